Background: an optimization exercise with open tools, aiming at small area, a short achievable clock period and few clock cycles. Do not read the settings as production practice.
RTL that was checked went through simulation tests only; none was proved equivalent to the original.
Order is by start time. A run may have started before the one above it ended, and the first run may already hold edits.
The series may have gaps, and a smaller design here may also do less where the tests do not look.
The RTL of runs 3, 5, 6, 8 to 12 and 14 was laid out without a check of its function.
Power is estimated from default activity; no workload was simulated.

==> flow/design.v <==
package dctd_pkg;
  localparam int STAMP_W = 32;
  localparam int GAP_W   = 16;
  localparam int PADDR_W = 3;
  localparam logic [GAP_W-1:0] MIN_GAP_RESET = 16'd400;
  localparam logic [GAP_W-1:0] MAX_GAP_RESET = 16'd1000;
  localparam logic REG_MIN_GAP = 1'b0;
  localparam logic REG_MAX_GAP = 1'b1;
  typedef struct packed {
    logic wr_en;
    logic clear;
  } ring_ctl_t;
  typedef struct packed {
    logic load_on;
    logic toggled;
  } result_t;
endpackage
module dctd_ring
#(
  parameter int RING_DEPTH = 16
) (
  input  logic                          clk,
  input  logic                          rst,
  input  dctd_pkg::ring_ctl_t                     ctl,
  input  logic [$clog2(RING_DEPTH)-1:0] wr_addr,
  input  logic [dctd_pkg::STAMP_W-1:0]            wr_data,
  input  logic [$clog2(RING_DEPTH)-1:0] rd_a_addr,
  input  logic [$clog2(RING_DEPTH)-1:0] rd_b_addr,
  output logic [dctd_pkg::STAMP_W-1:0]            rd_a_data,
  output logic [dctd_pkg::STAMP_W-1:0]            rd_b_data
);
  logic [dctd_pkg::STAMP_W-1:0]    mem [RING_DEPTH];
  logic [RING_DEPTH-1:0] valid;
  logic [dctd_pkg::STAMP_W-1:0]    rd_a_q;
  logic [dctd_pkg::STAMP_W-1:0]    rd_b_q;
  logic                  rd_a_vld;
  logic                  rd_b_vld;
  always_ff @(posedge clk) begin
    if (ctl.wr_en) begin
      mem[wr_addr] <= wr_data;
    end
  end
  always_ff @(posedge clk) begin
    rd_a_q   <= mem[rd_a_addr];
    rd_b_q   <= mem[rd_b_addr];
    rd_a_vld <= valid[rd_a_addr];
    rd_b_vld <= valid[rd_b_addr];
  end
  always_ff @(posedge clk) begin
    if (rst) begin
      valid <= '0;
    end else if (ctl.clear) begin
      valid <= '0;
    end else if (ctl.wr_en) begin
      valid[wr_addr] <= 1'b1;
    end
  end
  assign rd_a_data = rd_a_vld ? rd_a_q : '0;
  assign rd_b_data = rd_b_vld ? rd_b_q : '0;
endmodule
module dctd_ctrl
#(
  parameter int RING_DEPTH = 16
) (
  input  logic                          clk,
  input  logic                          rst,
  input  logic                          in_valid,
  output logic                          in_stall,
  input  logic [dctd_pkg::STAMP_W-1:0]            event_time_ms,
  input  logic [dctd_pkg::GAP_W-1:0]              min_gap_ms,
  input  logic [dctd_pkg::GAP_W-1:0]              max_gap_ms,
  output dctd_pkg::ring_ctl_t                     ring_ctl,
  output logic [$clog2(RING_DEPTH)-1:0] wr_addr,
  output logic [dctd_pkg::STAMP_W-1:0]            wr_data,
  output logic [$clog2(RING_DEPTH)-1:0] rd_a_addr,
  output logic [$clog2(RING_DEPTH)-1:0] rd_b_addr,
  input  logic [dctd_pkg::STAMP_W-1:0]            rd_a_data,
  input  logic [dctd_pkg::STAMP_W-1:0]            rd_b_data,
  output logic                          res_valid,
  output dctd_pkg::result_t                       res,
  input  logic                          res_ready
);
  localparam int AW = $clog2(RING_DEPTH);
  localparam logic [AW-1:0] LAST_IDX = AW'(RING_DEPTH - 1);
  localparam logic [1:0] ST_IDLE  = 2'd0;
  localparam logic [1:0] ST_CHECK = 2'd1;
  localparam logic [1:0] ST_SCAN  = 2'd2;
  localparam logic [1:0] ST_DONE  = 2'd3;
  logic [1:0]         state;
  logic [dctd_pkg::STAMP_W-1:0] stamp;
  logic [AW-1:0]      pos;
  logic [AW-1:0]      pos_inc;
  logic               load_state;
  logic               flip;
  logic [AW-1:0]      scan_i;
  logic [AW-1:0]      scan_j;
  logic               issue_done;
  logic               cmp_vld;
  logic               cmp_last;
  logic               scan_last;
  logic               dup;
  logic [dctd_pkg::STAMP_W-1:0] gap;
  logic               hit;
  assign in_stall  = (state != ST_IDLE);
  assign pos_inc   = (pos == LAST_IDX) ? '0 : pos + 1'b1;
  assign scan_last = (scan_i == LAST_IDX) && (scan_j == LAST_IDX);
  assign dup = (rd_a_data == stamp);
  assign gap = rd_b_data - rd_a_data;
  assign hit = cmp_vld && (gap > dctd_pkg::STAMP_W'(min_gap_ms)) && (gap < dctd_pkg::STAMP_W'(max_gap_ms));
  assign rd_a_addr      = (state == ST_IDLE) ? pos : scan_i;
  assign rd_b_addr      = scan_j;
  assign wr_addr        = pos_inc;
  assign wr_data        = stamp;
  assign ring_ctl.wr_en = (state == ST_CHECK) && !dup;
  assign ring_ctl.clear = (state == ST_SCAN) && hit;
  assign res_valid   = (state == ST_DONE);
  assign res.load_on = load_state;
  assign res.toggled = flip;
  always_ff @(posedge clk) begin
    if (rst) begin
      state      <= ST_IDLE;
      pos        <= '0;
      load_state <= 1'b0;
      flip       <= 1'b0;
      issue_done <= 1'b0;
      cmp_vld    <= 1'b0;
      cmp_last   <= 1'b0;
      scan_i     <= '0;
      scan_j     <= '0;
    end else begin
      unique case (state)
        ST_IDLE: begin
          if (in_valid) begin
            state <= ST_CHECK;
          end
        end
        ST_CHECK: begin
          if (dup) begin
            state <= ST_IDLE;
          end else begin
            pos        <= pos_inc;
            scan_i     <= '0;
            scan_j     <= '0;
            issue_done <= 1'b0;
            cmp_vld    <= 1'b0;
            cmp_last   <= 1'b0;
            state      <= ST_SCAN;
          end
        end
        ST_SCAN: begin
          cmp_vld  <= !issue_done;
          cmp_last <= scan_last;
          if (!issue_done) begin
            if (scan_last) begin
              issue_done <= 1'b1;
            end else if (scan_j == LAST_IDX) begin
              scan_j <= '0;
              scan_i <= scan_i + 1'b1;
            end else begin
              scan_j <= scan_j + 1'b1;
            end
          end
          if (hit) begin
            load_state <= !load_state;
            flip       <= 1'b1;
            issue_done <= 1'b1;
            cmp_vld    <= 1'b0;
            state      <= ST_DONE;
          end else if (cmp_vld && cmp_last) begin
            flip    <= 1'b0;
            cmp_vld <= 1'b0;
            state   <= ST_DONE;
          end
        end
        ST_DONE: begin
          if (res_ready) begin
            state <= ST_IDLE;
          end
        end
        default: begin
          state <= ST_IDLE;
        end
      endcase
    end
  end
  always_ff @(posedge clk) begin
    if (state == ST_IDLE && in_valid) begin
      stamp <= event_time_ms;
    end
  end
endmodule
module double_clap_toggle_detector
#(
  parameter int RING_DEPTH = 16
) (
  input  logic               clk,
  input  logic               rst,
  input  logic               psel,
  input  logic               penable,
  input  logic               pwrite,
  input  logic [dctd_pkg::PADDR_W-1:0] paddr,
  input  logic [31:0]        pwdata,
  output logic [31:0]        prdata,
  output logic               pready,
  input  logic               in_valid,
  output logic               in_stall,
  input  logic [dctd_pkg::STAMP_W-1:0] event_time_ms,
  output logic               out_valid,
  input  logic               out_stall,
  output logic               load_on,
  output logic               toggled
);
  localparam int AW = $clog2(RING_DEPTH);
  logic [dctd_pkg::GAP_W-1:0]   min_gap_ms;
  logic [dctd_pkg::GAP_W-1:0]   max_gap_ms;
  logic               cfg_wr;
  dctd_pkg::ring_ctl_t          ring_ctl;
  logic [AW-1:0]      wr_addr;
  logic [dctd_pkg::STAMP_W-1:0] wr_data;
  logic [AW-1:0]      rd_a_addr;
  logic [AW-1:0]      rd_b_addr;
  logic [dctd_pkg::STAMP_W-1:0] rd_a_data;
  logic [dctd_pkg::STAMP_W-1:0] rd_b_data;
  logic               res_valid;
  dctd_pkg::result_t            res;
  logic               res_ready;
  assign pready = 1'b1;
  assign cfg_wr = psel && penable && pwrite;
  always_ff @(posedge clk) begin
    if (rst) begin
      min_gap_ms <= dctd_pkg::MIN_GAP_RESET;
      max_gap_ms <= dctd_pkg::MAX_GAP_RESET;
    end else if (cfg_wr) begin
      unique case (paddr[2])
        dctd_pkg::REG_MIN_GAP: min_gap_ms <= pwdata[dctd_pkg::GAP_W-1:0];
        dctd_pkg::REG_MAX_GAP: max_gap_ms <= pwdata[dctd_pkg::GAP_W-1:0];
        default: ;
      endcase
    end
  end
  always_comb begin
    unique case (paddr[2])
      dctd_pkg::REG_MIN_GAP: prdata = {{(32-dctd_pkg::GAP_W){1'b0}}, min_gap_ms};
      dctd_pkg::REG_MAX_GAP: prdata = {{(32-dctd_pkg::GAP_W){1'b0}}, max_gap_ms};
      default:     prdata = '0;
    endcase
  end
  dctd_ring #(
    .RING_DEPTH(RING_DEPTH)
  ) u_ring (
    .clk      (clk),
    .rst      (rst),
    .ctl      (ring_ctl),
    .wr_addr  (wr_addr),
    .wr_data  (wr_data),
    .rd_a_addr(rd_a_addr),
    .rd_b_addr(rd_b_addr),
    .rd_a_data(rd_a_data),
    .rd_b_data(rd_b_data)
  );
  dctd_ctrl #(
    .RING_DEPTH(RING_DEPTH)
  ) u_ctrl (
    .clk          (clk),
    .rst          (rst),
    .in_valid     (in_valid),
    .in_stall     (in_stall),
    .event_time_ms(event_time_ms),
    .min_gap_ms   (min_gap_ms),
    .max_gap_ms   (max_gap_ms),
    .ring_ctl     (ring_ctl),
    .wr_addr      (wr_addr),
    .wr_data      (wr_data),
    .rd_a_addr    (rd_a_addr),
    .rd_b_addr    (rd_b_addr),
    .rd_a_data    (rd_a_data),
    .rd_b_data    (rd_b_data),
    .res_valid    (res_valid),
    .res          (res),
    .res_ready    (res_ready)
  );
  assign res_ready = !out_valid || !out_stall;
  always_ff @(posedge clk) begin
    if (rst) begin
      out_valid <= 1'b0;
    end else if (res_valid && res_ready) begin
      out_valid <= 1'b1;
    end else if (!out_stall) begin
      out_valid <= 1'b0;
    end
  end
  always_ff @(posedge clk) begin
    if (res_valid && res_ready) begin
      load_on <= res.load_on;
      toggled <= res.toggled;
    end
  end
endmodule
==> flow/run.sh <==
#!/bin/bash
# synth_recipe.tcl (not shown) runs the flow's synth.tcl, then flattens the netlist and writes it again
# the make line also repeats each setting of config.mk as NAME=value (left out here)
make -C /OpenROAD-flow-scripts/flow DESIGN_CONFIG=/design/flow/config.mk WORK_HOME=/design/flow/orfs CLKGATE_MAP_FILE= SYNTH_SCRIPT=/design/flow/synth_recipe.tcl finish
==> flow/config.mk <==
export PLATFORM = sky130hd
export DESIGN_NAME = double_clap_toggle_detector
export DESIGN_NICKNAME = double_clap_toggle_detector
export VERILOG_FILES = /design/flow/design.v
export SDC_FILE = /design/flow/constraint.sdc
export NUM_CORES = 4
export LEC_CHECK = 0
export CAP_MARGIN = 20
export CORE_MARGIN = 2
export CORE_UTILIZATION = 40
export PLACE_DENSITY = 0.6
export SLEW_MARGIN = 20
==> flow/constraint.sdc <==
create_clock -name core_clock -period 5.5 [get_ports {clk}]
set_input_delay 1.1000 -clock core_clock [delete_from_list [all_inputs] [get_ports {clk}]]
set_output_delay 1.1000 -clock core_clock [all_outputs]
set_load 0.01 [all_outputs]
==> metrics.cfg, run 1 <==
[run_status]
status=timing/DRC/antenna clean

[power]
powerDensity_mw_per_mm2=392
ir_drop_uv=239
comb_power_share=0.227
power.leakage_nw=13.0
p_int_mw=10.7
p_sw_mw=4.43
seqPwrFrac=0.429
p_clk_frac=0.344
switching_share=0.294

[sta]
fmax_ghz=0.192
finClkSkew_ps=22.0
relSlewSlack=0.190
finalHoldViolCount=0
holdWs_ps=442
fin_crit_sh=0.948
slew_viol_final=0
tns_ps=0
worst_pin_slew_ps=1220
setup_violations=0
min_period_ps=5210

[critical_path]
critical_path_peak_fanout=4
crit_chain=and2_1 -> ha_1 -> a21oi_2 -> a21oi_1 -> a211oi_4 -> o21ai_2 -> a31oi_1 -> o21ai_0 -> xor2_1 -> ha_1 -> and4_1 -> nand4_1 -> nor2_1 -> a2111oi_2 -> o2111ai_1 -> or4_4 -> a2111oi_4 -> nand3_2 -> a31o_1 -> a32o_1
cp.required_ps=6000
crit_path_end_kind=flip-flop
cp-start-kind=flip-flop
worstPathArrival_ps=5720
path_delay_family=compound AO/OA/AOI/OAI gates
path_class=flip-flop to flip-flop
cp_common_cell=ha_1
cp_num_buf_inv=0
slowest_stage=or4_4
max_stage_delay_ps=540

[grt]
track_usage=0.228
antenna_found_initial=3
grt_max_degree=68
grt_pass1_vias=22728
grt_pass1_wl_um=146000
overflow=0

[clock_tree]
cts_max_level=3
numCtsBuffers=78
clock_latency_ps=630
clockBufferDepth=3
cts.clk_slew.worst_paths_ps=60
cts_tree=done
root_buffer=clkbuf_16
clock_sinks=680
hold_buffers=0

[synthesis]
yosys-top-cells-area=edfxtp_1 49%, mux4_2 13%, dfxtp_1 8.0%
ys_top_cells_by_count=546 x edfxtp_1, 301 x nand2_1, 198 x mux4_2
synth_area_per_cell_um2=13.4
ys_types=82
synth_area_leader_cell=edfxtp_1
synth-seq-cells=680
async_flop_share=0
ys_warn_count=3
synth_area_mm2=0.0334
synth_edf_count=546
synth.yosys.seq_area_share=0.570
ys_dominant_reg_cell=edfxtp_1
synth_cells=2491
synth.top_cell.area_share=0.490
yosysMostFrequentCell=edfxtp_1

[routing]
vias=22502
wl_met3_um=7210
ant_nets=0
m1WireLength_um=41800
dr_wl_met2_um=46700
firstDrtPassIters=5
drtIter0Drc=2134
top_layer_used=met4
routedWlPerCell_um=26.4
avgViaCountPerCell=6.04
post-route-drc-count=0
drt-total-wl_um=98300

[finish]
nNetsFinal=2728
n_antenna_cell=0
syn_to_final_growth_pct=15.1
final_cell_area_mm2=0.0385
drive_gt1_frac=0.186

[floorplanning]
die_w_um=293
core_mm2=0.0832
core.rowCount=106
die-area_mm2=0.0859
ioPinCount=111
die_h_um=293
initial_utilization=0.402

[placement]
hpwl_um=59900
dpl_cell_area_mm2=0.0358
gp_congestion=0.913
io_buffers=75

[worst_hold_path]
hold_class=flip-flop to flip-flop

[run]
max_cap_violations=0

-- layout by cell type (no fill, tap or decap), types with 8 or more instances in the layout --
cell type / Yosys / final
and2_1: 73 / 71
nor2_1: 95 / 77
a22oi_1: 44 / 44
buf_4: 19 / 78
clkbuf_8: 0 / 8
nor3_1: 19 / 19
xor2_1: 14 / 14
nand3_1: 25 / 24
and3_1: 10 / 10
mux2_2: 26 / 26
a211oi_1: 41 / 40
a221oi_1: 34 / 34
mux4_2: 198 / 198
edfxtp_1: 546 / 546
clkbuf_16: 0 / 79
a31oi_1: 62 / 62
o211ai_1: 15 / 15
mux2i_1: 119 / 115
inv_1: 58 / 58
o31ai_1: 11 / 11
buf_12: 0 / 10
clkinv_2: 0 / 12
a21o_1: 17 / 17
clkdlybuf4s50_1: 0 / 75
ha_1: 73 / 73
xnor2_1: 27 / 27
nand2_1: 301 / 299
nand4_1: 17 / 17
dfxtp_1: 134 / 127
o21ai_0: 120 / 120
nor2_4: 0 / 16
nor4_1: 9 / 9
conb_1: 2 / 17
clkbuf_1: 102 / 21
a21oi_1: 117 / 114
-- per-stage QoR --
| stage | power [mW] | std cells | util | worst slack [ps] |
|---|---|---|---|---|
| floorplan | 8.72 | 2506 | - | 17.8 |
| global placement | 9.84 | 3576 | 0.431 | 139 |
| detailed placement | 9.94 | 3576 | 0.431 | 97.2 |
| CTS | 15.1 | 3721 | 0.462 | 79.6 |
| global route | 15.7 | 3725 | 0.463 | -26.9 |
| finish | 15.1 | 3725 | 0.463 | 285 |
-- layer usage --
layer | up-vias | global-route usage
met1 | 11509 | 0.313
li1 | 9910 | -
met3 | 153 | 0.0321
met4 | 0 | 0.0745
met5 | - | 0
met2 | 930 | 0.373
-- worst paths after layout --
kind                                          startpoint           endpoint  cells after the start  slack (ps)
worst max-delay path             u_ring.rd_b_vld$_DFF_P_          flip-flop                     20         290
worst min-delay path            u_ctrl.flip$_SDFFE_PP0P_  toggled$_DFFE_PP_                      0         440
worst max register to register   u_ring.rd_b_vld$_DFF_P_          flip-flop                     20         290
worst min register to register  u_ctrl.flip$_SDFFE_PP0P_  toggled$_DFFE_PP_                      0         440
-- flip-flops by register name (all words and copies together), names as in the netlist, 4 cells and up, named ones only --
register / count
u_ring.valid: 16
u_ring.rd_a_q: 32
u_ctrl.stamp: 32
u_ctrl.pos: 4
u_ring.rd_b_q: 32
min_gap_ms: 16
u_ctrl.scan_i: 4
u_ring.mem: 512
max_gap_ms: 16
u_ctrl.scan_j: 4
-- power groups by stage --
stage               combinational (mW)  sequential, mW  clock, mW
detailed placement                3.36            6.57          0
global placement                  3.30            6.54          0
floorplan                         2.34            6.38          0
CTS                               3.38            6.47       5.29
global route                      3.70            6.52       5.49
finish                            3.42            6.48       5.19
-- cells by family after synthesis --
group           synth area share
mux                        0.178
compound gates             0.103
simple gates              0.0812
other cells             0.000225
xor+xnor                  0.0107
buf+inv                   0.0285
flops                      0.570
fa+ha+maj                 0.0282
-- timing repair --
item / in CTS / in global routing
setup buffers: 0 / 4
endpoints found under the setup margin: 0 / 22
resized for setup: 0 / 17
-- cell type report --
class,count,area (µm²)
Multi-Input combinational cell,1597,13700
Inverter,58,218
Clock buffer,108,2170
Sequential cell,680,19100
Fill cell,7152,44700
Clock inverter,37,402
Timing Repair Buffer,165,1560
Tap cell,1080,1350
Testbench counts, summed over its fixed seeds: cycles 695,468.
==> inputs of run 2 (changes only) <==
==> flow/design.v (replaced) <==
package dctd_pkg;
  localparam int STAMP_W = 32;
  localparam int GAP_W   = 16;
  localparam int PADDR_W = 3;
  localparam int DEPTH   = 16;
  localparam logic [GAP_W-1:0] MIN_GAP_RESET = 16'd400;
  localparam logic [GAP_W-1:0] MAX_GAP_RESET = 16'd1000;
  localparam int QDEPTH = 4;
  localparam logic REG_MIN_GAP = 1'b0;
  localparam logic REG_MAX_GAP = 1'b1;
endpackage
module dctd_ring (
  input  logic                                          clk,
  input  logic                                          rst,
  input  logic                                          push,     
  input  logic                                          rotate,   
  input  logic                                          clear,    
  input  logic [dctd_pkg::STAMP_W-1:0]                  din,
  output logic [dctd_pkg::DEPTH-1:0][dctd_pkg::STAMP_W-1:0] slot,
  output logic [dctd_pkg::DEPTH-1:0]                    valid
);
  localparam int N = dctd_pkg::DEPTH;
  logic move;
  assign move = push || rotate;
  always_ff @(posedge clk) begin
    if (move) begin
      slot[0] <= rotate ? slot[N-1] : din;
      for (int e = 1; e < N; e++) slot[e] <= slot[e-1];
    end
  end
  always_ff @(posedge clk) begin
    if (rst) begin
      valid <= '0;
    end else if (push) begin
      valid <= clear ? {{(N-1){1'b0}}, 1'b1} : {valid[N-2:0], 1'b1};
    end else if (rotate) begin
      valid <= {valid[N-2:0], valid[N-1]};
    end else if (clear) begin
      valid <= '0;
    end
  end
endmodule
module dctd_win (
  input  logic [dctd_pkg::STAMP_W-1:0] s,
  input  logic [dctd_pkg::STAMP_W-1:0] v,
  input  logic [dctd_pkg::GAP_W-1:0]   min_gap,
  input  logic [dctd_pkg::GAP_W-1:0]   maxm1,
  input  logic                         ok,
  output logic                         hit
);
  logic [31:0] d;
  logic        neg;
  logic        hi_ok;
  logic [15:0] t;
  logic [16:0] above;
  logic [16:0] below;
  assign d     = s - v;
  assign neg   = d[31];
  assign hi_ok = neg ? (&d[31:16]) : ~(|d[31:16]);
  assign t     = d[15:0] ^ {16{neg}};
  assign above = {1'b0, t} + {1'b0, ~min_gap} + {16'd0, neg};
  assign below = {1'b0, maxm1} + {1'b0, ~t} + {16'd0, ~neg};
  assign hit   = ok && hi_ok && above[16] && below[16];
endmodule
module dctd_ctrl (
  input  logic                         clk,
  input  logic                         rst,
  input  logic                         in_valid,
  output logic                         in_stall,
  input  logic [dctd_pkg::STAMP_W-1:0] event_time_ms,
  input  logic [dctd_pkg::GAP_W-1:0]   min_gap,
  input  logic [dctd_pkg::GAP_W-1:0]   maxm1,
  input  logic                         win_ok,
  input  logic                         cfg_wr,
  output logic                         out_valid,
  input  logic                         out_stall,
  output logic                         load_on,
  output logic                         toggled
);
  localparam int N  = dctd_pkg::DEPTH;
  localparam int SW = dctd_pkg::STAMP_W;
  localparam int QD = dctd_pkg::QDEPTH;
  logic [N-1:0][SW-1:0] slot;
  logic [N-1:0]         valid;
  logic                 push;
  logic                 hit_now;
  logic       sc_init;
  logic       sc_run;
  logic [4:0] sc_left;
  logic [3:0] rot;
  logic [4:0] sc_left_dec;
  logic [3:0] rot_inc;
  logic       busy_d;
  logic       sc_init_d;
  logic       sc_run_d;
  assign sc_left_dec = (sc_left != 5'd0) ? sc_left - 5'd1 : 5'd0;
  assign rot_inc     = rot + 4'd1;
  always_comb begin
    sc_init_d = 1'b0;
    sc_run_d  = 1'b0;
    if (cfg_wr) begin
      sc_init_d = 1'b1;
    end else if (sc_init) begin
      sc_run_d = 1'b1;
    end else if (sc_run) begin
      sc_run_d = (sc_left_dec != 5'd0) || (rot_inc != 4'd0);
    end
  end
  assign busy_d = sc_init_d || sc_run_d;
  always_ff @(posedge clk) begin
    if (rst) begin
      sc_init <= 1'b0;
      sc_run  <= 1'b0;
      sc_left <= '0;
      rot     <= '0;
    end else begin
      sc_init <= sc_init_d;
      sc_run  <= sc_run_d;
      if (sc_init && !cfg_wr) sc_left <= 5'd16;
      else if (sc_run)        sc_left <= sc_left_dec;
      if (sc_run) rot <= rot_inc;
    end
  end
  logic          a_v;
  logic [SW-1:0] s_q;
  logic          accept;
  assign accept = in_valid && !in_stall;
  always_ff @(posedge clk) begin
    if (!in_stall)    s_q <= event_time_ms;
    else if (sc_init) s_q <= valid[N-1] ? slot[N-1] : '0;
    else if (sc_run)  s_q <= valid[N-2] ? slot[N-2] : '0;
  end
  always_ff @(posedge clk) begin
    if (rst) a_v <= 1'b0;
    else     a_v <= accept;
  end
  logic [N-2:0] w;
  logic         wz;
  logic [N-2:0] incl;
  logic [N-2:0] w_sel;
  logic         w_any;
  logic         zs;
  logic         eqs;
  logic         dup;
  for (genvar e = 0; e < N - 1; e++) begin : g_win
    dctd_win u_win (
      .s      (s_q),
      .v      (slot[e]),
      .min_gap(min_gap),
      .maxm1  (maxm1),
      .ok     (win_ok),
      .hit    (w[e])
    );
    assign incl[e]  = !(sc_run && rot == 4'(e + 1));
    assign w_sel[e] = incl[e] && (valid[e] ? w[e] : wz);
  end
  dctd_win u_win_zero (
    .s      (s_q),
    .v      ({SW{1'b0}}),
    .min_gap(min_gap),
    .maxm1  (maxm1),
    .ok     (win_ok),
    .hit    (wz)
  );
  assign w_any = |w_sel;
  assign zs   = (s_q == '0);
  assign eqs  = (s_q == slot[0]);
  assign dup  = hit_now ? zs : (valid[0] ? eqs : zs);
  assign push = a_v && !dup;
  dctd_ring u_ring (
    .clk   (clk),
    .rst   (rst),
    .push  (push),
    .rotate(sc_run),
    .clear (hit_now),
    .din   (s_q),
    .slot  (slot),
    .valid (valid)
  );
  logic c_v;
  logic c_any;
  logic c_zero;
  logic prev_hit;
  logic pair_q;
  logic load_q;
  always_ff @(posedge clk) begin
    c_any  <= w_any;
    c_zero <= wz;
  end
  assign hit_now = c_v && (pair_q || (prev_hit ? c_zero : c_any));
  always_ff @(posedge clk) begin
    if (rst) begin
      c_v      <= 1'b0;
      prev_hit <= 1'b0;
      pair_q   <= 1'b0;
      load_q   <= 1'b0;
    end else begin
      c_v      <= push;
      prev_hit <= hit_now;
      if (cfg_wr)                             pair_q <= 1'b0;
      else if (sc_run && rot != 4'd0 && w_any) pair_q <= 1'b1;
      else if (hit_now)                        pair_q <= 1'b0;
      if (hit_now) load_q <= !load_q;
    end
  end
  logic [QD-1:0][1:0] q;
  logic [2:0]         cnt;
  logic [2:0]         cnt_d;
  logic [2:0]         wr_idx;
  logic               pop;
  logic [3:0]         room;
  assign pop    = out_valid && !out_stall;
  assign cnt_d  = cnt + {2'b0, c_v} - {2'b0, pop};
  assign wr_idx = cnt - {2'b0, pop};
  always_ff @(posedge clk) begin
    for (int i = 0; i < QD; i++) begin
      if (c_v && wr_idx == 3'(i)) q[i] <= {load_q ^ hit_now, hit_now};
      else if (pop)               q[i] <= (i < QD - 1) ? q[i+1] : q[i];
    end
  end
  assign room = {1'b0, cnt_d} + {3'b0, a_v} + {3'b0, accept};
  always_ff @(posedge clk) begin
    if (rst) begin
      cnt       <= '0;
      out_valid <= 1'b0;
      in_stall  <= 1'b0;
    end else begin
      cnt       <= cnt_d;
      out_valid <= (cnt_d != 3'd0);
      in_stall  <= busy_d || (room >= 4'(QD));
    end
  end
  assign load_on = q[0][1];
  assign toggled = q[0][0];
endmodule
module double_clap_toggle_detector (
  input  logic                         clk,
  input  logic                         rst,
  input  logic                         psel,
  input  logic                         penable,
  input  logic                         pwrite,
  input  logic [dctd_pkg::PADDR_W-1:0] paddr,
  input  logic [31:0]                  pwdata,
  output logic [31:0]                  prdata,
  output logic                         pready,
  input  logic                         in_valid,
  output logic                         in_stall,
  input  logic [dctd_pkg::STAMP_W-1:0] event_time_ms,
  output logic                         out_valid,
  input  logic                         out_stall,
  output logic                         load_on,
  output logic                         toggled
);
  localparam int GW = dctd_pkg::GAP_W;
  logic [GW-1:0] min_gap_ms;
  logic [GW-1:0] max_gap_ms;
  logic [GW-1:0] maxm1;
  logic          win_ok;
  logic          cfg_wr;
  assign pready = 1'b1;
  assign cfg_wr = psel && penable && pwrite;
  always_ff @(posedge clk) begin
    if (rst) begin
      min_gap_ms <= dctd_pkg::MIN_GAP_RESET;
      max_gap_ms <= dctd_pkg::MAX_GAP_RESET;
    end else if (cfg_wr) begin
      if (paddr[2] == dctd_pkg::REG_MAX_GAP) max_gap_ms <= pwdata[GW-1:0];
      else                                   min_gap_ms <= pwdata[GW-1:0];
    end
  end
  always_ff @(posedge clk) begin
    if (rst) begin
      maxm1  <= dctd_pkg::MAX_GAP_RESET - 16'd1;
      win_ok <= 1'b1;
    end else begin
      maxm1  <= max_gap_ms - 16'd1;
      win_ok <= ({1'b0, max_gap_ms} > {1'b0, min_gap_ms} + 17'd1);
    end
  end
  assign prdata = {{(32-GW){1'b0}}, (paddr[2] == dctd_pkg::REG_MAX_GAP) ? max_gap_ms : min_gap_ms};
  dctd_ctrl u_ctrl (
    .clk          (clk),
    .rst          (rst),
    .in_valid     (in_valid),
    .in_stall     (in_stall),
    .event_time_ms(event_time_ms),
    .min_gap      (min_gap_ms),
    .maxm1        (maxm1),
    .win_ok       (win_ok),
    .cfg_wr       (cfg_wr),
    .out_valid    (out_valid),
    .out_stall    (out_stall),
    .load_on      (load_on),
    .toggled      (toggled)
  );
endmodule
==> run 2 against run 1 <==
Net effect:
- now fails the layout checks on negative setup slack
- worst setup slack worse by 1100 ps
- clock skew is 18 ps higher
- non-clock buffer count is 1764 higher
- global-route usage is 11 points higher
- final cell count grew to 3.2 times the previous value
- routed wire length grew to 3.0 times the previous value
- core utilization is 7.0 points higher
- sequential share of layout area is 29 points lower
- count of clock-buffer cells in the layout is 2 lower
- synthesized cell count grew to 3.1 times the previous value
- highest routed layer is now met5
==> metrics.cfg, run 2 <==
[synthesis]
yosys-top-cells-area=edfxtp_1 25%, ha_1 18%, xnor2_1 5.0%
ys_types=108
muxShareOfSynthArea=0.00964
ys_top_cells_by_count=974 x ha_1, 832 x inv_1, 667 x a21oi_1
synth_edf_count=552
synth-seq-cells=640
synth.yosys.seq_area_share=0.277
synth_xor_area_frac=0.0926
synthAdderAreaFrac=0.189
yosysMostFrequentCell=ha_1
ys_warn_count=3
synth_area_mm2=0.0663
synth_area_per_cell_um2=8.60
synth_cells=7707
synth.top_cell.area_share=0.250
async_flop_share=0
synthSimpleGateAreaFrac=0.163
synth-compound-area-share=0.207
synth_comb_area_leader=compound AO/OA/AOI/OAI gates
synth_area_leader_cell=edfxtp_1
ys_dominant_reg_cell=edfxtp_1

[finish]
postLayoutCoreUtil=0.533
largest_reg_flops=512
layout_commonest_cell=buf_4
final_cell_area_mm2=0.0878
multi_input_area_mm2=0.0452
drive_gt1_frac=0.240
nNetsFinal=10561
seqCellArea_mm2=0.0183
final_cell_mix=1790 x buf_4, 959 x ha_1, 829 x inv_1
reg.largest.list=u_ctrl.u_ring.slot x512, u_ctrl.s_q x32
top_register=u_ctrl.u_ring.slot
nFillCells=15274
syn_to_final_growth_pct=32.4

[routing]
drtIter0Drc=7613
avgViaCountPerCell=5.80
vias=68216
ant_nets=0
post-route-drc-count=0
routedWlPerCell_um=24.9
drt-total-wl_um=293000
firstDrtPassIters=6

[critical_path]
cp-start-kind=flip-flop
path_class=flip-flop to flip-flop
crit-reg2reg-launch=u_ctrl.s_q[1]$_DFFE_PP_
cp.required_ps=6170
rr_worst_depth=27
worstPathArrival_ps=6940
critical_path_peak_fanout=8
crit_path_end_kind=flip-flop
crit_start=u_ctrl.s_q[1]$_DFFE_PP_

[sta]
finClkSkew_ps=40.4
slew_viol_final=0
min_period_ps=6280
finalHoldViolCount=0
fin_crit_sh=1.14
relSlewSlack=0.139
setup_ws_ps=-776
holdWs_ps=444
setup_violations=2
worst_pin_slew_ps=1280
fmax_ghz=0.159
grt_setup_unrepaired=true

[grt]
antenna_found_initial=10
track_usage=0.335
grt_pass1_vias=63948
grt_max_degree=92
grt_pass1_wl_um=421000
overflow=0

[run]
max_cap_violations=0

[clock_tree]
numCtsBuffers=84
cts_max_level=3
clock_sinks=640
root_buffer=clkbuf_16
cts.clk_slew.worst_paths_ps=70
clock_latency_ps=720
cts_tree=done
clockBufferDepth=3
hold_buffers=0

[floorplanning]
core_mm2=0.165
die_h_um=411
initial_utilization=0.402
core.rowCount=149
die-area_mm2=0.169
die_w_um=411
ioPinCount=111

[run_status]
status=finished with violations
so.violations=negative setup slack

[worst_hold_path]
hold_depth=0
hold_start=u_ctrl.u_ring.slot[189]$_DFFE_PP_
hold_class=flip-flop to flip-flop

[placement]
io_buffers=75
dpl_cell_area_mm2=0.0831
hpwl_um=235000
gp_congestion=1.06

==> run 2: logic make-up (layout without fill, tap and decap cells) <==
family                     Yosys count  count (layout)
AOI/OAI and AO/OA                 2125            2125
and+or+nand+nor                   2122            2122
buffers and inverters             1072            2918
adders and majority gates          990             990
xor gates and xnor gates           697             697
DFF                                640             640
muxes                               59              59
other                                2              22
==> run 2: per-layer routing <==
metal  GRT usage  wire length (µm)  vias to the layer above
met4       0.152             16200                       12
met3      0.0722             29100                      620
met1       0.467            127000                    32722
met2       0.492            120000                     3147
li1            -                 -                    31715
met5           0               290                        -
==> run 2: stage by stage <==
step | setup TNS [ps] | worst slack [ps] | std cells
after CTS | -1210 | -699 | 11740
after floorplan | -249140 | -950 | 7722
final | -1320 | -776 | 11762
after detailed placement | -2260 | -1280 | 11562
after global placement | -2260 | -1280 | 11562
after global routing | -1650 | -911 | 11758
==> run 2: layout make-up <==
type | count | share of cell area
clock buffer | 106 | 0.0262
tap | 2189 | 0.0312
sequential | 640 | 0.209
multi-input combinational | 6010 | 0.516
antenna | 5 | 0.000143
inverter | 832 | 0.0356
clock inverter | 51 | 0.00730
timing repair buffer | 1929 | 0.175
==> run 2: worst max-delay path, stage by stage (launching register included) <==
cell and delay [ps]:
edfxtp_1 430, buf_12 160, ha_1 290, nor2b_2 170
o2111ai_2 240, a21boi_2 110, o41ai_4 430, buf_12 170
o311ai_4 100, a41oi_4 240, xnor2_4 200, buf_12 200
buf_12 160, xor2_2 180, inv_1 70, ha_1 290
nand4_1 190, buf_4 210, nor4_4 280, o21ai_2 150
nor4_2 160, o2111ai_1 140, or3_1 400, or4_4 440
a311oi_4 420, a211o_1 190, o311ai_1 110, nand2_1 100
==> run 2: path summary, 6_finish.rpt <==
check                                      endpoint  slack [ps]
hold reg to reg   u_ctrl.u_ring.slot[221]$_DFFE_PP_         440
hold / removal    u_ctrl.u_ring.slot[221]$_DFFE_PP_         440
setup / recovery         u_ctrl.pair_q$_SDFFE_PP0P_        -780
setup reg to reg         u_ctrl.pair_q$_SDFFE_PP0P_        -780
==> run 2: what timing repair did <==
action / 4_1_cts / 5_1_grt
hold endpoints to repair: 0 / 0
setup buffers: 22 / 16
cloned: 1 / 1
endpoints found under the setup margin: 2 / 2
gates resized for setup: 119 / 123
pin swaps: 30 / 54
Testbench counts for the RTL of run 2, summed over its fixed seeds: cycles 3,224.
Power of run 2 is left out: the tool's default activity adds up to more than one toggle a clock period on the data nets, which glitch-free logic cannot reach.
==> inputs of run 3 (changes only) <==
==> flow/design.v (replaced) <==
package dctd_pkg;
  localparam int STAMP_W = 32;
  localparam int GAP_W   = 16;
  localparam int PADDR_W = 3;
  localparam int DEPTH   = 16;
  localparam logic [GAP_W-1:0] MIN_GAP_RESET = 16'd400;
  localparam logic [GAP_W-1:0] MAX_GAP_RESET = 16'd1000;
  localparam int QDEPTH = 5;
  localparam logic REG_MIN_GAP = 1'b0;
  localparam logic REG_MAX_GAP = 1'b1;
endpackage
module dctd_ring (
  input  logic                                              clk,
  input  logic                                              rst,
  input  logic                                              push,     
  input  logic                                              rotate,   
  input  logic                                              clear,    
  input  logic [dctd_pkg::STAMP_W-1:0]                      din,
  output logic [dctd_pkg::DEPTH-1:0][dctd_pkg::STAMP_W-1:0] slot,
  output logic [dctd_pkg::DEPTH-1:0]                        valid
);
  localparam int N = dctd_pkg::DEPTH;
  logic move;
  assign move = push || rotate;
  always_ff @(posedge clk) begin
    if (move) begin
      slot[0] <= rotate ? slot[N-1] : din;
      for (int e = 1; e < N; e++) slot[e] <= slot[e-1];
    end
  end
  always_ff @(posedge clk) begin
    if (rst) begin
      valid <= '0;
    end else if (push) begin
      valid <= clear ? {{(N-1){1'b0}}, 1'b1} : {valid[N-2:0], 1'b1};
    end else if (rotate) begin
      valid <= {valid[N-2:0], valid[N-1]};
    end else if (clear) begin
      valid <= '0;
    end
  end
endmodule
module dctd_win (
  input  logic [15:0]      v_hi,
  input  logic [15:0]      v_lo,
  input  logic [15:0]      s_hi_m1,   
  input  logic [15:0]      s_hi,
  input  logic [15:0]      s_hi_p1,   
  input  logic [3:0][15:0] b_lo,      
  input  logic [3:0]       b_hi,      
  output logic             hit
);
  logic       rm, rz, rp;
  logic [3:0] c;     
  logic [3:0] ok;    
  function automatic logic gt16(input logic [15:0] a, input logic [15:0] b);
    logic [15:0] d, g;
    logic [7:0]  d1, g1;
    logic [3:0]  d2, g2;
    logic [1:0]  d3, g3;
    logic        r;
    d = a ^ b;
    g = a;
    for (int i = 0; i < 8; i++) begin
      d1[i] = d[2*i+1] | d[2*i];
      g1[i] = d[2*i+1] ? g[2*i+1] : g[2*i];
    end
    for (int i = 0; i < 4; i++) begin
      d2[i] = d1[2*i+1] | d1[2*i];
      g2[i] = d1[2*i+1] ? g1[2*i+1] : g1[2*i];
    end
    for (int i = 0; i < 2; i++) begin
      d3[i] = d2[2*i+1] | d2[2*i];
      g3[i] = d2[2*i+1] ? g2[2*i+1] : g2[2*i];
    end
    r = (d3[1] | d3[0]) & (d3[1] ? g3[1] : g3[0]);
    gt16 = r;
  endfunction
  assign rm = (v_hi == s_hi_m1);
  assign rz = (v_hi == s_hi);
  assign rp = (v_hi == s_hi_p1);
  assign c[0] = gt16(v_lo, b_lo[0]);
  assign c[1] = gt16(b_lo[1], v_lo);
  assign c[2] = gt16(v_lo, b_lo[2]);
  assign c[3] = gt16(b_lo[3], v_lo);
  assign ok[0] = b_hi[0] ? (rz || rp || (rm && c[0])) : (rp || (rz && c[0]));
  assign ok[1] = b_hi[1] ? (rm && c[1])               : (rm || (rz && c[1]));
  assign ok[2] = b_hi[2] ? (rp && c[2])               : (rp || (rz && c[2]));
  assign ok[3] = b_hi[3] ? (rm || rz || (rp && c[3])) : (rm || (rz && c[3]));
  assign hit = (ok[0] && ok[1]) || (ok[2] && ok[3]);
endmodule
module dctd_ctrl (
  input  logic                         clk,
  input  logic                         rst,
  input  logic                         in_valid,
  output logic                         in_stall,
  input  logic [dctd_pkg::STAMP_W-1:0] event_time_ms,
  input  logic [dctd_pkg::GAP_W-1:0]   min_gap,
  input  logic [dctd_pkg::GAP_W-1:0]   max_gap,
  input  logic                         cfg_wr,
  output logic                         out_valid,
  input  logic                         out_stall,
  output logic                         load_on,
  output logic                         toggled
);
  localparam int N  = dctd_pkg::DEPTH;
  localparam int SW = dctd_pkg::STAMP_W;
  localparam int QD = dctd_pkg::QDEPTH;
  logic [N-1:0][SW-1:0] slot;
  logic [N-1:0]         valid;
  logic                 push;
  logic                 hit_now;
  logic       sc_busy;
  logic [1:0] sc_ph;
  logic [4:0] sc_left;
  logic [3:0] rot;
  logic [4:0] sc_left_dec;
  logic [3:0] rot_inc;
  logic       sc_cmp;
  logic       busy_d;
  assign sc_left_dec = (sc_left != 5'd0) ? sc_left - 5'd1 : 5'd0;
  assign rot_inc     = rot + 4'd1;
  assign sc_cmp      = sc_busy && (sc_ph == 2'd2) && !cfg_wr;
  assign busy_d      = cfg_wr || (sc_busy && !(sc_cmp && sc_left_dec == 5'd0 && rot_inc == 4'd0));
  always_ff @(posedge clk) begin
    if (rst) begin
      sc_busy <= 1'b0;
      sc_ph   <= '0;
      sc_left <= '0;
      rot     <= '0;
    end else if (cfg_wr) begin
      sc_busy <= 1'b1;
      sc_ph   <= '0;
      sc_left <= 5'd16;
    end else if (sc_busy) begin
      sc_busy <= busy_d;
      sc_ph   <= (sc_ph == 2'd2) ? 2'd0 : sc_ph + 2'd1;
      if (sc_cmp) begin
        sc_left <= sc_left_dec;
        rot     <= rot_inc;
      end
    end
  end
  logic          a_v;
  logic [SW-1:0] s_q;
  logic          accept;
  assign accept = in_valid && !in_stall;
  always_ff @(posedge clk) begin
    if (sc_busy) s_q <= valid[N-1] ? slot[N-1] : '0;
    else         s_q <= event_time_ms;
  end
  logic               b_v;
  logic [SW-1:0]      s2_q;
  logic               s2_zero;
  logic [15:0]        sh_m1;
  logic [15:0]        sh_p1;
  logic [3:0][15:0]   b_lo;
  logic [3:0]         b_hi;
  logic [3:0][16:0]   bnd;
  assign bnd[0] = {1'b0, s_q[15:0]} - {1'b0, max_gap};
  assign bnd[1] = {1'b0, s_q[15:0]} - {1'b0, min_gap};
  assign bnd[2] = {1'b0, s_q[15:0]} + {1'b0, min_gap};
  assign bnd[3] = {1'b0, s_q[15:0]} + {1'b0, max_gap};
  always_ff @(posedge clk) begin
    s2_q    <= s_q;
    s2_zero <= (s_q == '0);
    sh_m1   <= s_q[31:16] - 16'd1;
    sh_p1   <= s_q[31:16] + 16'd1;
    for (int k = 0; k < 4; k++) begin
      b_lo[k] <= bnd[k][15:0];
      b_hi[k] <= bnd[k][16];
    end
  end
  always_ff @(posedge clk) begin
    if (rst) b_v <= 1'b0;
    else     b_v <= a_v;
  end
  always_ff @(posedge clk) begin
    if (rst) a_v <= 1'b0;
    else     a_v <= accept;
  end
  logic [N-2:0] w;
  logic         wz;
  logic [N-2:0] incl;
  logic [N-2:0] w_sel;
  logic         w_any;
  logic         eqs;
  logic         dup;
  for (genvar e = 0; e < N - 1; e++) begin : g_win
    dctd_win u_win (
      .v_hi   (slot[e][31:16]),
      .v_lo   (slot[e][15:0]),
      .s_hi_m1(sh_m1),
      .s_hi   (s2_q[31:16]),
      .s_hi_p1(sh_p1),
      .b_lo   (b_lo),
      .b_hi   (b_hi),
      .hit    (w[e])
    );
    assign incl[e]  = !(sc_busy && rot == 4'(e + 1));
    assign w_sel[e] = incl[e] && (valid[e] ? w[e] : wz);
  end
  dctd_win u_win_zero (
    .v_hi   (16'd0),
    .v_lo   (16'd0),
    .s_hi_m1(sh_m1),
    .s_hi   (s2_q[31:16]),
    .s_hi_p1(sh_p1),
    .b_lo   (b_lo),
    .b_hi   (b_hi),
    .hit    (wz)
  );
  assign w_any = |w_sel;
  assign eqs  = (s2_q == slot[0]);
  assign dup  = (hit_now || !valid[0]) ? s2_zero : eqs;
  assign push = b_v && !dup;
  dctd_ring u_ring (
    .clk   (clk),
    .rst   (rst),
    .push  (push),
    .rotate(sc_cmp),
    .clear (hit_now),
    .din   (s2_q),
    .slot  (slot),
    .valid (valid)
  );
  logic c_v;
  logic c_any;
  logic c_zero;
  logic prev_hit;
  logic pair_q;
  logic load_q;
  always_ff @(posedge clk) begin
    c_any  <= w_any;
    c_zero <= wz;
  end
  assign hit_now = c_v && (pair_q || (prev_hit ? c_zero : c_any));
  always_ff @(posedge clk) begin
    if (rst) begin
      c_v      <= 1'b0;
      prev_hit <= 1'b0;
      pair_q   <= 1'b0;
      load_q   <= 1'b0;
    end else begin
      c_v      <= push;
      prev_hit <= hit_now;
      if (cfg_wr)                              pair_q <= 1'b0;
      else if (sc_cmp && rot != 4'd0 && w_any) pair_q <= 1'b1;
      else if (hit_now)                        pair_q <= 1'b0;
      if (hit_now) load_q <= !load_q;
    end
  end
  logic [QD-1:0][1:0] q;
  logic [2:0]         cnt;
  logic [2:0]         cnt_d;
  logic [2:0]         wr_idx;
  logic               pop;
  logic [3:0]         room;
  assign pop    = out_valid && !out_stall;
  assign cnt_d  = cnt + {2'b0, c_v} - {2'b0, pop};
  assign wr_idx = cnt - {2'b0, pop};
  always_ff @(posedge clk) begin
    for (int i = 0; i < QD; i++) begin
      if (c_v && wr_idx == 3'(i)) q[i] <= {load_q ^ hit_now, hit_now};
      else if (pop)               q[i] <= (i < QD - 1) ? q[i+1] : q[i];
    end
  end
  assign room = {1'b0, cnt_d} + {3'b0, b_v} + {3'b0, a_v} + {3'b0, accept};
  always_ff @(posedge clk) begin
    if (rst) begin
      cnt       <= '0;
      out_valid <= 1'b0;
      in_stall  <= 1'b0;
    end else begin
      cnt       <= cnt_d;
      out_valid <= (cnt_d != 3'd0);
      in_stall  <= busy_d || (room >= 4'(QD));
    end
  end
  assign load_on = q[0][1];
  assign toggled = q[0][0];
endmodule
module double_clap_toggle_detector (
  input  logic                         clk,
  input  logic                         rst,
  input  logic                         psel,
  input  logic                         penable,
  input  logic                         pwrite,
  input  logic [dctd_pkg::PADDR_W-1:0] paddr,
  input  logic [31:0]                  pwdata,
  output logic [31:0]                  prdata,
  output logic                         pready,
  input  logic                         in_valid,
  output logic                         in_stall,
  input  logic [dctd_pkg::STAMP_W-1:0] event_time_ms,
  output logic                         out_valid,
  input  logic                         out_stall,
  output logic                         load_on,
  output logic                         toggled
);
  localparam int GW = dctd_pkg::GAP_W;
  logic [GW-1:0] min_gap_ms;
  logic [GW-1:0] max_gap_ms;
  logic          cfg_wr;
  assign pready = 1'b1;
  assign cfg_wr = psel && penable && pwrite;
  always_ff @(posedge clk) begin
    if (rst) begin
      min_gap_ms <= dctd_pkg::MIN_GAP_RESET;
      max_gap_ms <= dctd_pkg::MAX_GAP_RESET;
    end else if (cfg_wr) begin
      if (paddr[2] == dctd_pkg::REG_MAX_GAP) max_gap_ms <= pwdata[GW-1:0];
      else                                   min_gap_ms <= pwdata[GW-1:0];
    end
  end
  assign prdata = {{(32-GW){1'b0}}, (paddr[2] == dctd_pkg::REG_MAX_GAP) ? max_gap_ms : min_gap_ms};
  dctd_ctrl u_ctrl (
    .clk          (clk),
    .rst          (rst),
    .in_valid     (in_valid),
    .in_stall     (in_stall),
    .event_time_ms(event_time_ms),
    .min_gap      (min_gap_ms),
    .max_gap      (max_gap_ms),
    .cfg_wr       (cfg_wr),
    .out_valid    (out_valid),
    .out_stall    (out_stall),
    .load_on      (load_on),
    .toggled      (toggled)
  );
endmodule
==> run 3 against run 2 <==
Net effect:
- synthesized area fell by 18%
- highest routed layer is now met4
- non-clock buffer count decreased by 1644
- worst setup slack better by 1300 ps
- now clean on timing, DRC and antenna
- global-route usage decreased by 4.2 points
- routed wire length is 28% lower
- critical path type unchanged
==> metrics.cfg, run 3 <==
[run_status]
status=timing/DRC/antenna clean

[floorplanning]
die-area_mm2=0.139
die_h_um=373
ioPinCount=111
die_w_um=373
initial_utilization=0.403
core_mm2=0.135
core.rowCount=135

[synthesis]
async_flop_share=0
synth.top_cell.area_share=0.287
synth.yosys.seq_area_share=0.373
synth_edf_count=522
ys_top_cells_by_count=846 x xnor2_1, 524 x xor2_1, 522 x edfxtp_1
yosysMostFrequentCell=xnor2_1
synth_area_per_cell_um2=9.36
ys_dominant_reg_cell=edfxtp_1
ys_types=88
synth-seq-cells=757
synth_area_mm2=0.0546
synth_cells=5834
yosys-top-cells-area=edfxtp_1 29%, xnor2_1 14%, dfxtp_1 8.6%
synth_area_leader_cell=edfxtp_1
ys_warn_count=4

[routing]
drt-total-wl_um=211000
firstDrtPassIters=6
routedWlPerCell_um=27.9
drtIter0Drc=5980
ant_nets=0
avgViaCountPerCell=6.12
post-route-drc-count=0
vias=46317

[finish]
largest_reg_flops=512
layout_commonest_cell=xnor2_1
n_antenna_cell=0
final_cell_area_mm2=0.0603
final_cell_mix=846 x xnor2_1, 524 x xor2_1, 522 x edfxtp_1
reg.largest.list=u_ctrl.u_ring.slot x512, u_ctrl.b_lo x62
top_register=u_ctrl.u_ring.slot
drive_gt1_frac=0.0703
syn_to_final_growth_pct=10.4
nNetsFinal=5875

[critical_path]
cp_num_buf_inv=0
crit_path_end_kind=flip-flop
path_delay_family=adder cells
crit_chain=nor2b_1 -> maj3_1 -> maj3_1 -> maj3_2 -> maj3_2 -> maj3_1 -> o41ai_1 -> o311ai_1 -> maj3_2 -> o21ai_1 -> o211a_1 -> nand4_1 -> o2bb2ai_1
slowest_stage=o41ai_1
worstPathArrival_ps=5600
rr_worst_depth=13
cp-start-kind=flip-flop
cp.required_ps=6090
cp.depth=13
critical_path_peak_fanout=5
max_stage_delay_ps=570
path_class=flip-flop to flip-flop
reg2reg_slack_ps=490

[grt]
track_usage=0.293
antenna_found_initial=1
grt_pass1_wl_um=304000
overflow=0
grt_pass1_vias=44073
grt_max_degree=147

[clock_tree]
root_buffer=clkbuf_16
cts_max_level=3
numCtsBuffers=87
cts_resized=0
postCtsSetupBuffers=0
clockBufferDepth=3
clock_sinks=757
cts.clk_slew.worst_paths_ps=60
clock_latency_ps=720
cts_tree=done
hold_buffers=0

[sta]
holdWs_ps=447
grt_setup_unrepaired=false
min_period_ps=5010
finClkSkew_ps=27.3
worst_pin_slew_ps=1150
relSlewSlack=0.210
fin_crit_sh=0.911
setup_violations=0
finalHoldViolCount=0
slew_viol_final=0
fmax_ghz=0.200
tns_ps=0

[run]
max_cap_violations=0

[worst_hold_path]
hold_depth=0
hold_class=flip-flop to flip-flop

[power]
power.leakage_nw=20.4
ir_drop_uv=295
powerDensity_mw_per_mm2=316
p_int_mw=12.2
p_clk_frac=0.321
switching_share=0.357
comb_power_share=0.297
seqPwrFrac=0.382
p_sw_mw=6.80

[placement]
hpwl_um=151000
dpl_cell_area_mm2=0.0573
io_buffers=75
gp_congestion=0.983

[run 3: changes by cell type in the layout (fill, tap and decap cells not counted), sizes merged, moves of 105 or more]
cell / previous run / this run
a21o: 285 / 11
a21oi: 672 / 250
o21a: 108 / 3
inv: 832 / 285
buf: 1853 / 211
xnor2: 385 / 846
nand2: 554 / 347
ha: 974 / 79
maj3: 0 / 396
dfxtp: 88 / 235
xor2: 312 / 524
nor2: 446 / 252
o21ai: 397 / 190
[run 3: worst paths after layout]
path / startpoint / end
worst max-delay path: u_ctrl.u_ring.slot[288]$_DFFE_PP_ / u_ctrl.pair_q$_SDFFE_PP0P_
worst min-delay path: u_ctrl.s_q[17]$_DFF_P_ / u_ctrl.s2_q[17]$_DFF_P_
worst max register to register: u_ctrl.u_ring.slot[288]$_DFFE_PP_ / u_ctrl.pair_q$_SDFFE_PP0P_
worst min register to register: u_ctrl.s_q[17]$_DFF_P_ / u_ctrl.s2_q[17]$_DFF_P_
[run 3: logic make-up (layout without fill, tap and decap cells)]
kind of cell | Yosys count | after routing | share of synthesized area
compound gates | 956 | 956 | 0.116
xor+xnor | 1370 | 1370 | 0.220
fa+ha+maj | 482 | 482 | 0.0937
buf+inv | 802 | 740 | 0.0566
flops | 757 | 757 | 0.373
mux | 13 | 13 | 0.00259
other cells | 2 | 17 | 0.000138
simple gates | 1452 | 1452 | 0.138
[run 3: final cells by class]
cell class,count,area (µm²)
tap,1781,2230
fill,12957,75200
clock buffer,116,2480
inverter,294,1100
sequential,757,20400
multi-input combinational,4290,31200
timing repair buffer,285,2370
clock inverter,45,475
[run 3: routing by layer]
layer | up-vias | GRT usage | routed length [µm]
li1 | 20237 | - | -
met1 | 22739 | 0.403 | 86800
met2 | 2817 | 0.431 | 89400
met3 | 524 | 0.0534 | 21700
met4 | 0 | 0.167 | 13200
met5 | - | 0 | 0
[run 3: per-stage QoR]
| stage | worst slack [ps] | std cells | power, mW | utilization |
|---|---|---|---|---|
| after floorplan | 276 | 5849 | 10.8 | - |
| after global placement | 632 | 7407 | 12.8 | 0.423 |
| after detailed placement | 610 | 7407 | 12.8 | 0.423 |
| after CTS | 596 | 7568 | 18.9 | 0.445 |
| after global routing | 493 | 7568 | 19.6 | 0.445 |
| final | 489 | 7568 | 19.0 | 0.445 |
[run 3: power groups by stage]
stage | Sequential (mW) | Combinational [mW] | Clock [mW]
2_1_floorplan | 6.86 | 3.96 | 0
3_3_place_gp | 7.34 | 5.43 | 0
3_5_place_dp | 7.33 | 5.50 | 0
4_1_cts | 7.22 | 5.52 | 6.17
5_1_grt | 7.29 | 5.99 | 6.37
6_report | 7.26 | 5.65 | 6.10
==> inputs of run 4 (changes only) <==
--- a/flow/design.v
+++ b/flow/design.v
@@ -5,40 +5,24 @@
   localparam int DEPTH   = 16;
   localparam logic [GAP_W-1:0] MIN_GAP_RESET = 16'd400;
   localparam logic [GAP_W-1:0] MAX_GAP_RESET = 16'd1000;
-  localparam int QDEPTH = 5;
+  localparam int QDEPTH = 6;
   localparam logic REG_MIN_GAP = 1'b0;
   localparam logic REG_MAX_GAP = 1'b1;
 endpackage
 module dctd_ring (
   input  logic                                              clk,
-  input  logic                                              rst,
   input  logic                                              push,     
   input  logic                                              rotate,   
-  input  logic                                              clear,    
   input  logic [dctd_pkg::STAMP_W-1:0]                      din,
-  output logic [dctd_pkg::DEPTH-1:0][dctd_pkg::STAMP_W-1:0] slot,
-  output logic [dctd_pkg::DEPTH-1:0]                        valid
+  output logic [dctd_pkg::DEPTH-1:0][dctd_pkg::STAMP_W-1:0] slot
 );
   localparam int N = dctd_pkg::DEPTH;
-  logic move;
-  assign move = push || rotate;
   always_ff @(posedge clk) begin
-    if (move) begin
+    if (push || rotate) begin
       slot[0] <= rotate ? slot[N-1] : din;
       for (int e = 1; e < N; e++) slot[e] <= slot[e-1];
     end
   end
-  always_ff @(posedge clk) begin
-    if (rst) begin
-      valid <= '0;
-    end else if (push) begin
-      valid <= clear ? {{(N-1){1'b0}}, 1'b1} : {valid[N-2:0], 1'b1};
-    end else if (rotate) begin
-      valid <= {valid[N-2:0], valid[N-1]};
-    end else if (clear) begin
-      valid <= '0;
-    end
-  end
 endmodule
 module dctd_win (
   input  logic [15:0]      v_hi,
@@ -109,7 +93,6 @@
   logic [N-1:0][SW-1:0] slot;
   logic [N-1:0]         valid;
   logic                 push;
-  logic                 hit_now;
   logic       sc_busy;
   logic [1:0] sc_ph;
   logic [4:0] sc_left;
@@ -120,7 +103,7 @@
   logic       busy_d;
   assign sc_left_dec = (sc_left != 5'd0) ? sc_left - 5'd1 : 5'd0;
   assign rot_inc     = rot + 4'd1;
-  assign sc_cmp      = sc_busy && (sc_ph == 2'd2) && !cfg_wr;
+  assign sc_cmp      = sc_busy && (sc_ph == 2'd2);
   assign busy_d      = cfg_wr || (sc_busy && !(sc_cmp && sc_left_dec == 5'd0 && rot_inc == 4'd0));
   always_ff @(posedge clk) begin
     if (rst) begin
@@ -128,16 +111,15 @@
       sc_ph   <= '0;
       sc_left <= '0;
       rot     <= '0;
-    end else if (cfg_wr) begin
-      sc_busy <= 1'b1;
-      sc_ph   <= '0;
-      sc_left <= 5'd16;
-    end else if (sc_busy) begin
+    end else begin
       sc_busy <= busy_d;
-      sc_ph   <= (sc_ph == 2'd2) ? 2'd0 : sc_ph + 2'd1;
-      if (sc_cmp) begin
-        sc_left <= sc_left_dec;
-        rot     <= rot_inc;
+      if (sc_cmp) rot <= rot_inc;
+      if (cfg_wr) begin
+        sc_ph   <= '0;
+        sc_left <= 5'd16;
+      end else if (sc_busy) begin
+        sc_ph <= (sc_ph == 2'd2) ? 2'd0 : sc_ph + 2'd1;
+        if (sc_cmp) sc_left <= sc_left_dec;
       end
     end
   end
@@ -149,6 +131,10 @@
     if (sc_busy) s_q <= valid[N-1] ? slot[N-1] : '0;
     else         s_q <= event_time_ms;
   end
+  always_ff @(posedge clk) begin
+    if (rst) a_v <= 1'b0;
+    else     a_v <= accept;
+  end
   logic               b_v;
   logic [SW-1:0]      s2_q;
   logic               s2_zero;
@@ -175,17 +161,8 @@
     if (rst) b_v <= 1'b0;
     else     b_v <= a_v;
   end
-  always_ff @(posedge clk) begin
-    if (rst) a_v <= 1'b0;
-    else     a_v <= accept;
-  end
   logic [N-2:0] w;
   logic         wz;
-  logic [N-2:0] incl;
-  logic [N-2:0] w_sel;
-  logic         w_any;
-  logic         eqs;
-  logic         dup;
   for (genvar e = 0; e < N - 1; e++) begin : g_win
     dctd_win u_win (
       .v_hi   (slot[e][31:16]),
@@ -197,8 +174,6 @@
       .b_hi   (b_hi),
       .hit    (w[e])
     );
-    assign incl[e]  = !(sc_busy && rot == 4'(e + 1));
-    assign w_sel[e] = incl[e] && (valid[e] ? w[e] : wz);
   end
   dctd_win u_win_zero (
     .v_hi   (16'd0),
@@ -210,71 +185,99 @@
     .b_hi   (b_hi),
     .hit    (wz)
   );
-  assign w_any = |w_sel;
-  assign eqs  = (s2_q == slot[0]);
-  assign dup  = (hit_now || !valid[0]) ? s2_zero : eqs;
-  assign push = b_v && !dup;
+  assign push = b_v && (s2_q != slot[0]);
   dctd_ring u_ring (
     .clk   (clk),
-    .rst   (rst),
     .push  (push),
     .rotate(sc_cmp),
-    .clear (hit_now),
     .din   (s2_q),
-    .slot  (slot),
-    .valid (valid)
+    .slot  (slot)
   );
-  logic c_v;
-  logic c_any;
-  logic c_zero;
-  logic prev_hit;
-  logic pair_q;
-  logic load_q;
-  always_ff @(posedge clk) begin
-    c_any  <= w_any;
-    c_zero <= wz;
-  end
-  assign hit_now = c_v && (pair_q || (prev_hit ? c_zero : c_any));
+  logic         c_v;
+  logic [N-2:0] w_q;
+  logic         wz_q;
+  logic         c_zero;
+  logic         shifted;
+  logic         sc_acc;
+  logic [3:0]   sc_rot;
+  logic [N-2:0] vold;
+  logic [N-2:0] w_sel;
+  logic         w_any;
+  logic         dup;
+  logic         written;
+  logic         hit;
+  logic         pair_q;
+  logic         load_q;
+  logic [N-1:0] v_res;
+  always_ff @(posedge clk) begin
+    w_q     <= w;
+    wz_q    <= wz;
+    c_zero  <= s2_zero;
+    shifted <= push || sc_cmp;
+    sc_rot  <= rot;
+  end
+  assign vold = shifted ? valid[N-1:1] : valid[N-2:0];
+  for (genvar e = 0; e < N - 1; e++) begin : g_sel
+    assign w_sel[e] = !(sc_acc && sc_rot == 4'(e + 1)) && (vold[e] ? w_q[e] : wz_q);
+  end
+  assign w_any   = |w_sel;
+  assign dup     = vold[0] ? !shifted : c_zero;
+  assign written = c_v && !dup;
+  assign hit     = written && (pair_q || w_any);
+  assign v_res = hit ? '0 : {valid[N-1:1], valid[0] || written};
   always_ff @(posedge clk) begin
     if (rst) begin
-      c_v      <= 1'b0;
-      prev_hit <= 1'b0;
-      pair_q   <= 1'b0;
-      load_q   <= 1'b0;
+      c_v    <= 1'b0;
+      sc_acc <= 1'b0;
+      pair_q <= 1'b0;
+      load_q <= 1'b0;
+      valid  <= '0;
     end else begin
-      c_v      <= push;
-      prev_hit <= hit_now;
-      if (cfg_wr)                              pair_q <= 1'b0;
-      else if (sc_cmp && rot != 4'd0 && w_any) pair_q <= 1'b1;
-      else if (hit_now)                        pair_q <= 1'b0;
-      if (hit_now) load_q <= !load_q;
+      c_v    <= b_v;
+      sc_acc <= sc_cmp && rot != 4'd0 && !cfg_wr;
+      if (cfg_wr)               pair_q <= 1'b0;
+      else if (sc_acc && w_any) pair_q <= 1'b1;
+      else if (hit)             pair_q <= 1'b0;
+      if (hit) load_q <= !load_q;
+      if (sc_cmp)    valid <= {v_res[N-2:0], v_res[N-1]};
+      else if (push) valid <= {v_res[N-2:0], 1'b0};
+      else           valid <= v_res;
     end
   end
   logic [QD-1:0][1:0] q;
+  logic [QD-1:0][1:0] q_keep;
+  logic [QD-1:0][1:0] q_pop;
+  logic [1:0]         res;
   logic [2:0]         cnt;
-  logic [2:0]         cnt_d;
-  logic [2:0]         wr_idx;
+  logic [2:0]         cnt_c;
+  logic [3:0]         base;
   logic               pop;
-  logic [3:0]         room;
-  assign pop    = out_valid && !out_stall;
-  assign cnt_d  = cnt + {2'b0, c_v} - {2'b0, pop};
-  assign wr_idx = cnt - {2'b0, pop};
-  always_ff @(posedge clk) begin
-    for (int i = 0; i < QD; i++) begin
-      if (c_v && wr_idx == 3'(i)) q[i] <= {load_q ^ hit_now, hit_now};
-      else if (pop)               q[i] <= (i < QD - 1) ? q[i+1] : q[i];
+  logic               stall_d;
+  assign pop   = out_valid && !out_stall;
+  assign res   = {load_q ^ hit, hit};
+  assign cnt_c = cnt + {2'b0, written};
+  assign base  = {1'b0, cnt} + {3'b0, c_v} + {3'b0, b_v} + {3'b0, a_v};
+  for (genvar i = 0; i < QD; i++) begin : g_q
+    assign q_keep[i] = (written && cnt == 3'(i)) ? res : q[i];
+    if (i < QD - 1) begin : g_next
+      assign q_pop[i] = (written && cnt == 3'(i + 1)) ? res : q[i+1];
+    end else begin : g_last
+      assign q_pop[i] = q[i];
     end
   end
-  assign room = {1'b0, cnt_d} + {3'b0, b_v} + {3'b0, a_v} + {3'b0, accept};
+  always_ff @(posedge clk) begin
+    q <= pop ? q_pop : q_keep;
+  end
+  assign stall_d = accept ? (base >= 4'(QD - 1)) : (base >= 4'(QD));
   always_ff @(posedge clk) begin
     if (rst) begin
       cnt       <= '0;
       out_valid <= 1'b0;
       in_stall  <= 1'b0;
     end else begin
-      cnt       <= cnt_d;
-      out_valid <= (cnt_d != 3'd0);
-      in_stall  <= busy_d || (room >= 4'(QD));
+      cnt       <= pop ? cnt_c - 3'd1 : cnt_c;
+      out_valid <= pop ? (cnt_c >= 3'd2) : (cnt_c != 3'd0);
+      in_stall  <= busy_d || stall_d;
     end
   end
   assign load_on = q[0][1];
--- a/flow/config.mk
+++ b/flow/config.mk
@@ -9,4 +9,7 @@
 export CORE_MARGIN = 2
 export CORE_UTILIZATION = 40
 export PLACE_DENSITY = 0.6
+export SETUP_SLACK_MARGIN = 2.5
 export SLEW_MARGIN = 20
+export SYNTH_HIERARCHICAL = 1
+export SYNTH_MINIMUM_KEEP_SIZE = 0
==> run 4 against run 3 <==
Net effect:
- sequential share of layout area decreased by 2.8 points
- total power increased by 2.3%
- via count increased by 7.5%
- core utilization increased by 0.60 points
- first-iteration DRC count decreased by 9.5%
- synthesized area increased by 10%
- register-to-register slack improved by 2000 ps
- combinational power decreased by 5.8%
- worst setup slack improved by 2000 ps
- critical path depth decreased by 5
- critical endpoint is now u_ctrl.u_ring.slot[371]$_DFFE_PP_
- highest routed layer unchanged
==> metrics.cfg, run 4 <==
[grt]
overflow=0
track_usage=0.265
grt_pass1_wl_um=307000
antenna_found_initial=1
grt_pass1_vias=47828
grt_max_degree=124

[routing]
vias=49776
top_layer_used=met4
post-route-drc-count=0
drt-total-wl_um=208000
avgViaCountPerCell=5.86
drtIter0Drc=5413
ant_nets=0
firstDrtPassIters=7
dr_wl_met2_um=91200
m1WireLength_um=89000
routedWlPerCell_um=24.5
wl_met3_um=17300

[power]
power.leakage_nw=24.3
ir_drop_uv=250
powerDensity_mw_per_mm2=289

[placement]
place_inst=8277
hpwl_um=144000
gp_congestion=0.935
io_buffers=75
dpl_cell_area_mm2=0.0634

[finish]
reg.largest.list=u_ctrl.u_ring.slot x512, u_ctrl.b_lo x62
largest_reg_flops=512
layout.cells.non_filler=8498
nNetsFinal=6557
postLayoutCoreUtil=0.451
final_cell_mix=808 x xor2_1, 664 x xnor2_1, 516 x edfxtp_1
nFillCells=14084
layout_commonest_cell=xor2_1
syn_to_final_growth_pct=12.2
multi_input_area_mm2=0.0368
seqCellArea_mm2=0.0209
drive_gt1_frac=0.0988
final_cell_area_mm2=0.0674
top_register=u_ctrl.u_ring.slot

[sta]
relSlewSlack=0.255
fin_crit_sh=0.554
min_period_ps=3050
worst_pin_slew_ps=1120
finClkSkew_ps=42.0
finalHoldViolCount=0
slew_viol_final=0
tns_ps=0
fmax_ghz=0.328
grt_setup_unrepaired=true
setup_violations=0
holdWs_ps=332

[critical_path]
cp_num_buf_inv=3
path_delay_family=buffers and inverters
cp-start-kind=flip-flop
cp.required_ps=5840
crit_path_end_kind=flip-flop
max_stage_delay_ps=600
slowest_stage=edfxtp_1
crit_chain=xor2_2 -> nor4_1 -> nand4_1 -> o21ai_0 -> buf_4 -> inv_1 -> or2_4 -> buf_16
critical_path_peak_fanout=123
worstPathArrival_ps=3380
path_class=flip-flop to flip-flop

[floorplanning]
core_mm2=0.149
die_w_um=392
die-area_mm2=0.153
die_h_um=392
ioPinCount=111
initial_utilization=0.402
core.rowCount=142

[clock_tree]
clock_latency_ps=740
numCtsBuffers=94
cts_tree=done
cts_max_level=3
clockBufferDepth=3
root_buffer=clkbuf_16
clock_sinks=779
cts.clk_slew.worst_paths_ps=60

[synthesis]
synth_cells=6203
ys_warn_count=10
synthAdderAreaFrac=0.0792
ys_dominant_reg_cell=edfxtp_1
ys_types=98
muxShareOfSynthArea=0.0237
yosysMostFrequentCell=xor2_1
yosys-top-cells-area=edfxtp_1 26%, xor2_1 12%, xnor2_1 9.7%
ys_top_cells_by_count=815 x xor2_1, 664 x xnor2_1, 516 x edfxtp_1
synth_area_mm2=0.0601
synth_edf_count=516
synth_xor_area_frac=0.216
async_flop_share=0
synth.top_cell.area_share=0.258
synth_area_leader_cell=edfxtp_1
synth-seq-cells=779
synthSimpleGateAreaFrac=0.159
synth.yosys.seq_area_share=0.346
synth-compound-area-share=0.127
synth_comb_area_leader=XOR/XNOR gates
synth_area_per_cell_um2=9.68

[worst_hold_path]
hold_class=flip-flop to flip-flop

[run_status]
status=timing/DRC/antenna clean

[run]
max_cap_violations=0

==> run 4: layout make-up <==
cell class,count,share of cell area
multi-input combinational,4844,0.547
timing repair buffer,240,0.0320
clock buffer,142,0.0435
sequential,779,0.310
tap,2016,0.0374
antenna,1,0.0000371
clock inverter,36,0.00570
inverter,440,0.0247
==> run 4: per-module statistics from Yosys (local to each module, per instance) <==
module | copies in the design | cells inside | cell area (µm²)
dctd_win | 16 | 273 | 1970
dctd_ctrl | 1 | 1119 | 10900
double_clap_toggle_detector | 1 | 167 | 1700
dctd_ring | 1 | 549 | 15900
==> run 4: metrics by stage <==
stage | setup WS (ps) | power (mW)
floorplan | 242 | 11.0
global placement | 1360 | 12.6
detailed placement | 1320 | 12.7
CTS | 2500 | 19.4
global route | 2400 | 20.2
finish | 2450 | 19.4
==> run 4: kinds of logic after synthesis <==
group / Yosys count
simple gates: 1675
xor+xnor: 1479
compound gates: 1034
flops: 779
buf+inv: 672
fa+ha+maj: 436
mux: 125
other cells: 3
==> run 4: power breakdown <==
part | internal, mW | leakage, nW | total (mW) | switching [mW]
logic | 2.29 | 15.8 | 5.32 | 3.03
clock network | 3.89 | 1.62 | 6.66 | 2.76
registers | 6.56 | 6.93 | 7.48 | 0.917
total | 12.7 | 24.3 | 19.4 | 6.71
==> run 4: worst register-to-register path, stage by stage, from the launching register on <==
cell,delay [ps]
edfxtp_1,600
xor2_2,490
nor4_1,90
nand4_1,100
o21ai_0,90
buf_4,220
inv_1,60
or2_4,360
buf_16,450
==> run 4: repair_timing <==
item	CTS	global route
hold buffers	0	0
resized for setup	67	17
setup buffers	16	24
gates cloned	2	0
endpoints found under the setup margin	565	534
pin swaps	4	6
==> run 4: routing by layer <==
layer  vias to the layer above  track usage
li1                      22603            -
met1                     24336        0.361
met2                      2402        0.410
met3                       435       0.0381
met4                         0        0.131
met5                         -            0
==> run 4: worst paths after layout <==
path                                        start                                end  slack, ps  cells after the start
setup / recovery  u_ctrl.u_ring.slot[4]$_DFFE_PP_  u_ctrl.u_ring.slot[371]$_DFFE_PP_       2450                      8
hold / removal             u_ctrl.s2_zero$_DFF_P_              u_ctrl.c_zero$_DFF_P_        330                      0
setup reg to reg  u_ctrl.u_ring.slot[4]$_DFFE_PP_  u_ctrl.u_ring.slot[371]$_DFFE_PP_       2450                      8
hold reg to reg            u_ctrl.s2_zero$_DFF_P_              u_ctrl.c_zero$_DFF_P_        330                      0
Testbench counts for the RTL of run 4, summed over its fixed seeds: cycles 3,232.
==> inputs of run 5 (changes only) <==
--- a/flow/design.v
+++ b/flow/design.v
@@ -31,12 +31,9 @@
   input  logic [15:0]      s_hi,
   input  logic [15:0]      s_hi_p1,   
   input  logic [3:0][15:0] b_lo,      
-  input  logic [3:0]       b_hi,      
-  output logic             hit
+  output logic [2:0]       rel,       
+  output logic [3:0]       c          
 );
-  logic       rm, rz, rp;
-  logic [3:0] c;     
-  logic [3:0] ok;    
   function automatic logic gt16(input logic [15:0] a, input logic [15:0] b);
     logic [15:0] d, g;
     logic [7:0]  d1, g1;
@@ -60,13 +57,23 @@
     r = (d3[1] | d3[0]) & (d3[1] ? g3[1] : g3[0]);
     gt16 = r;
   endfunction
-  assign rm = (v_hi == s_hi_m1);
-  assign rz = (v_hi == s_hi);
-  assign rp = (v_hi == s_hi_p1);
+  assign rel[0] = (v_hi == s_hi_m1);
+  assign rel[1] = (v_hi == s_hi);
+  assign rel[2] = (v_hi == s_hi_p1);
   assign c[0] = gt16(v_lo, b_lo[0]);
   assign c[1] = gt16(b_lo[1], v_lo);
   assign c[2] = gt16(v_lo, b_lo[2]);
   assign c[3] = gt16(b_lo[3], v_lo);
+endmodule
+module dctd_win_fold (
+  input  logic [2:0] rel,
+  input  logic [3:0] c,
+  input  logic [3:0] b_hi,
+  output logic       hit
+);
+  logic       rm, rz, rp;
+  logic [3:0] ok;    
+  assign {rp, rz, rm} = rel;
   assign ok[0] = b_hi[0] ? (rz || rp || (rm && c[0])) : (rp || (rz && c[0]));
   assign ok[1] = b_hi[1] ? (rm && c[1])               : (rm || (rz && c[1]));
   assign ok[2] = b_hi[2] ? (rp && c[2])               : (rp || (rz && c[2]));
@@ -92,7 +99,6 @@
   localparam int QD = dctd_pkg::QDEPTH;
   logic [N-1:0][SW-1:0] slot;
   logic [N-1:0]         valid;
-  logic                 push;
   logic       sc_busy;
   logic [1:0] sc_ph;
   logic [4:0] sc_left;
@@ -135,9 +141,11 @@
     if (rst) a_v <= 1'b0;
     else     a_v <= accept;
   end
+  logic               push;
   logic               b_v;
   logic [SW-1:0]      s2_q;
   logic               s2_zero;
+  logic               same_q;
   logic [15:0]        sh_m1;
   logic [15:0]        sh_p1;
   logic [3:0][15:0]   b_lo;
@@ -150,6 +158,7 @@
   always_ff @(posedge clk) begin
     s2_q    <= s_q;
     s2_zero <= (s_q == '0);
+    same_q  <= push ? (s_q == s2_q) : (s_q == slot[0]);
     sh_m1   <= s_q[31:16] - 16'd1;
     sh_p1   <= s_q[31:16] + 16'd1;
     for (int k = 0; k < 4; k++) begin
@@ -161,8 +170,10 @@
     if (rst) b_v <= 1'b0;
     else     b_v <= a_v;
   end
-  logic [N-2:0] w;
-  logic         wz;
+  logic [N-2:0][2:0] rel;
+  logic [N-2:0][3:0] cmp;
+  logic [2:0]        rel_z;
+  logic [3:0]        cmp_z;
   for (genvar e = 0; e < N - 1; e++) begin : g_win
     dctd_win u_win (
       .v_hi   (slot[e][31:16]),
@@ -171,8 +182,8 @@
       .s_hi   (s2_q[31:16]),
       .s_hi_p1(sh_p1),
       .b_lo   (b_lo),
-      .b_hi   (b_hi),
-      .hit    (w[e])
+      .rel    (rel[e]),
+      .c      (cmp[e])
     );
   end
   dctd_win u_win_zero (
@@ -182,10 +193,10 @@
     .s_hi   (s2_q[31:16]),
     .s_hi_p1(sh_p1),
     .b_lo   (b_lo),
-    .b_hi   (b_hi),
-    .hit    (wz)
+    .rel    (rel_z),
+    .c      (cmp_z)
   );
-  assign push = b_v && (s2_q != slot[0]);
+  assign push = b_v && !same_q;
   dctd_ring u_ring (
     .clk   (clk),
     .push  (push),
@@ -193,9 +204,14 @@
     .din   (s2_q),
     .slot  (slot)
   );
-  logic         c_v;
-  logic [N-2:0] w_q;
-  logic         wz_q;
+  logic              c_v;
+  logic [N-2:0][2:0] rel_q;
+  logic [N-2:0][3:0] cmp_q;
+  logic [2:0]        rel_zq;
+  logic [3:0]        cmp_zq;
+  logic [3:0]        c_hi;
+  logic [N-2:0]      w_q;
+  logic              wz_q;
   logic         c_zero;
   logic         shifted;
   logic         sc_acc;
@@ -210,12 +226,29 @@
   logic         load_q;
   logic [N-1:0] v_res;
   always_ff @(posedge clk) begin
-    w_q     <= w;
-    wz_q    <= wz;
+    rel_q   <= rel;
+    cmp_q   <= cmp;
+    rel_zq  <= rel_z;
+    cmp_zq  <= cmp_z;
+    c_hi    <= b_hi;
     c_zero  <= s2_zero;
     shifted <= push || sc_cmp;
     sc_rot  <= rot;
   end
+  for (genvar e = 0; e < N - 1; e++) begin : g_fold
+    dctd_win_fold u_fold (
+      .rel (rel_q[e]),
+      .c   (cmp_q[e]),
+      .b_hi(c_hi),
+      .hit (w_q[e])
+    );
+  end
+  dctd_win_fold u_fold_zero (
+    .rel (rel_zq),
+    .c   (cmp_zq),
+    .b_hi(c_hi),
+    .hit (wz_q)
+  );
   assign vold = shifted ? valid[N-1:1] : valid[N-2:0];
   for (genvar e = 0; e < N - 1; e++) begin : g_sel
     assign w_sel[e] = !(sc_acc && sc_rot == 4'(e + 1)) && (vold[e] ? w_q[e] : wz_q);
--- a/flow/config.mk
+++ b/flow/config.mk
@@ -9,7 +9,5 @@
 export CORE_MARGIN = 2
 export CORE_UTILIZATION = 40
 export PLACE_DENSITY = 0.6
-export SETUP_SLACK_MARGIN = 2.5
+export SETUP_SLACK_MARGIN = 2.6
 export SLEW_MARGIN = 20
-export SYNTH_HIERARCHICAL = 1
-export SYNTH_MINIMUM_KEEP_SIZE = 0
==> run 5 against run 4 <==
Net effect:
- design area fell by 4.4%
- routed wire length is 0.37% lower
- synthesized cell count is 5.8% lower
- clock power up 6.6%
- still clean
- highest routed layer is now met5
- synthesized area shrank 6.3%
- critical path depth rose by 3
- global-route usage rose by 1.8 points
- worst setup slack lost 54 ps
- clock skew grew 31 ps
==> metrics.cfg, run 5 <==
[finish]
largest_reg_flops=512
reg.largest.list=u_ctrl.u_ring.slot x512, u_ctrl.b_lo x62, u_ctrl.cmp_q x60
nFillCells=13050
nNetsFinal=5909
drive_gt1_frac=0.141
final_cell_mix=1068 x xnor2_1, 516 x edfxtp_1, 396 x nand2_1
syn_to_final_growth_pct=14.4
final_cell_area_mm2=0.0644
top_register=u_ctrl.u_ring.slot
layout_commonest_cell=xnor2_1

[sta]
fmax_ghz=0.323
slew_viol_final=0
grt_setup_unrepaired=true
fin_crit_sh=0.564
min_period_ps=3100
worst_pin_slew_ps=1120
finalHoldViolCount=0
setup_violations=0
finClkSkew_ps=73.0
tns_ps=0
holdWs_ps=325
relSlewSlack=0.250

[clock_tree]
clock_sinks=878
hold_buffers=0
cts.clk_slew.worst_paths_ps=60
numCtsBuffers=101
cts_max_level=3
clock_latency_ps=750
root_buffer=clkbuf_16
cts_tree=done
clockBufferDepth=3

[synthesis]
synth-seq-cells=878
synth_edf_count=516
synth.yosys.seq_area_share=0.404
synth_cells=5846
synth.top_cell.area_share=0.275
synth_comb_area_leader=XOR/XNOR gates
async_flop_share=0
ys_top_cells_by_count=1068 x xnor2_1, 516 x edfxtp_1, 397 x clkbuf_1
synthSimpleGateAreaFrac=0.124
ys_dominant_reg_cell=edfxtp_1
muxShareOfSynthArea=0.00962
synth_area_leader_cell=edfxtp_1
yosysMostFrequentCell=xnor2_1
synth_area_mm2=0.0563
ys_warn_count=4
synth-compound-area-share=0.123
ys_types=88
synth_xor_area_frac=0.198
synth_area_per_cell_um2=9.63
yosys-top-cells-area=edfxtp_1 28%, xnor2_1 17%, dfxtp_1 13%
synthAdderAreaFrac=0.0910

[critical_path]
critical_path_peak_fanout=6
reg2reg_slack_ps=2400
slowest_stage=dfxtp_4
crit_path_end_kind=flip-flop
cp-start-kind=flip-flop
crit_chain=buf_4 -> buf_4 -> nor2b_4 -> maj3_2 -> maj3_2 -> maj3_2 -> maj3_2 -> maj3_2 -> maj3_2 -> a211oi_2 -> o21ai_1
cp_common_cell=maj3_2
path_class=flip-flop to flip-flop
worstPathArrival_ps=3710
max_stage_delay_ps=440
cp.required_ps=6110

[floorplanning]
ioPinCount=111
core.rowCount=137
die_w_um=379
core_mm2=0.140
die_h_um=379
initial_utilization=0.403
die-area_mm2=0.144

[run]
max_cap_violations=0

[power]
power.leakage_nw=21.2
power_mw=20.8
powerDensity_mw_per_mm2=324
ir_drop_uv=248

[routing]
avgViaCountPerCell=6.08
drtIter0Drc=6091
ant_nets=0
drt-total-wl_um=208000
post-route-drc-count=0
routedWlPerCell_um=26.9
vias=46895
firstDrtPassIters=8

[grt]
overflow=0
track_usage=0.283
grt_max_degree=142
grt_pass1_vias=44846
antenna_found_initial=3
grt_pass1_wl_um=301000

[placement]
io_buffers=75
gp_congestion=0.928
hpwl_um=138000
dpl_cell_area_mm2=0.0583

[worst_hold_path]
hold_class=flip-flop to flip-flop

[run_status]
status=timing/DRC/antenna clean

==> run 5: logic make-up (layout without fill, tap and decap cells) <==
logic type                 count (synthesis)  in the layout
and+or+nand+nor                         1370           1370
muxes                                     51             51
AOI/OAI and AO/OA                       1051           1052
xor gates and xnor gates                1270           1270
adders and majority gates                482            482
DFF                                      878            878
other                                      2             18
buffers and inverters                    742            716
==> run 5: layout make-up <==
| class | instances | area (µm²) | share of cell area |
|---|---|---|---|
| timing repair buffer | 290 | 2630 | 0.0408 |
| tap | 1876 | 2350 | 0.0365 |
| inverter | 236 | 986 | 0.0153 |
| clock buffer | 134 | 2950 | 0.0459 |
| sequential | 878 | 22900 | 0.356 |
| antenna | 1 | 2.50 | 0.0000389 |
| timing repair inverter | 1 | 7.51 | 0.000117 |
| multi-input combinational | 4242 | 32000 | 0.497 |
| clock inverter | 55 | 544 | 0.00845 |
==> run 5: what timing repair did <==
item / 4_1_cts / 5_1_grt
pin swaps: 119 / 158
endpoints found under the setup margin: 350 / 163
gates cloned: 4 / 0
resized for setup: 327 / 196
setup buffers: 87 / 30
==> run 5: report_power, final <==
group / switching (mW) / total [mW] / internal (mW)
logic: 3.22 / 5.43 / 2.22
registers: 0.896 / 8.29 / 7.40
clock network: 3.05 / 7.10 / 4.05
==> run 5: metal layers <==
| metal | track usage | share of wire | wire, µm |
|---|---|---|---|
| met5 | 0 | 0.000063 | 13 |
| met4 | 0.153 | 0.059 | 12200 |
| met3 | 0.0568 | 0.11 | 22000 |
| met2 | 0.420 | 0.43 | 89700 |
| met1 | 0.386 | 0.40 | 83800 |
==> run 5: worst paths after layout <==
kind	start	end	depth (start not counted)
worst max-delay path	u_ctrl.b_lo[48]$_DFF_P_	u_ctrl.cmp_q[56]$_DFF_P_	11
worst min-delay path	u_ctrl.b_hi[0]$_DFF_P_	u_ctrl.c_hi[0]$_DFF_P_	0
worst max register to register	u_ctrl.b_lo[48]$_DFF_P_	u_ctrl.cmp_q[56]$_DFF_P_	11
worst min register to register	u_ctrl.b_hi[0]$_DFF_P_	u_ctrl.c_hi[0]$_DFF_P_	0
==> run 5: critical path: cells and delay by family (launching register included) <==
| kind | cells | cell delay, ps |
|---|---|---|
| adder cells (fa/ha/maj) | 6 | 1920 |
| flip-flops | 1 | 440 |
| buffers and inverters | 2 | 290 |
| AO/OA/AOI/OAI | 2 | 270 |
| AND/OR/NAND/NOR | 1 | 40 |
==> run 5: per-stage QoR <==
stage,worst slack [ps],util,cells
6_report,2400,0.461,7713
2_1_floorplan,2610,-,5861
3_5_place_dp,1300,0.418,7402
3_3_place_gp,1290,0.418,7402
5_1_grt,2360,0.461,7713
4_1_cts,2280,0.455,7682
==> inputs of run 6 (changes only) <==
--- a/flow/design.v
+++ b/flow/design.v
@@ -349,7 +349,12 @@
       else                                   min_gap_ms <= pwdata[GW-1:0];
     end
   end
-  assign prdata = {{(32-GW){1'b0}}, (paddr[2] == dctd_pkg::REG_MAX_GAP) ? max_gap_ms : min_gap_ms};
+  logic [GW-1:0] rd_q;
+  always_ff @(posedge clk) begin
+    if (rst) rd_q <= (paddr[2] == dctd_pkg::REG_MAX_GAP) ? dctd_pkg::MAX_GAP_RESET : dctd_pkg::MIN_GAP_RESET;
+    else     rd_q <= (paddr[2] == dctd_pkg::REG_MAX_GAP) ? max_gap_ms : min_gap_ms;
+  end
+  assign prdata = {{(32-GW){1'b0}}, rd_q};
   dctd_ctrl u_ctrl (
     .clk          (clk),
     .rst          (rst),
--- a/flow/config.mk
+++ b/flow/config.mk
@@ -9,5 +9,5 @@
 export CORE_MARGIN = 2
 export CORE_UTILIZATION = 40
 export PLACE_DENSITY = 0.6
-export SETUP_SLACK_MARGIN = 2.6
+export SETUP_SLACK_MARGIN = 3.0
 export SLEW_MARGIN = 20
==> run 6 against run 5 <==
Net effect:
- sequential power rose by 0.5%
- clock skew fell by 18 ps
- first-iteration DRC count fell by 5.8%
- combinational power rose by 9.8%
- global-route usage fell by 0.53 points
- critical path depth did not move
- sequential cell count rose by 16
- die area rose by 1.5%
- total power rose by 3.9%
- routed wire length rose by 1.3%
- worst setup slack improved by 150 ps
==> metrics.cfg, run 6 <==
[floorplanning]
die-area_mm2=0.146
initial_utilization=0.403
core.rowCount=138
ioPinCount=111
die_h_um=382
die_w_um=382
core_mm2=0.142

[critical_path]
max_stage_delay_ps=380
cp_common_cell=maj3_2
cp_num_buf_inv=3
crit_path_end_kind=flip-flop
cp.required_ps=6150
worstPathArrival_ps=3600
path_class=flip-flop to flip-flop
rr_endpoint=u_ctrl.cmp_q[18]$_DFF_P_
crit_chain=buf_12 -> inv_4 -> buf_8 -> a221o_1 -> a221oi_4 -> o211ai_1 -> a31o_1 -> maj3_2 -> maj3_2 -> maj3_2 -> maj3_2
crit-reg2reg-launch=u_ctrl.b_lo[34]$_DFF_P_
rr_worst_depth=11
cp-start-kind=flip-flop
reg2reg_slack_ps=2550
critical_path_peak_fanout=3
slowest_stage=a221o_1
path_delay_family=adder cells

[finish]
layout_commonest_cell=xnor2_1
nFillCells=13059
top_register=u_ctrl.u_ring.slot
final_cell_mix=1071 x xnor2_1, 516 x edfxtp_1, 401 x nand2_1
reg.largest.list=u_ctrl.u_ring.slot x512, u_ctrl.b_lo x62, u_ctrl.cmp_q x60
largest_reg_flops=512
syn_to_final_growth_pct=18.0
drive_gt1_frac=0.180
nNetsFinal=6120

[power]
powerDensity_mw_per_mm2=321
power_mw=21.6
p_sw_mw=7.39
ir_drop_uv=285
comb_power_share=0.275
p_clk_frac=0.340
seqPwrFrac=0.385
power.leakage_nw=22.4
switching_share=0.342
p_int_mw=14.3

[routing]
ant_nets=0
post-route-drc-count=0
drt-total-wl_um=210000
routedWlPerCell_um=26.5
avgViaCountPerCell=6.08
firstDrtPassIters=6
drtIter0Drc=5738
vias=48277

[clock_tree]
hold_buffers=0
cts.clk_slew.worst_paths_ps=70
clock_sinks=894
numCtsBuffers=102
clockBufferDepth=3
clock_latency_ps=760
root_buffer=clkbuf_16
cts_tree=done
cts_max_level=3

[synthesis]
synth_area_per_cell_um2=9.56
ys_dominant_reg_cell=edfxtp_1
synth-seq-cells=894
yosys-top-cells-area=edfxtp_1 27%, xnor2_1 16%, dfxtp_1 13%
yosysMostFrequentCell=xnor2_1
ys_types=85
synth_cells=5978
async_flop_share=0
synth_area_mm2=0.0571
synth_area_leader_cell=edfxtp_1
ys_warn_count=4
ys_top_cells_by_count=1074 x xnor2_1, 516 x edfxtp_1, 406 x nand2_1
synth.yosys.seq_area_share=0.404
synth_edf_count=516
synth.top_cell.area_share=0.271

[sta]
holdWs_ps=326
min_period_ps=2950
fin_crit_sh=0.537
relSlewSlack=0.265
tns_ps=0
grt_setup_unrepaired=true
finClkSkew_ps=55.5
setup_ws_ps=2550
finalHoldViolCount=0
fmax_ghz=0.339
setup_violations=0
slew_viol_final=0
worst_pin_slew_ps=1100

[worst_hold_path]
hold_start=u_ctrl.b_hi[1]$_DFF_P_
hold_path_end=u_ctrl.c_hi[1]$_DFF_P_
hold_class=flip-flop to flip-flop
hold_depth=0

[grt]
grt_max_degree=126
overflow=0
grt_pass1_vias=46236
grt_pass1_wl_um=305000
antenna_found_initial=6
track_usage=0.278

[placement]
hpwl_um=138000
pre_cts_ws_ps=1510
io_buffers=75
gp_congestion=0.943

[run_status]
status=timing/DRC/antenna clean

[run]
max_cap_violations=0

-- run 6: timing repair --
item / in CTS / in global routing
cloned: 2 / 3
gates resized for setup: 493 / 223
endpoints found under the setup margin: 581 / 325
pin swaps: 230 / 258
setup buffers: 142 / 47
-- run 6: area by class of cell --
type                       count  area (µm²)  area share
antenna                        3        7.51    0.000111
clock buffer                 135        2960      0.0438
clock inverter                57         662     0.00982
inverter                     260        1100      0.0164
multi-input combinational   4327       33600       0.499
sequential                   894       23200       0.345
tap                         1890        2360      0.0351
timing repair buffer         376        3470      0.0514
-- run 6: how the worst max path moves through the flow --
stage               cells past startpoint                               to                      start  slack (ps)
detailed placement                      9       u_ctrl.valid[1]$_SDFF_PP0_     u_ctrl.c_hi[3]$_DFF_P_        1510
global placement                        9       u_ctrl.valid[1]$_SDFF_PP0_     u_ctrl.c_hi[3]$_DFF_P_        1550
finish                                 11         u_ctrl.cmp_q[18]$_DFF_P_    u_ctrl.b_lo[34]$_DFF_P_        2550
CTS                                    10         u_ctrl.cmp_q[18]$_DFF_P_    u_ctrl.b_lo[33]$_DFF_P_        2500
floorplan                               7  u_ctrl.u_ring.slot[0]$_DFFE_PP_  u_ctrl.sc_busy$_SDFF_PP0_        2700
global route                           10         u_ctrl.cmp_q[25]$_DFF_P_    u_ctrl.b_lo[32]$_DFF_P_        2490
-- run 6: layer usage --
layer	GRT usage	share of wire
met1	0.376	0.40
met2	0.416	0.43
met3	0.0451	0.10
met4	0.165	0.067
met5	0	0
-- run 6: kinds of logic after synthesis --
kind of cell               after synthesis  share of synthesized area
other                                    2                   0.000131
buffers and inverters                  773                     0.0526
and+or+nand+nor                       1412                      0.127
xor gates and xnor gates              1278                      0.196
DFF                                    894                      0.404
muxes                                   58                     0.0104
AOI/OAI and AO/OA                     1121                      0.128
adders and majority gates              440                     0.0828
-- run 6: worst register-to-register path, cell delays in order (launching register included) --
cell	delay [ps]
dfxtp_4	360
buf_12	110
inv_4	30
buf_8	110
a221o_1	380
a221oi_4	310
o211ai_1	150
a31o_1	250
maj3_2	310
maj3_2	290
maj3_2	290
maj3_2	290
-- run 6: through the flow --
| stage | util | instances | cell area (µm²) |
|---|---|---|---|
| floorplan | - | 5993 | 57300 |
| finish | 0.476 | 7942 | 67400 |
| detailed placement | 0.418 | 7553 | 59200 |
| CTS | 0.466 | 7889 | 66000 |
| global route | 0.476 | 7941 | 67400 |
| global placement | 0.418 | 7553 | 59200 |
-- run 6: power groups by stage --
stage | logic, mW | clock network [mW] | registers, mW
after global placement | 4.99 | 0 | 8.43
after floorplan | 3.86 | 0 | 7.87
final | 5.96 | 7.35 | 8.33
after global routing | 6.29 | 7.68 | 8.35
after detailed placement | 5.07 | 0 | 8.42
after CTS | 5.60 | 7.42 | 8.28
==> inputs of run 7 (changes only) <==
==> flow/design.v: back to that of run 4 <==
--- a/flow/config.mk
+++ b/flow/config.mk
@@ -9,5 +9,5 @@
 export CORE_MARGIN = 2
 export CORE_UTILIZATION = 40
 export PLACE_DENSITY = 0.6
-export SETUP_SLACK_MARGIN = 3.0
+export SETUP_SLACK_MARGIN = 2.5
 export SLEW_MARGIN = 20
==> run 7 against run 6 <==
Net effect:
- still clean on timing, DRC and antenna
- total power down 12%
- sequential power down 13%
- maximum frequency down 6.5%
- first-iteration DRC count up 17%
- final cell count down 2.6%
- combinational power down 2%
- design area down 7.1%
- sequential share of layout area down 1.1 points
- core utilization down 2.0 points
- register-to-register slack worse by 200 ps
- synthesized cell count down 0.99%
==> metrics.cfg, run 7 <==
[synthesis]
synth_edf_count=516
ys_warn_count=4
synth_area_per_cell_um2=9.31
yosysMostFrequentCell=xnor2_1
ys_dominant_reg_cell=edfxtp_1
synth_cells=5919
synth.top_cell.area_share=0.281
synth.yosys.seq_area_share=0.377
synth_area_mm2=0.0551
yosys-top-cells-area=edfxtp_1 28%, xnor2_1 11%, xor2_1 9.8%
ys_top_cells_by_count=704 x xnor2_1, 615 x xor2_1, 516 x edfxtp_1
ys_types=92
synth_area_leader_cell=edfxtp_1
synth-seq-cells=779
async_flop_share=0

[grt]
overflow=0
track_usage=0.301
grt_max_degree=70
antenna_found_initial=7
grt_pass1_vias=45490
grt_pass1_wl_um=314000

[floorplanning]
die_w_um=375
ioPinCount=111
die_h_um=375
initial_utilization=0.402
core_mm2=0.137
core.rowCount=136
die-area_mm2=0.141

[sta]
relSlewSlack=0.256
slew_viol_final=0
finalHoldViolCount=0
setup_violations=0
fin_crit_sh=0.574
worst_pin_slew_ps=1110
finClkSkew_ps=25.4
tns_ps=0
grt_setup_unrepaired=true
holdWs_ps=371
min_period_ps=3160
fmax_ghz=0.317

[clock_tree]
clock_latency_ps=720
root_buffer=clkbuf_16
clockBufferDepth=3
cts_tree=done
numCtsBuffers=87
cts_max_level=3
hold_buffers=0
clock_sinks=779
cts.clk_slew.worst_paths_ps=60

[critical_path]
crit_start=u_ctrl.sh_m1[10]$_DFF_P_
crit_path_end=u_ctrl.w_q[4]$_DFF_P_
rr_worst_depth=7
cp-start-kind=flip-flop
path_class=flip-flop to flip-flop
crit-reg2reg-launch=u_ctrl.sh_m1[10]$_DFF_P_
crit_path_end_kind=flip-flop
cp.required_ps=6080
worstPathArrival_ps=3740
reg2reg_slack_ps=2340
rr_endpoint=u_ctrl.w_q[4]$_DFF_P_
critical_path_peak_fanout=9

[finish]
largest_reg_flops=512
nFillCells=13021
drive_gt1_frac=0.112
syn_to_final_growth_pct=13.6
layout_commonest_cell=xnor2_1
final_cell_area_mm2=0.0626
top_register=u_ctrl.u_ring.slot
final_cell_mix=703 x xnor2_1, 615 x xor2_1, 516 x edfxtp_1
reg.largest.list=u_ctrl.u_ring.slot x512, u_ctrl.b_lo x62
nNetsFinal=6028

[routing]
avgViaCountPerCell=6.25
firstDrtPassIters=6
routedWlPerCell_um=28.5
drtIter0Drc=6694
drt-total-wl_um=221000
post-route-drc-count=0
ant_nets=0
vias=48314

[worst_hold_path]
hold_class=flip-flop to flip-flop
hold_depth=0

[run_status]
status=timing/DRC/antenna clean

[power]
ir_drop_uv=223
powerDensity_mw_per_mm2=304
power.leakage_nw=21.9

[placement]
gp_congestion=0.971
io_buffers=75
dpl_cell_area_mm2=0.0573
hpwl_um=151000

[run]
max_cap_violations=0

==> run 7: cell count changes after synthesis, sizes merged, moves of 58 or more <==
cell	change
nand4	-90
nor2	+58
xnor2	-369
dfxtp	-115
a21oi	-85
xor2	+411
==> run 7: cells by family (layout without fill, tap and decap cells) <==
group | count (synthesis) | after routing | synth area share
flops | 779 | 779 | 0.377
simple gates | 1483 | 1487 | 0.136
mux | 51 | 51 | 0.00940
other cells | 2 | 19 | 0.000136
compound gates | 1065 | 1065 | 0.132
fa+ha+maj | 405 | 405 | 0.0783
buf+inv | 814 | 816 | 0.0575
xor+xnor | 1320 | 1320 | 0.210
==> run 7: cell type report <==
class                           instances  area (µm²)  area share
Multi-Input combinational cell       4345       32000       0.511
Sequential cell                       779       20900       0.333
Timing Repair Buffer                  364        3510      0.0560
Clock buffer                          109        2390      0.0382
Tap cell                             1794        2240      0.0359
Inverter                              291        1170      0.0188
Clock inverter                         50         428     0.00684
Timing Repair inverter                  2        15.0    0.000240
Antenna cell                            2        5.00   0.0000799
==> run 7: per-layer routing <==
layer	part of all wire	GRT usage	up-vias
met4	0.064	0.172	4
met1	0.39	0.398	23593
met5	0.00010	0.00137	-
li1	-	-	20872
met2	0.43	0.446	3210
met3	0.12	0.0744	635
==> run 7: per-stage QoR <==
stage | cells | total power, mW | setup WS [ps] | util
after floorplan | 5934 | 10.6 | 2500 | -
after global placement | 7433 | 12.4 | 1240 | 0.418
after detailed placement | 7433 | 12.5 | 1200 | 0.418
after CTS | 7654 | 18.7 | 2320 | 0.448
after global routing | 7734 | 19.6 | 2400 | 0.456
final | 7736 | 19.0 | 2340 | 0.456
==> run 7: worst min-delay path by stage <==
| stage | end | start |
|---|---|---|
| after floorplan | u_ctrl.c_zero$_DFF_P_ | u_ctrl.s2_zero$_DFF_P_ |
| after global placement | u_ctrl.c_zero$_DFF_P_ | u_ctrl.s2_zero$_DFF_P_ |
| after detailed placement | u_ctrl.c_zero$_DFF_P_ | u_ctrl.s2_zero$_DFF_P_ |
| after CTS | u_ctrl.c_zero$_DFF_P_ | u_ctrl.s2_zero$_DFF_P_ |
| after global routing | u_ctrl.c_zero$_DFF_P_ | u_ctrl.s2_zero$_DFF_P_ |
| final | u_ctrl.c_zero$_DFF_P_ | u_ctrl.s2_zero$_DFF_P_ |
==> run 7: critical path, stage by stage, from the launching register on <==
cell and delay (ps):
dfxtp_2 630, buf_4 360, xnor2_1 160, nand4_1 90, or4_1 830, a31oi_2 460
a311oi_1 110, o22ai_1 360
==> run 7: power by group <==
part / switching, mW / leakage [nW] / internal (mW)
registers: 0.654 / 6.93 / 6.57
logic: 3.60 / 13.6 / 2.24
clock network: 2.64 / 1.39 / 3.33
total: 6.90 / 21.9 / 12.1
==> run 7: timing repair <==
action                                  CTS  global route
endpoints found under the setup margin  586           525
setup buffers                            51            73
gates resized for setup                 195           115
pin swaps                                18            29
cloned                                   11             7
endpoints found under the hold margin     0             0
Testbench counts for the RTL of run 7, summed over its fixed seeds: cycles 3,232.
==> inputs of run 8 (changes only) <==
--- a/flow/design.v
+++ b/flow/design.v
@@ -27,16 +27,12 @@
 module dctd_win (
   input  logic [15:0]      v_hi,
   input  logic [15:0]      v_lo,
-  input  logic [15:0]      s_hi_m1,   
   input  logic [15:0]      s_hi,
-  input  logic [15:0]      s_hi_p1,   
+  input  logic [15:0]      s_hi_far,  
   input  logic [3:0][15:0] b_lo,      
-  input  logic [3:0]       b_hi,      
-  output logic             hit
+  output logic [2:0]       rel,       
+  output logic [3:0]       c          
 );
-  logic       rm, rz, rp;
-  logic [3:0] c;     
-  logic [3:0] ok;    
   function automatic logic gt16(input logic [15:0] a, input logic [15:0] b);
     logic [15:0] d, g;
     logic [7:0]  d1, g1;
@@ -60,13 +56,31 @@
     r = (d3[1] | d3[0]) & (d3[1] ? g3[1] : g3[0]);
     gt16 = r;
   endfunction
-  assign rm = (v_hi == s_hi_m1);
-  assign rz = (v_hi == s_hi);
-  assign rp = (v_hi == s_hi_p1);
+  logic [15:0] z;
+  logic        upper_eq;
+  logic        near;
+  logic        far;
+  assign z        = v_hi ^ s_hi;
+  assign upper_eq = ~(|z[15:1]);
+  assign near     = upper_eq && z[0];
+  assign far      = (z == s_hi_far);
+  assign rel[0] = s_hi[0] ? near : far;
+  assign rel[1] = upper_eq && !z[0];
+  assign rel[2] = s_hi[0] ? far : near;
   assign c[0] = gt16(v_lo, b_lo[0]);
   assign c[1] = gt16(b_lo[1], v_lo);
   assign c[2] = gt16(v_lo, b_lo[2]);
   assign c[3] = gt16(b_lo[3], v_lo);
+endmodule
+module dctd_win_fold (
+  input  logic [2:0] rel,
+  input  logic [3:0] c,
+  input  logic [3:0] b_hi,
+  output logic       hit
+);
+  logic       rm, rz, rp;
+  logic [3:0] ok;    
+  assign {rp, rz, rm} = rel;
   assign ok[0] = b_hi[0] ? (rz || rp || (rm && c[0])) : (rp || (rz && c[0]));
   assign ok[1] = b_hi[1] ? (rm && c[1])               : (rm || (rz && c[1]));
   assign ok[2] = b_hi[2] ? (rp && c[2])               : (rp || (rz && c[2]));
@@ -92,7 +106,6 @@
   localparam int QD = dctd_pkg::QDEPTH;
   logic [N-1:0][SW-1:0] slot;
   logic [N-1:0]         valid;
-  logic                 push;
   logic       sc_busy;
   logic [1:0] sc_ph;
   logic [4:0] sc_left;
@@ -135,11 +148,12 @@
     if (rst) a_v <= 1'b0;
     else     a_v <= accept;
   end
+  logic               push;
   logic               b_v;
   logic [SW-1:0]      s2_q;
   logic               s2_zero;
-  logic [15:0]        sh_m1;
-  logic [15:0]        sh_p1;
+  logic               same_q;
+  logic [15:0]        sh_far;
   logic [3:0][15:0]   b_lo;
   logic [3:0]         b_hi;
   logic [3:0][16:0]   bnd;
@@ -150,8 +164,8 @@
   always_ff @(posedge clk) begin
     s2_q    <= s_q;
     s2_zero <= (s_q == '0);
-    sh_m1   <= s_q[31:16] - 16'd1;
-    sh_p1   <= s_q[31:16] + 16'd1;
+    same_q  <= push ? (s_q == s2_q) : (s_q == slot[0]);
+    sh_far  <= s_q[16] ? (s_q[31:16] ^ (s_q[31:16] + 16'd1)) : (s_q[31:16] ^ (s_q[31:16] - 16'd1));
     for (int k = 0; k < 4; k++) begin
       b_lo[k] <= bnd[k][15:0];
       b_hi[k] <= bnd[k][16];
@@ -161,31 +175,31 @@
     if (rst) b_v <= 1'b0;
     else     b_v <= a_v;
   end
-  logic [N-2:0] w;
-  logic         wz;
+  logic [N-2:0][2:0] rel;
+  logic [N-2:0][3:0] cmp;
+  logic [2:0]        rel_z;
+  logic [3:0]        cmp_z;
   for (genvar e = 0; e < N - 1; e++) begin : g_win
     dctd_win u_win (
       .v_hi   (slot[e][31:16]),
       .v_lo   (slot[e][15:0]),
-      .s_hi_m1(sh_m1),
-      .s_hi   (s2_q[31:16]),
-      .s_hi_p1(sh_p1),
+      .s_hi    (s2_q[31:16]),
+      .s_hi_far(sh_far),
       .b_lo   (b_lo),
-      .b_hi   (b_hi),
-      .hit    (w[e])
+      .rel    (rel[e]),
+      .c      (cmp[e])
     );
   end
   dctd_win u_win_zero (
     .v_hi   (16'd0),
     .v_lo   (16'd0),
-    .s_hi_m1(sh_m1),
-    .s_hi   (s2_q[31:16]),
-    .s_hi_p1(sh_p1),
+    .s_hi    (s2_q[31:16]),
+    .s_hi_far(sh_far),
     .b_lo   (b_lo),
-    .b_hi   (b_hi),
-    .hit    (wz)
+    .rel    (rel_z),
+    .c      (cmp_z)
   );
-  assign push = b_v && (s2_q != slot[0]);
+  assign push = b_v && !same_q;
   dctd_ring u_ring (
     .clk   (clk),
     .push  (push),
@@ -193,9 +207,14 @@
     .din   (s2_q),
     .slot  (slot)
   );
-  logic         c_v;
-  logic [N-2:0] w_q;
-  logic         wz_q;
+  logic              c_v;
+  logic [N-2:0][2:0] rel_q;
+  logic [N-2:0][3:0] cmp_q;
+  logic [2:0]        rel_zq;
+  logic [3:0]        cmp_zq;
+  logic [3:0]        c_hi;
+  logic [N-2:0]      w_q;
+  logic              wz_q;
   logic         c_zero;
   logic         shifted;
   logic         sc_acc;
@@ -210,12 +229,29 @@
   logic         load_q;
   logic [N-1:0] v_res;
   always_ff @(posedge clk) begin
-    w_q     <= w;
-    wz_q    <= wz;
+    rel_q   <= rel;
+    cmp_q   <= cmp;
+    rel_zq  <= rel_z;
+    cmp_zq  <= cmp_z;
+    c_hi    <= b_hi;
     c_zero  <= s2_zero;
     shifted <= push || sc_cmp;
     sc_rot  <= rot;
   end
+  for (genvar e = 0; e < N - 1; e++) begin : g_fold
+    dctd_win_fold u_fold (
+      .rel (rel_q[e]),
+      .c   (cmp_q[e]),
+      .b_hi(c_hi),
+      .hit (w_q[e])
+    );
+  end
+  dctd_win_fold u_fold_zero (
+    .rel (rel_zq),
+    .c   (cmp_zq),
+    .b_hi(c_hi),
+    .hit (wz_q)
+  );
   assign vold = shifted ? valid[N-1:1] : valid[N-2:0];
   for (genvar e = 0; e < N - 1; e++) begin : g_sel
     assign w_sel[e] = !(sc_acc && sc_rot == 4'(e + 1)) && (vold[e] ? w_q[e] : wz_q);
@@ -316,7 +352,12 @@
       else                                   min_gap_ms <= pwdata[GW-1:0];
     end
   end
-  assign prdata = {{(32-GW){1'b0}}, (paddr[2] == dctd_pkg::REG_MAX_GAP) ? max_gap_ms : min_gap_ms};
+  logic [GW-1:0] rd_q;
+  always_ff @(posedge clk) begin
+    if (rst) rd_q <= (paddr[2] == dctd_pkg::REG_MAX_GAP) ? dctd_pkg::MAX_GAP_RESET : dctd_pkg::MIN_GAP_RESET;
+    else     rd_q <= (paddr[2] == dctd_pkg::REG_MAX_GAP) ? max_gap_ms : min_gap_ms;
+  end
+  assign prdata = {{(32-GW){1'b0}}, rd_q};
   dctd_ctrl u_ctrl (
     .clk          (clk),
     .rst          (rst),
--- a/flow/config.mk
+++ b/flow/config.mk
@@ -9,5 +9,7 @@
 export CORE_MARGIN = 2
 export CORE_UTILIZATION = 40
 export PLACE_DENSITY = 0.6
-export SETUP_SLACK_MARGIN = 2.5
+export SETUP_SLACK_MARGIN = 3.2
 export SLEW_MARGIN = 20
+export SYNTH_HIERARCHICAL = 1
+export SYNTH_MINIMUM_KEEP_SIZE = 100
==> run 8 against run 7 <==
Net effect:
- total power increased by 12%
- maximum frequency grew 4.0%
- global-route usage decreased by 5.7 points
- still clean
- sequential share of layout area rose by 0.19 points
- critical path type unchanged
==> metrics.cfg, run 8 <==
[synthesis]
yosysMostFrequentCell=xor2_1
synth.yosys.seq_area_share=0.384
synth_edf_count=516
ys_top_cells_by_count=662 x xor2_1, 579 x xnor2_1, 516 x edfxtp_1
synth_area_mm2=0.0594
synth_area_per_cell_um2=10.1
synth.top_cell.area_share=0.261
synth-seq-cells=880
synth_cells=5867
ys_dominant_reg_cell=edfxtp_1
synth_area_leader_cell=edfxtp_1
async_flop_share=0
yosys-top-cells-area=edfxtp_1 26%, dfxtp_1 12%, xor2_1 9.8%
ys_types=92
ys_warn_count=10

[finish]
top_register=u_ctrl.u_ring.slot
postLayoutCoreUtil=0.464
largest_reg_flops=512
syn_to_final_growth_pct=15.3
final_cell_mix=662 x xor2_1, 572 x xnor2_1, 516 x edfxtp_1
drive_gt1_frac=0.159
layout.cells.non_filler=8085
final_cell_area_mm2=0.0684
reg.largest.list=u_ctrl.u_ring.slot x512, u_ctrl.b_lo x62, u_ctrl.cmp_q x60
nNetsFinal=6243
n_antenna_cell=0
layout_commonest_cell=xor2_1

[power]
p_clk_frac=0.317
p_sw_mw=7.34
switching_share=0.343
p_int_mw=14.1
comb_power_share=0.310
power.leakage_nw=24.4
seqPwrFrac=0.373
power_mw=21.4
ir_drop_uv=264
powerDensity_mw_per_mm2=313

[routing]
vias=45587
post-route-drc-count=0
firstDrtPassIters=5
drt-total-wl_um=191000
drtIter0Drc=4022
routedWlPerCell_um=23.6
avgViaCountPerCell=5.64
ant_nets=0

[critical_path]
crit_path_end_kind=flip-flop
cp_num_buf_inv=1
cp-start-kind=flip-flop
path_delay_family=simple AND/OR/NAND/NOR gates
max_stage_delay_ps=580
path_class=flip-flop to flip-flop
worstPathArrival_ps=3510
rr_worst_depth=8
slowest_stage=or4b_4
cp.required_ps=5980
crit_chain=buf_16 -> and3b_1 -> o32ai_2 -> a221oi_2 -> a2111o_1 -> or4b_4 -> or2_4 -> mux2_4
critical_path_peak_fanout=5
cp.depth=8

[clock_tree]
cts_tree=done
hold_buffers=0
clockBufferDepth=3
cts_max_level=3
numCtsBuffers=100
clock_sinks=880
root_buffer=clkbuf_16
clock_latency_ps=740
cts.clk_slew.worst_paths_ps=60

[grt]
grt_max_degree=67
track_usage=0.243
antenna_found_initial=2
overflow=0
grt_pass1_wl_um=281000
grt_pass1_vias=44531

[sta]
worst_pin_slew_ps=1080
tns_ps=0
setup_violations=0
min_period_ps=3030
setup_ws_ps=2470
fmax_ghz=0.330
holdWs_ps=325
grt_setup_unrepaired=true
finClkSkew_ps=61.8
relSlewSlack=0.277
fin_crit_sh=0.552
finalHoldViolCount=0
slew_viol_final=0

[run_status]
status=timing/DRC/antenna clean

[placement]
pre_cts_ws_ps=1790
place_inst=7780
gp_congestion=0.929
dpl_cell_area_mm2=0.0621
io_buffers=75
hpwl_um=131000

[run]
max_cap_violations=0

[floorplanning]
initial_utilization=0.403
core.rowCount=141
core_mm2=0.147
die-area_mm2=0.152
die_h_um=389
ioPinCount=111
die_w_um=389

[worst_hold_path]
hold_class=flip-flop to flip-flop
hold_depth=0

run 8: cells by family after synthesis:
| family | share of synthesized area |
|---|---|
| muxes | 0.0271 |
| adders and majority gates | 0.113 |
| other | 0.000253 |
| and+or+nand+nor | 0.143 |
| buffers and inverters | 0.0520 |
| xor gates and xnor gates | 0.183 |
| AOI/OAI and AO/OA | 0.0971 |
| DFF | 0.384 |
run 8: timing repair:
item / 4_1_cts / 5_1_grt
endpoints found under the setup margin: 741 / 274
setup buffers: 59 / 49
pin swaps: 73 / 64
gates cloned: 7 / 3
gates resized for setup: 411 / 129
run 8: worst register-to-register path: stages (launching register included):
cell,delay [ps]
dfxtp_4,430
buf_16,150
and3b_1,190
o32ai_2,310
a221oi_2,120
a2111o_1,420
or4b_4,580
or2_4,320
mux2_4,270
run 8: final cells by class:
cell class | instances | area [µm²]
well taps | 1930 | 2410
multi-input cells | 4429 | 35400
fillers | 13622 | 79100
flip-flops and latches | 880 | 22900
inverters | 372 | 1420
clock buffers | 139 | 2770
clock inverters | 48 | 527
repair buffers | 287 | 2920
run 8: power groups by stage:
| stage | Combinational [mW] | Clock [mW] | Sequential, mW |
|---|---|---|---|
| final | 6.63 | 6.79 | 7.99 |
| after CTS | 6.41 | 6.89 | 7.98 |
| after floorplan | 3.85 | 0 | 8.61 |
| after global routing | 7.09 | 7.14 | 8.05 |
| after global placement | 6.03 | 0 | 8.11 |
| after detailed placement | 6.13 | 0 | 8.12 |
run 8: modules after synthesis (local to each module, per instance):
module,area (µm²),flip-flops and latches,times used,cells inside
dctd_ctrl,14600,320,1,1487
dctd_win,1680,0,16,227
dctd_ring,15900,512,1,549
double_clap_toggle_detector,2030,48,1,199
run 8: path summary, 6_finish.rpt:
check / from / end / slack [ps]
worst max register to register: u_ctrl.c_hi[2]$_DFF_P_ / u_ctrl.q[10]$_DFFE_PN_ / 2470
worst min-delay path: u_ctrl.b_hi[2]$_DFF_P_ / u_ctrl.c_hi[2]$_DFF_P_ / 330
worst min register to register: u_ctrl.b_hi[2]$_DFF_P_ / u_ctrl.c_hi[2]$_DFF_P_ / 330
worst max-delay path: u_ctrl.c_hi[2]$_DFF_P_ / u_ctrl.q[10]$_DFFE_PN_ / 2470
run 8: metal layers:
layer,share of wire,up-vias,wire length (µm),global-route usage
li1,-,21059,-,-
met3,0.061,424,11700,0.0286
met5,0,-,0,0
met2,0.45,1738,85400,0.383
met1,0.43,22366,82700,0.330
met4,0.057,0,10800,0.121
==> inputs of run 9 (changes only) <==
--- a/flow/design.v
+++ b/flow/design.v
@@ -5,7 +5,7 @@
   localparam int DEPTH   = 16;
   localparam logic [GAP_W-1:0] MIN_GAP_RESET = 16'd400;
   localparam logic [GAP_W-1:0] MAX_GAP_RESET = 16'd1000;
-  localparam int QDEPTH = 6;
+  localparam int QDEPTH = 7;
   localparam logic REG_MIN_GAP = 1'b0;
   localparam logic REG_MAX_GAP = 1'b1;
 endpackage
@@ -30,9 +30,13 @@
   input  logic [15:0]      s_hi,
   input  logic [15:0]      s_hi_far,  
   input  logic [3:0][15:0] b_lo,      
-  output logic [2:0]       rel,       
-  output logic [3:0]       c          
+  input  logic [3:0]       b_hi,      
+  output logic             hit
 );
+  logic [2:0] rel;   
+  logic [3:0] c;     
+  logic       rm, rz, rp;
+  logic [3:0] ok;    
   function automatic logic gt16(input logic [15:0] a, input logic [15:0] b);
     logic [15:0] d, g;
     logic [7:0]  d1, g1;
@@ -71,15 +75,6 @@
   assign c[1] = gt16(b_lo[1], v_lo);
   assign c[2] = gt16(v_lo, b_lo[2]);
   assign c[3] = gt16(b_lo[3], v_lo);
-endmodule
-module dctd_win_fold (
-  input  logic [2:0] rel,
-  input  logic [3:0] c,
-  input  logic [3:0] b_hi,
-  output logic       hit
-);
-  logic       rm, rz, rp;
-  logic [3:0] ok;    
   assign {rp, rz, rm} = rel;
   assign ok[0] = b_hi[0] ? (rz || rp || (rm && c[0])) : (rp || (rz && c[0]));
   assign ok[1] = b_hi[1] ? (rm && c[1])               : (rm || (rz && c[1]));
@@ -175,29 +170,27 @@
     if (rst) b_v <= 1'b0;
     else     b_v <= a_v;
   end
-  logic [N-2:0][2:0] rel;
-  logic [N-2:0][3:0] cmp;
-  logic [2:0]        rel_z;
-  logic [3:0]        cmp_z;
+  logic [N-2:0] w;
+  logic         wz;
   for (genvar e = 0; e < N - 1; e++) begin : g_win
     dctd_win u_win (
-      .v_hi   (slot[e][31:16]),
-      .v_lo   (slot[e][15:0]),
+      .v_hi    (slot[e][31:16]),
+      .v_lo    (slot[e][15:0]),
       .s_hi    (s2_q[31:16]),
       .s_hi_far(sh_far),
-      .b_lo   (b_lo),
-      .rel    (rel[e]),
-      .c      (cmp[e])
+      .b_lo    (b_lo),
+      .b_hi    (b_hi),
+      .hit     (w[e])
     );
   end
   dctd_win u_win_zero (
-    .v_hi   (16'd0),
-    .v_lo   (16'd0),
+    .v_hi    (16'd0),
+    .v_lo    (16'd0),
     .s_hi    (s2_q[31:16]),
     .s_hi_far(sh_far),
-    .b_lo   (b_lo),
-    .rel    (rel_z),
-    .c      (cmp_z)
+    .b_lo    (b_lo),
+    .b_hi    (b_hi),
+    .hit     (wz)
   );
   assign push = b_v && !same_q;
   dctd_ring u_ring (
@@ -207,70 +200,59 @@
     .din   (s2_q),
     .slot  (slot)
   );
-  logic              c_v;
-  logic [N-2:0][2:0] rel_q;
-  logic [N-2:0][3:0] cmp_q;
-  logic [2:0]        rel_zq;
-  logic [3:0]        cmp_zq;
-  logic [3:0]        c_hi;
-  logic [N-2:0]      w_q;
-  logic              wz_q;
+  logic         c_v;
+  logic [N-2:0] w_q;
+  logic         wz_q;
   logic         c_zero;
   logic         shifted;
   logic         sc_acc;
-  logic [3:0]   sc_rot;
+  logic [N-2:0] incl;
   logic [N-2:0] vold;
   logic [N-2:0] w_sel;
   logic         w_any;
+  logic         fold;
   logic         dup;
   logic         written;
   logic         hit;
+  logic         clr_q;
   logic         pair_q;
   logic         load_q;
+  logic [N-1:0] v_clr;
   logic [N-1:0] v_res;
+  logic         res_v;
+  logic [1:0]   res_q;
   always_ff @(posedge clk) begin
-    rel_q   <= rel;
-    cmp_q   <= cmp;
-    rel_zq  <= rel_z;
-    cmp_zq  <= cmp_z;
-    c_hi    <= b_hi;
+    w_q     <= w;
+    wz_q    <= wz;
     c_zero  <= s2_zero;
     shifted <= push || sc_cmp;
-    sc_rot  <= rot;
+    for (int e = 0; e < N - 1; e++) incl[e] <= !(sc_cmp && rot == 4'(e + 1));
   end
-  for (genvar e = 0; e < N - 1; e++) begin : g_fold
-    dctd_win_fold u_fold (
-      .rel (rel_q[e]),
-      .c   (cmp_q[e]),
-      .b_hi(c_hi),
-      .hit (w_q[e])
-    );
-  end
-  dctd_win_fold u_fold_zero (
-    .rel (rel_zq),
-    .c   (cmp_zq),
-    .b_hi(c_hi),
-    .hit (wz_q)
-  );
   assign vold = shifted ? valid[N-1:1] : valid[N-2:0];
   for (genvar e = 0; e < N - 1; e++) begin : g_sel
-    assign w_sel[e] = !(sc_acc && sc_rot == 4'(e + 1)) && (vold[e] ? w_q[e] : wz_q);
+    assign w_sel[e] = incl[e] && (vold[e] ? w_q[e] : wz_q);
   end
   assign w_any   = |w_sel;
-  assign dup     = vold[0] ? !shifted : c_zero;
+  assign fold    = clr_q ? wz_q : w_any;
+  assign dup     = (vold[0] && !clr_q) ? !shifted : c_zero;
   assign written = c_v && !dup;
-  assign hit     = written && (pair_q || w_any);
-  assign v_res = hit ? '0 : {valid[N-1:1], valid[0] || written};
+  assign hit     = written && (pair_q || fold);
+  assign v_clr = clr_q ? '0 : valid;
+  assign v_res = {v_clr[N-1:1], v_clr[0] || written};
   always_ff @(posedge clk) begin
     if (rst) begin
       c_v    <= 1'b0;
       sc_acc <= 1'b0;
+      clr_q  <= 1'b0;
       pair_q <= 1'b0;
       load_q <= 1'b0;
+      res_v  <= 1'b0;
       valid  <= '0;
     end else begin
       c_v    <= b_v;
       sc_acc <= sc_cmp && rot != 4'd0 && !cfg_wr;
+      clr_q  <= hit;
+      res_v  <= written;
       if (cfg_wr)               pair_q <= 1'b0;
       else if (sc_acc && w_any) pair_q <= 1'b1;
       else if (hit)             pair_q <= 1'b0;
@@ -280,23 +262,24 @@
       else           valid <= v_res;
     end
   end
+  always_ff @(posedge clk) begin
+    res_q <= {load_q ^ hit, hit};
+  end
   logic [QD-1:0][1:0] q;
   logic [QD-1:0][1:0] q_keep;
   logic [QD-1:0][1:0] q_pop;
-  logic [1:0]         res;
   logic [2:0]         cnt;
   logic [2:0]         cnt_c;
   logic [3:0]         base;
   logic               pop;
   logic               stall_d;
   assign pop   = out_valid && !out_stall;
-  assign res   = {load_q ^ hit, hit};
-  assign cnt_c = cnt + {2'b0, written};
-  assign base  = {1'b0, cnt} + {3'b0, c_v} + {3'b0, b_v} + {3'b0, a_v};
+  assign cnt_c = cnt + {2'b0, res_v};
+  assign base  = {1'b0, cnt} + {3'b0, res_v} + {3'b0, c_v} + {3'b0, b_v} + {3'b0, a_v};
   for (genvar i = 0; i < QD; i++) begin : g_q
-    assign q_keep[i] = (written && cnt == 3'(i)) ? res : q[i];
+    assign q_keep[i] = (res_v && cnt == 3'(i)) ? res_q : q[i];
     if (i < QD - 1) begin : g_next
-      assign q_pop[i] = (written && cnt == 3'(i + 1)) ? res : q[i+1];
+      assign q_pop[i] = (res_v && cnt == 3'(i + 1)) ? res_q : q[i+1];
     end else begin : g_last
       assign q_pop[i] = q[i];
     end
==> run 9 against run 8 <==
Net effect:
- still clean on timing, DRC and antenna
- non-clock buffer count decreased by 6
- register-to-register slack better by 290 ps
- clock power down 2%
- hold slack improved by 88 ps
- die area rose by 0.50%
- count of clock-buffer cells in the layout is 11 lower
- routed wire length increased by 2.1%
- first-iteration DRC count increased by 10%
- global-route usage is 0.23 points higher
- synthesized area up 0.50%
- sequential power shrank 0.9%
- critical endpoint is now u_ctrl.w_q[9]$_DFF_P_
- highest routed layer unchanged
==> metrics.cfg, run 9 <==
[finish]
largest_reg_flops=512
seqCellArea_mm2=0.0214
multi_input_area_mm2=0.0368
layout.cells.non_filler=8347
top_register=u_ctrl.u_ring.slot
nNetsFinal=6515
layout_commonest_cell=xnor2_1
postLayoutCoreUtil=0.463
reg.largest.list=u_ctrl.u_ring.slot x512, u_ctrl.b_lo x62
syn_to_final_growth_pct=14.8
final_cell_mix=769 x xnor2_1, 517 x xor2_1, 516 x edfxtp_1
n_antenna_cell=0
nFillCells=13623
final_cell_area_mm2=0.0685
drive_gt1_frac=0.174

[synthesis]
synth-seq-cells=797
muxShareOfSynthArea=0.0284
synthSimpleGateAreaFrac=0.156
ys_dominant_reg_cell=edfxtp_1
synth_comb_area_leader=XOR/XNOR gates
ys_warn_count=10
yosysMostFrequentCell=xnor2_1
synth_cells=6147
async_flop_share=0
synthAdderAreaFrac=0.0908
synth_area_mm2=0.0597
yosys-top-cells-area=edfxtp_1 26%, xnor2_1 12%, dfxtp_1 9.4%
synth.top_cell.area_share=0.260
synth_edf_count=516
ys_types=89
synth_area_leader_cell=edfxtp_1
synth-compound-area-share=0.122
ys_top_cells_by_count=787 x xnor2_1, 518 x xor2_1, 516 x edfxtp_1
synth_xor_area_frac=0.192
synth_area_per_cell_um2=9.71
synth.yosys.seq_area_share=0.354

[sta]
worst_pin_slew_ps=1040
slew_viol_final=0
tns_ps=0
min_period_ps=2740
setup_ws_ps=2760
finalHoldViolCount=0
grt_setup_unrepaired=true
finClkSkew_ps=47.7
relSlewSlack=0.308
fmax_ghz=0.364
fin_crit_sh=0.499
setup_violations=0

[placement]
hpwl_um=133000
pre_cts_ws_ps=2090
io_buffers=75
place_inst=8035
dpl_cell_area_mm2=0.0622
gp_congestion=0.878

[routing]
post-route-drc-count=0
vias=47826
drtIter0Drc=4435
avgViaCountPerCell=5.73
routedWlPerCell_um=23.3
ant_nets=0
drt-total-wl_um=195000
firstDrtPassIters=7

[run]
max_cap_violations=0

[floorplanning]
die_w_um=390
die-area_mm2=0.152
die_h_um=390
ioPinCount=111
initial_utilization=0.404
core.rowCount=141
core_mm2=0.148

[critical_path]
crit_chain=buf_12 -> nand2b_4 -> maj3_2 -> maj3_2 -> maj3_2 -> o211ai_1 -> a221o_2 -> a21oi_1 -> o32ai_2
worstPathArrival_ps=3330
path_class=flip-flop to flip-flop
cp.required_ps=6090
max_stage_delay_ps=440
slowest_stage=o211ai_1
crit_path_end_kind=flip-flop
cp_common_cell=maj3_2
critical_path_peak_fanout=16
cp-start-kind=flip-flop

[grt]
overflow=0
antenna_found_initial=3
grt_pass1_wl_um=286000
met2_usage=0.383
grt.busiest_layer=met2
grtUsageMet3=0.0283
track_usage=0.246
grt_pass1_vias=45779
grt_max_degree=96
grt_use_met1=0.332

[clock_tree]
clock_latency_ps=740
clock_sinks=797
numCtsBuffers=92
clockBufferDepth=3
cts.clk_slew.worst_paths_ps=60
cts_max_level=3
hold_buffers=0
root_buffer=clkbuf_16
cts_tree=done

[power]
powerDensity_mw_per_mm2=304
ir_drop_uv=289
power.leakage_nw=24.7

[run_status]
status=timing/DRC/antenna clean

[worst_hold_path]
hold_class=flip-flop to flip-flop

-- run 9: cell count changes after synthesis, sizes merged, moves of 32 or more --
cell	previous run	this run
nand4	123	172
maj3	525	384
o2111ai	1	66
a22o	67	32
o221a	32	0
dfxtp	364	281
xor2	662	518
xnor2	579	787
nor4	163	80
and4	2	49
nand3	35	94
inv	369	468
a21oi	172	379
-- run 9: final timing paths --
path,startpoint,end,slack (ps),cells past startpoint
min,u_ctrl.s_q[31]$_DFF_P_,u_ctrl.s2_q[31]$_DFF_P_,410,0
max,u_ctrl.b_lo[48]$_DFF_P_,u_ctrl.w_q[9]$_DFF_P_,2760,9
max reg2reg,u_ctrl.b_lo[48]$_DFF_P_,u_ctrl.w_q[9]$_DFF_P_,2760,9
min reg2reg,u_ctrl.s_q[31]$_DFF_P_,u_ctrl.s2_q[31]$_DFF_P_,410,0
-- run 9: per-layer routing --
metal  wire, µm  vias to the layer above
met1      83600                    23503
met4      12200                        0
met2      87200                     1797
li1           -                    22092
met3      11800                      434
met5          0                        -
-- run 9: layout make-up --
class | instances | share of cell area
Clock inverter | 42 | 0.00946
Clock buffer | 128 | 0.0382
Sequential cell | 797 | 0.312
Timing Repair Buffer | 281 | 0.0413
Inverter | 470 | 0.0260
Multi-Input combinational cell | 4699 | 0.537
Tap cell | 1930 | 0.0353
-- run 9: repair_timing --
| action | in CTS | in global routing |
|---|---|---|
| pin swaps | 104 | 88 |
| setup endpoints to repair | 634 | 284 |
| cloned | 3 | 1 |
| setup buffers | 77 | 61 |
| gates resized for setup | 386 | 136 |
-- run 9: cell families (layout without fill, tap and decap cells) --
group | after synthesis | count (layout)
AND/OR/NAND/NOR | 1602 | 1603
XOR/XNOR | 1305 | 1305
AO/OA/AOI/OAI | 1072 | 1072
flip-flops | 797 | 797
buffers and inverters | 731 | 921
adder cells (fa/ha/maj) | 484 | 484
multiplexers | 152 | 152
other | 4 | 83
-- run 9: worst max-delay path: cells and delay by family, from the launching register on --
family / cells / cell delay, ps
compound gates: 4 / 1000
fa+ha+maj: 3 / 940
flops: 1 / 350
buf+inv: 1 / 150
simple gates: 1 / 140
-- run 9: per-module statistics from Yosys, one instance, submodules excluded --
module	copies in the design	cells
dctd_ring	1	549
dctd_ctrl	1	1207
double_clap_toggle_detector	1	199
dctd_win	16	262
-- run 9: stage by stage --
step	total power, mW	hold WS [ps]
final	20.8	414
after global routing	21.7	422
after CTS	20.7	402
after detailed placement	13.7	388
after global placement	13.6	391
after floorplan	11.9	310
-- run 9: power by group --
group	internal [mW]	total (mW)	leakage (nW)	switching (mW)
Clock	3.92	6.66	1.60	2.74
Sequential	6.75	7.92	7.09	1.17
Combinational	2.81	6.24	16.0	3.43
Total	13.5	20.8	24.7	7.35
==> inputs of run 10 (changes only) <==
--- a/flow/design.v
+++ b/flow/design.v
@@ -5,7 +5,7 @@
   localparam int DEPTH   = 16;
   localparam logic [GAP_W-1:0] MIN_GAP_RESET = 16'd400;
   localparam logic [GAP_W-1:0] MAX_GAP_RESET = 16'd1000;
-  localparam int QDEPTH = 7;
+  localparam int QDEPTH = 6;
   localparam logic REG_MIN_GAP = 1'b0;
   localparam logic REG_MAX_GAP = 1'b1;
 endpackage
@@ -102,7 +102,7 @@
   logic [N-1:0][SW-1:0] slot;
   logic [N-1:0]         valid;
   logic       sc_busy;
-  logic [1:0] sc_ph;
+  logic       sc_ph;
   logic [4:0] sc_left;
   logic [3:0] rot;
   logic [4:0] sc_left_dec;
@@ -111,7 +111,7 @@
   logic       busy_d;
   assign sc_left_dec = (sc_left != 5'd0) ? sc_left - 5'd1 : 5'd0;
   assign rot_inc     = rot + 4'd1;
-  assign sc_cmp      = sc_busy && (sc_ph == 2'd2);
+  assign sc_cmp      = sc_busy && sc_ph;
   assign busy_d      = cfg_wr || (sc_busy && !(sc_cmp && sc_left_dec == 5'd0 && rot_inc == 4'd0));
   always_ff @(posedge clk) begin
     if (rst) begin
@@ -126,24 +126,14 @@
         sc_ph   <= '0;
         sc_left <= 5'd16;
       end else if (sc_busy) begin
-        sc_ph <= (sc_ph == 2'd2) ? 2'd0 : sc_ph + 2'd1;
+        sc_ph <= !sc_ph;
         if (sc_cmp) sc_left <= sc_left_dec;
       end
     end
   end
-  logic          a_v;
-  logic [SW-1:0] s_q;
-  logic          accept;
-  assign accept = in_valid && !in_stall;
-  always_ff @(posedge clk) begin
-    if (sc_busy) s_q <= valid[N-1] ? slot[N-1] : '0;
-    else         s_q <= event_time_ms;
-  end
-  always_ff @(posedge clk) begin
-    if (rst) a_v <= 1'b0;
-    else     a_v <= accept;
-  end
+  logic               accept;
   logic               push;
+  logic [SW-1:0]      x;
   logic               b_v;
   logic [SW-1:0]      s2_q;
   logic               s2_zero;
@@ -152,15 +142,17 @@
   logic [3:0][15:0]   b_lo;
   logic [3:0]         b_hi;
   logic [3:0][16:0]   bnd;
-  assign bnd[0] = {1'b0, s_q[15:0]} - {1'b0, max_gap};
-  assign bnd[1] = {1'b0, s_q[15:0]} - {1'b0, min_gap};
-  assign bnd[2] = {1'b0, s_q[15:0]} + {1'b0, min_gap};
-  assign bnd[3] = {1'b0, s_q[15:0]} + {1'b0, max_gap};
+  assign accept = in_valid && !in_stall;
+  assign x = sc_busy ? (valid[N-1] ? slot[N-1] : '0) : event_time_ms;
+  assign bnd[0] = {1'b0, x[15:0]} - {1'b0, max_gap};
+  assign bnd[1] = {1'b0, x[15:0]} - {1'b0, min_gap};
+  assign bnd[2] = {1'b0, x[15:0]} + {1'b0, min_gap};
+  assign bnd[3] = {1'b0, x[15:0]} + {1'b0, max_gap};
   always_ff @(posedge clk) begin
-    s2_q    <= s_q;
-    s2_zero <= (s_q == '0);
-    same_q  <= push ? (s_q == s2_q) : (s_q == slot[0]);
-    sh_far  <= s_q[16] ? (s_q[31:16] ^ (s_q[31:16] + 16'd1)) : (s_q[31:16] ^ (s_q[31:16] - 16'd1));
+    s2_q    <= x;
+    s2_zero <= (x == '0);
+    same_q  <= push ? (x == s2_q) : (x == slot[0]);
+    sh_far  <= x[16] ? (x[31:16] ^ (x[31:16] + 16'd1)) : (x[31:16] ^ (x[31:16] - 16'd1));
     for (int k = 0; k < 4; k++) begin
       b_lo[k] <= bnd[k][15:0];
       b_hi[k] <= bnd[k][16];
@@ -168,7 +160,7 @@
   end
   always_ff @(posedge clk) begin
     if (rst) b_v <= 1'b0;
-    else     b_v <= a_v;
+    else     b_v <= accept;
   end
   logic [N-2:0] w;
   logic         wz;
@@ -275,7 +267,7 @@
   logic               stall_d;
   assign pop   = out_valid && !out_stall;
   assign cnt_c = cnt + {2'b0, res_v};
-  assign base  = {1'b0, cnt} + {3'b0, res_v} + {3'b0, c_v} + {3'b0, b_v} + {3'b0, a_v};
+  assign base  = {1'b0, cnt} + {3'b0, res_v} + {3'b0, c_v} + {3'b0, b_v};
   for (genvar i = 0; i < QD; i++) begin : g_q
     assign q_keep[i] = (res_v && cnt == 3'(i)) ? res_q : q[i];
     if (i < QD - 1) begin : g_next
==> run 10 against run 9 <==
Net effect:
- combinational power grew 11%
- largest power group unchanged
- sequential share of layout area shrank 1.6 points
- highest routed layer is now met5
- total power shrank 0.97%
- critical path type unchanged
- sequential power shrank 3.7%
==> metrics.cfg, run 10 <==
[clock_tree]
cts_tree=done
clock_sinks=761
cts_max_level=3
cts.clk_slew.worst_paths_ps=60
numCtsBuffers=87
clockBufferDepth=3
clock_latency_ps=750
hold_buffers=0
root_buffer=clkbuf_16

[run_status]
status=timing/DRC/antenna clean

[finish]
seqCellArea_mm2=0.0206
final_cell_mix=742 x xnor2_1, 520 x xor2_1, 516 x edfxtp_1
reg.largest.list=u_ctrl.u_ring.slot x512, u_ctrl.b_lo x62, u_ctrl.s2_q x32
syn_to_final_growth_pct=17.7
nFillCells=13590
postLayoutCoreUtil=0.472
largest_reg_flops=512
layout.cells.non_filler=8510
multi_input_area_mm2=0.0375
top_register=u_ctrl.u_ring.slot
nNetsFinal=6674
layout_commonest_cell=xnor2_1
final_cell_area_mm2=0.0695
drive_gt1_frac=0.196

[power]
ir_drop_uv=255
power_mw=20.6
power.leakage_nw=25.4
powerDensity_mw_per_mm2=297

[critical_path]
cp.required_ps=6150
reg2reg_slack_ps=2520
rr_worst_depth=11
rr_endpoint=u_ctrl.b_lo[46]$_DFF_P_
cp-start-kind=flip-flop
crit_chain=and2_4 -> a22oi_2 -> inv_4 -> ha_4 -> fa_2 -> nor2b_4 -> or3_4 -> a31oi_4 -> o221ai_4 -> a311oi_2 -> xnor2_1
slowest_stage=dfxtp_4
crit-reg2reg-launch=u_ctrl.sc_busy$_SDFF_PP0_
max_stage_delay_ps=410
critical_path_peak_fanout=8
path_class=flip-flop to flip-flop
cp_num_buf_inv=1
path_delay_family=compound AO/OA/AOI/OAI gates
crit_path_end_kind=flip-flop
worstPathArrival_ps=3640

[floorplanning]
core.rowCount=141
core_mm2=0.147
die_w_um=388
die-area_mm2=0.151
die_h_um=388
initial_utilization=0.401
ioPinCount=111

[routing]
ant_nets=0
drt-total-wl_um=205000
vias=49222
drtIter0Drc=4477
firstDrtPassIters=6
avgViaCountPerCell=5.78
post-route-drc-count=0
routedWlPerCell_um=24.1

[grt]
grt_pass1_wl_um=298000
overflow=0
antenna_found_initial=4
grt_max_degree=89
grt_pass1_vias=47174
track_usage=0.260

[synthesis]
yosys-top-cells-area=edfxtp_1 26%, xnor2_1 11%, dfxtp_1 8.3%
synth_xor_area_frac=0.192
ys_types=97
async_flop_share=0
synth_cells=6182
synthAdderAreaFrac=0.0900
synth_area_mm2=0.0591
synth-seq-cells=761
synth-compound-area-share=0.125
synth_edf_count=516
synth_comb_area_leader=XOR/XNOR gates
synth.top_cell.area_share=0.262
synth.yosys.seq_area_share=0.345
synth_area_leader_cell=edfxtp_1
ys_dominant_reg_cell=edfxtp_1
yosysMostFrequentCell=xnor2_1
muxShareOfSynthArea=0.0260
synth_area_per_cell_um2=9.55
ys_top_cells_by_count=770 x xnor2_1, 523 x xor2_1, 516 x edfxtp_1
ys_warn_count=10
synthSimpleGateAreaFrac=0.162

[sta]
fmax_ghz=0.335
grt_setup_unrepaired=true
setup_violations=0
min_period_ps=2980
slew_viol_final=0
finClkSkew_ps=50.5
tns_ps=0
relSlewSlack=0.297
fin_crit_sh=0.542
worst_pin_slew_ps=1050
finalHoldViolCount=0

[worst_hold_path]
hold_class=flip-flop to flip-flop
hold_path_end=u_ctrl.u_ring.slot[91]$_DFFE_PP_
hold_start=u_ctrl.u_ring.slot[59]$_DFFE_PP_
hold_depth=0

[placement]
place_inst=8105
hpwl_um=139000
gp_congestion=0.913
io_buffers=75
dpl_cell_area_mm2=0.0623

[run]
max_cap_violations=0

## run 10: logic make-up (layout without fill, tap and decap cells)
| family | after synthesis | after routing |
|---|---|---|
| flops | 761 | 761 |
| compound gates | 1097 | 1097 |
| fa+ha+maj | 477 | 477 |
| other cells | 4 | 84 |
| xor+xnor | 1293 | 1293 |
| mux | 138 | 138 |
| buf+inv | 747 | 1062 |
| simple gates | 1665 | 1668 |
## run 10: stage by stage
step | setup slack, ps | hold WS (ps)
3_5_place_dp | 1360 | 435
4_1_cts | 2510 | 459
3_3_place_gp | 1350 | 439
5_1_grt | 2430 | 474
6_report | 2520 | 459
2_1_floorplan | 82.4 | 310
## run 10: report_power, final
part | switching [mW] | internal, mW
registers | 1.05 | 6.58
logic | 3.88 | 3.07
clock network | 2.60 | 3.45
total | 7.53 | 13.1
## run 10: worst max path at each step
stage                              start                              end  slack [ps]  depth (start not counted)
6_report       u_ctrl.sc_busy$_SDFF_PP0_          u_ctrl.b_lo[46]$_DFF_P_        2520                         11
3_3_place_gp            event_time_ms[0]          u_ctrl.b_lo[46]$_DFF_P_        1350                         11
4_1_cts        u_ctrl.sc_busy$_SDFF_PP0_          u_ctrl.b_lo[46]$_DFF_P_        2510                         11
2_1_floorplan  u_ctrl.sc_busy$_SDFF_PP0_  u_ctrl.u_ring.slot[0]$_DFFE_PP_          80                          9
3_5_place_dp            event_time_ms[0]          u_ctrl.b_lo[46]$_DFF_P_        1360                         11
5_1_grt        u_ctrl.sc_busy$_SDFF_PP0_          u_ctrl.b_lo[46]$_DFF_P_        2430                         11
## run 10: what timing repair did
action	in CTS	in global routing
cloned	8	6
resized for setup	393	156
setup buffers	118	111
setup endpoints to repair	704	187
pin swaps	161	106
## run 10: modules after synthesis (local to each module, per instance)
module,cells inside,copies in the design
dctd_win,262,16
double_clap_toggle_detector,199,1
dctd_ctrl,1242,1
dctd_ring,549,1
## run 10: area by class of cell
cell class / instances / share of cell area
Timing Repair Buffer: 414 / 0.0603
Tap cell: 1930 / 0.0348
Multi-Input combinational cell: 4756 / 0.539
Inverter: 486 / 0.0271
Clock inverter: 46 / 0.00677
Antenna cell: 1 / 0.0000360
Sequential cell: 761 / 0.297
Timing Repair inverter: 1 / 0.0000720
Clock buffer: 115 / 0.0349
## run 10: routing by layer
| layer | global-route usage | wire, µm | share of wire | vias to the layer above |
|---|---|---|---|---|
| li1 | - | - | - | 22537 |
| met5 | 0 | 13 | 0.000063 | - |
| met2 | 0.403 | 91200 | 0.44 | 2130 |
| met3 | 0.0379 | 16000 | 0.078 | 473 |
| met1 | 0.346 | 84800 | 0.41 | 24080 |
| met4 | 0.149 | 13300 | 0.065 | 2 |
## run 10: worst register-to-register path: cells and delay by family, from the launching register on
| kind | cells | cell delay (ps) |
|---|---|---|
| fa+ha+maj | 2 | 510 |
| xor+xnor | 1 | 150 |
| flops | 1 | 410 |
| simple gates | 3 | 760 |
| compound gates | 4 | 1000 |
| buf+inv | 1 | 80 |
==> inputs of run 11 (changes only) <==
==> flow/design.v: back to that of run 9 <==
--- a/flow/config.mk
+++ b/flow/config.mk
@@ -7,8 +7,10 @@
 export LEC_CHECK = 0
 export CAP_MARGIN = 20
 export CORE_MARGIN = 2
-export CORE_UTILIZATION = 40
-export PLACE_DENSITY = 0.6
+export CORE_UTILIZATION = 55
+export CTS_CLUSTER_DIAMETER = 100
+export CTS_CLUSTER_SIZE = 30
+export PLACE_DENSITY = 0.72
 export SETUP_SLACK_MARGIN = 3.2
 export SLEW_MARGIN = 20
 export SYNTH_HIERARCHICAL = 1
==> run 11 against run 10 <==
Net effect:
- still clean
- global-route usage up 6.3 points
- die area is 26% lower
- critical path type unchanged
- clock skew up 1.6 ps
- count of clock-buffer cells in the layout fell by 65
- register-to-register slack improved by 270 ps
- critical endpoint is now u_ctrl.w_q[6]$_DFF_P_
- sequential cell count is 36 higher
==> metrics.cfg, run 11 <==
[synthesis]
yosysMostFrequentCell=xnor2_1
async_flop_share=0
synth.yosys.seq_area_share=0.354
synth_cells=6147
synth_area_mm2=0.0597
ys_types=89
synth_area_per_cell_um2=9.71
synth_edf_count=516
ys_warn_count=10
ys_dominant_reg_cell=edfxtp_1
synth.top_cell.area_share=0.260
synth_area_leader_cell=edfxtp_1
ys_top_cells_by_count=787 x xnor2_1, 518 x xor2_1, 516 x edfxtp_1
synth-seq-cells=797
yosys-top-cells-area=edfxtp_1 26%, xnor2_1 12%, dfxtp_1 9.4%

[finish]
top_register=u_ctrl.u_ring.slot
syn_to_final_growth_pct=12.3
nNetsFinal=6577
reg.largest.list=u_ctrl.u_ring.slot x512, u_ctrl.b_lo x62
drive_gt1_frac=0.185
layout.cells.non_filler=7835
final_cell_area_mm2=0.0670
layout_commonest_cell=xnor2_1
largest_reg_flops=512
final_cell_mix=759 x xnor2_1, 518 x xor2_1, 516 x edfxtp_1
n_antenna_cell=0

[routing]
drt-total-wl_um=188000
avgViaCountPerCell=6.25
vias=48986
ant_nets=0
drtIter0Drc=4736
firstDrtPassIters=6
post-route-drc-count=0
routedWlPerCell_um=24.0

[placement]
hpwl_um=128000
io_buffers=75
pre_cts_ws_ps=2080
dpl_cell_area_mm2=0.0618
gp_congestion=0.922
place_inst=7542

[floorplanning]
initial_utilization=0.556
die-area_mm2=0.111
die_h_um=333
core_mm2=0.107
ioPinCount=111
die_w_um=333
core.rowCount=120

[critical_path]
cp-start-kind=flip-flop
rr_worst_depth=10
crit_path_end_kind=flip-flop
worstPathArrival_ps=3280
critical_path_peak_fanout=8
cp.required_ps=6060
path_class=flip-flop to flip-flop

[clock_tree]
clock_latency_ps=680
cts.clk_slew.worst_paths_ps=110
hold_buffers=0
root_buffer=clkbuf_16
numCtsBuffers=38
cts_tree=done
clock_sinks=797
clockBufferDepth=3
cts_max_level=2

[sta]
finClkSkew_ps=52.1
worst_pin_slew_ps=838
setup_violations=0
grt_setup_unrepaired=true
slew_viol_final=0
tns_ps=0
fin_crit_sh=0.494
fmax_ghz=0.368
min_period_ps=2720
finalHoldViolCount=0
setup_ws_ps=2780
relSlewSlack=0.437

[run_status]
status=timing/DRC/antenna clean

[grt]
grt_max_degree=84
overflow=0
track_usage=0.322
grt_pass1_wl_um=277000
antenna_found_initial=4
grt_pass1_vias=46255

[power]
powerDensity_mw_per_mm2=269
power.leakage_nw=24.4
power_mw=18.0
ir_drop_uv=202

[worst_hold_path]
hold_depth=0
hold_class=flip-flop to flip-flop

[run]
max_cap_violations=0

-- run 11: changes by cell type after synthesis, moves of 16 or more --
cell	delta
a22o_1	+24
a22oi_1	-16
dfxtp_1	+36
inv_1	-16
nand2_1	-35
nor2_1	-20
xnor2_1	+17
-- run 11: path summary, 6_finish.rpt --
| kind | startpoint | endpoint | slack [ps] |
|---|---|---|---|
| min reg2reg | u_ctrl.s_q[31]$_DFF_P_ | u_ctrl.s2_q[31]$_DFF_P_ | 420 |
| min | u_ctrl.s_q[31]$_DFF_P_ | u_ctrl.s2_q[31]$_DFF_P_ | 420 |
| max | u_ctrl.b_lo[48]$_DFF_P_ | u_ctrl.w_q[6]$_DFF_P_ | 2780 |
| max reg2reg | u_ctrl.b_lo[48]$_DFF_P_ | u_ctrl.w_q[6]$_DFF_P_ | 2780 |
-- run 11: final cells by class --
| cell class | count | area [µm²] |
|---|---|---|
| timing repair buffer | 396 | 3730 |
| inverter | 470 | 1790 |
| fill | 8654 | 40300 |
| sequential | 797 | 21400 |
| clock buffer | 50 | 1040 |
| clock inverter | 19 | 258 |
| multi-input combinational | 4700 | 37100 |
| tap | 1403 | 1760 |
-- run 11: kinds of logic after synthesis --
group	Yosys count	share of synthesized area
compound gates	1072	0.122
xor+xnor	1305	0.192
fa+ha+maj	484	0.0908
buf+inv	731	0.0578
flops	797	0.354
mux	152	0.0284
other cells	4	0.000252
simple gates	1602	0.156
-- run 11: per-layer routing --
layer  global-route usage  wire length, µm
met1                0.429            75300
met4                0.211            13700
met2                0.498            83900
met3               0.0368            15400
met5                    0               26
-- run 11: power by group --
part / total (mW) / internal, mW / switching (mW) / leakage, nW
clock: 3.71 / 1.52 / 2.19 / 0.627
combinational: 6.79 / 2.94 / 3.85 / 16.7
sequential: 7.52 / 6.73 / 0.790 / 7.09
total: 18.0 / 11.2 / 6.83 / 24.4
-- run 11: per-stage QoR --
stage,util,hold WS (ps)
finish,0.624,419
global route,0.624,443
CTS,0.607,422
detailed placement,0.575,403
global placement,0.575,409
floorplan,-,310
-- run 11: repair_timing --
action	in CTS	in global routing
setup endpoints to repair	668	115
gates cloned	5	3
pin swaps	150	101
setup buffers	94	121
gates resized for setup	405	179
-- run 11: per-module statistics from Yosys, one instance, submodules excluded --
module	times used	cell area, µm²	cells inside	flip-flops and latches
double_clap_toggle_detector	1	2030	199	48
dctd_ctrl	1	11500	1207	237
dctd_win	16	1890	262	0
dctd_ring	1	15900	549	512
-- run 11: critical path: stages, from the launching register on --
cell,delay (ps)
dfxtp_4,380
buf_12,140
buf_16,150
nand2b_4,140
maj3_2,290
maj3_2,300
maj3_2,320
o211ai_1,360
a221o_2,280
a21oi_1,90
o32ai_1,150
==> inputs of run 12 (changes only) <==
--- a/flow/design.v
+++ b/flow/design.v
@@ -5,7 +5,7 @@
   localparam int DEPTH   = 16;
   localparam logic [GAP_W-1:0] MIN_GAP_RESET = 16'd400;
   localparam logic [GAP_W-1:0] MAX_GAP_RESET = 16'd1000;
-  localparam int QDEPTH = 7;
+  localparam int QDEPTH = 8;
   localparam logic REG_MIN_GAP = 1'b0;
   localparam logic REG_MAX_GAP = 1'b1;
 endpackage
@@ -30,13 +30,9 @@
   input  logic [15:0]      s_hi,
   input  logic [15:0]      s_hi_far,  
   input  logic [3:0][15:0] b_lo,      
-  input  logic [3:0]       b_hi,      
-  output logic             hit
+  output logic [2:0]       rel,       
+  output logic [3:0]       c          
 );
-  logic [2:0] rel;   
-  logic [3:0] c;     
-  logic       rm, rz, rp;
-  logic [3:0] ok;    
   function automatic logic gt16(input logic [15:0] a, input logic [15:0] b);
     logic [15:0] d, g;
     logic [7:0]  d1, g1;
@@ -75,6 +71,15 @@
   assign c[1] = gt16(b_lo[1], v_lo);
   assign c[2] = gt16(v_lo, b_lo[2]);
   assign c[3] = gt16(b_lo[3], v_lo);
+endmodule
+module dctd_win_fold (
+  input  logic [2:0] rel,
+  input  logic [3:0] c,
+  input  logic [3:0] b_hi,
+  output logic       hit
+);
+  logic       rm, rz, rp;
+  logic [3:0] ok;    
   assign {rp, rz, rm} = rel;
   assign ok[0] = b_hi[0] ? (rz || rp || (rm && c[0])) : (rp || (rz && c[0]));
   assign ok[1] = b_hi[1] ? (rm && c[1])               : (rm || (rz && c[1]));
@@ -170,8 +175,10 @@
     if (rst) b_v <= 1'b0;
     else     b_v <= a_v;
   end
-  logic [N-2:0] w;
-  logic         wz;
+  logic [N-2:0][2:0] rel;
+  logic [N-2:0][3:0] cmp;
+  logic [2:0]        rel_z;
+  logic [3:0]        cmp_z;
   for (genvar e = 0; e < N - 1; e++) begin : g_win
     dctd_win u_win (
       .v_hi    (slot[e][31:16]),
@@ -179,19 +186,19 @@
       .s_hi    (s2_q[31:16]),
       .s_hi_far(sh_far),
       .b_lo    (b_lo),
-      .b_hi    (b_hi),
-      .hit     (w[e])
+      .rel     (rel[e]),
+      .c       (cmp[e])
     );
   end
-  dctd_win u_win_zero (
-    .v_hi    (16'd0),
-    .v_lo    (16'd0),
-    .s_hi    (s2_q[31:16]),
-    .s_hi_far(sh_far),
-    .b_lo    (b_lo),
-    .b_hi    (b_hi),
-    .hit     (wz)
-  );
+  logic z_upper;
+  assign z_upper  = ~(|s2_q[31:17]);
+  assign rel_z[0] = s2_q[16] ? z_upper : (s2_q[31:16] == sh_far);
+  assign rel_z[1] = z_upper && !s2_q[16];
+  assign rel_z[2] = s2_q[16] && (s2_q[31:16] == sh_far);
+  assign cmp_z[0] = 1'b0;
+  assign cmp_z[1] = |b_lo[1];
+  assign cmp_z[2] = 1'b0;
+  assign cmp_z[3] = |b_lo[3];
   assign push = b_v && !same_q;
   dctd_ring u_ring (
     .clk   (clk),
@@ -200,13 +207,51 @@
     .din   (s2_q),
     .slot  (slot)
   );
+  logic              r_v;
+  logic [N-2:0][2:0] rel_q;
+  logic [N-2:0][3:0] cmp_q;
+  logic [2:0]        rel_zq;
+  logic [3:0]        cmp_zq;
+  logic [3:0]        r_hi;
+  logic              r_zero;
+  logic              r_shift;
+  logic              r_acc;
+  logic [N-2:0]      r_incl;
+  logic [N-2:0]      w;
+  logic              wz;
+  always_ff @(posedge clk) begin
+    rel_q   <= rel;
+    cmp_q   <= cmp;
+    rel_zq  <= rel_z;
+    cmp_zq  <= cmp_z;
+    r_hi    <= b_hi;
+    r_zero  <= s2_zero;
+    r_shift <= push || sc_cmp;
+    for (int e = 0; e < N - 1; e++) r_incl[e] <= !(sc_cmp && rot == 4'(e + 1));
+  end
+  for (genvar e = 0; e < N - 1; e++) begin : g_fold
+    dctd_win_fold u_fold (
+      .rel (rel_q[e]),
+      .c   (cmp_q[e]),
+      .b_hi(r_hi),
+      .hit (w[e])
+    );
+  end
+  dctd_win_fold u_fold_zero (
+    .rel (rel_zq),
+    .c   (cmp_zq),
+    .b_hi(r_hi),
+    .hit (wz)
+  );
   logic         c_v;
   logic [N-2:0] w_q;
   logic         wz_q;
   logic         c_zero;
-  logic         shifted;
+  logic         shift_a;   
+  logic         shift_b;   
   logic         sc_acc;
   logic [N-2:0] incl;
+  logic [N:0]   vbits;
   logic [N-2:0] vold;
   logic [N-2:0] w_sel;
   logic         w_any;
@@ -217,69 +262,75 @@
   logic         clr_q;
   logic         pair_q;
   logic         load_q;
-  logic [N-1:0] v_clr;
-  logic [N-1:0] v_res;
+  logic [N:0]   v_clr;
+  logic [N:0]   v_res;
   logic         res_v;
   logic [1:0]   res_q;
   always_ff @(posedge clk) begin
     w_q     <= w;
     wz_q    <= wz;
-    c_zero  <= s2_zero;
-    shifted <= push || sc_cmp;
-    for (int e = 0; e < N - 1; e++) incl[e] <= !(sc_cmp && rot == 4'(e + 1));
+    c_zero  <= r_zero;
+    shift_a <= r_shift;
+    shift_b <= push || sc_cmp;
+    incl    <= r_incl;
   end
-  assign vold = shifted ? valid[N-1:1] : valid[N-2:0];
+  assign vold = shift_a ? (shift_b ? vbits[N:2] : vbits[N-1:1])
+                        : (shift_b ? vbits[N-1:1] : vbits[N-2:0]);
   for (genvar e = 0; e < N - 1; e++) begin : g_sel
     assign w_sel[e] = incl[e] && (vold[e] ? w_q[e] : wz_q);
   end
   assign w_any   = |w_sel;
   assign fold    = clr_q ? wz_q : w_any;
-  assign dup     = (vold[0] && !clr_q) ? !shifted : c_zero;
+  assign dup     = (vold[0] && !clr_q) ? !shift_a : c_zero;
   assign written = c_v && !dup;
   assign hit     = written && (pair_q || fold);
-  assign v_clr = clr_q ? '0 : valid;
-  assign v_res = {v_clr[N-1:1], v_clr[0] || written};
+  assign v_clr = clr_q ? '0 : vbits;
+  assign v_res = v_clr | ({{N{1'b0}}, written} << shift_b);
   always_ff @(posedge clk) begin
     if (rst) begin
+      r_v    <= 1'b0;
+      r_acc  <= 1'b0;
       c_v    <= 1'b0;
       sc_acc <= 1'b0;
       clr_q  <= 1'b0;
       pair_q <= 1'b0;
       load_q <= 1'b0;
       res_v  <= 1'b0;
-      valid  <= '0;
+      vbits  <= '0;
     end else begin
-      c_v    <= b_v;
-      sc_acc <= sc_cmp && rot != 4'd0 && !cfg_wr;
+      r_v    <= b_v;
+      r_acc  <= sc_cmp && rot != 4'd0 && !cfg_wr;
+      c_v    <= r_v;
+      sc_acc <= r_acc && !cfg_wr;
       clr_q  <= hit;
       res_v  <= written;
       if (cfg_wr)               pair_q <= 1'b0;
       else if (sc_acc && w_any) pair_q <= 1'b1;
       else if (hit)             pair_q <= 1'b0;
       if (hit) load_q <= !load_q;
-      if (sc_cmp)    valid <= {v_res[N-2:0], v_res[N-1]};
-      else if (push) valid <= {v_res[N-2:0], 1'b0};
-      else           valid <= v_res;
+      if (sc_cmp)    vbits <= {v_res[N-1], v_res[N-2:0], v_res[N-1]};
+      else if (push) vbits <= {v_res[N-1:0], 1'b0};
+      else           vbits <= v_res;
     end
   end
+  assign valid = vbits[N-1:0];
   always_ff @(posedge clk) begin
     res_q <= {load_q ^ hit, hit};
   end
   logic [QD-1:0][1:0] q;
   logic [QD-1:0][1:0] q_keep;
   logic [QD-1:0][1:0] q_pop;
-  logic [2:0]         cnt;
-  logic [2:0]         cnt_c;
-  logic [3:0]         base;
+  logic [3:0]         cnt;
+  logic [3:0]         cnt_c;
+  logic [3:0]         base;   
   logic               pop;
   logic               stall_d;
   assign pop   = out_valid && !out_stall;
-  assign cnt_c = cnt + {2'b0, res_v};
-  assign base  = {1'b0, cnt} + {3'b0, res_v} + {3'b0, c_v} + {3'b0, b_v} + {3'b0, a_v};
+  assign cnt_c = cnt + {3'b0, res_v};
   for (genvar i = 0; i < QD; i++) begin : g_q
-    assign q_keep[i] = (res_v && cnt == 3'(i)) ? res_q : q[i];
+    assign q_keep[i] = (res_v && cnt == 4'(i)) ? res_q : q[i];
     if (i < QD - 1) begin : g_next
-      assign q_pop[i] = (res_v && cnt == 3'(i + 1)) ? res_q : q[i+1];
+      assign q_pop[i] = (res_v && cnt == 4'(i + 1)) ? res_q : q[i+1];
     end else begin : g_last
       assign q_pop[i] = q[i];
     end
@@ -289,13 +340,17 @@
   end
   assign stall_d = accept ? (base >= 4'(QD - 1)) : (base >= 4'(QD));
   always_ff @(posedge clk) begin
+    if (rst) base <= '0;
+    else     base <= base + {3'b0, accept} - {3'b0, pop} - {3'b0, c_v && !written};
+  end
+  always_ff @(posedge clk) begin
     if (rst) begin
       cnt       <= '0;
       out_valid <= 1'b0;
       in_stall  <= 1'b0;
     end else begin
-      cnt       <= pop ? cnt_c - 3'd1 : cnt_c;
-      out_valid <= pop ? (cnt_c >= 3'd2) : (cnt_c != 3'd0);
+      cnt       <= pop ? cnt_c - 4'd1 : cnt_c;
+      out_valid <= pop ? (cnt_c >= 4'd2) : (cnt_c != 4'd0);
       in_stall  <= busy_d || stall_d;
     end
   end
--- a/flow/config.mk
+++ b/flow/config.mk
@@ -7,11 +7,9 @@
 export LEC_CHECK = 0
 export CAP_MARGIN = 20
 export CORE_MARGIN = 2
-export CORE_UTILIZATION = 55
-export CTS_CLUSTER_DIAMETER = 100
-export CTS_CLUSTER_SIZE = 30
-export PLACE_DENSITY = 0.72
-export SETUP_SLACK_MARGIN = 3.2
+export CORE_UTILIZATION = 40
+export PLACE_DENSITY = 0.6
+export SETUP_SLACK_MARGIN = 3.3
 export SLEW_MARGIN = 20
 export SYNTH_HIERARCHICAL = 1
 export SYNTH_MINIMUM_KEEP_SIZE = 100
==> run 12 against run 11 <==
Net effect:
- sequential cell count is 141 higher
- maximum frequency is 6.0% higher
- global-route usage is 6.2 points lower
- clock skew is 14 ps lower
- combinational power is 1% higher
- critical endpoint is now u_ctrl.base[2]$_SDFF_PP0_
- die area is 36% higher
- still clean
- highest routed layer unchanged
- hold slack worse by 97 ps
- worst setup slack better by 150 ps
==> metrics.cfg, run 12 <==
[run_status]
status=timing/DRC/antenna clean

[routing]
post-route-drc-count=0
drt-total-wl_um=204000
vias=46068
ant_nets=0
avgViaCountPerCell=5.73
routedWlPerCell_um=25.3
firstDrtPassIters=6
drtIter0Drc=4604

[synthesis]
synth.yosys.seq_area_share=0.405
synth_cells=5778
yosysMostFrequentCell=xor2_1
synth_edf_count=516
ys_dominant_reg_cell=edfxtp_1
ys_warn_count=10
async_flop_share=0
ys_types=84
yosys-top-cells-area=edfxtp_1 26%, dfxtp_1 14%, xor2_1 9.2%
synth_area_per_cell_um2=10.2
synth-seq-cells=938
synth_area_mm2=0.0591
synth_area_leader_cell=edfxtp_1
ys_top_cells_by_count=624 x xor2_1, 566 x xnor2_1, 516 x edfxtp_1
synth.top_cell.area_share=0.262

[placement]
hpwl_um=136000
dpl_cell_area_mm2=0.0621
io_buffers=75
pre_cts_ws_ps=1790
place_inst=7660
gp_congestion=0.896

[finish]
largest_reg_flops=512
reg.largest.list=u_ctrl.u_ring.slot x512, u_ctrl.b_lo x62, u_ctrl.cmp_q x60
final_cell_area_mm2=0.0692
top_register=u_ctrl.u_ring.slot
layout.cells.non_filler=8045
final_cell_mix=620 x xor2_1, 562 x xnor2_1, 516 x edfxtp_1
nFillCells=13499
layout_commonest_cell=xor2_1
postLayoutCoreUtil=0.471
syn_to_final_growth_pct=17.2
drive_gt1_frac=0.177
nNetsFinal=6200

[floorplanning]
initial_utilization=0.402
die-area_mm2=0.151
core_mm2=0.147
die_w_um=388
core.rowCount=141
die_h_um=388
ioPinCount=111

[sta]
grt_setup_unrepaired=true
fmax_ghz=0.390
min_period_ps=2560
finalHoldViolCount=0
relSlewSlack=0.216
fin_crit_sh=0.466
setup_violations=0
setup_ws_ps=2940
finClkSkew_ps=37.7
worst_pin_slew_ps=1170
slew_viol_final=0
tns_ps=0
holdWs_ps=322

[critical_path]
path_class=flip-flop to flip-flop
rr_worst_depth=12
worstPathArrival_ps=3150
path_delay_family=adder cells
crit_path_end_kind=flip-flop
cp.required_ps=6090
cp_num_buf_inv=2
critical_path_peak_fanout=7
cp_common_cell=nor2_1
crit_chain=buf_12 -> mux2i_1 -> nor2_1 -> nor2_1 -> o21ai_1 -> nand2_1 -> fa_2 -> ha_4 -> ha_4 -> inv_2 -> fa_2 -> nor2_1
max_stage_delay_ps=570
cp.depth=12
cp-start-kind=flip-flop
slowest_stage=fa_2

[power]
powerDensity_mw_per_mm2=335
switching_share=0.350
p_int_mw=15.1
seqPwrFrac=0.391
p_clk_frac=0.313
comb_power_share=0.296
power.leakage_nw=25.0
p_sw_mw=8.12
power_mw=23.2
ir_drop_uv=302

[clock_tree]
root_buffer=clkbuf_16
clock_sinks=938
cts_tree=done
cts_max_level=3
clockBufferDepth=3
numCtsBuffers=103
hold_buffers=0
cts.clk_slew.worst_paths_ps=70
clock_latency_ps=770

[grt]
grt.busiest_layer=met2
met2_usage=0.404
grt_use_met1=0.353
grt_pass1_wl_um=295000
antenna_found_initial=6
overflow=0
grt_pass1_vias=44440
grtUsageMet3=0.0547
grt_max_degree=96
track_usage=0.261

[worst_hold_path]
hold_class=flip-flop to flip-flop
hold_depth=0

[run]
max_cap_violations=0

==> run 12: changes by cell type after synthesis, moves of 73 or more <==
cell     before  now
a21oi_1     378  172
dfxtp_1     281  422
maj3_1      176  361
maj3_2      208  135
nor4_1       64  161
xnor2_1     787  566
xor2_1      518  624
==> run 12: worst reg2reg max path, stage by stage (launching register included) <==
cell     delay [ps]
dfxtp_4         360
buf_12          140
mux2i_1         140
nor2_1          100
nor2_1           50
o21ai_1         140
nand2_1         100
fa_2            570
ha_4            140
ha_4            110
inv_2            30
fa_2            500
nor2_1           40
==> run 12: path summary, 6_finish.rpt <==
| kind | from | to | slack, ps |
|---|---|---|---|
| min reg2reg | u_ctrl.b_hi[3]$_DFF_P_ | u_ctrl.r_hi[3]$_DFF_P_ | 320 |
| min | u_ctrl.b_hi[3]$_DFF_P_ | u_ctrl.r_hi[3]$_DFF_P_ | 320 |
| max | u_ctrl.r_shift$_DFF_P_ | u_ctrl.base[2]$_SDFF_PP0_ | 2940 |
| max reg2reg | u_ctrl.r_shift$_DFF_P_ | u_ctrl.base[2]$_SDFF_PP0_ | 2940 |
==> run 12: layout make-up <==
class	instances	area, µm²	area share
inverters	359	1400	0.0202
diodes	1	2.50	0.0000361
repair inverters	1	16.3	0.000235
clock inverters	50	517	0.00746
flip-flops and latches	938	24100	0.349
clock buffers	146	3020	0.0436
multi-input cells	4239	33900	0.489
repair buffers	381	3840	0.0554
well taps	1930	2410	0.0349
==> run 12: what timing repair did <==
item,CTS,global route
gates resized for setup,360,185
pin swaps,77,115
setup buffers,99,72
endpoints found under the setup margin,738,191
gates cloned,13,4
==> run 12: layer usage <==
layer,wire (µm),vias to the layer above
li1,-,20847
met1,85700,22558
met2,89500,2190
met3,19200,471
met4,9240,2
met5,7,-
==> run 12: power groups by stage <==
stage | clock network [mW] | logic, mW | registers (mW)
after floorplan | 0 | 3.99 | 9.20
after global placement | 0 | 6.02 | 9.20
after detailed placement | 0 | 6.11 | 9.21
after CTS | 7.34 | 6.54 | 9.04
after global routing | 7.61 | 7.33 | 9.09
final | 7.26 | 6.88 | 9.07
==> run 12: logic make-up (layout without fill, tap and decap cells) <==
family	after synthesis	in the layout	synth area share
compound gates	775	775	0.0900
xor+xnor	1190	1190	0.176
fa+ha+maj	599	599	0.110
buf+inv	632	937	0.0500
flops	938	938	0.405
mux	175	175	0.0332
other cells	3	33	0.000191
simple gates	1466	1468	0.135
==> run 12: Yosys stat by module (local to each module, per instance) <==
module	area, µm²	times used	cells inside
dctd_ctrl	16000	1	1625
dctd_ring	15900	1	549
dctd_win	1680	15	227
double_clap_toggle_detector	2030	1	199
==> inputs of run 13 (changes only) <==
--- a/flow/design.v
+++ b/flow/design.v
@@ -190,15 +190,15 @@
       .c       (cmp[e])
     );
   end
-  logic z_upper;
-  assign z_upper  = ~(|s2_q[31:17]);
-  assign rel_z[0] = s2_q[16] ? z_upper : (s2_q[31:16] == sh_far);
-  assign rel_z[1] = z_upper && !s2_q[16];
-  assign rel_z[2] = s2_q[16] && (s2_q[31:16] == sh_far);
-  assign cmp_z[0] = 1'b0;
-  assign cmp_z[1] = |b_lo[1];
-  assign cmp_z[2] = 1'b0;
-  assign cmp_z[3] = |b_lo[3];
+  dctd_win u_win_zero (
+    .v_hi    (16'd0),
+    .v_lo    (16'd0),
+    .s_hi    (s2_q[31:16]),
+    .s_hi_far(sh_far),
+    .b_lo    (b_lo),
+    .rel     (rel_z),
+    .c       (cmp_z)
+  );
   assign push = b_v && !same_q;
   dctd_ring u_ring (
     .clk   (clk),
@@ -322,11 +322,12 @@
   logic [QD-1:0][1:0] q_pop;
   logic [3:0]         cnt;
   logic [3:0]         cnt_c;
-  logic [3:0]         base;   
+  logic [3:0]         base;
   logic               pop;
   logic               stall_d;
   assign pop   = out_valid && !out_stall;
   assign cnt_c = cnt + {3'b0, res_v};
+  assign base  = cnt + {3'b0, res_v} + {3'b0, c_v} + {3'b0, r_v} + {3'b0, b_v} + {3'b0, a_v};
   for (genvar i = 0; i < QD; i++) begin : g_q
     assign q_keep[i] = (res_v && cnt == 4'(i)) ? res_q : q[i];
     if (i < QD - 1) begin : g_next
@@ -340,10 +341,6 @@
   end
   assign stall_d = accept ? (base >= 4'(QD - 1)) : (base >= 4'(QD));
   always_ff @(posedge clk) begin
-    if (rst) base <= '0;
-    else     base <= base + {3'b0, accept} - {3'b0, pop} - {3'b0, c_v && !written};
-  end
-  always_ff @(posedge clk) begin
     if (rst) begin
       cnt       <= '0;
       out_valid <= 1'b0;
--- a/flow/config.mk
+++ b/flow/config.mk
@@ -9,7 +9,7 @@
 export CORE_MARGIN = 2
 export CORE_UTILIZATION = 40
 export PLACE_DENSITY = 0.6
-export SETUP_SLACK_MARGIN = 3.3
+export SETUP_SLACK_MARGIN = 3.2
 export SLEW_MARGIN = 20
 export SYNTH_HIERARCHICAL = 1
 export SYNTH_MINIMUM_KEEP_SIZE = 100
==> run 13 against run 12 <==
Net effect:
- still clean
- sequential share of layout area down 0.14 points
- sequential power is 2% lower
- worst setup slack better by 140 ps
- via count is 2.9% higher
- combinational power down 1%
- largest cell class unchanged
- largest power group unchanged
==> metrics.cfg, run 13 <==
[finish]
final_cell_mix=666 x xor2_1, 569 x xnor2_1, 516 x edfxtp_1
postLayoutCoreUtil=0.463
syn_to_final_growth_pct=14.7
layout_commonest_cell=xor2_1
reg.largest.list=u_ctrl.u_ring.slot x512, u_ctrl.b_lo x62, u_ctrl.cmp_q x60
nNetsFinal=6366
largest_reg_flops=512
top_register=u_ctrl.u_ring.slot
drive_gt1_frac=0.152

[run_status]
status=timing/DRC/antenna clean

[critical_path]
path_class=flip-flop to flip-flop
path_delay_family=adder cells
cp.depth=7
max_stage_delay_ps=530
rr_worst_depth=7
cp.required_ps=6130
critical_path_peak_fanout=2
cp_num_buf_inv=1
slowest_stage=fa_1
cp_common_cell=fa_2
cp-start-kind=flip-flop
crit_chain=fa_1 -> inv_1 -> fa_2 -> fa_2 -> xor2_1 -> or4_1 -> a31oi_1
crit_path_end_kind=flip-flop
worstPathArrival_ps=3060

[synthesis]
synth_edf_count=516
async_flop_share=0
synth_cells=5998
ys_top_cells_by_count=666 x xor2_1, 570 x xnor2_1, 516 x edfxtp_1
yosysMostFrequentCell=xor2_1
synth.top_cell.area_share=0.256
synth-seq-cells=936
synth_area_per_cell_um2=10.1
synth.yosys.seq_area_share=0.394
ys_warn_count=10
synth_area_mm2=0.0606
synth_area_leader_cell=edfxtp_1
ys_dominant_reg_cell=edfxtp_1
ys_types=86
yosys-top-cells-area=edfxtp_1 26%, dfxtp_1 14%, xor2_1 9.6%

[power]
comb_power_share=0.296
power_mw=22.9
seqPwrFrac=0.388
power.leakage_nw=24.9
powerDensity_mw_per_mm2=330
ir_drop_uv=288
p_int_mw=14.9
p_clk_frac=0.316
switching_share=0.349
p_sw_mw=8.00

[placement]
io_buffers=75
gp_congestion=0.902
hpwl_um=140000

[sta]
fmax_ghz=0.412
min_period_ps=2420
fin_crit_sh=0.441
relSlewSlack=0.322
finalHoldViolCount=0
setup_violations=0
finClkSkew_ps=40.7
tns_ps=0
grt_setup_unrepaired=true
slew_viol_final=0
worst_pin_slew_ps=1020

[clock_tree]
clockBufferDepth=3
cts.clk_slew.worst_paths_ps=70
clock_sinks=936
numCtsBuffers=104
cts_max_level=3
root_buffer=clkbuf_16
clock_latency_ps=750
cts_tree=done

[worst_hold_path]
hold_depth=0
hold_class=flip-flop to flip-flop

[floorplanning]
core_mm2=0.150
die-area_mm2=0.155
die_h_um=393
initial_utilization=0.404
ioPinCount=111
die_w_um=393
core.rowCount=142

[grt]
grtUsageMet3=0.0420
grt.busiest_layer=met2
track_usage=0.258
grt_max_degree=96
overflow=0
met2_usage=0.410
grt_pass1_vias=45000
grt_use_met1=0.351
grt_pass1_wl_um=299000
antenna_found_initial=11

[routing]
avgViaCountPerCell=5.71
firstDrtPassIters=5
drt-total-wl_um=206000
drtIter0Drc=4966
ant_nets=0
post-route-drc-count=0
vias=47413
routedWlPerCell_um=24.8

[run]
max_cap_violations=0

run 13: cell types whose count changed after synthesis, sizes merged, moves of 17 or more:
cell and change:
xor2 +42, maj3 +32, mux2 -20, o221ai +17, nand2 +34
run 13: area by class of cell:
| cell class | instances | area, µm² |
|---|---|---|
| Antenna cell | 3 | 7.51 |
| Clock inverter | 47 | 482 |
| Multi-Input combinational cell | 4499 | 35100 |
| Fill cell | 13882 | 80600 |
| Sequential cell | 936 | 24100 |
| Inverter | 372 | 1420 |
| Clock buffer | 150 | 3050 |
| Tap cell | 2016 | 2520 |
| Timing Repair Buffer | 279 | 2750 |
| Timing Repair inverter | 1 | 5.00 |
run 13: path summary, 6_finish.rpt:
path	start	end	slack (ps)
max reg2reg	u_ctrl.a_v$_SDFF_PP0_	u_ctrl.in_stall$_SDFF_PP0_	3080
min	u_ctrl.r_incl[11]$_DFF_P_	u_ctrl.incl[11]$_DFF_P_	320
min reg2reg	u_ctrl.r_incl[11]$_DFF_P_	u_ctrl.incl[11]$_DFF_P_	320
max	u_ctrl.a_v$_SDFF_PP0_	u_ctrl.in_stall$_SDFF_PP0_	3080
run 13: repair_timing:
action	4_1_cts	5_1_grt
gates cloned	5	3
setup endpoints to repair	731	458
gates resized for setup	316	150
pin swaps	30	43
hold buffers	0	0
setup buffers	45	48
run 13: stage by stage:
| stage | hold WS [ps] | setup slack [ps] | instances | cell area, µm² |
|---|---|---|---|---|
| 6_report | 318 | 3080 | 8303 | 69500 |
| 5_1_grt | 328 | 2970 | 8300 | 69500 |
| 4_1_cts | 319 | 3070 | 8249 | 68400 |
| 3_5_place_dp | 312 | 2120 | 8002 | 63700 |
| 3_3_place_gp | 311 | 2130 | 8002 | 63600 |
| 2_1_floorplan | 310 | 134 | 6088 | 61200 |
run 13: routing by layer:
metal,up-vias,part of all wire
met5,-,0
met4,0,0.043
met1,23274,0.42
met3,438,0.085
met2,2207,0.45
li1,21494,-
run 13: cell families after synthesis:
group,count (synthesis),synth area share
DFF,936,0.394
buffers and inverters,656,0.0511
muxes,148,0.0274
adders and majority gates,627,0.112
xor gates and xnor gates,1237,0.179
AOI/OAI and AO/OA,831,0.0955
other,4,0.000248
and+or+nand+nor,1559,0.141
run 13: Yosys stat by module (local to each module, per instance):
module                       cell area, µm²  cells  copies in the design  flip-flops and latches
dctd_ctrl                             15800   1618                     1                     376
dctd_ring                             15900    549                     1                     512
dctd_win                               1680    227                    16                       0
double_clap_toggle_detector            2030    199                     1                      48
run 13: power groups by stage:
stage | Sequential (mW) | Combinational (mW) | Clock, mW
CTS | 8.89 | 6.42 | 7.34
global route | 8.91 | 7.24 | 7.61
global placement | 9.05 | 6.07 | 0
finish | 8.89 | 6.79 | 7.23
detailed placement | 9.05 | 6.17 | 0
floorplan | 9.11 | 4.01 | 0
Testbench counts for the RTL of run 13, summed over its fixed seeds: cycles 3,248.
==> inputs of run 14 (changes only) <==
--- a/flow/design.v
+++ b/flow/design.v
@@ -190,15 +190,15 @@
       .c       (cmp[e])
     );
   end
-  dctd_win u_win_zero (
-    .v_hi    (16'd0),
-    .v_lo    (16'd0),
-    .s_hi    (s2_q[31:16]),
-    .s_hi_far(sh_far),
-    .b_lo    (b_lo),
-    .rel     (rel_z),
-    .c       (cmp_z)
-  );
+  logic z_upper;
+  assign z_upper  = ~(|s2_q[31:17]);
+  assign rel_z[0] = s2_q[16] ? z_upper : (s2_q[31:16] == sh_far);
+  assign rel_z[1] = z_upper && !s2_q[16];
+  assign rel_z[2] = s2_q[16] && (s2_q[31:16] == sh_far);
+  assign cmp_z[0] = 1'b0;
+  assign cmp_z[1] = |b_lo[1];
+  assign cmp_z[2] = 1'b0;
+  assign cmp_z[3] = |b_lo[3];
   assign push = b_v && !same_q;
   dctd_ring u_ring (
     .clk   (clk),
@@ -322,12 +322,12 @@
   logic [QD-1:0][1:0] q_pop;
   logic [3:0]         cnt;
   logic [3:0]         cnt_c;
-  logic [3:0]         base;
+  logic               drop_q;
+  logic [3:0]         base;   
   logic               pop;
   logic               stall_d;
   assign pop   = out_valid && !out_stall;
   assign cnt_c = cnt + {3'b0, res_v};
-  assign base  = cnt + {3'b0, res_v} + {3'b0, c_v} + {3'b0, r_v} + {3'b0, b_v} + {3'b0, a_v};
   for (genvar i = 0; i < QD; i++) begin : g_q
     assign q_keep[i] = (res_v && cnt == 4'(i)) ? res_q : q[i];
     if (i < QD - 1) begin : g_next
@@ -341,6 +341,14 @@
   end
   assign stall_d = accept ? (base >= 4'(QD - 1)) : (base >= 4'(QD));
   always_ff @(posedge clk) begin
+    if (rst) base <= '0;
+    else     base <= base + {3'b0, accept} - {3'b0, pop} - {3'b0, drop_q};
+  end
+  always_ff @(posedge clk) begin
+    if (rst) drop_q <= 1'b0;
+    else     drop_q <= c_v && !written;
+  end
+  always_ff @(posedge clk) begin
     if (rst) begin
       cnt       <= '0;
       out_valid <= 1'b0;
@@ -387,12 +395,7 @@
       else                                   min_gap_ms <= pwdata[GW-1:0];
     end
   end
-  logic [GW-1:0] rd_q;
-  always_ff @(posedge clk) begin
-    if (rst) rd_q <= (paddr[2] == dctd_pkg::REG_MAX_GAP) ? dctd_pkg::MAX_GAP_RESET : dctd_pkg::MIN_GAP_RESET;
-    else     rd_q <= (paddr[2] == dctd_pkg::REG_MAX_GAP) ? max_gap_ms : min_gap_ms;
-  end
-  assign prdata = {{(32-GW){1'b0}}, rd_q};
+  assign prdata = {{(32-GW){1'b0}}, (paddr[2] == dctd_pkg::REG_MAX_GAP) ? max_gap_ms : min_gap_ms};
   dctd_ctrl u_ctrl (
     .clk          (clk),
     .rst          (rst),
--- a/flow/config.mk
+++ b/flow/config.mk
@@ -9,7 +9,5 @@
 export CORE_MARGIN = 2
 export CORE_UTILIZATION = 40
 export PLACE_DENSITY = 0.6
-export SETUP_SLACK_MARGIN = 3.2
+export SETUP_SLACK_MARGIN = 2.6
 export SLEW_MARGIN = 20
-export SYNTH_HIERARCHICAL = 1
-export SYNTH_MINIMUM_KEEP_SIZE = 100
==> run 14 against run 13 <==
Net effect:
- via count decreased by 5.7%
- design area decreased by 7.6%
- non-clock buffer count increased by 87
- highest routed layer unchanged
- final cell count decreased by 9.2%
- clock power decreased by 2%
- first-iteration DRC count increased by 1.5%
- largest power group unchanged
- clock skew increased by 11 ps
- critical path type unchanged
- sequential share of layout area increased by 2.2 points
- critical path depth increased by 6
- still clean
==> metrics.cfg, run 14 <==
[finish]
nNetsFinal=5846
postLayoutCoreUtil=0.474
drive_gt1_frac=0.173
top_register=u_ctrl.u_ring.slot
layout.cells.non_filler=7543
multi_input_area_mm2=0.0300
reg.largest.list=u_ctrl.u_ring.slot x512, u_ctrl.b_lo x62, u_ctrl.cmp_q x60
seqCellArea_mm2=0.0237
nFillCells=12349
largest_reg_flops=512
layout_commonest_cell=xnor2_1
syn_to_final_growth_pct=17.4
final_cell_mix=524 x xnor2_1, 516 x edfxtp_1, 431 x nand2_1

[sta]
finClkSkew_ps=51.6
relSlewSlack=0.259
fmax_ghz=0.293
setup_violations=0
finalHoldViolCount=0
setup_ws_ps=2090
fin_crit_sh=0.621
min_period_ps=3410
tns_ps=0
worst_pin_slew_ps=1100
slew_viol_final=0
grt_setup_unrepaired=true

[run]
max_cap_violations=0

[critical_path]
cp_common_cell=maj3_2
critical_path_peak_fanout=5
path_class=flip-flop to flip-flop
crit_chain=buf_12 -> buf_12 -> buf_4 -> nand2b_4 -> maj3_2 -> maj3_2 -> maj3_2 -> maj3_2 -> maj3_2 -> maj3_2 -> maj3_2 -> a21oi_2 -> or2_1
worstPathArrival_ps=4080
cp-start-kind=flip-flop
slowest_stage=dfxtp_4
max_stage_delay_ps=360
cp.required_ps=6170
rr_worst_depth=13
crit_path_end_kind=flip-flop

[synthesis]
ys_top_cells_by_count=525 x xnor2_1, 516 x edfxtp_1, 444 x xor2_1
synth_area_per_cell_um2=9.76
synth_area_leader_cell=edfxtp_1
synth.yosys.seq_area_share=0.432
synth.top_cell.area_share=0.283
synth_cells=5609
ys_types=86
ys_dominant_reg_cell=edfxtp_1
yosys-top-cells-area=edfxtp_1 28%, dfxtp_1 15%, xnor2_1 8.4%
ys_warn_count=4
synth-seq-cells=923
async_flop_share=0
synth_area_mm2=0.0547
synth_edf_count=516
yosysMostFrequentCell=xnor2_1

[power]
power.leakage_nw=22.9
comb_power_share=0.312
switching_share=0.348
p_clk_frac=0.312
p_int_mw=14.7
power_mw=22.6
ir_drop_uv=308
p_sw_mw=7.85
seqPwrFrac=0.376
powerDensity_mw_per_mm2=352

[clock_tree]
cts_tree=done
root_buffer=clkbuf_16
clock_latency_ps=740
numCtsBuffers=101
clock_sinks=923
hold_buffers=0
cts_max_level=3
cts.clk_slew.worst_paths_ps=60
clockBufferDepth=3

[worst_hold_path]
hold_class=flip-flop to flip-flop
hold_depth=0

[routing]
post-route-drc-count=0
ant_nets=0
routedWlPerCell_um=25.0
avgViaCountPerCell=5.92
firstDrtPassIters=10
vias=44690
drt-total-wl_um=189000
drtIter0Drc=5040

[grt]
overflow=0
grt_max_degree=80
grt_pass1_wl_um=279000
track_usage=0.263
grt_pass1_vias=43233
antenna_found_initial=7

[floorplanning]
core.rowCount=135
initial_utilization=0.403
die_h_um=374
core_mm2=0.136
die-area_mm2=0.140
die_w_um=374
ioPinCount=111

[placement]
io_buffers=75
hpwl_um=128000
place_inst=7163
gp_congestion=0.969
pre_cts_ws_ps=1300

[run_status]
status=timing/DRC/antenna clean

run 14: cell types whose count changed after synthesis, sizes merged, moves of 71 or more:
cell and change:
nand2b -150, xor2 -222, a21oi +141, nor2b -134, a22oi +72, inv -71
o22ai +73, clkbuf +186, o21ai +96, nand2 +180, maj3 -113
run 14: metal layers:
layer,up-vias,wire (µm),GRT usage
met4,0,10000,0.128
met1,21781,77800,0.354
li1,20054,-,-
met3,480,17800,0.0514
met2,2375,83200,0.403
met5,-,0,0
run 14: cell type report:
cell class,count,share of cell area
Timing Repair Buffer,366,0.0551
Clock buffer,137,0.0456
Clock inverter,55,0.00814
Multi-Input combinational cell,3965,0.467
Timing Repair inverter,2,0.000253
Sequential cell,923,0.369
Antenna cell,3,0.000117
Tap cell,1781,0.0347
Inverter,311,0.0196
run 14: kinds of logic (layout without fill, tap and decap cells):
family,Yosys count,after routing,synth area share
and+or+nand+nor,1214,1215,0.108
AOI/OAI and AO/OA,1167,1167,0.134
buffers and inverters,737,871,0.0537
adders and majority gates,517,517,0.102
xor gates and xnor gates,969,969,0.155
muxes,80,80,0.0152
other,2,20,0.000137
DFF,923,923,0.432
run 14: final timing paths:
kind / to / slack, ps / startpoint
hold reg to reg: u_ctrl.c_zero$_DFF_P_ / 320 / u_ctrl.r_zero$_DFF_P_
setup / recovery: u_ctrl.cmp_q[42]$_DFF_P_ / 2090 / u_ctrl.b_lo[32]$_DFF_P_
hold / removal: u_ctrl.c_zero$_DFF_P_ / 320 / u_ctrl.r_zero$_DFF_P_
setup reg to reg: u_ctrl.cmp_q[42]$_DFF_P_ / 2090 / u_ctrl.b_lo[32]$_DFF_P_
run 14: through the flow:
step / hold WS [ps] / cell area [µm²]
floorplan: 310 / 55000
global placement: 312 / 57200
detailed placement: 312 / 57200
CTS: 320 / 63200
global route: 326 / 64200
finish: 317 / 64200
run 14: power by group through the flow:
stage                     Sequential [mW]  Combinational, mW  Clock, mW
after detailed placement             8.62               5.90          0
after CTS                            8.47               6.66       7.13
after global placement               8.62               5.82          0
after floorplan                      8.23               4.26          0
after global routing                 8.55               7.44       7.41
final                                8.50               7.04       7.05
run 14: repair_timing:
action / CTS / global route
setup buffers: 138 / 41
setup endpoints to repair: 444 / 336
hold endpoints to repair: 0 / 0
gates resized for setup: 372 / 180
cloned: 6 / 0
pin swaps: 217 / 210
run 14: critical path, delay by kind of cell, from the launching register on:
kind                       cells  cell delay, ps
AOI/OAI and AO/OA              1             130
buffers and inverters          3             390
adders and majority gates      7            2150
DFF                            1             360
and+or+nand+nor                2             280
==> inputs of run 15 (changes only) <==
--- a/flow/design.v
+++ b/flow/design.v
@@ -395,7 +395,12 @@
       else                                   min_gap_ms <= pwdata[GW-1:0];
     end
   end
-  assign prdata = {{(32-GW){1'b0}}, (paddr[2] == dctd_pkg::REG_MAX_GAP) ? max_gap_ms : min_gap_ms};
+  logic [GW-1:0] rd_q;
+  always_ff @(posedge clk) begin
+    if (rst) rd_q <= (paddr[2] == dctd_pkg::REG_MAX_GAP) ? dctd_pkg::MAX_GAP_RESET : dctd_pkg::MIN_GAP_RESET;
+    else     rd_q <= (paddr[2] == dctd_pkg::REG_MAX_GAP) ? max_gap_ms : min_gap_ms;
+  end
+  assign prdata = {{(32-GW){1'b0}}, rd_q};
   dctd_ctrl u_ctrl (
     .clk          (clk),
     .rst          (rst),
--- a/flow/config.mk
+++ b/flow/config.mk
@@ -9,5 +9,7 @@
 export CORE_MARGIN = 2
 export CORE_UTILIZATION = 40
 export PLACE_DENSITY = 0.6
-export SETUP_SLACK_MARGIN = 2.6
+export SETUP_SLACK_MARGIN = 3.2
 export SLEW_MARGIN = 20
+export SYNTH_HIERARCHICAL = 1
+export SYNTH_MINIMUM_KEEP_SIZE = 100
==> run 15 against run 14 <==
Net effect:
- global-route usage fell by 1.9 points
- sequential cell count rose by 16
- critical path type unchanged
- design area rose by 5.6%
- still clean on timing, DRC and antenna
- highest routed layer is now met5
- worst setup slack improved by 980 ps
- first-iteration DRC count rose by 0.93%
- critical endpoint is now u_ctrl.b_hi[1]$_DFF_P_
- register-to-register slack improved by 980 ps
- sequential share of layout area fell by 1.4 points
- synthesized area rose by 7.8%
==> metrics.cfg, run 15 <==
[floorplanning]
core_mm2=0.146
die-area_mm2=0.151
die_w_um=388
die_h_um=388
initial_utilization=0.404
core.rowCount=140
ioPinCount=111

[synthesis]
synth.top_cell.area_share=0.263
async_flop_share=0
synth_area_leader_cell=edfxtp_1
ys_top_cells_by_count=625 x xor2_1, 565 x xnor2_1, 516 x edfxtp_1
synth-seq-cells=939
ys_warn_count=10
synth.yosys.seq_area_share=0.406
yosysMostFrequentCell=xor2_1
ys_types=82
synth_edf_count=516
yosys-top-cells-area=edfxtp_1 26%, dfxtp_1 14%, xor2_1 9.3%
ys_dominant_reg_cell=edfxtp_1
synth_area_per_cell_um2=10.2
synth_area_mm2=0.0590
synth_cells=5771

[clock_tree]
clock_latency_ps=740
root_buffer=clkbuf_16
hold_buffers=0
numCtsBuffers=105
cts_tree=done
clock_sinks=939
clockBufferDepth=3
cts.clk_slew.worst_paths_ps=60
cts_max_level=3

[grt]
grt_pass1_vias=42395
antenna_found_initial=3
grt_max_degree=95
track_usage=0.244
grt_pass1_wl_um=280000
overflow=0

[routing]
routedWlPerCell_um=24.1
drt-total-wl_um=191000
firstDrtPassIters=6
vias=44589
avgViaCountPerCell=5.62
post-route-drc-count=0
drtIter0Drc=5087
ant_nets=0

[finish]
layout_commonest_cell=xor2_1
nFillCells=13502
drive_gt1_frac=0.159
layout.cells.non_filler=7930
n_antenna_cell=0
postLayoutCoreUtil=0.464
top_register=u_ctrl.u_ring.slot
nNetsFinal=6099
reg.largest.list=u_ctrl.u_ring.slot x512, u_ctrl.b_lo x62, u_ctrl.cmp_q x60
largest_reg_flops=512
final_cell_mix=621 x xor2_1, 557 x xnor2_1, 516 x edfxtp_1
syn_to_final_growth_pct=15.0

[sta]
relSlewSlack=0.245
worst_pin_slew_ps=1130
slew_viol_final=0
tns_ps=0
finalHoldViolCount=0
fmax_ghz=0.411
grt_setup_unrepaired=true
min_period_ps=2430
finClkSkew_ps=51.4
setup_violations=0
fin_crit_sh=0.442

[power]
power.leakage_nw=24.3
powerDensity_mw_per_mm2=332
power_mw=22.5
ir_drop_uv=289

[placement]
gp_congestion=0.880
place_inst=7622
io_buffers=75
hpwl_um=129000

[critical_path]
cp.required_ps=6130
crit_path_end_kind=flip-flop
worstPathArrival_ps=3060
path_class=flip-flop to flip-flop
cp-start-kind=flip-flop
critical_path_peak_fanout=3

[worst_hold_path]
hold_class=flip-flop to flip-flop

[run]
max_cap_violations=0

[run_status]
status=timing/DRC/antenna clean

-- run 15: through the flow --
step | cell area (µm²) | worst slack, ps | hold slack (ps)
finish | 67800 | 3070 | 322
global route | 67800 | 2950 | 328
CTS | 66700 | 3120 | 324
detailed placement | 61700 | 1900 | 312
global placement | 61700 | 1900 | 311
floorplan | 59300 | 226 | 310
-- run 15: routing by layer --
metal | global-route usage | share of wire | vias to the layer above
met1 | 0.342 | 0.44 | 21991
met2 | 0.386 | 0.45 | 1717
li1 | - | - | 20595
met3 | 0.0456 | 0.077 | 282
met5 | 0 | 0.00012 | -
met4 | 0.0567 | 0.025 | 4
-- run 15: worst max-delay path, cell delays in order, from the launching register on --
cell,delay (ps)
dfxtp_4,350
buf_6,120
ha_4,150
fa_2,410
nor2b_2,140
o21ai_2,80
a21boi_2,230
o21ai_4,90
a311oi_2,260
buf_4,170
nor3b_2,50
o21bai_1,170
a21oi_1,80
-- run 15: cell type report --
class	instances	area, µm²	share of cell area
clock buffers	167	3230	0.0476
clock inverters	31	254	0.00374
inverters	357	1360	0.0201
multi-input cells	4240	33900	0.499
flip-flops and latches	939	24100	0.356
well taps	1917	2400	0.0354
repair buffers	278	2610	0.0384
repair inverters	1	6.26	0.0000922
-- run 15: report_power, final --
| part | switching, mW | internal, mW |
|---|---|---|
| Sequential | 0.763 | 7.94 |
| Combinational | 3.84 | 2.80 |
| Clock | 3.10 | 4.04 |
| Total | 7.70 | 14.8 |
-- run 15: kinds of logic (layout without fill, tap and decap cells) --
kind of cell    Yosys count  after routing  synth area share
compound gates          783            783            0.0916
flops                   939            939             0.406
fa+ha+maj               599            599             0.110
simple gates           1487           1490             0.138
other cells               3             32          0.000191
xor+xnor               1191           1191             0.177
mux                     145            145            0.0279
buf+inv                 624            834            0.0496
-- run 15: Yosys stat by module (local to each module, per instance) --
module                       flip-flops and latches  times used  cell area, µm²
dctd_ring                                       512           1           15900
dctd_ctrl                                       379           1           15900
double_clap_toggle_detector                      48           1            2030
dctd_win                                          0          15            1680
-- run 15: what timing repair did --
item                                    in CTS  in global routing
endpoints found under the setup margin     761                303
gates cloned                                 6                  1
pin swaps                                   61                 86
setup buffers                               57                 46
resized for setup                          358                171
-- run 15: path summary, 6_finish.rpt --
path | from | end | slack [ps] | depth (start not counted)
min reg2reg | u_ctrl.r_incl[1]$_DFF_P_ | u_ctrl.incl[1]$_DFF_P_ | 320 | 0
max | min_gap_ms[0]$_SDFFE_PP0P_ | u_ctrl.b_hi[1]$_DFF_P_ | 3070 | 12
max reg2reg | min_gap_ms[0]$_SDFFE_PP0P_ | u_ctrl.b_hi[1]$_DFF_P_ | 3070 | 12
min | u_ctrl.r_incl[1]$_DFF_P_ | u_ctrl.incl[1]$_DFF_P_ | 320 | 0
Testbench counts for the RTL of run 15, summed over its fixed seeds: cycles 3,248.
==> inputs of run 16 (changes only) <==
--- a/flow/config.mk
+++ b/flow/config.mk
@@ -7,8 +7,10 @@
 export LEC_CHECK = 0
 export CAP_MARGIN = 20
 export CORE_MARGIN = 2
-export CORE_UTILIZATION = 40
-export PLACE_DENSITY = 0.6
+export CORE_UTILIZATION = 50
+export CTS_CLUSTER_DIAMETER = 80
+export CTS_CLUSTER_SIZE = 20
+export PLACE_DENSITY = 0.7
 export SETUP_SLACK_MARGIN = 3.2
 export SLEW_MARGIN = 20
 export SYNTH_HIERARCHICAL = 1
==> run 16 against run 15 <==
Net effect:
- clock skew is essentially flat
- hold slack lost 8.7 ps
- synthesized area is the same
- worst setup slack gained 55 ps
- critical endpoint is now u_ctrl.cmp_q[40]$_DFF_P_
- maximum frequency grew 2.3%
- still clean on timing, DRC and antenna
- largest cell class unchanged
==> metrics.cfg, run 16 <==
[run_status]
status=timing/DRC/antenna clean

[critical_path]
crit-reg2reg-launch=u_ctrl.b_lo[11]$_DFF_P_
crit_chain=buf_4 -> nand2b_1 -> nand2_1 -> nor4_1 -> o21ai_0 -> a21oi_1 -> nor2_1
slowest_stage=nor4_1
critical_path_peak_fanout=30
rr_worst_depth=7
worstPathArrival_ps=2970
rr_endpoint=u_ctrl.cmp_q[40]$_DFF_P_
crit_path_end_kind=flip-flop
cp.required_ps=6090
path_delay_family=simple AND/OR/NAND/NOR gates
reg2reg_slack_ps=3120
cp-start-kind=flip-flop
crit_start=u_ctrl.b_lo[11]$_DFF_P_
max_stage_delay_ps=510
cp_num_buf_inv=1
path_class=flip-flop to flip-flop

[synthesis]
synth_area_per_cell_um2=10.2
ys_types=82
ys_dominant_reg_cell=edfxtp_1
async_flop_share=0
synth_edf_count=516
ys_top_cells_by_count=625 x xor2_1, 565 x xnor2_1, 516 x edfxtp_1
synth.top_cell.area_share=0.263
synth-seq-cells=939
synth_area_mm2=0.0590
synth_area_leader_cell=edfxtp_1
synth_cells=5771
yosys-top-cells-area=edfxtp_1 26%, dfxtp_1 14%, xor2_1 9.3%
ys_warn_count=10
synth.yosys.seq_area_share=0.406
yosysMostFrequentCell=xor2_1

[sta]
finClkSkew_ps=51.8
relSlewSlack=0.251
tns_ps=0
holdWs_ps=314
worst_pin_slew_ps=1120
min_period_ps=2380
slew_viol_final=0
setup_violations=0
grt_setup_unrepaired=true
finalHoldViolCount=0
fin_crit_sh=0.432
fmax_ghz=0.421

[routing]
drt-total-wl_um=182000
firstDrtPassIters=6
vias=44862
post-route-drc-count=0
drtIter0Drc=5221
ant_nets=0
avgViaCountPerCell=6.02
routedWlPerCell_um=24.4

[power]
ir_drop_uv=322
powerDensity_mw_per_mm2=307
power_mw=20.0
power.leakage_nw=23.4

[clock_tree]
hold_buffers=0
cts.clk_slew.worst_paths_ps=90
clock_sinks=939
clockBufferDepth=3
clock_latency_ps=740
cts_max_level=2
cts_tree=done
root_buffer=clkbuf_16
numCtsBuffers=59

[placement]
io_buffers=75
dpl_cell_area_mm2=0.0612
gp_congestion=0.901
hpwl_um=124000

[grt]
grt_pass1_wl_um=269000
grtUsageMet3=0.0541
antenna_found_initial=2
met2_usage=0.454
overflow=0
grt.busiest_layer=met2
grt_max_degree=95
grt_pass1_vias=42473
grt_use_met1=0.404
track_usage=0.289

[finish]
final_cell_area_mm2=0.0654
top_register=u_ctrl.u_ring.slot
reg.largest.list=u_ctrl.u_ring.slot x512, u_ctrl.b_lo x62, u_ctrl.cmp_q x60
layout_commonest_cell=xor2_1
syn_to_final_growth_pct=10.8
nFillCells=10006
largest_reg_flops=512
final_cell_mix=623 x xor2_1, 560 x xnor2_1, 516 x edfxtp_1
n_antenna_cell=0
nNetsFinal=6043
drive_gt1_frac=0.142

[floorplanning]
die_h_um=348
die_w_um=348
ioPinCount=111
core_mm2=0.118
core.rowCount=126
initial_utilization=0.502
die-area_mm2=0.121

[worst_hold_path]
hold_depth=0
hold_class=flip-flop to flip-flop
hold_path_end=u_ctrl.r_hi[3]$_DFF_P_
hold_start=u_ctrl.b_hi[3]$_DFF_P_

[run]
max_cap_violations=0

-- run 16: per-stage QoR --
stage / utilization / worst slack, ps / cells
floorplan: - / 226 / 5800
global route: 0.556 / 2980 / 7449
global placement: 0.520 / 1920 / 7243
detailed placement: 0.520 / 1900 / 7243
finish: 0.556 / 3120 / 7449
CTS: 0.546 / 3100 / 7405
-- run 16: logic make-up after synthesis --
group | share of synthesized area
buf+inv | 0.0496
simple gates | 0.138
fa+ha+maj | 0.110
xor+xnor | 0.177
flops | 0.406
other cells | 0.000191
compound gates | 0.0916
mux | 0.0279
-- run 16: worst register-to-register path, cell delays in order, from the launching register on --
cell and delay (ps):
dfxtp_1 320, buf_4 310, nand2b_1 280, nand2_1 70
nor4_1 510, o21ai_0 260, a21oi_1 420, nor2_1 70
-- run 16: worst max path at each step --
| stage | cells after the start | to | slack [ps] |
|---|---|---|---|
| 2_1_floorplan | 7 | u_ctrl.u_ring.slot[0]$_DFFE_PP_ | 230 |
| 3_3_place_gp | 10 | u_ctrl.base[3]$_SDFF_PP0_ | 1920 |
| 3_5_place_dp | 9 | u_ctrl.base[2]$_SDFF_PP0_ | 1900 |
| 4_1_cts | 6 | u_ctrl.cmp_q[31]$_DFF_P_ | 3100 |
| 5_1_grt | 9 | u_ctrl.load_q$_SDFFE_PP0P_ | 2980 |
| 6_report | 7 | u_ctrl.cmp_q[40]$_DFF_P_ | 3120 |
-- run 16: report_power, final --
part | leakage, nW | switching, mW | internal (mW) | total [mW]
registers | 8.24 | 0.642 | 7.93 | 8.57
clock network | 0.900 | 2.61 | 2.17 | 4.78
logic | 14.2 | 3.90 | 2.78 | 6.69
-- run 16: modules after synthesis (local to each module, per instance) --
module                       cells  flops+latches  area [µm²]  times used
dctd_ring                      549            512       15900           1
dctd_ctrl                     1618            379       15900           1
double_clap_toggle_detector    199             48        2030           1
dctd_win                       227              0        1680          15
-- run 16: area by class of cell --
cell class                 count  area (µm²)  share of cell area
clock buffer                  90        1620              0.0248
timing repair buffer         268        2450              0.0376
clock inverter                18         249             0.00381
inverter                     357        1360              0.0208
multi-input combinational   4240       33600               0.514
sequential                   939       24100               0.369
tap                         1536        1920              0.0294
timing repair inverter         1        6.26           0.0000957
-- run 16: routing by layer --
| layer | vias to the layer above | part of all wire |
|---|---|---|
| li1 | 20447 | - |
| met5 | - | 0 |
| met4 | 0 | 0.031 |
| met1 | 21915 | 0.43 |
| met3 | 364 | 0.093 |
| met2 | 2136 | 0.45 |
-- run 16: repair_timing --
| action | CTS | global route |
|---|---|---|
| setup buffers | 50 | 44 |
| gates cloned | 4 | 0 |
| pin swaps | 43 | 65 |
| endpoints found under the setup margin | 748 | 172 |
| resized for setup | 303 | 189 |
==> inputs of run 17 (changes only) <==
--- a/flow/config.mk
+++ b/flow/config.mk
@@ -7,10 +7,10 @@
 export LEC_CHECK = 0
 export CAP_MARGIN = 20
 export CORE_MARGIN = 2
-export CORE_UTILIZATION = 50
+export CORE_UTILIZATION = 60
 export CTS_CLUSTER_DIAMETER = 80
 export CTS_CLUSTER_SIZE = 20
-export PLACE_DENSITY = 0.7
+export PLACE_DENSITY = 0.78
 export SETUP_SLACK_MARGIN = 3.2
 export SLEW_MARGIN = 20
 export SYNTH_HIERARCHICAL = 1
==> run 17 against run 16 <==
Net effect:
- still clean
- register-to-register slack got worse by 40 ps
- synthesized cell count is the same
- worst setup slack lost 40 ps
- maximum frequency is 1.7% lower
- critical path depth rose by 5
- clock skew is 9.0 ps lower
- sequential power up 3.2%
- combinational power down 3.1%
- non-clock buffer count is 1 higher
- synthesized area unchanged
- core utilization up 11 points
- largest cell class unchanged
==> metrics.cfg, run 17 <==
[run_status]
status=timing/DRC/antenna clean

[sta]
slew_viol_final=0
grt_setup_unrepaired=true
relSlewSlack=0.216
fin_crit_sh=0.440
fmax_ghz=0.414
tns_ps=0
min_period_ps=2420
worst_pin_slew_ps=1180
finClkSkew_ps=42.9
setup_violations=0
finalHoldViolCount=0

[routing]
drtIter0Drc=5236
avgViaCountPerCell=6.38
post-route-drc-count=0
ant_nets=0
drt-total-wl_um=183000
vias=45966
firstDrtPassIters=6
routedWlPerCell_um=25.4

[synthesis]
synth.yosys.seq_area_share=0.406
ys_dominant_reg_cell=edfxtp_1
synth-seq-cells=939
ys_top_cells_by_count=625 x xor2_1, 565 x xnor2_1, 516 x edfxtp_1
yosys-top-cells-area=edfxtp_1 26%, dfxtp_1 14%, xor2_1 9.3%
synth_area_per_cell_um2=10.2
synth_edf_count=516
yosysMostFrequentCell=xor2_1
ys_warn_count=10
synth_cells=5771
synth.top_cell.area_share=0.263
synth_area_mm2=0.0590
async_flop_share=0
ys_types=82
synth_area_leader_cell=edfxtp_1

[critical_path]
slowest_stage=dfxtp_4
cp-start-kind=flip-flop
reg2reg_slack_ps=3080
max_stage_delay_ps=400
cp.required_ps=6120
rr_endpoint=u_ctrl.b_lo[30]$_DFF_P_
rr_worst_depth=12
crit-reg2reg-launch=u_ctrl.s_q[0]$_DFF_P_
path_class=flip-flop to flip-flop
path_delay_family=compound AO/OA/AOI/OAI gates
crit_path_end_kind=flip-flop
crit_path_end=u_ctrl.b_lo[30]$_DFF_P_
cp.depth=12
critical_path_peak_fanout=4
cp_common_cell=o21ai_2
cp_num_buf_inv=2
crit_chain=buf_6 -> inv_6 -> ha_4 -> fa_2 -> nor2b_2 -> o21ai_2 -> a21boi_2 -> o21ai_2 -> a311oi_2 -> nor3b_2 -> nor2_1 -> xor2_1
worstPathArrival_ps=3030
crit_start=u_ctrl.s_q[0]$_DFF_P_

[floorplanning]
core.rowCount=115
die_h_um=318
initial_utilization=0.602
ioPinCount=111
die-area_mm2=0.101
die_w_um=318
core_mm2=0.0980

[clock_tree]
clockBufferDepth=3
cts_tree=done
cts_max_level=2
clock_latency_ps=710
numCtsBuffers=57
clock_sinks=939
root_buffer=clkbuf_16
cts.clk_slew.worst_paths_ps=90
hold_buffers=0

[grt]
track_usage=0.347
grt_pass1_vias=43715
grt_pass1_wl_um=270000
antenna_found_initial=5
overflow=0
grt_max_degree=113

[run]
max_cap_violations=0

[finish]
syn_to_final_growth_pct=9.97
reg.largest.list=u_ctrl.u_ring.slot x512, u_ctrl.b_lo x62, u_ctrl.cmp_q x60
layout_commonest_cell=xor2_1
nNetsFinal=6043
drive_gt1_frac=0.141
postLayoutCoreUtil=0.662
final_cell_mix=625 x xor2_1, 561 x xnor2_1, 516 x edfxtp_1
top_register=u_ctrl.u_ring.slot
largest_reg_flops=512

[power]
power.leakage_nw=23.3
ir_drop_uv=267
powerDensity_mw_per_mm2=306

[placement]
io_buffers=75
hpwl_um=123000
gp_congestion=0.962

[worst_hold_path]
hold_class=flip-flop to flip-flop

## run 17: cell counts after synthesis
No cell type changed its count.
## run 17: metal layers
layer | track usage | up-vias | wire length (µm)
met1 | 0.439 | 22256 | 70700
li1 | - | 20443 | -
met5 | 0.00236 | - | 23
met2 | 0.561 | 2562 | 83500
met4 | 0.176 | 4 | 10900
met3 | 0.0741 | 701 | 18100
## run 17: kinds of logic (layout without fill, tap and decap cells)
logic type,count (synthesis),after routing,synth area share
AOI/OAI and AO/OA,783,783,0.0916
adders and majority gates,599,599,0.110
and+or+nand+nor,1487,1490,0.138
xor gates and xnor gates,1191,1191,0.177
muxes,145,145,0.0279
DFF,939,939,0.406
other,3,37,0.000191
buffers and inverters,624,734,0.0496
## run 17: area by class of cell
class / count / area, µm²
multi-input combinational: 4240 / 33400
fill: 7320 / 33100
sequential: 939 / 24100
timing repair buffer: 269 / 2570
tap: 1287 / 1610
clock buffer: 93 / 1600
inverter: 357 / 1380
clock inverter: 13 / 119
timing repair inverter: 2 / 15.0
antenna: 5 / 12.5
## run 17: how the worst min path moves through the flow
stage                                         from                      to  slack (ps)  cells past startpoint
final                     u_ctrl.r_incl[5]$_DFF_P_  u_ctrl.incl[5]$_DFF_P_         320                      0
after CTS                 u_ctrl.r_incl[5]$_DFF_P_  u_ctrl.incl[5]$_DFF_P_         330                      0
after global placement    u_ctrl.r_incl[4]$_DFF_P_  u_ctrl.incl[4]$_DFF_P_         310                      0
after global routing        u_ctrl.b_hi[0]$_DFF_P_  u_ctrl.r_hi[0]$_DFF_P_         340                      0
after detailed placement  u_ctrl.r_incl[5]$_DFF_P_  u_ctrl.incl[5]$_DFF_P_         310                      0
after floorplan              u_ctrl.r_zero$_DFF_P_   u_ctrl.c_zero$_DFF_P_         310                      0
## run 17: Yosys stat by module (local to each module, per instance)
module                       times used  cells inside  flip-flops and latches  cell area (µm²)
dctd_ring                             1           549                     512            15900
dctd_win                             15           227                       0             1680
dctd_ctrl                             1          1618                     379            15900
double_clap_toggle_detector           1           199                      48             2030
## run 17: per-stage QoR
stage / std cells / power, mW / hold WS [ps] / worst slack, ps / area, µm²
2_1_floorplan: 5800 / 13.1 / 310 / 226 / 59300
3_3_place_gp: 6988 / 14.7 / 311 / 1930 / 60800
3_5_place_dp: 6988 / 14.9 / 312 / 1910 / 60800
4_1_cts: 7142 / 19.5 / 325 / 3080 / 63700
5_1_grt: 7200 / 20.5 / 336 / 2990 / 64900
6_report: 7205 / 19.9 / 319 / 3080 / 64900
## run 17: where the power goes
group,internal [mW],switching (mW),total (mW)
Combinational,2.78,3.70,6.48
Clock,2.03,2.51,4.54
Sequential,7.94,0.905,8.84
## run 17: timing repair
action,CTS,global route
gates resized for setup,289,161
cloned,8,2
setup buffers,40,56
hold endpoints to repair,0,0
pin swaps,41,81
setup endpoints to repair,727,449

what the ideal ports hide:
How much do the figures lean on ideal ports? The routed layouts below were timed once more, with nothing changed but the port constraints. Step 1 assumes that a clkbuf_16 drives the clock port and a buf_2 every other input. Step 2, shift: input delay + t, output delay - t, t = (earliest + latest rising clock arrival at the registers) / 2. This alone moves slack from input paths to output paths. Three values: no drivers, after step 1, after step 2; two values: the first two.
| run | t (ns) | setup WS [ns] | worst register clock-pin slew, ns |
|---|---|---|---|
| run 1 | 0.685 | 0.285 / 0.285 / 0.285 | 0.06 / 0.06 |
| run 2 | 0.788 | -0.776 / -0.776 / -0.776 | 0.07 / 0.07 |
| run 3 | 0.784 | 0.489 / 0.489 / 0.489 | 0.07 / 0.07 |
| run 4 | 0.793 | 2.455 / 2.444 / 2.178 | 0.07 / 0.07 |
| run 5 | 0.799 | 2.400 / 2.400 / 2.125 | 0.07 / 0.07 |
| run 6 | 0.811 | 2.549 / 2.549 / 2.323 | 0.07 / 0.07 |
| run 7 | 0.776 | 2.345 / 2.345 / 2.345 | 0.07 / 0.07 |
| run 8 | 0.782 | 2.466 / 2.466 / 2.466 | 0.07 / 0.07 |
| run 9 | 0.790 | 2.756 / 2.756 / 2.459 | 0.07 / 0.07 |
| run 10 | 0.798 | 2.517 / 2.517 / 1.790 | 0.07 / 0.07 |
| run 11 | 0.730 | 2.783 / 2.783 / 2.544 | 0.12 / 0.12 |
| run 12 | 0.829 | 2.937 / 2.937 / 2.180 | 0.07 / 0.07 |
| run 13 | 0.814 | 3.075 / 3.066 / 2.473 | 0.07 / 0.07 |
| run 14 | 0.802 | 2.087 / 2.087 / 2.002 | 0.07 / 0.07 |
| run 15 | 0.802 | 3.067 / 3.067 / 2.501 | 0.07 / 0.07 |
| run 16 | 0.794 | 3.123 / 3.123 / 2.516 | 0.10 / 0.10 |
| run 17 | 0.764 | 3.082 / 3.082 / 2.555 | 0.09 / 0.09 |
The setup slack of run 12, which loses most, moves by 0.000 ns with the drivers and by -0.757 ns with both steps.
